Source: an optimization exercise on an open RTL-to-GDS flow (aim: small area). Production flows keep margins and buffers that such runs may drop.
At most, simulation tests tie the RTL to the original design; equivalence was not proved.
Runs are listed by start time; runs that overlapped did not see each other's results, and the first one shown may already differ from the original design.
Not every run is shown, and edits may drop behaviour that the tests do not exercise.
No functional check of the RTL was part of runs 19, 20, 24, 25 and 27.
Power is estimated from default activity; no workload was simulated.

`flow/run.sh`:
```
#!/bin/bash
# synth_recipe.tcl (not shown) runs the flow's synth.tcl, then flattens the netlist and writes it again
# the make line also repeats each setting of config.mk as NAME=value (left out here)
make -C /OpenROAD-flow-scripts/flow DESIGN_CONFIG=/design/flow/config.mk WORK_HOME=/design/flow/orfs CLKGATE_MAP_FILE= SYNTH_SCRIPT=/design/flow/synth_recipe.tcl finish
```
`flow/config.mk`:
```
export PLATFORM = sky130hd
export DESIGN_NAME = inst_buffer
export DESIGN_NICKNAME = inst_buffer
export VERILOG_FILES = /design/flow/design.v
export SDC_FILE = /design/flow/constraint.sdc
export NUM_CORES = 4
export LEC_CHECK = 0
export CAP_MARGIN = 20
export CORE_MARGIN = 2
export CORE_UTILIZATION = 40
export SLEW_MARGIN = 20
```
`flow/constraint.sdc`:
```
create_clock -name core_clock -period 6.0 [get_ports {clk}]
set_input_delay 1.2000 -clock core_clock [delete_from_list [all_inputs] [get_ports {clk}]]
set_output_delay 1.2000 -clock core_clock [all_outputs]
set_load 0.01 [all_outputs]
```
`flow/design.v`:
```
module inst_buffer #(
  parameter int DEPTH       = 16,
  parameter int FULL_MARGIN = 4
) (
  input  logic        clk,
  input  logic        rst,
  input  logic        flush,
  input  logic        data_ok1,
  input  logic        data_ok2,
  input  logic [31:0] rdata1,
  input  logic [31:0] rdata2,
  input  logic [31:0] raddr1,
  input  logic [31:0] raddr2,
  input  logic [34:0] predict_pkt1,
  input  logic [34:0] predict_pkt2,
  input  logic        dec_stall,
  output logic        instbuffer_full,
  output logic        issue_valid1,
  output logic        issue_valid2,
  output logic [31:0] issue_inst1,
  output logic [31:0] issue_inst2,
  output logic [31:0] issue_addr1,
  output logic [31:0] issue_addr2,
  output logic [34:0] issue_pkt1,
  output logic [34:0] issue_pkt2,
  output logic        overflow_err
);
  localparam int AW = $clog2(DEPTH);
  localparam int CW = AW + 1;
  logic [98:0]   mem_q [DEPTH];
  logic [AW-1:0] rd_ptr_q, rd_ptr_d, wr_ptr_q, wr_ptr_d;
  logic [CW-1:0] count_q, count_d;
  logic          ovf_q, ovf_d;
  logic [1:0]    push_n, acc_n, pop_n;
  logic [CW-1:0] space;
  logic          drop, valid1, valid2, we1, we2;
  logic [AW-1:0] wr_ptr_p1, rd_ptr_p1;
  logic [98:0]   rd_ent1, rd_ent2;
  always_comb begin
    push_n    = {1'b0, data_ok1} + {1'b0, data_ok1 & data_ok2};
    space     = CW'(DEPTH) - count_q;
    drop      = {{(CW-2){1'b0}}, push_n} > space;
    acc_n     = drop ? space[1:0] : push_n;
    valid1    = (count_q != '0) & ~dec_stall;
    valid2    = (count_q >= CW'(2)) & ~dec_stall;
    pop_n     = {1'b0, valid1} + {1'b0, valid2};
    wr_ptr_p1 = wr_ptr_q + AW'(1);
    rd_ptr_p1 = rd_ptr_q + AW'(1);
    we1       = ~flush & (acc_n != 2'd0);
    we2       = ~flush & (acc_n == 2'd2);
    rd_ent1   = mem_q[rd_ptr_q];
    rd_ent2   = mem_q[rd_ptr_p1];
    rd_ptr_d  = rd_ptr_q + AW'(pop_n);
    wr_ptr_d  = wr_ptr_q + AW'(acc_n);
    count_d   = count_q + CW'(acc_n) - CW'(pop_n);
    ovf_d     = ovf_q | drop;
    if (flush) begin
      rd_ptr_d = '0;
      wr_ptr_d = '0;
      count_d  = '0;
      ovf_d    = 1'b0;
    end
  end
  always_ff @(posedge clk or negedge rst) begin
    if (!rst) begin
      rd_ptr_q <= '0;
      wr_ptr_q <= '0;
      count_q  <= '0;
      ovf_q    <= 1'b0;
    end else begin
      rd_ptr_q <= rd_ptr_d;
      wr_ptr_q <= wr_ptr_d;
      count_q  <= count_d;
      ovf_q    <= ovf_d;
    end
  end
  always_ff @(posedge clk) begin
    if (we1) mem_q[wr_ptr_q]  <= {predict_pkt1, raddr1, rdata1};
    if (we2) mem_q[wr_ptr_p1] <= {predict_pkt2, raddr2, rdata2};
  end
  assign issue_valid1    = valid1;
  assign issue_valid2    = valid2;
  assign issue_inst1     = valid1 ? rd_ent1[31:0]  : 32'd0;
  assign issue_addr1     = valid1 ? rd_ent1[63:32] : 32'd0;
  assign issue_pkt1      = valid1 ? rd_ent1[98:64] : 35'd0;
  assign issue_inst2     = valid2 ? rd_ent2[31:0]  : 32'd0;
  assign issue_addr2     = valid2 ? rd_ent2[63:32] : 32'd0;
  assign issue_pkt2      = valid2 ? rd_ent2[98:64] : 35'd0;
  assign instbuffer_full = (CW'(DEPTH) - count_q) < CW'(FULL_MARGIN);
  assign overflow_err    = ovf_q;
endmodule
```
==> results_dict.tcl, run 1 <==
set metrics [dict create \
    grt_antenna_before_repair 55 \
    cts-buffers-inserted 186 \
    nNetsFinal 5778 \
    yosys.area_share.adder 0.00336 \
    wl_per_cell_um 35.4 \
    place.port_buffers 405 \
    final_max_slew_viol_count 0 \
    holdPathEnd "ovf_q$_DFF_PN0_" \
    run_status "complete, no violations" \
    grt_max_degree 136 \
    cp_max_fo 35 \
    crit_family "buffers and inverters" \
    crit_path_top_delay_cell "ha_4" \
    final-hold-violation-count 0 \
    synthCells 5409 \
    drt_iter0_drc 6145 \
    cts_resized 2 \
    first_global_vias 58400 \
    synth-xor-area-share 0.000833 \
    wl_um 314000 \
    grt_util_all_layers 0.258 \
    synth_seq_cells 1598 \
    cpPeakStageDelay_ns 0.70 \
    r2r-start "count_q[0]$_DFF_PN0_" \
    via_per_inst 6.39 \
    cts_tree "done" \
    hold_buffers 0 \
    cp.required_ns 4.80 \
    leakage_nw 33.1 \
    mostFrequentLayoutCell "edfxtp_1" \
    fin_skew_ns 0.0460 \
    arrival_ns 4.75 \
    power.share.combinational 0.422 \
    period_share 0.992 \
    coreArea_um2 235000 \
    synth_comb_area_leader "multiplexers" \
    rows 178 \
    synth-simple-area-share 0.0180 \
    rr_endpoint "mem_q[6][61]$_DFFE_PP_" \
    chipHeight_um 490 \
    r2r_slack_ns 1.69 \
    synth_cell_types 49 \
    place_congestion 0.777 \
    cts.path.max_buffers 3 \
    grt_pass1_wl_um 446000 \
    clock_sinks 1598 \
    reg2reg_depth 11 \
    fin_crit_ns 5.95 \
    final_cell_mix "edfxtp_1 (1584), mux2_2 (1449), mux4_2 (891)" \
    drive_above_1_share 0.496 \
    dpl.cell_count 8513 \
    yosysWarnings 1 \
    antenna_left 0 \
    cp-start-kind "register" \
    p_per_area_nw_per_um2 391 \
    syn2layout_area_growth_pct 14.1 \
    globalRoute.totalOverflow 0 \
    fin_util 0.459 \
    hold_path.class "reg2reg" \
    io_pins 406 \
    fill_cells 20300 \
    internal_power_mw 28.3 \
    worstMarginPinSlew_ns 1.17 \
    die-area_um2 240000 \
    synthesis.area_um2 94600 \
    pwr-share-clk 0.264 \
    num_vias 56700 \
    irDropWorstVdd_v 0.000408 \
    switching_share 0.329 \
    hold_depth 2 \
    htree_levels 4 \
    syn_avg_cell_area_um2 17.5 \
    crit_chain "ha_4 > buf_12 > buf_12 > mux4_2 > nor2b_1 > a211oi_1 > a211oi_1 > clkdlybuf4s50_1" \
    yosysSeqAreaShare 0.507 \
    drc 0 \
    initial_utilization 0.402 \
    critPathBufInv 3 \
    finalNonFillerCells 8874 \
    dp_hpwl_um 173000 \
    drv_cap 0 \
    rsz0062_at_grt "no" \
    post_cts_buffers 0 \
    synth-compound-area-share 0.0188 \
    die_w_um 490 \
    clk-insertion-delay-late_ns 0.86 \
    seq_power_share 0.314 \
    synth_mux_area_frac 0.415 \
    clockRootBuffer "clkbuf_16" \
    hold_start "ovf_q$_DFF_PN0_" \
    p_sw_mw 13.9 \
    firstDrtPassIters 6 \
    setup_viol 0 \
    fmax_ghz 0.168 \
    slew_headroom 0.222 \
    crit_type "reg2out" \
    endpoint_kind "output port" \
    clk_pin_slew_ns 0.06 \
]
## cells by family after synthesis
| family | count (synthesis) |
|---|---|
| AO/OA/AOI/OAI | 238 |
| XOR/XNOR | 9 |
| adder cells (fa/ha/maj) | 23 |
| buffers and inverters | 660 |
| flip-flops | 1598 |
| multiplexers | 2591 |
| AND/OR/NAND/NOR | 290 |
## state kept, by name, indices dropped and copies added, names as in the netlist
signal and cells:
mem_q 1584, count_q 5, wr_ptr_q 4, rd_ptr_q 4, ovf_q 1
## through the flow
step           setup slack (ns)  hold slack (ns)  TNS [ns]  total power, mW  instance area [um2]
2_1_floorplan             -1.71            0.533  -1270.99             25.3                94700
3_3_place_gp              0.862            0.604         0             31.4               102000
3_5_place_dp              0.858            0.601         0             31.4               102000
6_report                 0.0488            0.574         0             42.2               108000
4_1_cts                  0.0343            0.618         0             42.6               108000
5_1_grt                  0.0125            0.658         0             43.9               108000
## worst register-to-register path: cells and delay by family (launching register included)
| family | cells | cell delay [ns] |
|---|---|---|
| mux | 2 | 1.02 |
| flops | 1 | 0.49 |
| compound gates | 2 | 0.61 |
| buf+inv | 4 | 1.07 |
| simple gates | 1 | 0.15 |
| fa+ha+maj | 2 | 0.69 |
## worst max-delay path by stage
stage / cells after the start / to / from
final: 8 / issue_pkt2[25] / rd_ptr_q[0]$_DFF_PN0_
after global routing: 7 / issue_pkt2[29] / rd_ptr_q[0]$_DFF_PN0_
after CTS: 8 / issue_pkt2[22] / rd_ptr_q[0]$_DFF_PN0_
after detailed placement: 10 / mem_q[6][37]$_DFFE_PP_ / data_ok1
after global placement: 5 / issue_inst2[7] / dec_stall
after floorplan: 7 / mem_q[7][0]$_DFFE_PP_ / data_ok1
## layout make-up
cell class              instances  area (um2)  area share
clock buffers                 248        4930      0.0457
inverters                      15        56.3    0.000522
well taps                    3150        3940      0.0365
flip-flops and latches       1598       47900       0.444
multi-input cells            3151       43400       0.403
diodes                         19        47.5    0.000441
clock inverters                94         880     0.00815
repair buffers                599        6680      0.0619
## routing by layer
layer	global-route usage	wire length, um	vias up
li1	-	-	22800
met1	0.338	125000	30700
met2	0.433	156000	2548
met3	0.0494	23700	550
met4	0.0799	9490	52
met5	0	329	-
## synthesized netlist by cell type, drive strengths merged
master	n	area, um2
mux2	1585	17800
edfxtp	1584	47600
mux4	891	20100
clkbuf	351	1320
buf	294	2160
a211oi	198	1490
mux2i	115	1330
nor2b	107	669
and2	102	638
nor3	21	105
ha	19	238
nand2	18	67.6
nor2	18	67.6
inv	15	56.3
dfrtp	14	350
nand2b	8	50.1
o31ai	7	52.6
a21oi	6	33.8
o21ai	6	30.0
o21bai	6	45.0
xnor2	6	52.6
or2	5	31.3
fa	4	80.1
nand3	4	20.0
a21boi	3	22.5
a21o	3	22.5
or3	3	18.8
xor2	3	26.3
nand3b	2	15.0
o211ai	2	20.0
a31o	1	8.76
a41o	1	10.0
and3b	1	8.76
nor3b	1	7.51
o2111ai	1	8.76
o211a	1	10.0
o221ai	1	8.76
o22a	1	8.76
o32ai	1	8.76
## power by group through the flow
stage          clock network, mW  registers, mW  logic (mW)
2_1_floorplan                  0           13.4        11.9
3_3_place_gp                   0           13.5        17.9
3_5_place_dp                   0           13.5        17.9
4_1_cts                     11.3           13.3        18.0
5_1_grt                     11.8           13.3        18.8
6_report                    11.2           13.3        17.8
==> run 2: changes to the inputs <==
==> flow/design.v (replaced) <==
module inst_buffer #(
  parameter int DEPTH       = 16,
  parameter int FULL_MARGIN = 4
) (
  input  logic        clk,
  input  logic        rst,
  input  logic        flush,
  input  logic        data_ok1,
  input  logic        data_ok2,
  input  logic [31:0] rdata1,
  input  logic [31:0] rdata2,
  input  logic [31:0] raddr1,
  input  logic [31:0] raddr2,
  input  logic [34:0] predict_pkt1,
  input  logic [34:0] predict_pkt2,
  input  logic        dec_stall,
  output logic        instbuffer_full,
  output logic        issue_valid1,
  output logic        issue_valid2,
  output logic [31:0] issue_inst1,
  output logic [31:0] issue_inst2,
  output logic [31:0] issue_addr1,
  output logic [31:0] issue_addr2,
  output logic [34:0] issue_pkt1,
  output logic [34:0] issue_pkt2,
  output logic        overflow_err
);
  localparam int AW = $clog2(DEPTH);
  localparam int CW = AW + 1;
  localparam int HD = DEPTH / 2;
  localparam int W  = 99;
  logic [W-1:0]  bank_e [HD];
  logic [W-1:0]  bank_o [HD];
  logic [AW-1:0] rd_ptr_q, wr_ptr_q;
  logic [CW-1:0] count_q;
  logic          ovf_q;
  logic [1:0]    push_n, acc_n, pop_n;
  logic [CW-1:0] space;
  logic          drop, valid1, valid2, we1, we2;
  logic [AW-1:0] wr_ptr_p1, rd_ptr_p1;
  logic [W-1:0]  in1, in2, wd_e, wd_o;
  logic [HD-1:0] sel_e, sel_o, wen_e, wen_o;
  logic [W-1:0]  rd_e, rd_o, out1, out2;
  assign in1 = {predict_pkt1, raddr1, rdata1};
  assign in2 = {predict_pkt2, raddr2, rdata2};
  always_comb begin
    push_n    = {1'b0, data_ok1} + {1'b0, data_ok1 & data_ok2};
    space     = CW'(DEPTH) - count_q;
    drop      = {{(CW-2){1'b0}}, push_n} > space;
    acc_n     = drop ? space[1:0] : push_n;
    valid1    = (count_q != '0) & ~dec_stall;
    valid2    = (count_q >= CW'(2)) & ~dec_stall;
    pop_n     = {1'b0, valid1} + {1'b0, valid2};
    wr_ptr_p1 = wr_ptr_q + AW'(1);
    rd_ptr_p1 = rd_ptr_q + AW'(1);
    we1       = ~flush & (acc_n != 2'd0);
    we2       = ~flush & (acc_n == 2'd2);
  end
  always_ff @(posedge clk or negedge rst) begin
    if (!rst) begin
      rd_ptr_q <= '0;
      wr_ptr_q <= '0;
      count_q  <= '0;
      ovf_q    <= 1'b0;
    end else if (flush) begin
      rd_ptr_q <= '0;
      wr_ptr_q <= '0;
      count_q  <= '0;
      ovf_q    <= 1'b0;
    end else begin
      rd_ptr_q <= rd_ptr_q + AW'(pop_n);
      wr_ptr_q <= wr_ptr_q + AW'(acc_n);
      count_q  <= count_q + CW'(acc_n) - CW'(pop_n);
      ovf_q    <= ovf_q | drop;
    end
  end
  assign wd_e = wr_ptr_q[0] ? in2 : in1;
  assign wd_o = wr_ptr_q[0] ? in1 : in2;
  always_comb begin
    for (int j = 0; j < HD; j++) begin
      wen_e[j] = (we1 & (wr_ptr_q    == AW'(2*j))) | (we2 & (wr_ptr_p1 == AW'(2*j)));
      wen_o[j] = (we1 & (wr_ptr_q    == AW'(2*j+1))) | (we2 & (wr_ptr_p1 == AW'(2*j+1)));
    end
  end
  always_ff @(posedge clk) begin
    for (int j = 0; j < HD; j++) begin
      if (wen_e[j]) bank_e[j] <= wd_e;
      if (wen_o[j]) bank_o[j] <= wd_o;
    end
  end
  always_comb begin
    for (int j = 0; j < HD; j++) begin
      sel_e[j] = (rd_ptr_p1[AW-1:1] == (AW-1)'(j)) & rd_ptr_q[0] | (rd_ptr_q[AW-1:1] == (AW-1)'(j)) & ~rd_ptr_q[0];
      sel_o[j] = (rd_ptr_q[AW-1:1] == (AW-1)'(j));
    end
    rd_e = '0;
    rd_o = '0;
    for (int j = 0; j < HD; j++) begin
      rd_e = rd_e | ({W{sel_e[j]}} & bank_e[j]);
      rd_o = rd_o | ({W{sel_o[j]}} & bank_o[j]);
    end
    out1 = ({W{valid1 & ~rd_ptr_q[0]}} & rd_e) | ({W{valid1 &  rd_ptr_q[0]}} & rd_o);
    out2 = ({W{valid2 &  rd_ptr_q[0]}} & rd_e) | ({W{valid2 & ~rd_ptr_q[0]}} & rd_o);
  end
  assign issue_valid1    = valid1;
  assign issue_valid2    = valid2;
  assign issue_inst1     = out1[31:0];
  assign issue_addr1     = out1[63:32];
  assign issue_pkt1      = out1[98:64];
  assign issue_inst2     = out2[31:0];
  assign issue_addr2     = out2[63:32];
  assign issue_pkt2      = out2[98:64];
  assign instbuffer_full = (CW'(DEPTH) - count_q) < CW'(FULL_MARGIN);
  assign overflow_err    = ovf_q;
endmodule
--- a/flow/config.mk
+++ b/flow/config.mk
@@ -5,7 +5,8 @@
 export SDC_FILE = /design/flow/constraint.sdc
 export NUM_CORES = 4
 export LEC_CHECK = 0
+export ABC_AREA = 1
 export CAP_MARGIN = 20
 export CORE_MARGIN = 2
-export CORE_UTILIZATION = 40
+export CORE_UTILIZATION = 60
 export SLEW_MARGIN = 20
==> run 2 against run 1 <==
Compared with the run above:
- synthesized cell count increased by 5.2%
- sequential power increased by 11%
- clock power is 17% lower
- die area decreased by 54%
- sequential cell count stayed put
- sequential share of layout area increased by 18 points
- total power is 16% lower
- non-clock buffer count shrank 78
- critical path depth grew 4
==> results_dict.tcl, run 2 <==
set metrics [dict create \
    slew_headroom 0.200 \
    coreArea_um2 107000 \
    wl_um 187000 \
    hold_depth 2 \
    hold_path.class "reg2reg" \
    synthCells 5691 \
    nNetsFinal 6340 \
    rows 120 \
    io_pins 406 \
    fmax_ghz 0.185 \
    grt_max_degree 100 \
    irDropWorstVdd_v 0.000485 \
    first_global_vias 41700 \
    grt_pass1_wl_um 272000 \
    firstDrtPassIters 6 \
    clk_pin_slew_ns 0.06 \
    synthesis.area_um2 65000 \
    hold_buffers 0 \
    via_per_inst 5.74 \
    drv_cap 0 \
    synth_most_common_cell "nand2_1" \
    cts.path.max_buffers 3 \
    die_w_um 333 \
    grt_util_all_layers 0.337 \
    die-area_um2 111000 \
    async_reset_ff_frac 0.00876 \
    grtUsageMet3 0.0540 \
    syn2layout_area_growth_pct 17.3 \
    mostFrequentLayoutCell "nand2_1" \
    synthTopCellsByCount "nand2_1 (2721), edfxtp_1 (1584), nor2_1 (256), o21ai_0 (211), inv_1 (197)" \
    synth_cell_types 34 \
    synth_area_leader_cell "edfxtp_1" \
    reg.largest.list "bank_e x792, bank_o x792, count_q x5" \
    clockRootBuffer "clkbuf_16" \
    synth_edf_count 1584 \
    synth_seq_cells 1598 \
    cp-start-kind "register" \
    place_congestion 0.911 \
    final_max_slew_viol_count 0 \
    rsz0062_at_grt "no" \
    htree_levels 4 \
    drt_iter0_drc 5085 \
    cts_resized 0 \
    endpoint_kind "output port" \
    dpl.cell_count 7357 \
    p_per_area_nw_per_um2 466 \
    grt_util_met2 0.541 \
    yosys_most_used_dff "edfxtp_1" \
    busiest_layer "met2" \
    initial_utilization 0.606 \
    chipHeight_um 333 \
    yosysSeqAreaShare 0.737 \
    syn_avg_cell_area_um2 11.4 \
    arrival_ns 4.20 \
    place.port_buffers 405 \
    final_cell_mix "nand2_1 (2705), edfxtp_1 (1584), clkdlybuf4s50_1 (405)" \
    fin_skew_ns 0.0243 \
    finalNonFillerCells 7643 \
    reg2reg_depth 14 \
    grtUsageMet1 0.471 \
    crit_type "reg2out" \
    final-hold-violation-count 0 \
    post_cts_buffers 0 \
    worstMarginPinSlew_ns 1.19 \
    finalPower_mw 35.6 \
    cts-buffers-inserted 157 \
    period_share 0.901 \
    dp_hpwl_um 114000 \
    clock_sinks 1598 \
    cts_tree "done" \
    clk-insertion-delay-late_ns 0.77 \
    fill_cells 7433 \
    cp.required_ns 4.80 \
    run_status "complete, no violations" \
    cp_max_fo 19 \
    globalRoute.totalOverflow 0 \
    wl_per_cell_um 24.4 \
    drc 0 \
    synthTopCellsByArea "edfxtp_1 (73%), nand2_1 (16%), o21ai_0 (1.6%), nor2_1 (1.5%), inv_1 (1.1%)" \
    yosysWarnings 3 \
    fin_crit_ns 5.40 \
    yosysTopAreaCellShare 0.732 \
    setup_viol 0 \
    num_vias 43900 \
    grt_antenna_before_repair 3 \
    antenna_left 0 \
    leakage_nw 28.7 \
    drive_above_1_share 0.0592 \
    tns_ns 0 \
]
[run 2: cell types whose count changed after synthesis, sizes merged, moves of 115 or more]
cell    delta
nand2   +2708
mux2    -1585
mux4     -891
nor2     +241
o21ai    +218
clkbuf   -217
a211oi   -196
inv      +191
buf      -171
mux2i    -115
[run 2: through the flow]
stage	hold slack (ns)	util	setup WS (ns)	cell area, um2
floorplan	0.542	-	0.801	65000
global placement	0.558	0.666	1.10	71400
detailed placement	0.546	0.666	1.02	71400
CTS	0.554	0.711	0.580	76200
global route	0.580	0.711	0.405	76200
finish	0.547	0.711	0.595	76200
[run 2: final timing paths]
check                           slack [ns]                  start                 endpoint
worst max register to register        2.23   count_q[0]$_DFF_PN0_  bank_e[7][61]$_DFFE_PP_
worst min-delay path                  0.55        ovf_q$_DFF_PN0_          ovf_q$_DFF_PN0_
max in group asynchronous             4.50                    rst    wr_ptr_q[0]$_DFF_PN0_
worst min register to register        0.55        ovf_q$_DFF_PN0_          ovf_q$_DFF_PN0_
worst max-delay path                  0.60  rd_ptr_q[1]$_DFF_PN0_          issue_inst2[16]
min in group asynchronous             0.92                    rst          ovf_q$_DFF_PN0_
[run 2: cells by family after synthesis]
| family | share of synthesized area |
|---|---|
| flops | 0.737 |
| xor+xnor | 0.000404 |
| fa+ha+maj | 0.00470 |
| simple gates | 0.190 |
| compound gates | 0.0381 |
| buf+inv | 0.0299 |
[run 2: final cells by class]
cell class | count | area [um2] | share of cell area
clock inverter | 90 | 686 | 0.00899
multi-input combinational | 3629 | 15300 | 0.201
antenna | 2 | 5.00 | 0.0000656
sequential | 1598 | 47900 | 0.628
tap | 1403 | 1760 | 0.0230
inverter | 207 | 800 | 0.0105
timing repair buffer | 521 | 5590 | 0.0733
clock buffer | 193 | 4150 | 0.0544
[run 2: power by group]
part           internal, mW  switching, mW
combinational          3.32           8.17
sequential             14.5          0.254
clock                  5.29           4.05
[run 2: layer usage]
layer | vias to the layer above | wire length [um]
met3 | 338 | 17100
met2 | 2164 | 88800
met5 | - | 13
met1 | 21300 | 74400
li1 | 20100 | -
met4 | 2 | 6480
[run 2: critical path, stage by stage (launching register included)]
cell	delay, ns
dfrtp_1	0.61
ha_1	0.34
nor2_1	0.18
nand2_1	0.12
o21ai_4	0.57
buf_4	0.43
nand2_1	0.09
nand2_1	0.07
nor2_1	0.04
nand2_1	0.27
nand2_1	0.09
nand2_1	0.08
clkdlybuf4s50_1	0.52
==> run 3: changes to the inputs <==
--- a/flow/design.v
+++ b/flow/design.v
@@ -38,9 +38,10 @@
   logic [CW-1:0] space;
   logic          drop, valid1, valid2, we1, we2;
   logic [AW-1:0] wr_ptr_p1, rd_ptr_p1;
-  logic [W-1:0]  in1, in2, wd_e, wd_o;
+  logic [W-1:0]  in1, in2, wdn_e, wdn_o;
   logic [HD-1:0] sel_e, sel_o, wen_e, wen_o;
-  logic [W-1:0]  rd_e, rd_o, out1, out2;
+  logic [W-1:0]  rdn_e, rdn_o, out1, out2;
+  logic          sel1_en, sel1_on, sel2_en, sel2_on;
   assign in1 = {predict_pkt1, raddr1, rdata1};
   assign in2 = {predict_pkt2, raddr2, rdata2};
   always_comb begin
@@ -74,8 +75,10 @@
       ovf_q    <= ovf_q | drop;
     end
   end
-  assign wd_e = wr_ptr_q[0] ? in2 : in1;
-  assign wd_o = wr_ptr_q[0] ? in1 : in2;
+  for (genvar b = 0; b < W; b++) begin : g_wmux
+    ib_mux2i u_we (.a(in1[b]), .b(in2[b]), .s(wr_ptr_q[0]), .y(wdn_e[b]));
+    ib_mux2i u_wo (.a(in2[b]), .b(in1[b]), .s(wr_ptr_q[0]), .y(wdn_o[b]));
+  end
   always_comb begin
     for (int j = 0; j < HD; j++) begin
       wen_e[j] = (we1 & (wr_ptr_q    == AW'(2*j))) | (we2 & (wr_ptr_p1 == AW'(2*j)));
@@ -84,23 +87,38 @@
   end
   always_ff @(posedge clk) begin
     for (int j = 0; j < HD; j++) begin
-      if (wen_e[j]) bank_e[j] <= wd_e;
-      if (wen_o[j]) bank_o[j] <= wd_o;
+      if (wen_e[j]) bank_e[j] <= wdn_e;
+      if (wen_o[j]) bank_o[j] <= wdn_o;
     end
   end
   always_comb begin
     for (int j = 0; j < HD; j++) begin
-      sel_e[j] = (rd_ptr_p1[AW-1:1] == (AW-1)'(j)) & rd_ptr_q[0] | (rd_ptr_q[AW-1:1] == (AW-1)'(j)) & ~rd_ptr_q[0];
+      sel_e[j] = rd_ptr_q[0] ? (rd_ptr_p1[AW-1:1] == (AW-1)'(j)) : (rd_ptr_q[AW-1:1] == (AW-1)'(j));
       sel_o[j] = (rd_ptr_q[AW-1:1] == (AW-1)'(j));
     end
-    rd_e = '0;
-    rd_o = '0;
-    for (int j = 0; j < HD; j++) begin
-      rd_e = rd_e | ({W{sel_e[j]}} & bank_e[j]);
-      rd_o = rd_o | ({W{sel_o[j]}} & bank_o[j]);
-    end
-    out1 = ({W{valid1 & ~rd_ptr_q[0]}} & rd_e) | ({W{valid1 &  rd_ptr_q[0]}} & rd_o);
-    out2 = ({W{valid2 &  rd_ptr_q[0]}} & rd_e) | ({W{valid2 & ~rd_ptr_q[0]}} & rd_o);
+    sel1_en = ~(valid1 & ~rd_ptr_q[0]);
+    sel1_on = ~(valid1 &  rd_ptr_q[0]);
+    sel2_en = ~(valid2 &  rd_ptr_q[0]);
+    sel2_on = ~(valid2 & ~rd_ptr_q[0]);
+  end
+  for (genvar b = 0; b < W; b++) begin : g_rd
+    logic [2:0] xe, xo;
+    ib_ao222n u_e0 (.a1(sel_e[0]), .a2(bank_e[0][b]), .b1(sel_e[1]), .b2(bank_e[1][b]),
+                    .c1(sel_e[2]), .c2(bank_e[2][b]), .y(xe[0]));
+    ib_ao222n u_e1 (.a1(sel_e[3]), .a2(bank_e[3][b]), .b1(sel_e[4]), .b2(bank_e[4][b]),
+                    .c1(sel_e[5]), .c2(bank_e[5][b]), .y(xe[1]));
+    ib_ao22n  u_e2 (.a1(sel_e[6]), .a2(bank_e[6][b]), .b1(sel_e[7]), .b2(bank_e[7][b]),
+                    .y(xe[2]));
+    ib_nand3  u_e3 (.a(xe[0]), .b(xe[1]), .c(xe[2]), .y(rdn_e[b]));
+    ib_ao222n u_o0 (.a1(sel_o[0]), .a2(bank_o[0][b]), .b1(sel_o[1]), .b2(bank_o[1][b]),
+                    .c1(sel_o[2]), .c2(bank_o[2][b]), .y(xo[0]));
+    ib_ao222n u_o1 (.a1(sel_o[3]), .a2(bank_o[3][b]), .b1(sel_o[4]), .b2(bank_o[4][b]),
+                    .c1(sel_o[5]), .c2(bank_o[5][b]), .y(xo[1]));
+    ib_ao22n  u_o2 (.a1(sel_o[6]), .a2(bank_o[6][b]), .b1(sel_o[7]), .b2(bank_o[7][b]),
+                    .y(xo[2]));
+    ib_nand3  u_o3 (.a(xo[0]), .b(xo[1]), .c(xo[2]), .y(rdn_o[b]));
+    ib_oa22n  u_s1 (.a1(sel1_en), .a2(rdn_e[b]), .b1(sel1_on), .b2(rdn_o[b]), .y(out1[b]));
+    ib_oa22n  u_s2 (.a1(sel2_en), .a2(rdn_e[b]), .b1(sel2_on), .b2(rdn_o[b]), .y(out2[b]));
   end
   assign issue_valid1    = valid1;
   assign issue_valid2    = valid2;
@@ -113,3 +131,18 @@
   assign instbuffer_full = (CW'(DEPTH) - count_q) < CW'(FULL_MARGIN);
   assign overflow_err    = ovf_q;
 endmodule
+module ib_mux2i (input logic a, b, s, output logic y);
+  assign y = ~(s ? b : a);
+endmodule
+module ib_ao222n (input logic a1, a2, b1, b2, c1, c2, output logic y);
+  assign y = ~((a1 & a2) | (b1 & b2) | (c1 & c2));
+endmodule
+module ib_ao22n (input logic a1, a2, b1, b2, output logic y);
+  assign y = ~((a1 & a2) | (b1 & b2));
+endmodule
+module ib_nand3 (input logic a, b, c, output logic y);
+  assign y = ~(a & b & c);
+endmodule
+module ib_oa22n (input logic a1, a2, b1, b2, output logic y);
+  assign y = ~((a1 | a2) & (b1 | b2));
+endmodule
--- a/flow/config.mk
+++ b/flow/config.mk
@@ -5,8 +5,9 @@
 export SDC_FILE = /design/flow/constraint.sdc
 export NUM_CORES = 4
 export LEC_CHECK = 0
-export ABC_AREA = 1
 export CAP_MARGIN = 20
 export CORE_MARGIN = 2
 export CORE_UTILIZATION = 60
 export SLEW_MARGIN = 20
+export SYNTH_HIERARCHICAL = 1
+export SYNTH_MINIMUM_KEEP_SIZE = 0
==> run 3 against run 2 <==
Compared with the run above:
- still clean
- largest cell class unchanged
- maximum frequency fell by 6.4%
- synthesized cell count fell by 48%
- core utilization rose by 2.0 points
==> results_dict.tcl, run 3 <==
set metrics [dict create \
    fill_cells 5907 \
    antenna_left 0 \
    ff_latch_area_um2 47900 \
    cts-buffers-inserted 157 \
    leakage_nw 22.1 \
    post_cts_buffers 0 \
    crit_family "compound AO/OA/AOI/OAI gates" \
    drv_cap 0 \
    num_vias 36300 \
    irDropWorstVdd_v 0.000412 \
    hold_path.class "reg2reg" \
    chipHeight_um 320 \
    cp_max_fo 28 \
    arrival_ns 4.57 \
    cp-endpoint "issue_addr1[0]" \
    clk_pin_slew_ns 0.06 \
    hold_buffers 0 \
    synth_edf_count 1584 \
    p_per_area_nw_per_um2 442 \
    cp.required_ns 4.80 \
    hold_depth 2 \
    async_reset_ff_frac 0.00876 \
    place_congestion 0.797 \
    rr_endpoint "bank_o[4][3]$_DFFE_PP_" \
    synth_most_common_cell "edfxtp_1" \
    syn2layout_area_growth_pct 20.5 \
    worstMarginPinSlew_ns 1.01 \
    finalPower_mw 31.9 \
    r2r-start "count_q[0]$_DFF_PN0_" \
    fin_skew_ns 0.0234 \
    clk-insertion-delay-late_ns 0.76 \
    dpl.cell_count 4752 \
    multi_input_area_um2 12300 \
    grtUsageMet3 0.0622 \
    clockRootBuffer "clkbuf_16" \
    fin_crit_ns 5.77 \
    cp-start-kind "register" \
    final_cell_mix "edfxtp_1 (1584), clkdlybuf4s50_1 (405), a222oi_1 (396)" \
    crit_path_start "rd_ptr_q[3]$_DFF_PN0_" \
    period_share 0.962 \
    clock_sinks 1598 \
    slew_headroom 0.306 \
    firstDrtPassIters 7 \
    run_status "complete, no violations" \
    die-area_um2 102000 \
    grt_antenna_before_repair 4 \
    synthTopCellsByCount "edfxtp_1 (1584), a222oi_1 (396), o22ai_1 (211), mux2i_1 (200), nand3_1 (200)" \
    setup_viol 0 \
    coreArea_um2 98700 \
    wl_per_cell_um 33.6 \
    drc 0 \
    place.port_buffers 405 \
    fmax_ghz 0.173 \
    critPathBufInv 2 \
    grt_max_degree 100 \
    dp_hpwl_um 92800 \
    globalRoute.totalOverflow 0 \
    synth_seq_cells 1598 \
    first_global_vias 36600 \
    rows 115 \
    yosysTopAreaCellShare 0.795 \
    wl_um 169000 \
    final_max_slew_viol_count 0 \
    htree_levels 4 \
    endpoint_kind "output port" \
    drt_iter0_drc 5733 \
    grt_util_met2 0.546 \
    final-hold-violation-count 0 \
    busiest_layer "met2" \
    grtUsageMet1 0.446 \
    die_w_um 320 \
    mostFrequentLayoutCell "edfxtp_1" \
    r2r_slack_ns 2.05 \
    syn_avg_cell_area_um2 20.1 \
    synthesis.area_um2 59900 \
    synthTopCellsByArea "edfxtp_1 (79%), a222oi_1 (6.6%), a22oi_2 (4.1%), mux2i_1 (3.3%), o22ai_1 (2.2%)" \
    hold_slack_ns 0.523 \
    synth_cell_types 46 \
    cts.path.max_buffers 3 \
    reg2reg_depth 10 \
    cp.depth 10 \
    synthCells 2973 \
    finalNonFillerCells 5040 \
    grt_pass1_wl_um 244000 \
    crit_chain "nand2b_1 > nand2_1 > nor2_1 > o21ai_1 > o22ai_4 > buf_4 > a222oi_1 > nand3_1 > o22ai_1 > clkdlybuf4s50_1" \
    drive_above_1_share 0.147 \
    initial_utilization 0.606 \
    reg.largest.list "bank_e x792, bank_o x792, count_q x5" \
    rsz0062_at_grt "no" \
    crit_type "reg2out" \
    yosysWarnings 11 \
    synth_area_leader_cell "edfxtp_1" \
    via_per_inst 7.20 \
    io_pins 406 \
    yosysSeqAreaShare 0.800 \
    grt_util_all_layers 0.330 \
    yosys_most_used_dff "edfxtp_1" \
    cpPeakStageDelay_ns 0.78 \
    crit_path_top_delay_cell "o22ai_4" \
    nNetsFinal 3851 \
    cts_tree "done" \
]
[run 3: per-module statistics from Yosys, one instance, submodules excluded]
module	copies in the design	cell area [um2]
ib_ao222n	396	10.0
ib_ao22n	198	12.5
ib_mux2i	198	10.0
ib_nand3	198	5.00
ib_oa22n	198	6.26
inst_buffer	1	49200
[run 3: cells by family (layout without fill, tap and decap cells)]
kind of cell	after synthesis	count (layout)	share of synthesized area
AOI/OAI and AO/OA	833	833	0.133
xor gates and xnor gates	8	8	0.00117
adders and majority gates	22	22	0.00510
buffers and inverters	24	801	0.00150
DFF	1598	1598	0.800
muxes	203	203	0.0341
other	0	3	0
and+or+nand+nor	285	285	0.0247
[run 3: repair_timing]
item / in CTS / in global routing
setup endpoints to repair: 166 / 90
hold endpoints to repair: 0 / 0
resized for setup: 1 / 1
[run 3: metrics by stage]
step           utilization  TNS [ns]  setup slack [ns]  cell area [um2]
3_3_place_gp         0.680         0             0.751            67200
3_5_place_dp         0.680         0             0.636            67200
5_1_grt              0.731         0            0.0682            72200
4_1_cts              0.731         0            0.0364            72100
2_1_floorplan            -   -272.25            -0.537            60100
6_report             0.731         0             0.227            72200
[run 3: worst reg2reg max path: cells and delay by family, from the launching register on]
kind / cells / cell delay (ns)
simple gates: 2 / 0.58
compound gates: 2 / 0.49
buf+inv: 3 / 0.80
mux: 1 / 0.45
fa+ha+maj: 2 / 0.64
flops: 1 / 0.51
[run 3: final cells by class]
class | instances | area share
Multi-Input combinational cell | 1351 | 0.170
Timing Repair Buffer | 503 | 0.0743
Clock buffer | 207 | 0.0600
Inverter | 14 | 0.000728
Sequential cell | 1598 | 0.664
Antenna cell | 3 | 0.000104
Tap cell | 1287 | 0.0223
Clock inverter | 77 | 0.00874
[run 3: how the worst min path moves through the flow]
stage | startpoint | end | slack, ns
finish | ovf_q$_DFF_PN0_ | ovf_q$_DFF_PN0_ | 0.52
global route | ovf_q$_DFF_PN0_ | ovf_q$_DFF_PN0_ | 0.57
CTS | ovf_q$_DFF_PN0_ | ovf_q$_DFF_PN0_ | 0.53
detailed placement | ovf_q$_DFF_PN0_ | ovf_q$_DFF_PN0_ | 0.49
global placement | ovf_q$_DFF_PN0_ | ovf_q$_DFF_PN0_ | 0.49
floorplan | ovf_q$_DFF_PN0_ | ovf_q$_DFF_PN0_ | 0.54
[run 3: power by group]
group	total (mW)	internal, mW	leakage [nW]	switching [mW]
combinational	8.92	3.41	5.16	5.51
sequential	13.5	13.4	14.5	0.188
clock	9.45	5.49	2.43	3.95
[run 3: layer usage]
metal	part of all wire	wire length, um
met1	0.37	62500
met2	0.49	82700
met3	0.11	18900
met4	0.030	5050
met5	0	0
==> run 4: changes to the inputs <==
--- a/flow/config.mk
+++ b/flow/config.mk
@@ -8,6 +8,9 @@
 export CAP_MARGIN = 20
 export CORE_MARGIN = 2
 export CORE_UTILIZATION = 60
+export CTS_BUF_LIST = sky130_fd_sc_hd__clkbuf_8
+export CTS_CLUSTER_DIAMETER = 50
+export CTS_CLUSTER_SIZE = 28
 export SLEW_MARGIN = 20
 export SYNTH_HIERARCHICAL = 1
 export SYNTH_MINIMUM_KEEP_SIZE = 0
==> run 4 against run 3 <==
Compared with the run above:
- global-route usage decreased by 0.17 points
- highest routed layer unchanged
- still clean on timing, DRC and antenna
- clock skew grew 0.0074 ns
- largest cell class unchanged
- critical path depth unchanged
- critical path type unchanged
- via count is 1.1% lower
- core utilization down 2.0 points
- critical endpoint is now issue_addr1[19]
==> results_dict.tcl, run 4 <==
set metrics [dict create \
    tns_ns 0 \
    p_per_area_nw_per_um2 413 \
    place_congestion 0.797 \
    synth_cell_types 46 \
    wl_um 168000 \
    syn2layout_area_growth_pct 17.3 \
    crit_path_top_delay_cell "o22ai_4" \
    syn_avg_cell_area_um2 20.1 \
    cpPeakStageDelay_ns 0.75 \
    period_share 0.966 \
    switching_share 0.330 \
    irDropWorstVdd_v 0.000438 \
    synthesis.area_um2 59900 \
    clk_pin_slew_ns 0.08 \
    fin_area_um2 70200 \
    clockRootBuffer "clkbuf_8" \
    num_vias 35900 \
    clk-insertion-delay-late_ns 0.86 \
    yosysSeqAreaShare 0.800 \
    run_status "complete, no violations" \
    slew_headroom 0.289 \
    power.share.combinational 0.307 \
    synthTopCellsByArea "edfxtp_1 (79%), a222oi_1 (6.6%), a22oi_2 (4.1%), mux2i_1 (3.3%), o22ai_1 (2.2%)" \
    cts_tree "done" \
    grt_pass1_wl_um 243000 \
    final-hold-violation-count 0 \
    drv_cap 0 \
    internal_power_mw 19.5 \
    drc 0 \
    worstMarginPinSlew_ns 1.04 \
    place.port_buffers 405 \
    final_cell_mix "edfxtp_1 (1584), clkdlybuf4s50_1 (405), a222oi_1 (396)" \
    grt_antenna_before_repair 5 \
    leakage_nw 21.1 \
    setup_viol 0 \
    cts.path.max_buffers 3 \
    rows 115 \
    antenna_left 0 \
    synth_edf_count 1584 \
    cp_max_fo 28 \
    cp.required_ns 4.80 \
    io_pins 406 \
    hold_slack_ns 0.530 \
    seq_power_share 0.466 \
    synth_seq_cells 1598 \
    grt_util_all_layers 0.328 \
    synthTopCellsByCount "edfxtp_1 (1584), a222oi_1 (396), o22ai_1 (211), mux2i_1 (200), nand3_1 (200)" \
    crit_chain "nand2b_1 > nand2_1 > nor2_1 > o21ai_1 > o22ai_4 > buf_4 > a222oi_1 > nand3_1 > o22ai_1 > clkdlybuf4s50_1" \
    drt_iter0_drc 5609 \
    crit_type "reg2out" \
    globalRoute.totalOverflow 0 \
    wl_per_cell_um 33.5 \
    mostFrequentLayoutCell "edfxtp_1" \
    chipHeight_um 320 \
    initial_utilization 0.606 \
    endpoint_kind "output port" \
    cp-start-kind "register" \
    reg.largest.list "bank_e x792, bank_o x792, count_q x5" \
    synth_area_leader_cell "edfxtp_1" \
    rsz0062_at_grt "no" \
    p_sw_mw 9.58 \
    coreArea_um2 98700 \
    yosysTopAreaCellShare 0.795 \
    firstDrtPassIters 9 \
    via_per_inst 7.17 \
    clock_sinks 1598 \
    synth_most_common_cell "edfxtp_1" \
    yosysWarnings 11 \
    hold_path.class "reg2reg" \
    synthCells 2973 \
    yosys_most_used_dff "edfxtp_1" \
    cts-buffers-inserted 136 \
    nNetsFinal 3830 \
    arrival_ns 4.60 \
    fin_crit_ns 5.80 \
    hold_buffers 0 \
    first_global_vias 36400 \
    placed_cell_area_um2 67200 \
    htree_levels 4 \
    drive_above_1_share 0.157 \
    die-area_um2 102000 \
    fin_skew_ns 0.0308 \
    pwr-share-clk 0.228 \
    die_w_um 320 \
    fmax_ghz 0.172 \
    dp_hpwl_um 92800 \
    final_max_slew_viol_count 0 \
    grt_max_degree 100 \
    async_reset_ff_frac 0.00876 \
]
run 4: cell count changes in the layout (fill, tap and decap cells not counted), sizes merged:
cell      delta
clkbuf      -67
inv         +40
clkinv      -27
clkinvlp    +24
bufinv       -3
diode        +2
run 4: stage by stage:
stage	utilization	std cells	total power, mW	worst slack [ns]
floorplan	-	2973	18.2	-0.537
global placement	0.680	4752	22.4	0.751
detailed placement	0.680	4752	22.6	0.636
CTS	0.711	5003	29.0	0.120
global route	0.711	5009	30.0	0.00841
finish	0.711	5009	29.0	0.201
run 4: worst paths after layout:
kind | startpoint | end | slack, ns | cells past startpoint
max | rd_ptr_q[3]$_DFF_PN0_ | issue_addr1[19] | 0.20 | 10
min | ovf_q$_DFF_PN0_ | ovf_q$_DFF_PN0_ | 0.53 | 2
max reg2reg | count_q[0]$_DFF_PN0_ | bank_o[1][50]$_DFFE_PP_ | 2.07 | 10
min reg2reg | ovf_q$_DFF_PN0_ | ovf_q$_DFF_PN0_ | 0.53 | 2
max in group asynchronous | rst | rd_ptr_q[3]$_DFF_PN0_ | 4.63 | 1
min in group asynchronous | rst | wr_ptr_q[0]$_DFF_PN0_ | 0.80 | 1
run 4: kinds of logic (layout without fill, tap and decap cells):
| family | count (synthesis) | after routing | synth area share |
|---|---|---|---|
| xor+xnor | 8 | 8 | 0.00117 |
| fa+ha+maj | 22 | 22 | 0.00510 |
| flops | 1598 | 1598 | 0.800 |
| buf+inv | 24 | 768 | 0.00150 |
| simple gates | 285 | 285 | 0.0247 |
| compound gates | 833 | 833 | 0.133 |
| mux | 203 | 203 | 0.0341 |
| other cells | 0 | 5 | 0 |
run 4: per-layer routing:
layer,GRT usage,part of all wire
met1,0.445,0.37
met2,0.543,0.49
met3,0.0584,0.11
met4,0.111,0.030
met5,0,0
run 4: critical path, delay by kind of cell, from the launching register on:
kind | cells | cell delay (ns)
buf+inv | 2 | 1.07
simple gates | 4 | 0.87
compound gates | 4 | 1.19
flops | 1 | 0.59
run 4: cell type report:
cell class | count | area, um2
Fill cell | 6151 | 28500
Sequential cell | 1598 | 47900
Tap cell | 1287 | 1610
Clock buffer | 140 | 1930
Timing Repair Buffer | 503 | 5360
Inverter | 14 | 52.6
Multi-Input combinational cell | 1351 | 12300
Antenna cell | 5 | 12.5
Clock inverter | 111 | 1090
run 4: what timing repair did:
item / 4_1_cts / 5_1_grt
pin swaps: 0 / 1
setup endpoints to repair: 195 / 4
gates resized for setup: 2 / 1
setup buffers: 0 / 0
run 4: power groups by stage:
stage	logic (mW)	registers [mW]	clock network, mW
2_1_floorplan	4.39	13.9	0
3_3_place_gp	8.63	13.7	0
3_5_place_dp	8.79	13.8	0
4_1_cts	8.83	13.5	6.70
5_1_grt	9.34	13.6	7.15
6_report	8.91	13.5	6.61
run 4: modules after synthesis, one instance, submodules excluded:
module,cells inside,copies in the design,cell area (um2),flip-flops and latches
ib_mux2i,1,198,10.0,0
ib_nand3,1,198,5.00,0
ib_oa22n,1,198,6.26,0
inst_buffer,1785,1,49200,1598
ib_ao22n,1,198,12.5,0
ib_ao222n,1,396,10.0,0
==> run 5: changes to the inputs <==
==> flow/flow/run.sh (new file) <==
#!/bin/bash
# Standard layout, with each port buffered by the smallest buffer cell.
set -euo pipefail
cd "$(dirname "$0")/.."
bash standard.sh 'BUFFER_PORTS_ARGS=-buffer_cell sky130_fd_sc_hd__buf_1' finish > standard_flow.log 2>&1
==> flow/standard.sh (new file) <==
#!/bin/bash
# synth_recipe.tcl (not shown) runs the flow's synth.tcl, then flattens the netlist and writes it again
# the make line also repeats each setting of config.mk as NAME=value (left out here)
make -C /OpenROAD-flow-scripts/flow DESIGN_CONFIG=/design/flow/config.mk WORK_HOME=/design/flow/orfs CLKGATE_MAP_FILE= SYNTH_SCRIPT=/design/flow/synth_recipe.tcl "${@:-finish}"
removed: flow/run.sh
==> run 5 against run 4 <==
Compared with the run above:
- clock skew rose by 0.012 ns
- largest cell class unchanged
- clock power rose by 3%
- via count fell by 0.33%
- still clean on timing, DRC and antenna
- routed wire length fell by 2.2%
==> results_dict.tcl, run 5 <==
set metrics [dict create \
    grt_pass1_wl_um 238000 \
    synth_edf_count 1584 \
    post_cts_buffers 0 \
    leakage_nw 20.2 \
    firstDrtPassIters 9 \
    syn_avg_cell_area_um2 20.1 \
    grt_max_degree 104 \
    die_w_um 320 \
    chipHeight_um 320 \
    synthTopCellsByArea "edfxtp_1 (79%), a222oi_1 (6.6%), a22oi_2 (4.1%), mux2i_1 (3.3%), o22ai_1 (2.2%)" \
    clock_sinks 1598 \
    r2r-start "count_q[0]$_DFF_PN0_" \
    globalRoute.totalOverflow 0 \
    yosysTopAreaCellShare 0.795 \
    irDropWorstVdd_v 0.000402 \
    async_reset_ff_frac 0.00876 \
    first_global_vias 36100 \
    wl_um 164000 \
    fin_skew_ns 0.0427 \
    syn2layout_area_growth_pct 13.1 \
    worstMarginPinSlew_ns 1.22 \
    initial_utilization 0.606 \
    tns_ns 0 \
    p_per_area_nw_per_um2 413 \
    yosysWarnings 11 \
    period_share 0.949 \
    rsz0062_at_grt "no" \
    fmax_ghz 0.176 \
    clockRootBuffer "clkbuf_8" \
    drive_above_1_share 0.155 \
    dp_hpwl_um 89200 \
    htree_levels 4 \
    grt_util_all_layers 0.320 \
    coreArea_um2 98700 \
    hold_path.class "in2async" \
    finalPower_mw 28.0 \
    final-hold-violation-count 0 \
    clk-insertion-delay-late_ns 0.87 \
    synth_area_leader_cell "edfxtp_1" \
    synthTopCellsByCount "edfxtp_1 (1584), a222oi_1 (396), o22ai_1 (211), mux2i_1 (200), nand3_1 (200)" \
    rows 115 \
    place_congestion 0.810 \
    final_cell_mix "edfxtp_1 (1584), buf_1 (405), a222oi_1 (396)" \
    nNetsFinal 3830 \
    fill_cells 6423 \
    reg.largest.list "bank_e x792, bank_o x792, count_q x5" \
    r2r_slack_ns 1.79 \
    synth_cell_types 46 \
    synth_seq_cells 1598 \
    hold_buffers 0 \
    die-area_um2 102000 \
    cts-buffers-inserted 138 \
    num_vias 35800 \
    crit_type "reg2out" \
    place.port_buffers 405 \
    final_max_slew_viol_count 0 \
    grt_antenna_before_repair 11 \
    synth_most_common_cell "edfxtp_1" \
    mostFrequentLayoutCell "edfxtp_1" \
    io_pins 406 \
    drc 0 \
    drv_cap 0 \
    cts_tree "done" \
    rr_endpoint "bank_e[3][47]$_DFFE_PP_" \
    drt_iter0_drc 5378 \
    setup_viol 0 \
    reg2reg_depth 11 \
    slew_headroom 0.187 \
    cts.path.max_buffers 3 \
    run_status "complete, no violations" \
    fin_crit_ns 5.69 \
    antenna_left 0 \
    wl_per_cell_um 32.8 \
    cp.required_ns 4.80 \
    synthesis.area_um2 59900 \
    cp-start-kind "register" \
    yosys_most_used_dff "edfxtp_1" \
    clk_pin_slew_ns 0.09 \
    cp_max_fo 17 \
    via_per_inst 7.14 \
    yosysSeqAreaShare 0.800 \
    synthCells 2973 \
    arrival_ns 4.49 \
    cts_resized 0 \
    endpoint_kind "output port" \
]
==> run 5: metrics by stage <==
stage,instance area [um2],util,std cells,hold WS (ns),worst slack (ns)
after CTS,67700,0.686,5003,0.434,0.0488
after floorplan,60100,-,2973,0.535,-0.537
final,67700,0.686,5015,0.472,0.309
after global placement,64600,0.654,4750,0.497,1.07
after global routing,67700,0.686,5010,0.483,0.125
after detailed placement,64600,0.654,4751,0.504,1.02
==> run 5: power by group <==
part	leakage, nW	internal (mW)	total (mW)	switching (mW)
clock	1.61	2.97	6.79	3.82
sequential	14.5	13.3	13.6	0.228
combinational	4.09	2.33	7.64	5.31
==> run 5: logic make-up (layout without fill, tap and decap cells) <==
logic type,Yosys count,count (layout),share of synthesized area
AO/OA/AOI/OAI,833,833,0.133
XOR/XNOR,8,8,0.00117
adder cells (fa/ha/maj),22,22,0.00510
buffers and inverters,24,767,0.00150
flip-flops,1598,1598,0.800
multiplexers,203,203,0.0341
other,0,12,0
AND/OR/NAND/NOR,285,285,0.0247
==> run 5: layout make-up <==
| class | count | area [um2] | share of cell area |
|---|---|---|---|
| sequential | 1598 | 47900 | 0.708 |
| multi-input combinational | 1351 | 12300 | 0.181 |
| timing repair buffer | 501 | 2750 | 0.0406 |
| clock buffer | 147 | 2020 | 0.0299 |
| tap | 1287 | 1610 | 0.0238 |
| clock inverter | 105 | 1080 | 0.0159 |
| inverter | 14 | 52.6 | 0.000776 |
| antenna | 12 | 30.0 | 0.000443 |
==> run 5: worst max-delay path, stage by stage (launching register included) <==
cell	delay [ns]
dfrtp_2	0.57
nand2b_1	0.39
and2_1	0.28
o21ai_0	0.15
nand2_1	0.16
o22ai_4	0.95
buf_4	0.46
a222oi_1	0.15
nand3_1	0.23
o22ai_1	0.14
buf_1	0.18
==> run 5: worst max-delay path by stage <==
stage	start	cells after the start	endpoint
detailed placement	rd_ptr_q[1]$_DFF_PN0_	10	issue_inst2[30]
CTS	rd_ptr_q[1]$_DFF_PN0_	10	issue_addr2[30]
global placement	rd_ptr_q[1]$_DFF_PN0_	10	issue_pkt2[30]
floorplan	wr_ptr_q[0]$_DFF_PN0_	3	bank_o[0][0]$_DFFE_PP_
finish	rd_ptr_q[1]$_DFF_PN0_	10	issue_pkt2[30]
global route	rd_ptr_q[1]$_DFF_PN0_	11	issue_pkt1[27]
==> run 5: per-module statistics from Yosys (local to each module, per instance) <==
module       flip-flops and latches  copies in the design
inst_buffer                    1598                     1
ib_oa22n                          0                   198
ib_ao22n                          0                   198
ib_mux2i                          0                   198
ib_nand3                          0                   198
ib_ao222n                         0                   396
==> run 5: layer usage <==
metal	global-route usage	routed length, um
met4	0.103	4210
met1	0.439	62200
met5	0	46
met3	0.0556	16700
met2	0.528	81200
==> run 6: changes to the inputs <==
--- a/flow/design.v
+++ b/flow/design.v
@@ -40,8 +40,8 @@
   logic [AW-1:0] wr_ptr_p1, rd_ptr_p1;
   logic [W-1:0]  in1, in2, wdn_e, wdn_o;
   logic [HD-1:0] sel_e, sel_o, wen_e, wen_o;
-  logic [W-1:0]  rdn_e, rdn_o, out1, out2;
-  logic          sel1_en, sel1_on, sel2_en, sel2_on;
+  logic [W-1:0]  rd_e, rd_o, out1, out2;
+  logic          sel1_e, sel1_o, sel2_e, sel2_o;
   assign in1 = {predict_pkt1, raddr1, rdata1};
   assign in2 = {predict_pkt2, raddr2, rdata2};
   always_comb begin
@@ -93,32 +93,26 @@
   end
   always_comb begin
     for (int j = 0; j < HD; j++) begin
-      sel_e[j] = rd_ptr_q[0] ? (rd_ptr_p1[AW-1:1] == (AW-1)'(j)) : (rd_ptr_q[AW-1:1] == (AW-1)'(j));
-      sel_o[j] = (rd_ptr_q[AW-1:1] == (AW-1)'(j));
+      sel_e[j] = ~(rd_ptr_q[0] ? (rd_ptr_p1[AW-1:1] == (AW-1)'(j)) : (rd_ptr_q[AW-1:1] == (AW-1)'(j)));
+      sel_o[j] = ~(rd_ptr_q[AW-1:1] == (AW-1)'(j));
     end
-    sel1_en = ~(valid1 & ~rd_ptr_q[0]);
-    sel1_on = ~(valid1 &  rd_ptr_q[0]);
-    sel2_en = ~(valid2 &  rd_ptr_q[0]);
-    sel2_on = ~(valid2 & ~rd_ptr_q[0]);
+    sel1_e = valid1 & ~rd_ptr_q[0];
+    sel1_o = valid1 &  rd_ptr_q[0];
+    sel2_e = valid2 &  rd_ptr_q[0];
+    sel2_o = valid2 & ~rd_ptr_q[0];
   end
   for (genvar b = 0; b < W; b++) begin : g_rd
-    logic [2:0] xe, xo;
-    ib_ao222n u_e0 (.a1(sel_e[0]), .a2(bank_e[0][b]), .b1(sel_e[1]), .b2(bank_e[1][b]),
-                    .c1(sel_e[2]), .c2(bank_e[2][b]), .y(xe[0]));
-    ib_ao222n u_e1 (.a1(sel_e[3]), .a2(bank_e[3][b]), .b1(sel_e[4]), .b2(bank_e[4][b]),
-                    .c1(sel_e[5]), .c2(bank_e[5][b]), .y(xe[1]));
-    ib_ao22n  u_e2 (.a1(sel_e[6]), .a2(bank_e[6][b]), .b1(sel_e[7]), .b2(bank_e[7][b]),
-                    .y(xe[2]));
-    ib_nand3  u_e3 (.a(xe[0]), .b(xe[1]), .c(xe[2]), .y(rdn_e[b]));
-    ib_ao222n u_o0 (.a1(sel_o[0]), .a2(bank_o[0][b]), .b1(sel_o[1]), .b2(bank_o[1][b]),
-                    .c1(sel_o[2]), .c2(bank_o[2][b]), .y(xo[0]));
-    ib_ao222n u_o1 (.a1(sel_o[3]), .a2(bank_o[3][b]), .b1(sel_o[4]), .b2(bank_o[4][b]),
-                    .c1(sel_o[5]), .c2(bank_o[5][b]), .y(xo[1]));
-    ib_ao22n  u_o2 (.a1(sel_o[6]), .a2(bank_o[6][b]), .b1(sel_o[7]), .b2(bank_o[7][b]),
-                    .y(xo[2]));
-    ib_nand3  u_o3 (.a(xo[0]), .b(xo[1]), .c(xo[2]), .y(rdn_o[b]));
-    ib_oa22n  u_s1 (.a1(sel1_en), .a2(rdn_e[b]), .b1(sel1_on), .b2(rdn_o[b]), .y(out1[b]));
-    ib_oa22n  u_s2 (.a1(sel2_en), .a2(rdn_e[b]), .b1(sel2_on), .b2(rdn_o[b]), .y(out2[b]));
+    logic [3:0] xe, xo;
+    for (genvar k = 0; k < HD / 2; k++) begin : g_pair
+      ib_oa22n u_e (.a1(sel_e[2*k]), .a2(bank_e[2*k][b]), .b1(sel_e[2*k+1]), .b2(bank_e[2*k+1][b]),
+                    .y(xe[k]));
+      ib_oa22n u_o (.a1(sel_o[2*k]), .a2(bank_o[2*k][b]), .b1(sel_o[2*k+1]), .b2(bank_o[2*k+1][b]),
+                    .y(xo[k]));
+    end
+    ib_or4   u_e3 (.a(xe[0]), .b(xe[1]), .c(xe[2]), .d(xe[3]), .y(rd_e[b]));
+    ib_or4   u_o3 (.a(xo[0]), .b(xo[1]), .c(xo[2]), .d(xo[3]), .y(rd_o[b]));
+    ib_ao22  u_s1 (.a1(sel1_e), .a2(rd_e[b]), .b1(sel1_o), .b2(rd_o[b]), .y(out1[b]));
+    ib_ao22  u_s2 (.a1(sel2_e), .a2(rd_e[b]), .b1(sel2_o), .b2(rd_o[b]), .y(out2[b]));
   end
   assign issue_valid1    = valid1;
   assign issue_valid2    = valid2;
@@ -134,15 +128,12 @@
 module ib_mux2i (input logic a, b, s, output logic y);
   assign y = ~(s ? b : a);
 endmodule
-module ib_ao222n (input logic a1, a2, b1, b2, c1, c2, output logic y);
-  assign y = ~((a1 & a2) | (b1 & b2) | (c1 & c2));
-endmodule
-module ib_ao22n (input logic a1, a2, b1, b2, output logic y);
-  assign y = ~((a1 & a2) | (b1 & b2));
-endmodule
-module ib_nand3 (input logic a, b, c, output logic y);
-  assign y = ~(a & b & c);
+module ib_or4 (input logic a, b, c, d, output logic y);
+  assign y = a | b | c | d;
 endmodule
 module ib_oa22n (input logic a1, a2, b1, b2, output logic y);
   assign y = ~((a1 | a2) & (b1 | b2));
 endmodule
+module ib_ao22 (input logic a1, a2, b1, b2, output logic y);
+  assign y = (a1 & a2) | (b1 & b2);
+endmodule
--- a/flow/config.mk
+++ b/flow/config.mk
@@ -9,8 +9,8 @@
 export CORE_MARGIN = 2
 export CORE_UTILIZATION = 60
 export CTS_BUF_LIST = sky130_fd_sc_hd__clkbuf_8
-export CTS_CLUSTER_DIAMETER = 50
-export CTS_CLUSTER_SIZE = 28
+export CTS_CLUSTER_DIAMETER = 45
+export CTS_CLUSTER_SIZE = 24
 export SLEW_MARGIN = 20
 export SYNTH_HIERARCHICAL = 1
 export SYNTH_MINIMUM_KEEP_SIZE = 0
==> run 6 against run 5 <==
Compared with the run above:
- still clean on timing, DRC and antenna
- first-iteration DRC count down 23%
- worst setup slack worse by 0.092 ns
- clock skew rose by 0.019 ns
- via count up 2.0%
- final cell count is 4.7% higher
- critical path depth decreased by 1
- area after synthesis down 0.80%
- routed wire length grew 1.0%
- largest cell class unchanged
==> results_dict.tcl, run 6 <==
set metrics [dict create \
    coreArea_um2 98300 \
    drive_above_1_share 0.106 \
    synth_seq_cells 1598 \
    cts.path.max_buffers 3 \
    async_reset_ff_frac 0.00876 \
    synth_edf_count 1584 \
    htree_levels 4 \
    synth_area_leader_cell "edfxtp_1" \
    crit_type "reg2out" \
    num_vias 36500 \
    die-area_um2 102000 \
    via_per_inst 6.95 \
    yosysSeqAreaShare 0.807 \
    fin_util 0.692 \
    mostFrequentLayoutCell "edfxtp_1" \
    antenna_left 0 \
    chipHeight_um 319 \
    dp_hpwl_um 94600 \
    setup_viol 0 \
    slew_headroom 0.280 \
    drc 0 \
    yosysWarnings 11 \
    hold_path.class "in2async" \
    reg.largest.list "bank_e x792, bank_o x792, count_q x5" \
    period_share 0.964 \
    arrival_ns 4.58 \
    die_w_um 319 \
    synthesis.area_um2 59400 \
    setup_slack_ns 0.217 \
    syn_avg_cell_area_um2 18.7 \
    crit_path_top_delay_cell "dfrtp_1" \
    final_cell_mix "edfxtp_1 (1584), o22ai_1 (793), buf_1 (405)" \
    crit_family "buffers and inverters" \
    finalNonFillerCells 5252 \
    yosys_most_used_dff "edfxtp_1" \
    nNetsFinal 4062 \
    pre_cts_slack_ns 0.981 \
    final-hold-violation-count 0 \
    cpPeakStageDelay_ns 0.75 \
    irDropWorstVdd_v 0.000255 \
    crit_top_cell "o22ai_1" \
    fill_cells 6415 \
    place.port_buffers 405 \
    cp.depth 9 \
    yosysTopAreaCellShare 0.801 \
    post_cts_buffers 0 \
    rsz0062_at_grt "no" \
    grt_util_all_layers 0.326 \
    fin_skew_ns 0.0619 \
    cp-start-kind "register" \
    crit_chain "clkinvlp_4 > nand2_1 > o22ai_1 > a32oi_4 > buf_12 > o22ai_1 > or4_1 > a22o_1 > buf_1" \
    first_global_vias 36000 \
    firstDrtPassIters 6 \
    rows 115 \
    drt_iter0_drc 4132 \
    grt_antenna_before_repair 6 \
    clk-insertion-delay-late_ns 0.89 \
    grt_pass1_wl_um 240000 \
    grt_max_degree 100 \
    final_max_slew_viol_count 0 \
    hold_buffers 0 \
    endpoint_kind "output port" \
    drv_cap 0 \
    worstMarginPinSlew_ns 1.08 \
    p_per_area_nw_per_um2 424 \
    wl_um 166000 \
    clk_pin_slew_ns 0.07 \
    critPathBufInv 3 \
    place_congestion 0.823 \
    fmax_ghz 0.173 \
    globalRoute.totalOverflow 0 \
    synthTopCellsByCount "edfxtp_1 (1584), o22ai_1 (793), mux2i_1 (202), a22o_1 (198), or4_1 (198)" \
    run_status "complete, no violations" \
    initial_utilization 0.604 \
    leakage_nw 21.3 \
    synthTopCellsByArea "edfxtp_1 (80%), o22ai_1 (8.4%), mux2i_1 (3.4%), a22o_1 (2.9%), or4_1 (2.5%)" \
    synthCells 3176 \
    dpl.cell_count 4972 \
    clock_sinks 1598 \
    syn2layout_area_growth_pct 14.5 \
    cp_max_fo 72 \
    reg2reg_depth 10 \
    fin_crit_ns 5.78 \
    synth_most_common_cell "edfxtp_1" \
    wl_per_cell_um 31.6 \
    tns_ns 0 \
    synth_cell_types 47 \
    cp.required_ns 4.80 \
    io_pins 406 \
    clockRootBuffer "clkbuf_8" \
    cts_tree "done" \
    cts-buffers-inserted 149 \
]
run 6: cell count changes after synthesis, moves of 4 or more:
cell / before / now
a21oi_1: 5 / 10
a222oi_1: 396 / 0
a22o_1: 0 / 198
a22oi_2: 198 / 0
nand2b_1: 10 / 6
nand3_1: 200 / 8
nor3_1: 6 / 11
o22ai_1: 211 / 793
o32a_1: 0 / 5
or4_1: 0 / 198
run 6: cell families (layout without fill, tap and decap cells):
group,count (synthesis),after routing,synth area share
flip-flops,1598,1598,0.807
AO/OA/AOI/OAI,1031,1031,0.118
AND/OR/NAND/NOR,284,284,0.0323
multiplexers,204,204,0.0344
buffers and inverters,28,815,0.00209
adder cells (fa/ha/maj),22,22,0.00514
XOR/XNOR,9,9,0.00133
other,0,2,0
run 6: area by class of cell:
class | count | area (um2) | area share
clock inverter | 123 | 1310 | 0.0193
multi-input combinational | 1550 | 11700 | 0.172
tap | 1287 | 1610 | 0.0237
inverter | 17 | 67.6 | 0.000994
timing repair buffer | 520 | 3200 | 0.0471
antenna | 2 | 5.00 | 0.0000736
clock buffer | 155 | 2130 | 0.0314
sequential | 1598 | 47900 | 0.705
run 6: per-stage QoR:
step	power, mW	hold slack (ns)	cell area (um2)
after global placement	21.5	0.479	64500
final	28.8	0.457	68000
after CTS	28.9	0.407	68000
after detailed placement	21.7	0.490	64500
after floorplan	18.4	0.535	59600
after global routing	29.8	0.477	68000
run 6: routing by layer:
| layer | part of all wire | track usage | wire length (um) | vias up |
|---|---|---|---|---|
| li1 | - | - | - | 15300 |
| met1 | 0.39 | 0.458 | 64300 | 18800 |
| met2 | 0.49 | 0.536 | 81400 | 2080 |
| met3 | 0.098 | 0.0546 | 16300 | 315 |
| met4 | 0.023 | 0.0894 | 3820 | 12 |
| met5 | 0.00055 | 0 | 92 | - |
run 6: final timing paths:
path / endpoint / from / slack (ns)
hold reg to reg: ovf_q$_DFF_PN0_ / ovf_q$_DFF_PN0_ / 0.51
max in group asynchronous: wr_ptr_q[0]$_DFF_PN0_ / rst / 4.88
min in group core_clock: ovf_q$_DFF_PN0_ / ovf_q$_DFF_PN0_ / 0.51
hold / removal: ovf_q$_DFF_PN0_ / rst / 0.46
setup reg to reg: bank_o[2][48]$_DFFE_PP_ / count_q[0]$_DFF_PN0_ / 1.86
setup / recovery: issue_pkt2[5] / rd_ptr_q[3]$_DFF_PN0_ / 0.22
run 6: power breakdown:
group | switching (mW) | internal [mW] | leakage, nW
Sequential | 0.233 | 13.3 | 14.5
Combinational | 5.36 | 2.66 | 5.09
Clock | 4.00 | 3.24 | 1.73
Total | 9.59 | 19.2 | 21.3
run 6: repair_timing:
action	CTS	global route
hold endpoints to repair	0	0
setup endpoints to repair	0	105
gates resized for setup	0	4
run 6: modules after synthesis, one instance, submodules excluded:
| module | flip-flops and latches | times used |
|---|---|---|
| ib_or4 | 0 | 198 |
| inst_buffer | 1598 | 1 |
| ib_mux2i | 0 | 198 |
| ib_ao22 | 0 | 198 |
| ib_oa22n | 0 | 792 |
run 6: worst reg2reg max path, delay by kind of cell (launching register included):
| family | cells | cell delay (ns) |
|---|---|---|
| AND/OR/NAND/NOR | 2 | 0.88 |
| multiplexers | 1 | 0.45 |
| adder cells (fa/ha/maj) | 2 | 0.63 |
| buffers and inverters | 3 | 0.77 |
| flip-flops | 1 | 0.51 |
| AO/OA/AOI/OAI | 2 | 0.52 |
==> run 7: changes to the inputs <==
--- a/flow/config.mk
+++ b/flow/config.mk
@@ -7,10 +7,11 @@
 export LEC_CHECK = 0
 export CAP_MARGIN = 20
 export CORE_MARGIN = 2
-export CORE_UTILIZATION = 60
+export CORE_UTILIZATION = 75
 export CTS_BUF_LIST = sky130_fd_sc_hd__clkbuf_8
 export CTS_CLUSTER_DIAMETER = 45
 export CTS_CLUSTER_SIZE = 24
+export PLACE_DENSITY = 0.8
 export SLEW_MARGIN = 20
 export SYNTH_HIERARCHICAL = 1
 export SYNTH_MINIMUM_KEEP_SIZE = 0
==> run 7 against run 6 <==
Compared with the run above:
- critical endpoint is now issue_addr1[30]
- via count rose by 3.0%
- global-route usage up 7.8 points
- die area shrank 20%
- count of clock-buffer cells in the layout fell by 16
- synthesized cell count is the same
- core utilization grew 16 points
- still clean on timing, DRC and antenna
==> results_dict.tcl, run 7 <==
set metrics [dict create \
    reg.largest.list "bank_e x792, bank_o x792, count_q x5" \
    globalRoute.totalOverflow 0 \
    rsz0062_at_grt "no" \
    fin_util 0.849 \
    clk-insertion-delay-late_ns 0.85 \
    drv_cap 0 \
    via_per_inst 7.55 \
    firstDrtPassIters 5 \
    chipHeight_um 285 \
    synth_cell_types 47 \
    r2r_slack_ns 1.53 \
    crit_type "reg2out" \
    dpl.cell_count 4716 \
    hold_path.class "in2async" \
    fin_skew_ns 0.0435 \
    coreArea_um2 78700 \
    r2r-start "count_q[0]$_DFF_PN0_" \
    finalPower_mw 28.0 \
    irDropWorstVdd_v 0.000343 \
    critPathBufInv 3 \
    cp_max_fo 33 \
    initial_utilization 0.754 \
    grt_max_degree 100 \
    die_w_um 285 \
    synth_edf_count 1584 \
    cp-start-kind "register" \
    die-area_um2 81400 \
    crit_path_top_delay_cell "dfrtp_1" \
    syn_avg_cell_area_um2 18.7 \
    finalNonFillerCells 4981 \
    synthesis.area_um2 59400 \
    first_global_vias 37300 \
    run_status "complete, no violations" \
    synthTopCellsByArea "edfxtp_1 (80%), o22ai_1 (8.4%), mux2i_1 (3.4%), a22o_1 (2.9%), or4_1 (2.5%)" \
    pwr-share-clk 0.234 \
    async_reset_ff_frac 0.00876 \
    p_per_area_nw_per_um2 419 \
    rows 103 \
    pre_cts_slack_ns 1.02 \
    post_cts_buffers 0 \
    nNetsFinal 4029 \
    num_vias 37600 \
    clockRootBuffer "clkbuf_8" \
    worstMarginPinSlew_ns 1.18 \
    wl_um 163000 \
    rr_endpoint "bank_e[2][23]$_DFFE_PP_" \
    fin_crit_ns 5.87 \
    wl_per_cell_um 32.8 \
    drive_above_1_share 0.0948 \
    grt_util_all_layers 0.404 \
    synthTopCellsByCount "edfxtp_1 (1584), o22ai_1 (793), mux2i_1 (202), a22o_1 (198), or4_1 (198)" \
    grt_antenna_before_repair 16 \
    reg2reg_depth 11 \
    clock_sinks 1598 \
    cts_resized 0 \
    switching_share 0.337 \
    synth_most_common_cell "edfxtp_1" \
    grt_pass1_wl_um 237000 \
    fin_area_um2 66900 \
    drt_iter0_drc 5154 \
    ff_latch_area_um2 47900 \
    cts.path.max_buffers 3 \
    crit_chain "clkinv_1 > nand2_1 > or2_4 > buf_12 > o22ai_1 > or4_1 > a22o_1 > buf_1" \
    synthCells 3176 \
    placed_cell_area_um2 63900 \
    period_share 0.978 \
    htree_levels 4 \
    final-hold-violation-count 0 \
    syn2layout_area_growth_pct 12.6 \
    p_sw_mw 9.46 \
    dp_hpwl_um 90100 \
    seq_power_share 0.484 \
    internal_power_mw 18.6 \
    yosysWarnings 11 \
    place.port_buffers 405 \
    yosysSeqAreaShare 0.807 \
    clk_pin_slew_ns 0.09 \
    hold_buffers 0 \
    io_pins 406 \
    cts_tree "done" \
    synth_area_leader_cell "edfxtp_1" \
    setup_slack_ns 0.131 \
    crit_family "simple AND/OR/NAND/NOR gates" \
    arrival_ns 4.67 \
    fmax_ghz 0.170 \
    fill_cells 3522 \
    synth_seq_cells 1598 \
    antenna_left 0 \
    drc 0 \
    yosysTopAreaCellShare 0.801 \
    power.share.combinational 0.282 \
    final_max_slew_viol_count 0 \
    cpPeakStageDelay_ns 0.70 \
    yosys_most_used_dff "edfxtp_1" \
    slew_headroom 0.214 \
    leakage_nw 20.9 \
    mostFrequentLayoutCell "edfxtp_1" \
    cp.required_ns 4.80 \
    setup_viol 0 \
    place_congestion 0.846 \
    endpoint_kind "output port" \
    cts-buffers-inserted 135 \
    final_cell_mix "edfxtp_1 (1584), o22ai_1 (793), buf_1 (405)" \
    multi_input_area_um2 11700 \
]
## run 7: worst max-delay path by stage
stage	depth (start not counted)	slack, ns	start	end
2_1_floorplan	4	-1.10	wr_ptr_q[0]$_DFF_PN0_	bank_o[0][0]$_DFFE_PP_
3_3_place_gp	10	1.06	data_ok1	bank_e[2][26]$_DFFE_PP_
3_5_place_dp	10	1.02	data_ok1	bank_e[2][26]$_DFFE_PP_
4_1_cts	10	0.16	rd_ptr_q[1]$_DFF_PN0_	issue_inst1[6]
5_1_grt	9	0.04	rd_ptr_q[3]$_DFF_PN0_	issue_pkt1[20]
6_report	8	0.13	rd_ptr_q[3]$_DFF_PN0_	issue_addr1[30]
## run 7: per-layer routing
layer  share of wire  track usage
met4           0.045        0.195
met1            0.33        0.547
met5         0.00042            0
met3            0.15       0.0941
met2            0.48        0.636
## run 7: stage by stage
| step | setup TNS [ns] | hold WS (ns) |
|---|---|---|
| after floorplan | -1010.49 | 0.535 |
| after CTS | 0 | 0.484 |
| final | 0 | 0.481 |
| after global routing | 0 | 0.524 |
| after detailed placement | 0 | 0.523 |
| after global placement | 0 | 0.554 |
## run 7: area by class of cell
cell class / count / share of cell area
multi-input combinational: 1550 / 0.175
timing repair buffer: 501 / 0.0426
sequential: 1598 / 0.717
inverter: 17 / 0.000954
tap: 1050 / 0.0196
antenna: 16 / 0.000599
clock buffer: 139 / 0.0286
clock inverter: 110 / 0.0159
## run 7: cells by family (layout without fill, tap and decap cells)
kind of cell,count (synthesis),count (layout),share of synthesized area
DFF,1598,1598,0.807
AOI/OAI and AO/OA,1031,1031,0.118
and+or+nand+nor,284,284,0.0323
muxes,204,204,0.0344
buffers and inverters,28,767,0.00209
adders and majority gates,22,22,0.00514
xor gates and xnor gates,9,9,0.00133
other,0,16,0
## run 7: worst reg2reg max path: stages, from the launching register on
cell	delay, ns
dfrtp_1	0.50
inv_1	0.16
ha_1	0.35
inv_1	0.07
ha_1	0.29
nor2b_1	0.18
o221ai_1	0.19
a21oi_4	0.32
mux2i_1	0.34
o32ai_4	0.36
buf_4	0.58
buf_4	0.76
## run 7: modules after synthesis (local to each module, per instance)
module | flops+latches | cell area (um2) | cells
ib_or4 | 0 | 7.51 | 1
ib_ao22 | 0 | 8.76 | 1
ib_oa22n | 0 | 6.26 | 1
ib_mux2i | 0 | 10.0 | 1
inst_buffer | 1598 | 49200 | 1790
## run 7: power groups by stage
stage / registers [mW] / logic, mW / clock network [mW]
after floorplan: 13.9 / 4.49 / 0
after global placement: 13.8 / 7.38 / 0
after detailed placement: 13.8 / 7.64 / 0
after CTS: 13.6 / 7.69 / 6.59
after global routing: 13.6 / 8.21 / 7.00
final: 13.6 / 7.90 / 6.57
==> run 8: changes to the inputs <==
==> flow/flow/run.sh (replaced) <==
#!/bin/bash
# Standard layout, with each port buffered by the smallest buffer cell and
# clock tree synthesis without dummy loads.
set -euo pipefail
cd "$(dirname "$0")/.."
bash standard.sh \
  'BUFFER_PORTS_ARGS=-buffer_cell sky130_fd_sc_hd__buf_1' \
  'CTS_ARGS=-sink_clustering_enable -repair_clock_nets -sink_clustering_size 24 -sink_clustering_max_diameter 45 -buf_list sky130_fd_sc_hd__clkbuf_8 -dont_use_dummy_load' \
  finish > standard_flow.log 2>&1
==> flow/config.mk (replaced) <==
export PLATFORM = sky130hd
export DESIGN_NAME = inst_buffer
export DESIGN_NICKNAME = inst_buffer
export VERILOG_FILES = /design/flow/design.v
export SDC_FILE = /design/flow/constraint.sdc
export NUM_CORES = 4
export LEC_CHECK = 0
export CAP_MARGIN = 20
export CORE_MARGIN = 2
export CORE_UTILIZATION = 70
export PLACE_DENSITY = 0.75
export SLEW_MARGIN = 20
export SYNTH_HIERARCHICAL = 1
export SYNTH_MINIMUM_KEEP_SIZE = 0
==> run 8 against run 7 <==
Compared with the run above:
- worst setup slack better by 0.025 ns
- global-route usage down 3.4 points
- maximum frequency up 0.43%
- clock power down 21%
- combinational power down 2%
- final cell count down 0.48%
- area after synthesis unchanged
- largest power group unchanged
==> results_dict.tcl, run 8 <==
set metrics [dict create \
    run_status "complete, no violations" \
    clockRootBuffer "clkbuf_8" \
    arrival_ns 4.64 \
    synth_area_leader_cell "edfxtp_1" \
    rr_endpoint "bank_e[6][30]$_DFFE_PP_" \
    setup_viol 0 \
    syn2layout_area_growth_pct 11.2 \
    grt_util_all_layers 0.370 \
    yosysSeqAreaShare 0.807 \
    period_share 0.974 \
    synth_most_common_cell "edfxtp_1" \
    synth_edf_count 1584 \
    async_reset_ff_frac 0.00876 \
    firstDrtPassIters 8 \
    drt_iter0_drc 4687 \
    fin_crit_ns 5.84 \
    htree_levels 4 \
    synthTopCellsByCount "edfxtp_1 (1584), o22ai_1 (793), mux2i_1 (202), a22o_1 (198), or4_1 (198)" \
    fin_util 0.788 \
    hold_buffers 0 \
    post_cts_buffers 0 \
    final_cell_mix "edfxtp_1 (1584), o22ai_1 (793), buf_1 (406)" \
    globalRoute.totalOverflow 0 \
    mostFrequentLayoutCell "edfxtp_1" \
    tns_ns 0 \
    grt_antenna_before_repair 10 \
    clk-insertion-delay-late_ns 0.85 \
    crit_family "compound AO/OA/AOI/OAI gates" \
    die_w_um 295 \
    via_per_inst 7.45 \
    irDropWorstVdd_v 0.000511 \
    place_congestion 0.843 \
    drc 0 \
    cp.required_ns 4.80 \
    wl_per_cell_um 32.5 \
    yosysTopAreaCellShare 0.801 \
    syn_avg_cell_area_um2 18.7 \
    hold_slack_ns 0.497 \
    dp_hpwl_um 91600 \
    cts.path.max_buffers 3 \
    final_max_slew_viol_count 0 \
    endpoint_kind "output port" \
    synthCells 3176 \
    clk_pin_slew_ns 0.07 \
    worstMarginPinSlew_ns 1.13 \
    cts_tree "done" \
    io_pins 406 \
    cp-start-kind "register" \
    slew_headroom 0.243 \
    synthesis.area_um2 59400 \
    coreArea_um2 83800 \
    crit_path_top_delay_cell "or4_1" \
    yosysWarnings 11 \
    clock_sinks 1598 \
    die-area_um2 87200 \
    antenna_left 0 \
    r2r_slack_ns 1.81 \
    nNetsFinal 4045 \
    fin_skew_ns 0.0973 \
    cp_max_fo 41 \
    setup_slack_ns 0.156 \
    reg2reg_depth 12 \
    num_vias 36900 \
    critPathBufInv 2 \
    cts_resized 0 \
    leakage_nw 20.4 \
    chipHeight_um 295 \
    synth_cell_types 47 \
    grt_max_degree 103 \
    place.port_buffers 405 \
    yosys_most_used_dff "edfxtp_1" \
    first_global_vias 36200 \
    initial_utilization 0.708 \
    drive_above_1_share 0.0762 \
    synthTopCellsByArea "edfxtp_1 (80%), o22ai_1 (8.4%), mux2i_1 (3.4%), a22o_1 (2.9%), or4_1 (2.5%)" \
    fmax_ghz 0.171 \
    crit_chain "ha_1 > nand2_1 > nor2_1 > nor2_1 > o22a_1 > o32a_2 > buf_12 > o22ai_1 > or4_1 > a22o_1 > buf_1" \
    hold_path.class "in2async" \
    p_per_area_nw_per_um2 401 \
    synth_seq_cells 1598 \
    r2r-start "count_q[0]$_DFF_PN0_" \
    cts-buffers-inserted 137 \
    reg.largest.list "bank_e x792, bank_o x792, count_q x5" \
    grt_pass1_wl_um 231000 \
    drv_cap 0 \
    rsz0062_at_grt "no" \
    final-hold-violation-count 0 \
    crit_top_cell "nor2_1" \
    rows 106 \
    placed_cell_area_um2 64100 \
    pre_cts_slack_ns 1.04 \
    cpPeakStageDelay_ns 0.65 \
    fin_area_um2 66100 \
    wl_um 161000 \
    crit_type "reg2out" \
]
run 8: through the flow:
| stage | std cells | total power [mW] |
|---|---|---|
| 5_1_grt | 4954 | 27.3 |
| 4_1_cts | 4949 | 26.4 |
| 6_report | 4957 | 26.5 |
| 2_1_floorplan | 3176 | 18.4 |
| 3_3_place_gp | 4807 | 21.1 |
| 3_5_place_dp | 4812 | 21.4 |
run 8: worst max path at each step:
stage	startpoint	end	slack [ns]	depth (start not counted)
finish	rd_ptr_q[0]$_DFF_PN0_	issue_inst2[19]	0.16	11
global route	rd_ptr_q[0]$_DFF_PN0_	issue_inst2[5]	0.004	11
CTS	rd_ptr_q[0]$_DFF_PN0_	issue_inst1[19]	0.18	11
detailed placement	rd_ptr_q[1]$_DFF_PN0_	issue_inst1[19]	1.04	11
global placement	data_ok1	bank_e[6][51]$_DFFE_PP_	1.04	9
floorplan	wr_ptr_q[0]$_DFF_PN0_	bank_o[0][0]$_DFFE_PP_	-1.10	4
run 8: layout make-up:
class	count	area, um2
Clock buffer	137	1890
Fill cell	4441	17800
Antenna cell	6	15.0
Timing Repair Buffer	515	3040
Sequential cell	1598	47900
Inverter	17	63.8
Multi-Input combinational cell	1550	11700
Tap cell	1134	1420
run 8: report_power, final:
| part | internal [mW] | total (mW) | switching, mW |
|---|---|---|---|
| clock network | 2.04 | 5.17 | 3.13 |
| logic | 2.51 | 7.76 | 5.25 |
| registers | 13.3 | 13.6 | 0.230 |
| total | 17.9 | 26.5 | 8.62 |
run 8: per-module statistics from Yosys, one instance, submodules excluded:
module / times used / flip-flops and latches
ib_ao22: 198 / 0
ib_mux2i: 198 / 0
ib_oa22n: 792 / 0
ib_or4: 198 / 0
inst_buffer: 1 / 1598
run 8: cell families (layout without fill, tap and decap cells):
kind of cell             after synthesis  count (layout)  share of synthesized area
AO/OA/AOI/OAI                       1031            1031                      0.118
XOR/XNOR                               9               9                    0.00133
adder cells (fa/ha/maj)               22              22                    0.00514
buffers and inverters                 28             669                    0.00209
flip-flops                          1598            1598                      0.807
multiplexers                         204             204                     0.0344
other                                  0               6                          0
AND/OR/NAND/NOR                      284             284                     0.0323
run 8: per-layer routing:
| metal | global-route usage | wire [um] | vias to the layer above |
|---|---|---|---|
| met5 | 0 | 93 | - |
| met4 | 0.150 | 6090 | 14 |
| met3 | 0.0810 | 21400 | 434 |
| met2 | 0.588 | 77400 | 2908 |
| met1 | 0.508 | 56000 | 18400 |
| li1 | - | - | 15200 |
==> run 9: changes to the inputs <==
--- a/flow/config.mk
+++ b/flow/config.mk
@@ -5,10 +5,10 @@
 export SDC_FILE = /design/flow/constraint.sdc
 export NUM_CORES = 4
 export LEC_CHECK = 0
-export CAP_MARGIN = 20
+export CAP_MARGIN = 0
 export CORE_MARGIN = 2
 export CORE_UTILIZATION = 70
 export PLACE_DENSITY = 0.75
-export SLEW_MARGIN = 20
+export SLEW_MARGIN = 0
 export SYNTH_HIERARCHICAL = 1
 export SYNTH_MINIMUM_KEEP_SIZE = 0
==> run 9 against run 8 <==
Compared with the run above:
- still clean on timing, DRC and antenna
- count of clock-buffer cells in the layout rose by 1
- clock skew fell by 0.0033 ns
- design area barely moved
- largest cell class unchanged
==> results_dict.tcl, run 9 <==
set metrics [dict create \
    synth_seq_cells 1598 \
    cp_max_fo 41 \
    clk_pin_slew_ns 0.07 \
    mostFrequentLayoutCell "edfxtp_1" \
    synth_cell_types 47 \
    place_congestion 0.843 \
    cts.path.max_buffers 3 \
    die-area_um2 87200 \
    tns_ns 0 \
    endpoint_kind "output port" \
    async_reset_ff_frac 0.00876 \
    worstMarginPinSlew_ns 1.33 \
    rsz0062_at_grt "no" \
    setup_viol 0 \
    chipHeight_um 295 \
    irDropWorstVdd_v 0.000507 \
    final_cell_mix "edfxtp_1 (1584), o22ai_1 (793), buf_1 (405)" \
    io_pins 406 \
    first_global_vias 36300 \
    synth_most_common_cell "edfxtp_1" \
    coreArea_um2 83800 \
    yosysSeqAreaShare 0.807 \
    finalNonFillerCells 4952 \
    post_cts_buffers 0 \
    grt_pass1_wl_um 231000 \
    htree_levels 4 \
    num_vias 37000 \
    period_share 0.970 \
    synthTopCellsByArea "edfxtp_1 (80%), o22ai_1 (8.4%), mux2i_1 (3.4%), a22o_1 (2.9%), or4_1 (2.5%)" \
    synthCells 3176 \
    grt_max_degree 103 \
    fmax_ghz 0.172 \
    die_w_um 295 \
    yosysWarnings 11 \
    synthesis.area_um2 59400 \
    synthTopCellsByCount "edfxtp_1 (1584), o22ai_1 (793), mux2i_1 (202), a22o_1 (198), or4_1 (198)" \
    drive_above_1_share 0.0755 \
    clk-insertion-delay-late_ns 0.86 \
    arrival_ns 4.62 \
    globalRoute.totalOverflow 0 \
    fin_crit_ns 5.82 \
    clockRootBuffer "clkbuf_8" \
    slew_headroom 0.109 \
    reg.largest.list "bank_e x792, bank_o x792, count_q x5" \
    leakage_nw 20.4 \
    drc 0 \
    final_max_slew_viol_count 0 \
    hold_path.class "in2async" \
    final-hold-violation-count 0 \
    cp.required_ns 4.80 \
    antenna_left 0 \
    cts_tree "done" \
    hold_slack_ns 0.479 \
    yosys_most_used_dff "edfxtp_1" \
    firstDrtPassIters 5 \
    drv_cap 0 \
    cts_resized 0 \
    initial_utilization 0.708 \
    clock_sinks 1598 \
    cts-buffers-inserted 138 \
    dpl.cell_count 4808 \
    fin_skew_ns 0.0940 \
    synth_area_leader_cell "edfxtp_1" \
    grt_antenna_before_repair 12 \
    nNetsFinal 4041 \
    crit_type "reg2out" \
    drt_iter0_drc 4714 \
    rows 106 \
    fin_util 0.788 \
    grt_util_all_layers 0.370 \
    run_status "complete, no violations" \
    dp_hpwl_um 91300 \
    place.port_buffers 405 \
    wl_per_cell_um 32.6 \
    via_per_inst 7.47 \
    synth_edf_count 1584 \
    syn_avg_cell_area_um2 18.7 \
    p_per_area_nw_per_um2 402 \
    yosysTopAreaCellShare 0.801 \
    cp-start-kind "register" \
    syn2layout_area_growth_pct 11.2 \
    wl_um 161000 \
    hold_buffers 0 \
]
==> run 9: cell counts after synthesis <==
No cell type changed its count.
==> run 9: per-layer routing <==
metal,vias up,global-route usage,routed length [um]
met5,-,0,110
met4,16,0.156,6390
met3,436,0.0792,21500
met2,2921,0.587,77500
met1,18400,0.508,55800
li1,15200,-,-
==> run 9: logic make-up (layout without fill, tap and decap cells) <==
group / count (synthesis) / count (layout) / share of synthesized area
multiplexers: 204 / 204 / 0.0344
other: 0 / 5 / 0
AND/OR/NAND/NOR: 284 / 284 / 0.0323
XOR/XNOR: 9 / 9 / 0.00133
flip-flops: 1598 / 1598 / 0.807
adder cells (fa/ha/maj): 22 / 22 / 0.00514
buffers and inverters: 28 / 665 / 0.00209
AO/OA/AOI/OAI: 1031 / 1031 / 0.118
==> run 9: path summary, 6_finish.rpt <==
kind | from | cells after the start | slack [ns] | to
setup / recovery | rd_ptr_q[0]$_DFF_PN0_ | 11 | 0.18 | issue_inst1[19]
hold / removal | rst | 1 | 0.48 | ovf_q$_DFF_PN0_
setup reg to reg | count_q[0]$_DFF_PN0_ | 10 | 1.69 | bank_e[5][27]$_DFFE_PP_
hold reg to reg | ovf_q$_DFF_PN0_ | 2 | 0.52 | ovf_q$_DFF_PN0_
max in group asynchronous | rst | 1 | 4.89 | wr_ptr_q[0]$_DFF_PN0_
min in group core_clock | ovf_q$_DFF_PN0_ | 2 | 0.52 | ovf_q$_DFF_PN0_
==> run 9: power breakdown <==
| part | switching, mW | internal [mW] | total [mW] | leakage (nW) |
|---|---|---|---|---|
| clock | 3.15 | 2.05 | 5.20 | 0.992 |
| sequential | 0.230 | 13.3 | 13.6 | 14.5 |
| combinational | 5.26 | 2.51 | 7.77 | 4.96 |
| total | 8.64 | 17.9 | 26.5 | 20.4 |
==> run 9: per-module statistics from Yosys, one instance, submodules excluded <==
module	copies in the design	area [um2]	cells
ib_or4	198	7.51	1
ib_ao22	198	8.76	1
inst_buffer	1	49200	1790
ib_mux2i	198	10.0	1
ib_oa22n	792	6.26	1
==> run 9: per-stage QoR <==
step | total power [mW] | worst slack [ns] | instance area, um2
global placement | 21.1 | 1.04 | 64100
detailed placement | 21.4 | 1.06 | 64100
CTS | 26.4 | 0.194 | 66000
floorplan | 18.4 | -1.10 | 59600
finish | 26.5 | 0.181 | 66000
global route | 27.3 | 0.0390 | 66000
==> run 9: layout make-up <==
cell class,instances,area [um2]
flip-flops and latches,1598,47900
fillers,4473,17800
inverters,17,63.8
diodes,5,12.5
well taps,1134,1420
clock buffers,138,1900
repair buffers,510,3000
multi-input cells,1550,11700
==> run 9: critical path, cell delays in order (launching register included) <==
cell     delay (ns)
dfrtp_1        0.60
ha_1           0.39
nand2_1        0.10
nor2_1         0.12
nor2_1         0.19
o22a_1         0.19
o32a_2         0.62
buf_12         0.33
o22ai_1        0.14
or4_1          0.65
a22o_1         0.25
buf_1          0.13
==> run 10: changes to the inputs <==
==> flow/flow/run.sh (replaced) <==
#!/bin/bash
# Standard layout, with each port buffered by the smallest buffer cell and
# clock tree synthesis without dummy loads.
set -euo pipefail
cd "$(dirname "$0")/.."
bash standard.sh \
  'BUFFER_PORTS_ARGS=-buffer_cell sky130_fd_sc_hd__buf_1' \
  'CTS_ARGS=-sink_clustering_enable -repair_clock_nets -sink_clustering_size 30 -sink_clustering_max_diameter 55 -buf_list sky130_fd_sc_hd__clkbuf_16 -dont_use_dummy_load' \
  finish > standard_flow.log 2>&1
--- a/flow/config.mk
+++ b/flow/config.mk
@@ -5,10 +5,10 @@
 export SDC_FILE = /design/flow/constraint.sdc
 export NUM_CORES = 4
 export LEC_CHECK = 0
-export CAP_MARGIN = 0
+export CAP_MARGIN = 20
 export CORE_MARGIN = 2
 export CORE_UTILIZATION = 70
 export PLACE_DENSITY = 0.75
-export SLEW_MARGIN = 0
+export SLEW_MARGIN = 20
 export SYNTH_HIERARCHICAL = 1
 export SYNTH_MINIMUM_KEEP_SIZE = 0
==> run 10 against run 9 <==
Compared with the run above:
- routed wire length is 0.99% higher
- largest power group unchanged
- design area is 1.2% higher
- core utilization is 0.92 points higher
- final cell count is 0.57% lower
- sequential share of layout area is 0.83 points lower
- register-to-register slack better by 0.14 ns
- still clean
==> results_dict.tcl, run 10 <==
set metrics [dict create \
    rows 106 \
    clockRootBuffer "clkbuf_16" \
    synthTopCellsByArea "edfxtp_1 (80%), o22ai_1 (8.4%), mux2i_1 (3.4%), a22o_1 (2.9%), or4_1 (2.5%)" \
    arrival_ns 4.53 \
    crit_type "reg2out" \
    hold_path.class "reg2reg" \
    final_cell_mix "edfxtp_1 (1584), o22ai_1 (793), buf_1 (406)" \
    chipHeight_um 295 \
    post_cts_buffers 0 \
    yosys_most_used_dff "edfxtp_1" \
    endpoint_kind "output port" \
    first_global_vias 36300 \
    drt_iter0_drc 4950 \
    cts_tree "done" \
    setup_slack_ns 0.268 \
    mostFrequentLayoutCell "edfxtp_1" \
    clk_pin_slew_ns 0.08 \
    grt_util_all_layers 0.373 \
    leakage_nw 20.8 \
    dpl.cell_count 4812 \
    synth_edf_count 1584 \
    placed_cell_area_um2 64100 \
    syn_avg_cell_area_um2 18.7 \
    fin_area_um2 66800 \
    wl_um 163000 \
    p_per_area_nw_per_um2 415 \
    die-area_um2 87200 \
    worstMarginPinSlew_ns 1.08 \
    slew_headroom 0.258 \
    reg.largest.list "bank_e x792, bank_o x792, count_q x5" \
    fin_skew_ns 0.0909 \
    grt_antenna_before_repair 12 \
    cts.path.max_buffers 3 \
    fin_util 0.797 \
    synth_area_leader_cell "edfxtp_1" \
    r2r_slack_ns 1.83 \
    pre_cts_slack_ns 1.04 \
    run_status "complete, no violations" \
    grt_util_met2 0.597 \
    io_pins 406 \
    cts-buffers-inserted 105 \
    finalPower_mw 27.7 \
    grt_pass1_wl_um 234000 \
    yosysWarnings 11 \
    coreArea_um2 83800 \
    nNetsFinal 4013 \
    finalNonFillerCells 4924 \
    htree_levels 3 \
    hold_depth 2 \
    synthesis.area_um2 59400 \
    fin_crit_ns 5.73 \
    busiest_layer "met2" \
    synthTopCellsByCount "edfxtp_1 (1584), o22ai_1 (793), mux2i_1 (202), a22o_1 (198), or4_1 (198)" \
    fill_cells 4374 \
    cp-start-kind "register" \
    ff_latch_area_um2 47900 \
    grtUsageMet1 0.514 \
    wl_per_cell_um 33.1 \
    rsz0062_at_grt "no" \
    yosysSeqAreaShare 0.807 \
    drive_above_1_share 0.0684 \
    place_congestion 0.843 \
    die_w_um 295 \
    num_vias 37000 \
    dp_hpwl_um 91600 \
    setup_viol 0 \
    cp_max_fo 41 \
    globalRoute.totalOverflow 0 \
    hold_slack_ns 0.494 \
    synth_most_common_cell "edfxtp_1" \
    grt_max_degree 103 \
    syn2layout_area_growth_pct 12.5 \
    drv_cap 0 \
    hold_buffers 0 \
    antenna_left 0 \
    grtUsageMet3 0.0786 \
    irDropWorstVdd_v 0.000514 \
    synth_seq_cells 1598 \
    place.port_buffers 405 \
    reg2reg_depth 12 \
    final_max_slew_viol_count 0 \
    tns_ns 0 \
    initial_utilization 0.708 \
    multi_input_area_um2 11700 \
    cp.required_ns 4.80 \
    period_share 0.955 \
    final-hold-violation-count 0 \
    synth_cell_types 47 \
    cts_resized 0 \
    clock_sinks 1598 \
    firstDrtPassIters 6 \
    drc 0 \
    yosysTopAreaCellShare 0.801 \
    clk-insertion-delay-late_ns 0.71 \
    synthCells 3176 \
    async_reset_ff_frac 0.00876 \
    via_per_inst 7.52 \
    fmax_ghz 0.174 \
]
run 10: worst paths after layout:
check                                 startpoint                 endpoint
max                        rd_ptr_q[1]$_DFF_PN0_          issue_inst2[19]
min                              ovf_q$_DFF_PN0_          ovf_q$_DFF_PN0_
max reg2reg                 count_q[0]$_DFF_PN0_  bank_e[6][95]$_DFFE_PP_
min reg2reg                      ovf_q$_DFF_PN0_          ovf_q$_DFF_PN0_
max in group asynchronous                    rst    wr_ptr_q[0]$_DFF_PN0_
min in group asynchronous                    rst    rd_ptr_q[1]$_DFF_PN0_
run 10: modules after synthesis (local to each module, per instance):
module       flops+latches  cells
inst_buffer           1598   1790
ib_oa22n                 0      1
ib_mux2i                 0      1
ib_or4                   0      1
ib_ao22                  0      1
run 10: cell type report:
type / count / share of cell area
diodes: 5 / 0.000187
multi-input cells: 1550 / 0.175
repair buffers: 515 / 0.0455
inverters: 17 / 0.000955
clock buffers: 105 / 0.0393
flip-flops and latches: 1598 / 0.717
well taps: 1134 / 0.0212
run 10: cells by family (layout without fill, tap and decap cells):
family,after synthesis,in the layout,synth area share
xor gates and xnor gates,9,9,0.00133
AOI/OAI and AO/OA,1031,1031,0.118
buffers and inverters,28,637,0.00209
other,0,5,0
and+or+nand+nor,284,284,0.0323
DFF,1598,1598,0.807
muxes,204,204,0.0344
adders and majority gates,22,22,0.00514
run 10: power by group:
part | switching (mW) | internal, mW
sequential | 0.234 | 13.3
clock | 3.26 | 3.08
combinational | 5.29 | 2.51
total | 8.79 | 18.9
run 10: critical path, stage by stage, from the launching register on:
cell     delay, ns
dfrtp_1       0.64
ha_1          0.40
nand2_1       0.11
nor2_1        0.12
nor2_1        0.21
o22a_1        0.19
o32a_2        0.63
buf_12        0.31
o22ai_1       0.13
or4_1         0.65
a22o_1        0.25
buf_1         0.12
run 10: metal layers:
metal  share of wire  wire (um)
met1            0.35      56700
met2            0.49      79000
met3            0.13      20800
met4           0.038       6230
met5         0.00076        124
==> run 11: changes to the inputs <==
--- a/flow/design.v
+++ b/flow/design.v
@@ -34,6 +34,7 @@
   logic [AW-1:0] rd_ptr_q, wr_ptr_q;
   logic [CW-1:0] count_q;
   logic          ovf_q;
+  assign wr_ptr_q = rd_ptr_q + count_q[AW-1:0];
   logic [1:0]    push_n, acc_n, pop_n;
   logic [CW-1:0] space;
   logic          drop, valid1, valid2, we1, we2;
@@ -60,17 +61,14 @@
   always_ff @(posedge clk or negedge rst) begin
     if (!rst) begin
       rd_ptr_q <= '0;
-      wr_ptr_q <= '0;
       count_q  <= '0;
       ovf_q    <= 1'b0;
     end else if (flush) begin
       rd_ptr_q <= '0;
-      wr_ptr_q <= '0;
       count_q  <= '0;
       ovf_q    <= 1'b0;
     end else begin
       rd_ptr_q <= rd_ptr_q + AW'(pop_n);
-      wr_ptr_q <= wr_ptr_q + AW'(acc_n);
       count_q  <= count_q + CW'(acc_n) - CW'(pop_n);
       ovf_q    <= ovf_q | drop;
     end
@@ -79,10 +77,16 @@
     ib_mux2i u_we (.a(in1[b]), .b(in2[b]), .s(wr_ptr_q[0]), .y(wdn_e[b]));
     ib_mux2i u_wo (.a(in2[b]), .b(in1[b]), .s(wr_ptr_q[0]), .y(wdn_o[b]));
   end
+  logic [AW-2:0] wrow_e, wrow_o;
+  logic          wbe, wbo;
   always_comb begin
+    wrow_o = wr_ptr_q[AW-1:1];
+    wrow_e = wr_ptr_p1[AW-1:1];
+    wbe    = wr_ptr_q[0] ? we2 : we1;
+    wbo    = wr_ptr_q[0] ? we1 : we2;
     for (int j = 0; j < HD; j++) begin
-      wen_e[j] = (we1 & (wr_ptr_q    == AW'(2*j))) | (we2 & (wr_ptr_p1 == AW'(2*j)));
-      wen_o[j] = (we1 & (wr_ptr_q    == AW'(2*j+1))) | (we2 & (wr_ptr_p1 == AW'(2*j+1)));
+      wen_e[j] = wbe & (wrow_e == (AW-1)'(j));
+      wen_o[j] = wbo & (wrow_o == (AW-1)'(j));
     end
   end
   always_ff @(posedge clk) begin
==> flow/flow/run.sh (replaced) <==
#!/bin/bash
# Standard layout, with each port buffered by the smallest buffer cell and
# clock tree synthesis without dummy loads.
set -euo pipefail
cd "$(dirname "$0")/.."
bash standard.sh \
  'BUFFER_PORTS_ARGS=-buffer_cell sky130_fd_sc_hd__buf_1' \
  'CTS_ARGS=-sink_clustering_enable -repair_clock_nets -sink_clustering_size 24 -sink_clustering_max_diameter 45 -buf_list sky130_fd_sc_hd__clkbuf_8 -dont_use_dummy_load' \
  finish > standard_flow.log 2>&1
==> run 11 against run 10 <==
Compared with the run above:
- still clean on timing, DRC and antenna
- sequential cell count fell by 4
- total power up 13%
- via count grew 0.21%
- sequential share of layout area grew 0.83 points
- hold slack got worse by 0.10 ns
- core utilization down 1.1 points
- largest power group unchanged
==> results_dict.tcl, run 11 <==
set metrics [dict create \
    run_status "complete, no violations" \
    arrival_ns 4.61 \
    yosys_most_used_dff "edfxtp_1" \
    final_cell_mix "edfxtp_1 (1584), o22ai_1 (796), buf_1 (405)" \
    grt_max_degree 107 \
    dpl.cell_count 4797 \
    place_congestion 0.829 \
    worstMarginPinSlew_ns 1.09 \
    synthTopCellsByCount "edfxtp_1 (1584), o22ai_1 (796), mux2i_1 (199), a22o_1 (198), or4_1 (198)" \
    cts.path.max_buffers 3 \
    yosysTopAreaCellShare 0.802 \
    reg2reg_depth 10 \
    hold_path.class "in2async" \
    chipHeight_um 295 \
    finalNonFillerCells 4950 \
    fmax_ghz 0.172 \
    synth_edf_count 1584 \
    htree_levels 4 \
    clk-insertion-delay-late_ns 0.85 \
    wl_um 164000 \
    rsz0062_at_grt "no" \
    fin_util 0.786 \
    cp.required_ns 4.80 \
    cp_max_fo 17 \
    p_per_area_nw_per_um2 476 \
    cts-buffers-inserted 140 \
    wl_per_cell_um 33.1 \
    initial_utilization 0.708 \
    drive_above_1_share 0.0728 \
    die_w_um 295 \
    clockRootBuffer "clkbuf_8" \
    final_max_slew_viol_count 0 \
    finalPower_mw 31.4 \
    post_cts_buffers 0 \
    coreArea_um2 83800 \
    hold_slack_ns 0.395 \
    hold_buffers 0 \
    fin_skew_ns 0.104 \
    syn_avg_cell_area_um2 18.7 \
    cp-start-kind "register" \
    synthTopCellsByArea "edfxtp_1 (80%), o22ai_1 (8.4%), mux2i_1 (3.4%), a22o_1 (2.9%), or4_1 (2.5%)" \
    synth_seq_cells 1594 \
    drv_cap 0 \
    yosysWarnings 11 \
    drc 0 \
    grt_util_all_layers 0.375 \
    via_per_inst 7.50 \
    dp_hpwl_um 89500 \
    synthCells 3175 \
    reg.largest.list "bank_e x792, bank_o x792, count_q x5" \
    period_share 0.968 \
    mostFrequentLayoutCell "edfxtp_1" \
    endpoint_kind "output port" \
    globalRoute.totalOverflow 0 \
    crit_type "reg2out" \
    leakage_nw 20.7 \
    firstDrtPassIters 8 \
    yosysSeqAreaShare 0.806 \
    r2r-start "rd_ptr_q[1]$_DFF_PN0_" \
    io_pins 406 \
    nNetsFinal 4034 \
    cpPeakStageDelay_ns 0.74 \
    synth_area_leader_cell "edfxtp_1" \
    crit_path_start "rd_ptr_q[0]$_DFF_PN0_" \
    crit_chain "ha_1 > o21ai_0 > a32oi_1 > nor2_1 > a41oi_4 > buf_4 > o22ai_1 > or4_1 > a22o_1 > buf_1" \
    slew_headroom 0.270 \
    clk_pin_slew_ns 0.09 \
    die-area_um2 87100 \
    grt_antenna_before_repair 15 \
    antenna_left 0 \
    fin_crit_ns 5.81 \
    rows 106 \
    grt_pass1_wl_um 233000 \
    crit_path_top_delay_cell "a41oi_4" \
    irDropWorstVdd_v 0.000579 \
    cts_tree "done" \
    async_reset_ff_frac 0.00627 \
    clock_sinks 1594 \
    place.port_buffers 405 \
    setup_viol 0 \
    final-hold-violation-count 0 \
    drt_iter0_drc 4768 \
    synth_most_common_cell "edfxtp_1" \
    synth_cell_types 47 \
    cts_resized 0 \
    syn2layout_area_growth_pct 11.0 \
    first_global_vias 35900 \
    fill_cells 4608 \
    num_vias 37100 \
    synthesis.area_um2 59300 \
]
## run 11: changes by cell type after synthesis, moves of 4 or more
cell       delta
nor3_1        -7
o32ai_1       -4
nor2b_1       +6
dfrtp_1       -4
nand2b_1      -4
nand2_1       +4
a2bb2oi_1     +4
o32a_1        -5
nand3_1       -4
## run 11: power by group
part	internal (mW)	leakage, nW	switching (mW)	total [mW]
logic	3.18	5.29	7.42	10.6
registers	15.2	14.4	0.354	15.5
clock network	2.08	1.01	3.12	5.20
## run 11: per-module statistics from Yosys (local to each module, per instance)
module / cells inside / flops+latches / times used
ib_ao22: 1 / 0 / 198
ib_mux2i: 1 / 0 / 198
ib_oa22n: 1 / 0 / 792
ib_or4: 1 / 0 / 198
inst_buffer: 1789 / 1594 / 1
## run 11: per-layer routing
metal  routed length [um]  vias up  track usage
met4                 6530       10        0.156
li1                     -    15100            -
met2                79000     3034        0.596
met3                22200      455       0.0754
met5                   56        -            0
met1                56100    18500        0.521
## run 11: final timing paths
path	endpoint	slack, ns
min in group core_clock	ovf_q$_DFF_PN0_	0.52
hold / removal	rd_ptr_q[1]$_DFF_PN0_	0.39
max in group asynchronous	rd_ptr_q[0]$_DFF_PN0_	5.08
hold reg to reg	ovf_q$_DFF_PN0_	0.52
setup / recovery	issue_inst1[7]	0.19
setup reg to reg	bank_e[7][94]$_DFFE_PP_	1.40
## run 11: through the flow
| step | setup slack, ns | setup TNS, ns | area (um2) |
|---|---|---|---|
| 2_1_floorplan | -0.875 | -542.21 | 59600 |
| 4_1_cts | 0.194 | 0 | 65900 |
| 5_1_grt | 0.0474 | 0 | 65900 |
| 3_5_place_dp | 1.01 | 0 | 63900 |
| 3_3_place_gp | 1.13 | 0 | 63900 |
| 6_report | 0.190 | 0 | 65900 |
## run 11: logic make-up (layout without fill, tap and decap cells)
family | count (synthesis) | count (layout) | share of synthesized area
buffers and inverters | 27 | 655 | 0.00202
adder cells (fa/ha/maj) | 25 | 25 | 0.00578
AO/OA/AOI/OAI | 1031 | 1031 | 0.118
multiplexers | 202 | 202 | 0.0342
flip-flops | 1594 | 1594 | 0.806
XOR/XNOR | 11 | 11 | 0.00198
other | 0 | 13 | 0
AND/OR/NAND/NOR | 285 | 285 | 0.0325
## run 11: layout make-up
class	instances	area (um2)	share of cell area
Antenna cell	13	32.5	0.000494
Clock buffer	140	1930	0.0292
Inverter	18	67.6	0.00103
Multi-Input combinational cell	1554	11800	0.179
Sequential cell	1594	47800	0.726
Tap cell	1134	1420	0.0215
Timing Repair Buffer	497	2850	0.0432
## run 11: worst max-delay path: cells and delay by family, from the launching register on
family                     cells  cell delay (ns)
AOI/OAI and AO/OA              5             1.46
adders and majority gates      1             0.48
buffers and inverters          2             0.44
DFF                            1             0.64
and+or+nand+nor                2             0.82
==> run 12: changes to the inputs <==
==> flow/flow/run.sh (replaced) <==
#!/bin/bash
# Standard layout, with each port buffered by the smallest buffer cell and
# clock tree synthesis without dummy loads.
set -euo pipefail
cd "$(dirname "$0")/.."
bash standard.sh \
  'BUFFER_PORTS_ARGS=-buffer_cell sky130_fd_sc_hd__buf_1' \
  'CTS_ARGS=-sink_clustering_enable -repair_clock_nets -sink_clustering_size 20 -sink_clustering_max_diameter 60 -buf_list sky130_fd_sc_hd__clkbuf_8 -dont_use_dummy_load' \
  finish > standard_flow.log 2>&1
==> run 12 against run 11 <==
Compared with the run above:
- design area is 0.85% lower
- sequential cell count stayed put
- sequential share of layout area is 0.62 points higher
- via count is 0.53% lower
- global-route usage is 0.15 points lower
- routed wire length hardly changed
- register-to-register slack better by 0.04 ns
- largest power group unchanged
- highest routed layer unchanged
==> results_dict.tcl, run 12 <==
set metrics [dict create \
    run_status "complete, no violations" \
    io_pins 406 \
    via_per_inst 7.52 \
    hold_slack_ns 0.475 \
    place.port_buffers 405 \
    dpl.cell_count 4797 \
    yosys_most_used_dff "edfxtp_1" \
    grt_pass1_wl_um 233000 \
    synth_cell_types 47 \
    endpoint_kind "output port" \
    synth_seq_cells 1594 \
    grt_util_all_layers 0.374 \
    nNetsFinal 3993 \
    chipHeight_um 295 \
    synth-simple-area-share 0.0325 \
    antenna_left 0 \
    drt_iter0_drc 4564 \
    synthTopCellsByArea "edfxtp_1 (80%), o22ai_1 (8.4%), mux2i_1 (3.4%), a22o_1 (2.9%), or4_1 (2.5%)" \
    reg2reg_depth 10 \
    rsz0062_at_grt "no" \
    fin_skew_ns 0.113 \
    p_per_area_nw_per_um2 469 \
    synth_comb_area_leader "compound AO/OA/AOI/OAI gates" \
    wl_um 164000 \
    irDropWorstVdd_v 0.000582 \
    synthCells 3175 \
    syn2layout_area_growth_pct 10.1 \
    synth_area_leader_cell "edfxtp_1" \
    die_w_um 295 \
    synthesis.area_um2 59300 \
    htree_levels 3 \
    final_cell_mix "edfxtp_1 (1584), o22ai_1 (796), buf_1 (405)" \
    slew_headroom 0.285 \
    cp-start-kind "register" \
    leakage_nw 20.4 \
    final_max_slew_viol_count 0 \
    clock_sinks 1594 \
    async_reset_ff_frac 0.00627 \
    dp_hpwl_um 89500 \
    multi_input_area_um2 11800 \
    clockRootBuffer "clkbuf_8" \
    cts_tree "done" \
    setup_viol 0 \
    synth-compound-area-share 0.118 \
    post_cts_buffers 0 \
    hold_buffers 0 \
    yosysSeqAreaShare 0.806 \
    first_global_vias 35700 \
    period_share 0.957 \
    rr_endpoint "bank_e[7][94]$_DFFE_PP_" \
    hold_path.class "in2async" \
    drive_above_1_share 0.0627 \
    synth_mux_area_frac 0.0342 \
    cp.required_ns 4.80 \
    firstDrtPassIters 7 \
    cts.path.max_buffers 3 \
    clk-insertion-delay-late_ns 0.76 \
    die-area_um2 87100 \
    coreArea_um2 83800 \
    cp_max_fo 17 \
    cts-buffers-inserted 99 \
    place_congestion 0.829 \
    worstMarginPinSlew_ns 1.07 \
    globalRoute.totalOverflow 0 \
    yosysWarnings 11 \
    fmax_ghz 0.174 \
    num_vias 36900 \
    setup_slack_ns 0.256 \
    initial_utilization 0.708 \
    pre_cts_slack_ns 1.01 \
    reg.largest.list "bank_e x792, bank_o x792, count_q x5" \
    synth_edf_count 1584 \
    finalPower_mw 30.6 \
    clk_pin_slew_ns 0.10 \
    drc 0 \
    r2r_slack_ns 1.44 \
    fill_cells 4658 \
    yosysTopAreaCellShare 0.802 \
    syn_avg_cell_area_um2 18.7 \
    yosys.area_share.adder 0.00578 \
    finalNonFillerCells 4910 \
    mostFrequentLayoutCell "edfxtp_1" \
    cts_resized 0 \
    r2r-start "rd_ptr_q[1]$_DFF_PN0_" \
    fin_crit_ns 5.74 \
    synth-xor-area-share 0.00198 \
    synthTopCellsByCount "edfxtp_1 (1584), o22ai_1 (796), mux2i_1 (199), a22o_1 (198), or4_1 (198)" \
    ff_latch_area_um2 47800 \
    rows 106 \
    drv_cap 0 \
    synth_most_common_cell "edfxtp_1" \
    grt_max_degree 107 \
    crit_type "reg2out" \
    final-hold-violation-count 0 \
    arrival_ns 4.54 \
    wl_per_cell_um 33.4 \
    grt_antenna_before_repair 15 \
]
-- run 12: cell counts after synthesis --
No cell type changed its count.
-- run 12: worst max path at each step --
stage	cells after the start	end	slack (ns)	start
finish	10	issue_inst2[7]	0.26	rd_ptr_q[0]$_DFF_PN0_
global route	10	issue_addr2[28]	0.07	rd_ptr_q[0]$_DFF_PN0_
CTS	10	issue_addr1[10]	0.26	rd_ptr_q[0]$_DFF_PN0_
detailed placement	10	issue_addr1[10]	1.01	rd_ptr_q[0]$_DFF_PN0_
global placement	10	issue_addr1[10]	1.13	rd_ptr_q[0]$_DFF_PN0_
floorplan	4	bank_o[2][0]$_DFFE_PP_	-0.87	count_q[0]$_DFF_PN0_
-- run 12: layer usage --
metal  vias to the layer above  global-route usage  share of wire  wire (um)
met2                      2925               0.599           0.48      79400
met4                         6               0.139          0.039       6360
met1                     18500               0.523           0.34      56400
li1                      15000                   -              -          -
met5                         -                   0        0.00020         33
met3                       439              0.0713           0.13      21700
-- run 12: per-module statistics from Yosys (local to each module, per instance) --
module	flops+latches	copies in the design	cells
ib_ao22	0	198	1
ib_or4	0	198	1
ib_mux2i	0	198	1
ib_oa22n	0	792	1
inst_buffer	1594	1	1789
-- run 12: kinds of logic (layout without fill, tap and decap cells) --
family	after synthesis	count (layout)
DFF	1594	1594
AOI/OAI and AO/OA	1031	1031
and+or+nand+nor	285	285
muxes	202	202
buffers and inverters	27	614
adders and majority gates	25	25
xor gates and xnor gates	11	11
other	0	14
-- run 12: power breakdown --
part           switching [mW]  internal, mW
Combinational            7.42          3.18
Sequential              0.355          15.2
Clock                    3.00          1.48
-- run 12: cell type report --
| cell class | count | area share |
|---|---|---|
| flip-flops and latches | 1594 | 0.732 |
| inverters | 18 | 0.00103 |
| clock buffers | 99 | 0.0209 |
| repair buffers | 497 | 0.0436 |
| well taps | 1134 | 0.0217 |
| multi-input cells | 1554 | 0.180 |
| diodes | 14 | 0.000536 |
-- run 12: per-stage QoR --
| stage | utilization | setup TNS (ns) | cell area, um2 |
|---|---|---|---|
| global route | 0.779 | 0 | 65300 |
| finish | 0.779 | 0 | 65300 |
| global placement | 0.763 | 0 | 63900 |
| CTS | 0.779 | 0 | 65300 |
| floorplan | - | -542.21 | 59600 |
| detailed placement | 0.763 | 0 | 63900 |
-- run 12: worst max-delay path, stage by stage (launching register included) --
cell     delay, ns
dfrtp_2       0.65
ha_1          0.47
o21ai_0       0.13
a32oi_1       0.23
nor2_1        0.10
a41oi_4       0.74
buf_4         0.31
o22ai_1       0.08
or4_1         0.72
a22o_1        0.28
buf_1         0.13
==> run 13: changes to the inputs <==
--- a/flow/config.mk
+++ b/flow/config.mk
@@ -8,6 +8,7 @@
 export CAP_MARGIN = 20
 export CORE_MARGIN = 2
 export CORE_UTILIZATION = 70
+export GPL_TIMING_DRIVEN = 0
 export PLACE_DENSITY = 0.75
 export SLEW_MARGIN = 20
 export SYNTH_HIERARCHICAL = 1
==> run 13 against run 12 <==
Compared with the run above:
- largest power group unchanged
- global-route usage up 1.3 points
- largest cell class unchanged
- critical path depth up 2
- area after synthesis unchanged
- routed wire length up 3.3%
- register-to-register slack worse by 0.06 ns
- critical endpoint is now issue_inst1[3]
- highest routed layer unchanged
==> results_dict.tcl, run 13 <==
set metrics [dict create \
    run_status "complete, no violations" \
    irDropWorstVdd_v 0.000521 \
    nNetsFinal 4159 \
    clockRootBuffer "clkbuf_8" \
    grt_util_all_layers 0.387 \
    place.port_buffers 405 \
    synthTopCellsByArea "edfxtp_1 (80%), o22ai_1 (8.4%), mux2i_1 (3.4%), a22o_1 (2.9%), or4_1 (2.5%)" \
    final_cell_mix "edfxtp_1 (1584), o22ai_1 (796), buf_1 (406)" \
    synthCells 3175 \
    rsz0062_at_grt "no" \
    grt_max_degree 46 \
    first_global_vias 37800 \
    hold_slack_ns 0.424 \
    fin_crit_ns 5.89 \
    grt_antenna_before_repair 17 \
    rows 106 \
    yosysSeqAreaShare 0.806 \
    arrival_ns 4.69 \
    syn_avg_cell_area_um2 18.7 \
    synth_area_leader_cell "edfxtp_1" \
    num_vias 38000 \
    synth_edf_count 1584 \
    initial_utilization 0.708 \
    chipHeight_um 295 \
    fin_skew_ns 0.0744 \
    via_per_inst 7.49 \
    drt_iter0_drc 5303 \
    drc 0 \
    slew_headroom 0.264 \
    reg.largest.list "bank_e x792, bank_o x792, count_q x5" \
    fin_util 0.816 \
    p_per_area_nw_per_um2 465 \
    setup_slack_ns 0.108 \
    cts.path.max_buffers 3 \
    wl_um 169000 \
    cp.required_ns 4.80 \
    globalRoute.totalOverflow 0 \
    htree_levels 3 \
    syn2layout_area_growth_pct 15.3 \
    clk-insertion-delay-late_ns 0.80 \
    dp_hpwl_um 114000 \
    synthTopCellsByCount "edfxtp_1 (1584), o22ai_1 (796), mux2i_1 (199), a22o_1 (198), or4_1 (198)" \
    clock_sinks 1594 \
    synthesis.area_um2 59300 \
    fin_area_um2 68400 \
    setup_viol 0 \
    drv_cap 0 \
    r2r_slack_ns 1.38 \
    cp-start-kind "register" \
    async_reset_ff_frac 0.00627 \
    placed_cell_area_um2 67000 \
    coreArea_um2 83800 \
    final_max_slew_viol_count 0 \
    wl_per_cell_um 33.4 \
    mostFrequentLayoutCell "edfxtp_1" \
    final-hold-violation-count 0 \
    leakage_nw 21.9 \
    antenna_left 0 \
    cts-buffers-inserted 99 \
    synth_cell_types 47 \
    worstMarginPinSlew_ns 1.10 \
    endpoint_kind "output port" \
    synth_most_common_cell "edfxtp_1" \
    place_congestion 0.780 \
    crit_type "reg2out" \
    clk_pin_slew_ns 0.07 \
    synth_seq_cells 1594 \
    pre_cts_slack_ns 0.522 \
    die_w_um 295 \
    drive_above_1_share 0.102 \
    die-area_um2 87100 \
    finalPower_mw 31.8 \
    yosysWarnings 11 \
    firstDrtPassIters 6 \
    io_pins 406 \
    hold_path.class "in2async" \
    period_share 0.982 \
    fmax_ghz 0.170 \
    cp_max_fo 18 \
    grt_pass1_wl_um 241000 \
    yosysTopAreaCellShare 0.802 \
    cts_tree "done" \
    yosys_most_used_dff "edfxtp_1" \
]
run 13: cell counts after synthesis:
No cell type changed its count.
run 13: critical path, stage by stage, from the launching register on:
cell and delay, ns:
dfrtp_1 0.36, buf_2 0.18, inv_1 0.12, clkbuf_1 0.61, o21ai_0 0.31, a2bb2oi_4 0.55
buf_16 0.25, buf_8 0.19, buf_16 0.18, o22ai_1 0.08, or4_1 0.67, a22o_1 0.29
buf_1 0.13
run 13: timing repair:
item | in CTS | in global routing
endpoints found under the setup margin | 106 | 81
pin swaps | 1 | 0
gates resized for setup | 0 | 3
setup buffers | 5 | 0
cloned | 0 | 0
hold buffers | 0 | 0
run 13: cells by family (layout without fill, tap and decap cells):
family                   Yosys count  after routing  synth area share
buffers and inverters             27            780           0.00202
adder cells (fa/ha/maj)           25             25           0.00578
XOR/XNOR                          11             11           0.00198
other                              0             12                 0
multiplexers                     202            202            0.0342
AO/OA/AOI/OAI                   1031           1031             0.118
AND/OR/NAND/NOR                  285            285            0.0325
flip-flops                      1594           1594             0.806
run 13: layout make-up:
class / instances / area [um2]
Sequential cell: 1594 / 47800
Fill cell: 4237 / 15400
Multi-Input combinational cell: 1554 / 11800
Timing Repair Buffer: 655 / 5880
Tap cell: 1134 / 1420
Clock buffer: 99 / 1360
Inverter: 18 / 67.6
Buffer: 8 / 50.0
Antenna cell: 12 / 30.0
run 13: worst paths after layout:
check                                           start                 endpoint  cells after the start
worst max-delay path            rd_ptr_q[3]$_DFF_PN0_           issue_inst1[3]                     12
worst min-delay path                              rst     count_q[1]$_DFF_PN0_                      1
worst max register to register   count_q[1]$_DFF_PN0_  bank_o[6][24]$_DFFE_PP_                     14
worst min register to register        ovf_q$_DFF_PN0_          ovf_q$_DFF_PN0_                      2
max in group asynchronous                         rst     count_q[0]$_DFF_PN0_                      1
min in group core_clock               ovf_q$_DFF_PN0_          ovf_q$_DFF_PN0_                      2
run 13: through the flow:
| stage | cells | TNS (ns) |
|---|---|---|
| 6_report | 5074 | 0 |
| 3_3_place_gp | 4714 | -6611.38 |
| 4_1_cts | 5063 | 0 |
| 5_1_grt | 5071 | 0 |
| 3_5_place_dp | 4959 | 0 |
| 2_1_floorplan | 3175 | -542.21 |
run 13: modules after synthesis, one instance, submodules excluded:
module,cell area [um2],cells inside
ib_ao22,8.76,1
ib_mux2i,10.0,1
ib_oa22n,6.26,1
ib_or4,7.51,1
inst_buffer,49200,1789
run 13: layer usage:
| layer | wire (um) | vias to the layer above | track usage |
|---|---|---|---|
| li1 | - | 15400 | - |
| met1 | 58500 | 18900 | 0.533 |
| met2 | 79900 | 3180 | 0.603 |
| met3 | 23200 | 574 | 0.0885 |
| met4 | 7660 | 14 | 0.177 |
| met5 | 85 | - | 0 |
run 13: power breakdown:
group	switching, mW	leakage (nW)	internal (mW)
Combinational	7.75	6.78	4.07
Sequential	0.361	14.4	15.2
Clock	3.01	0.712	1.48
==> run 14: changes to the inputs <==
==> flow/flow/run.sh (replaced) <==
#!/bin/bash
# Standard layout, with each port buffered by the smallest buffer cell and
# clock tree synthesis without dummy loads.
set -euo pipefail
cd "$(dirname "$0")/.."
bash standard.sh \
  'BUFFER_PORTS_ARGS=-buffer_cell sky130_fd_sc_hd__buf_1' \
  'CTS_ARGS=-sink_clustering_enable -repair_clock_nets -sink_clustering_size 20 -sink_clustering_max_diameter 55 -buf_list sky130_fd_sc_hd__clkbuf_8 -dont_use_dummy_load' \
  RECOVER_POWER=100 \
  finish > standard_flow.log 2>&1
--- a/flow/config.mk
+++ b/flow/config.mk
@@ -8,7 +8,6 @@
 export CAP_MARGIN = 20
 export CORE_MARGIN = 2
 export CORE_UTILIZATION = 70
-export GPL_TIMING_DRIVEN = 0
 export PLACE_DENSITY = 0.75
 export SLEW_MARGIN = 20
 export SYNTH_HIERARCHICAL = 1
==> run 14 against run 13 <==
Compared with the run above:
- now fails the layout checks on capacitance limit, slew limit
- global-route usage fell by 1.4 points
- maximum frequency is 1.9% higher
- final cell count fell by 3.0%
- via count shrank 2.8%
- total power down 3.3%
- critical path type unchanged
- critical endpoint is now issue_addr1[10]
- largest cell class unchanged
==> results_dict.tcl, run 14 <==
set metrics [dict create \
    run_status "failed layout checks" \
    so_faults "capacitance limit, slew limit" \
    coreArea_um2 83800 \
    place.port_buffers 405 \
    clk-insertion-delay-late_ns 0.80 \
    chipHeight_um 295 \
    reg.largest.list "bank_e x792, bank_o x792, count_q x5" \
    slew_headroom -0.529 \
    synthTopCellsByCount "edfxtp_1 (1584), o22ai_1 (796), mux2i_1 (199), a22o_1 (198), or4_1 (198)" \
    internal_power_mw 20.1 \
    cpPeakStageDelay_ns 0.73 \
    crit_chain "ha_1 > o21ai_0 > a32oi_1 > nor2_1 > a41oi_4 > buf_4 > o22ai_1 > or4_1 > a22o_1 > buf_1" \
    synth_edf_count 1584 \
    period_share 0.964 \
    rsz0062_at_grt "no" \
    crit_type "reg2out" \
    synthesis.area_um2 59300 \
    antenna_left 0 \
    cts_resized 0 \
    grt_antenna_before_repair 16 \
    drc 0 \
    hold_buffers 0 \
    hold_path.class "in2async" \
    synthTopCellsByArea "edfxtp_1 (80%), o22ai_1 (8.4%), mux2i_1 (3.4%), a22o_1 (2.9%), or4_1 (2.5%)" \
    irDropWorstVdd_v 0.000558 \
    final_max_slew_viol_count 1370 \
    cts-buffers-inserted 111 \
    wl_per_cell_um 33.3 \
    synth_most_common_cell "edfxtp_1" \
    yosys_most_used_dff "edfxtp_1" \
    firstDrtPassIters 6 \
    p_per_area_nw_per_um2 474 \
    globalRoute.totalOverflow 0 \
    fin_crit_ns 5.78 \
    initial_utilization 0.708 \
    io_pins 406 \
    yosysSeqAreaShare 0.806 \
    cts.path.max_buffers 3 \
    clock_sinks 1594 \
    dpl.cell_count 4797 \
    final_cell_mix "edfxtp_1 (1584), o22ai_1 (796), buf_1 (404)" \
    grt_pass1_wl_um 232000 \
    num_vias 36900 \
    seq_power_share 0.508 \
    crit_path_top_delay_cell "a41oi_4" \
    syn_avg_cell_area_um2 18.7 \
    grt_max_degree 107 \
    setup_viol 0 \
    r2r_slack_ns 0.25 \
    hold_slack_ns 0.434 \
    drt_iter0_drc 4917 \
    fill_cells 4716 \
    dp_hpwl_um 89500 \
    endpoint_kind "output port" \
    post_cts_buffers 0 \
    finalNonFillerCells 4921 \
    arrival_ns 4.58 \
    drv_cap 27 \
    pwr-share-clk 0.152 \
    cp_max_fo 17 \
    synth_area_leader_cell "edfxtp_1" \
    async_reset_ff_frac 0.00627 \
    p_sw_mw 10.7 \
    rr_endpoint "bank_e[3][9]$_DFFE_PP_" \
    synthCells 3175 \
    syn2layout_area_growth_pct 9.47 \
    crit_path_start "rd_ptr_q[0]$_DFF_PN0_" \
    fin_skew_ns 0.104 \
    cts_tree "done" \
    clockRootBuffer "clkbuf_8" \
    drive_above_1_share 0.0594 \
    grt_util_all_layers 0.373 \
    die_w_um 295 \
    htree_levels 3 \
    via_per_inst 7.51 \
    leakage_nw 20.4 \
    mostFrequentLayoutCell "edfxtp_1" \
    place_congestion 0.829 \
    fmax_ghz 0.173 \
    die-area_um2 87100 \
    wl_um 164000 \
    yosysTopAreaCellShare 0.802 \
    worstMarginPinSlew_ns 2.29 \
    power.share.combinational 0.339 \
    cp.required_ns 4.80 \
    switching_share 0.348 \
    r2r-start "rd_ptr_q[1]$_DFF_PN0_" \
    reg2reg_depth 10 \
    nNetsFinal 4005 \
    synth_seq_cells 1594 \
    cp-start-kind "register" \
    finalPower_mw 30.8 \
    first_global_vias 35900 \
    rows 106 \
    clk_pin_slew_ns 0.10 \
    final-hold-violation-count 0 \
    yosysWarnings 11 \
    synth_cell_types 47 \
]
==> run 14: changes by cell type in the layout (fill, tap and decap cells not counted), sizes merged <==
cell | previous run | this run
clkbuf | 104 | 150
diode | 12 | 13
buf | 658 | 458
==> run 14: layout make-up <==
class                           instances  area [um2]  area share
Sequential cell                      1594       47800       0.736
Multi-Input combinational cell       1554       11600       0.179
Timing Repair Buffer                  497        2470      0.0380
Clock buffer                          111        1530      0.0235
Tap cell                             1134        1420      0.0218
Inverter                               18        67.6     0.00104
Antenna cell                           13        32.5    0.000501
==> run 14: power groups by stage <==
| stage | logic (mW) | clock network (mW) | registers [mW] |
|---|---|---|---|
| 2_1_floorplan | 6.26 | 0 | 15.8 |
| 3_3_place_gp | 10.0 | 0 | 15.7 |
| 3_5_place_dp | 10.4 | 0 | 15.8 |
| 4_1_cts | 10.4 | 4.70 | 15.5 |
| 5_1_grt | 10.9 | 5.05 | 15.7 |
| 6_report | 10.4 | 4.69 | 15.6 |
==> run 14: modules after synthesis, one instance, submodules excluded <==
module	times used	cells
ib_or4	198	1
ib_mux2i	198	1
ib_oa22n	792	1
ib_ao22	198	1
inst_buffer	1	1789
==> run 14: cells by family (layout without fill, tap and decap cells) <==
family          Yosys count  count (layout)  synth area share
buf+inv                  27             626           0.00202
simple gates            285             285            0.0325
compound gates         1031            1031             0.118
flops                  1594            1594             0.806
fa+ha+maj                25              25           0.00578
xor+xnor                 11              11           0.00198
other cells               0              13                 0
mux                     202             202            0.0342
==> run 14: worst max-delay path, delay by kind of cell, from the launching register on <==
kind            cells  cell delay, ns
compound gates      5            1.46
buf+inv             2            0.43
simple gates        2            0.82
fa+ha+maj           1            0.48
flops               1            0.64
==> run 14: worst max-delay path by stage <==
stage / end / slack (ns)
after floorplan: bank_o[2][0]$_DFFE_PP_ / -0.87
after global placement: issue_addr1[10] / 1.13
after detailed placement: issue_addr1[10] / 1.01
after CTS: issue_addr1[10] / 0.25
after global routing: issue_addr2[10] / 0.06
final: issue_addr1[10] / 0.22
==> run 14: per-stage QoR <==
step	setup TNS (ns)	util	worst slack (ns)	cell area, um2
2_1_floorplan	-542.21	-	-0.875	59600
3_3_place_gp	0	0.763	1.13	63900
3_5_place_dp	0	0.763	1.01	63900
4_1_cts	0	0.781	0.249	65500
5_1_grt	0	0.775	0.0581	64900
6_report	0	0.775	0.216	65000
==> run 14: layer usage <==
| layer | up-vias | GRT usage | wire (um) |
|---|---|---|---|
| met5 | - | 0 | 57 |
| met4 | 10 | 0.141 | 6180 |
| met3 | 436 | 0.0725 | 22300 |
| met2 | 3005 | 0.597 | 79000 |
| met1 | 18400 | 0.522 | 56300 |
| li1 | 15100 | - | - |
==> run 15: changes to the inputs <==
--- a/flow/flow/run.sh
+++ b/flow/flow/run.sh
@@ -6,5 +6,5 @@
 bash standard.sh \
   'BUFFER_PORTS_ARGS=-buffer_cell sky130_fd_sc_hd__buf_1' \
   'CTS_ARGS=-sink_clustering_enable -repair_clock_nets -sink_clustering_size 20 -sink_clustering_max_diameter 55 -buf_list sky130_fd_sc_hd__clkbuf_8 -dont_use_dummy_load' \
-  RECOVER_POWER=100 \
+  RECOVER_POWER=100 REMOVE_ABC_BUFFERS=1 \
   finish > standard_flow.log 2>&1
==> run 15 against run 14 <==
Compared with the run above:
- still fails the layout checks on capacitance limit, slew limit
- critical path depth stayed put
- count of clock-buffer cells in the layout up 3
- register-to-register slack worse by 0.02 ns
- clock power rose by 2%
- first-iteration DRC count down 2.2%
- sequential power about the same
- core utilization is 0.18 points higher
- clock skew is 0.0063 ns lower
- area after synthesis is the same
- routed wire length fell by 1.5%
- total power grew 0.28%
- critical path type is now reg2reg
- largest power group unchanged
==> results_dict.tcl, run 15 <==
set metrics [dict create \
    htree_levels 3 \
    slew_headroom -1.27 \
    synth_cell_types 47 \
    cts_resized 0 \
    crit_family "simple AND/OR/NAND/NOR gates" \
    cp-start-kind "register" \
    drive_above_1_share 0.0591 \
    mostFrequentLayoutCell "edfxtp_1" \
    synthTopCellsByArea "edfxtp_1 (80%), o22ai_1 (8.4%), mux2i_1 (3.4%), a22o_1 (2.9%), or4_1 (2.5%)" \
    rsz0062_at_grt "no" \
    endpoint_kind "register" \
    cpPeakStageDelay_ns 1.54 \
    clock_sinks 1594 \
    drt_iter0_drc 4811 \
    clk_pin_slew_ns 0.06 \
    first_global_vias 36000 \
    grt_antenna_before_repair 21 \
    io_pins 406 \
    crit_chain "inv_1 > ha_1 > inv_1 > ha_1 > nor2b_1 > o22ai_1 > a2111oi_0 > a32oi_1 > nor2_1 > clkbuf_4" \
    grt_max_degree 111 \
    fin_area_um2 65100 \
    chipHeight_um 295 \
    drc 0 \
    place.port_buffers 405 \
    syn_avg_cell_area_um2 18.7 \
    so_faults "capacitance limit, slew limit" \
    yosysWarnings 11 \
    antenna_left 0 \
    rows 106 \
    finalPower_mw 30.9 \
    cp_max_fo 43 \
    setup_viol 0 \
    async_reset_ff_frac 0.00627 \
    num_vias 36900 \
    die-area_um2 87100 \
    run_status "failed layout checks" \
    p_per_area_nw_per_um2 474 \
    initial_utilization 0.708 \
    crit_path_top_delay_cell "nor2_1" \
    synth_most_common_cell "edfxtp_1" \
    crit_type "reg2reg" \
    place_congestion 0.804 \
    wl_um 161000 \
    firstDrtPassIters 5 \
    drv_cap 25 \
    irDropWorstVdd_v 0.000654 \
    placed_cell_area_um2 63900 \
    via_per_inst 7.48 \
    wl_per_cell_um 32.7 \
    synth_edf_count 1584 \
    cp.required_ns 6.34 \
    clk-insertion-delay-late_ns 0.82 \
    cts.path.max_buffers 3 \
    final_max_slew_viol_count 1358 \
    yosysSeqAreaShare 0.806 \
    dp_hpwl_um 88700 \
    period_share 0.961 \
    synth_area_leader_cell "edfxtp_1" \
    clockRootBuffer "clkbuf_8" \
    nNetsFinal 4007 \
    synthTopCellsByCount "edfxtp_1 (1584), o22ai_1 (796), mux2i_1 (199), a22o_1 (198), or4_1 (198)" \
    critPathBufInv 3 \
    coreArea_um2 83800 \
    arrival_ns 6.11 \
    leakage_nw 20.4 \
    worstMarginPinSlew_ns 3.40 \
    yosys_most_used_dff "edfxtp_1" \
    fin_crit_ns 5.77 \
    synthesis.area_um2 59300 \
    post_cts_buffers 0 \
    yosysTopAreaCellShare 0.802 \
    cts-buffers-inserted 114 \
    tns_ns 0 \
    synthCells 3175 \
    hold_path.class "in2async" \
    die_w_um 295 \
    synth_seq_cells 1594 \
    final_cell_mix "edfxtp_1 (1584), o22ai_1 (796), buf_1 (403)" \
    hold_buffers 0 \
    syn2layout_area_growth_pct 9.72 \
    reg.largest.list "bank_e x792, bank_o x792, count_q x5" \
    fin_skew_ns 0.0978 \
    globalRoute.totalOverflow 0 \
    grt_pass1_wl_um 232000 \
    cts_tree "done" \
    fmax_ghz 0.173 \
    grt_util_all_layers 0.371 \
    final-hold-violation-count 0 \
]
run 15: per-module statistics from Yosys, one instance, submodules excluded:
module	area, um2	copies in the design
inst_buffer	49200	1
ib_mux2i	10.0	198
ib_ao22	8.76	198
ib_or4	7.51	198
ib_oa22n	6.26	792
run 15: cell families after synthesis:
family / share of synthesized area
DFF: 0.806
muxes: 0.0342
AOI/OAI and AO/OA: 0.118
and+or+nand+nor: 0.0325
adders and majority gates: 0.00578
xor gates and xnor gates: 0.00198
buffers and inverters: 0.00202
run 15: stage by stage:
stage | hold WS, ns | worst slack, ns | cells | utilization
detailed placement | 0.519 | 1.23 | 4796 | 0.763
floorplan | 0.537 | -11.58 | 3166 | -
finish | 0.418 | 0.234 | 4929 | 0.777
global route | 0.484 | 0.150 | 4919 | 0.776
CTS | 0.389 | 0.392 | 4910 | 0.781
global placement | 0.502 | 1.32 | 4796 | 0.763
run 15: cell type report:
type / count / area, um2
flip-flops and latches: 1594 / 47800
inverters: 18 / 67.6
clock buffers: 114 / 1570
multi-input cells: 1554 / 11600
well taps: 1134 / 1420
fillers: 4712 / 18700
repair buffers: 496 / 2550
diodes: 19 / 47.5
run 15: path summary, 6_finish.rpt:
kind	from	end	slack (ns)	depth (start not counted)
max	count_q[0]$_DFF_PN0_	bank_e[0][15]$_DFFE_PP_	0.23	10
min	rst	count_q[2]$_DFF_PN0_	0.42	1
max reg2reg	count_q[0]$_DFF_PN0_	bank_e[0][15]$_DFFE_PP_	0.23	10
min reg2reg	ovf_q$_DFF_PN0_	ovf_q$_DFF_PN0_	0.52	2
max in group asynchronous	rst	count_q[1]$_DFF_PN0_	5.20	1
min in group core_clock	ovf_q$_DFF_PN0_	ovf_q$_DFF_PN0_	0.52	2
run 15: per-layer routing:
metal | up-vias | wire [um] | global-route usage
li1 | 15100 | - | -
met1 | 18600 | 57100 | 0.519
met2 | 2821 | 78100 | 0.591
met3 | 337 | 21000 | 0.0703
met4 | 14 | 5080 | 0.146
met5 | - | 92 | 0
run 15: power breakdown:
group	leakage, nW	total [mW]	switching (mW)	internal [mW]
Combinational	5.17	10.5	7.27	3.18
Sequential	14.4	15.6	0.334	15.3
Clock	0.820	4.77	3.08	1.69
==> run 16: changes to the inputs <==
--- a/flow/flow/run.sh
+++ b/flow/flow/run.sh
@@ -6,5 +6,4 @@
 bash standard.sh \
   'BUFFER_PORTS_ARGS=-buffer_cell sky130_fd_sc_hd__buf_1' \
   'CTS_ARGS=-sink_clustering_enable -repair_clock_nets -sink_clustering_size 20 -sink_clustering_max_diameter 55 -buf_list sky130_fd_sc_hd__clkbuf_8 -dont_use_dummy_load' \
-  RECOVER_POWER=100 REMOVE_ABC_BUFFERS=1 \
   finish > standard_flow.log 2>&1
==> run 16 against run 15 <==
Compared with the run above:
- the run now finishes clean
- total power about the same
- clock power shrank 2%
- routed wire length up 1.7%
- via count grew 0.77%
- design area increased by 0.59%
==> results_dict.tcl, run 16 <==
set metrics [dict create \
    run_status "complete, no violations" \
    synthCells 3175 \
    drive_above_1_share 0.0657 \
    endpoint_kind "output port" \
    r2r_slack_ns 1.43 \
    leakage_nw 20.5 \
    fin_util 0.781 \
    cts_resized 0 \
    fill_cells 4637 \
    fmax_ghz 0.172 \
    cp_max_fo 17 \
    cp-start-kind "register" \
    synth_seq_cells 1594 \
    coreArea_um2 83800 \
    cp.required_ns 4.80 \
    crit_path_top_delay_cell "a41oi_4" \
    power.share.combinational 0.344 \
    synth_cell_types 47 \
    hold_path.class "in2async" \
    synth_most_common_cell "edfxtp_1" \
    firstDrtPassIters 7 \
    dpl.cell_count 4797 \
    internal_power_mw 20.0 \
    die_w_um 295 \
    yosysWarnings 11 \
    globalRoute.totalOverflow 0 \
    mostFrequentLayoutCell "edfxtp_1" \
    cts_tree "done" \
    drv_cap 0 \
    cts.path.max_buffers 3 \
    num_vias 37100 \
    final_cell_mix "edfxtp_1 (1584), o22ai_1 (796), buf_1 (405)" \
    fin_area_um2 65500 \
    post_cts_buffers 0 \
    wl_per_cell_um 33.3 \
    grt_max_degree 107 \
    clk-insertion-delay-late_ns 0.80 \
    irDropWorstVdd_v 0.000578 \
    seq_power_share 0.504 \
    cp-endpoint "issue_addr1[10]" \
    syn_avg_cell_area_um2 18.7 \
    drc 0 \
    wl_um 164000 \
    chipHeight_um 295 \
    nNetsFinal 4005 \
    final-hold-violation-count 0 \
    pwr-share-clk 0.152 \
    htree_levels 3 \
    synth_area_leader_cell "edfxtp_1" \
    crit_path_start "rd_ptr_q[0]$_DFF_PN0_" \
    syn2layout_area_growth_pct 10.4 \
    dp_hpwl_um 89500 \
    worstMarginPinSlew_ns 1.08 \
    synth_edf_count 1584 \
    hold_buffers 0 \
    grt_antenna_before_repair 16 \
    setup_viol 0 \
    die-area_um2 87100 \
    finalNonFillerCells 4921 \
    rr_endpoint "bank_e[7][94]$_DFFE_PP_" \
    yosys_most_used_dff "edfxtp_1" \
    grt_pass1_wl_um 232000 \
    clockRootBuffer "clkbuf_8" \
    via_per_inst 7.55 \
    place.port_buffers 405 \
    arrival_ns 4.61 \
    clock_sinks 1594 \
    drt_iter0_drc 5101 \
    reg2reg_depth 10 \
    cts-buffers-inserted 111 \
    p_sw_mw 10.8 \
    final_max_slew_viol_count 0 \
    fin_crit_ns 5.81 \
    switching_share 0.351 \
    clk_pin_slew_ns 0.10 \
    rsz0062_at_grt "no" \
    synthTopCellsByCount "edfxtp_1 (1584), o22ai_1 (796), mux2i_1 (199), a22o_1 (198), or4_1 (198)" \
    io_pins 406 \
    synthTopCellsByArea "edfxtp_1 (80%), o22ai_1 (8.4%), mux2i_1 (3.4%), a22o_1 (2.9%), or4_1 (2.5%)" \
    p_per_area_nw_per_um2 471 \
    slew_headroom 0.260 \
    async_reset_ff_frac 0.00627 \
    initial_utilization 0.708 \
    synthesis.area_um2 59300 \
    crit_type "reg2out" \
    crit_chain "ha_1 > o21ai_0 > a32oi_1 > nor2_1 > a41oi_4 > buf_4 > o22ai_1 > or4_1 > a22o_1 > buf_1" \
    rows 106 \
    first_global_vias 35900 \
    yosysSeqAreaShare 0.806 \
    placed_cell_area_um2 63900 \
    reg.largest.list "bank_e x792, bank_o x792, count_q x5" \
    antenna_left 0 \
    cpPeakStageDelay_ns 0.74 \
    place_congestion 0.829 \
    period_share 0.969 \
    fin_skew_ns 0.108 \
    grt_util_all_layers 0.373 \
    yosysTopAreaCellShare 0.802 \
    r2r-start "rd_ptr_q[1]$_DFF_PN0_" \
]
-- run 16: cell counts after synthesis --
Identical to the previous run, type by type.
-- run 16: worst min-delay path by stage --
stage | startpoint | slack (ns) | cells past startpoint | endpoint
after global routing | rst | 0.46 | 1 | rd_ptr_q[1]$_DFF_PN0_
after detailed placement | ovf_q$_DFF_PN0_ | 0.52 | 2 | ovf_q$_DFF_PN0_
final | rst | 0.43 | 1 | rd_ptr_q[1]$_DFF_PN0_
after global placement | ovf_q$_DFF_PN0_ | 0.50 | 2 | ovf_q$_DFF_PN0_
after CTS | rst | 0.42 | 1 | rd_ptr_q[1]$_DFF_PN0_
after floorplan | ovf_q$_DFF_PN0_ | 0.54 | 2 | ovf_q$_DFF_PN0_
-- run 16: final cells by class --
| class | count | area (um2) | share of cell area |
|---|---|---|---|
| Sequential cell | 1594 | 47800 | 0.730 |
| Multi-Input combinational cell | 1554 | 11800 | 0.180 |
| Timing Repair Buffer | 497 | 2850 | 0.0435 |
| Clock buffer | 111 | 1530 | 0.0233 |
| Tap cell | 1134 | 1420 | 0.0217 |
| Inverter | 18 | 67.6 | 0.00103 |
| Antenna cell | 13 | 32.5 | 0.000497 |
-- run 16: per-layer routing --
| metal | up-vias | routed length, um | GRT usage |
|---|---|---|---|
| met5 | - | 58 | 0 |
| met4 | 10 | 6500 | 0.141 |
| met3 | 471 | 22100 | 0.0725 |
| met2 | 3031 | 79200 | 0.597 |
| met1 | 18600 | 56200 | 0.522 |
| li1 | 15100 | - | - |
-- run 16: critical path: cells and delay by family (launching register included) --
| family | cells | cell delay (ns) |
|---|---|---|
| simple gates | 2 | 0.83 |
| flops | 1 | 0.65 |
| buf+inv | 2 | 0.43 |
| fa+ha+maj | 1 | 0.47 |
| compound gates | 5 | 1.49 |
-- run 16: per-module statistics from Yosys (local to each module, per instance) --
module	area [um2]	flops+latches
inst_buffer	49200	1594
ib_mux2i	10.0	0
ib_ao22	8.76	0
ib_or4	7.51	0
ib_oa22n	6.26	0
-- run 16: logic make-up after synthesis --
family                     synth area share
DFF                                   0.806
AOI/OAI and AO/OA                     0.118
and+or+nand+nor                      0.0325
muxes                                0.0342
buffers and inverters               0.00202
adders and majority gates           0.00578
xor gates and xnor gates            0.00198
-- run 16: power groups by stage --
stage,logic (mW),registers [mW],clock network [mW]
6_report,10.6,15.5,4.69
5_1_grt,11.1,15.6,5.05
4_1_cts,10.4,15.5,4.70
3_5_place_dp,10.4,15.8,0
3_3_place_gp,10.0,15.7,0
2_1_floorplan,6.26,15.8,0
-- run 16: stage by stage --
step | setup slack [ns] | power, mW | setup TNS (ns) | hold slack, ns
2_1_floorplan | -0.875 | 22.0 | -542.21 | 0.543
6_report | 0.187 | 30.9 | 0 | 0.435
3_3_place_gp | 1.13 | 25.8 | 0 | 0.501
5_1_grt | 0.0612 | 31.8 | 0 | 0.457
4_1_cts | 0.249 | 30.6 | 0 | 0.417
3_5_place_dp | 1.01 | 26.1 | 0 | 0.519
==> run 17: changes to the inputs <==
==> flow/flow/run.sh (replaced) <==
#!/bin/bash
# Standard layout, with each port buffered by the smallest buffer cell, clock
# tree synthesis without dummy loads, and power recovery (gate downsizing)
# after global routing followed by a design repair.
set -euo pipefail
cd "$(dirname "$0")/.."
here=$(pwd)
bash standard.sh \
  'BUFFER_PORTS_ARGS=-buffer_cell sky130_fd_sc_hd__buf_1' \
  'CTS_ARGS=-sink_clustering_enable -repair_clock_nets -sink_clustering_size 20 -sink_clustering_max_diameter 55 -buf_list sky130_fd_sc_hd__clkbuf_8 -dont_use_dummy_load' \
  RECOVER_POWER=100 \
  "POST_GLOBAL_ROUTE_TCL=$here/flow/post_grt.tcl" \
  finish > standard_flow.log 2>&1
==> flow/flow/post_grt.tcl (new file) <==
# After power recovery has downsized gates, fix any slew or capacitance
# violations it left, then refresh the placement, routing and guides.
log_cmd global_route -start_incremental
repair_design_helper
log_cmd detailed_placement
log_cmd global_route -end_incremental
log_cmd estimate_parasitics -global_routing
report_check_types -max_slew -max_capacitance -violators
write_guides $::env(RESULTS_DIR)/route.guide
==> run 17 against run 16 <==
Compared with the run above:
- largest power group unchanged
- non-clock buffer count grew 27
- still clean on timing, DRC and antenna
- sequential power barely moved
- design area is 0.32% higher
- sequential share of layout area shrank 0.23 points
==> results_dict.tcl, run 17 <==
set metrics [dict create \
    run_status "complete, no violations" \
    grt_pass1_wl_um 232000 \
    fin_skew_ns 0.105 \
    fin_crit_ns 5.78 \
    yosysTopAreaCellShare 0.802 \
    tns_ns 0 \
    synth_cell_types 47 \
    synth_seq_cells 1594 \
    grt_max_degree 107 \
    final_max_slew_viol_count 0 \
    rows 106 \
    io_pins 406 \
    synth_most_common_cell "edfxtp_1" \
    async_reset_ff_frac 0.00627 \
    htree_levels 3 \
    final_cell_mix "edfxtp_1 (1584), o22ai_1 (796), buf_1 (404)" \
    p_sw_mw 10.8 \
    dp_hpwl_um 89500 \
    cts_tree "done" \
    cp-start-kind "register" \
    leakage_nw 20.7 \
    reg.largest.list "bank_e x792, bank_o x792, count_q x5" \
    synthCells 3175 \
    globalRoute.totalOverflow 0 \
    yosysSeqAreaShare 0.806 \
    crit_type "reg2out" \
    cp_max_fo 17 \
    fin_util 0.784 \
    die-area_um2 87100 \
    yosys_most_used_dff "edfxtp_1" \
    place_congestion 0.829 \
    drt_iter0_drc 5146 \
    grt_util_all_layers 0.373 \
    cpPeakStageDelay_ns 0.73 \
    worstMarginPinSlew_ns 1.18 \
    wl_um 164000 \
    grt_antenna_before_repair 16 \
    arrival_ns 4.58 \
    seq_power_share 0.504 \
    irDropWorstVdd_v 0.000573 \
    die_w_um 295 \
    drc 0 \
    period_share 0.964 \
    chipHeight_um 295 \
    fill_cells 4597 \
    synthTopCellsByCount "edfxtp_1 (1584), o22ai_1 (796), mux2i_1 (199), a22o_1 (198), or4_1 (198)" \
    syn_avg_cell_area_um2 18.7 \
    antenna_left 0 \
    first_global_vias 35900 \
    cts.path.max_buffers 3 \
    drv_cap 0 \
    wl_per_cell_um 33.2 \
    synthesis.area_um2 59300 \
    via_per_inst 7.50 \
    synthTopCellsByArea "edfxtp_1 (80%), o22ai_1 (8.4%), mux2i_1 (3.4%), a22o_1 (2.9%), or4_1 (2.5%)" \
    cp.required_ns 4.80 \
    finalPower_mw 30.8 \
    firstDrtPassIters 6 \
    cts-buffers-inserted 111 \
    endpoint_kind "output port" \
    crit_chain "ha_1 > o21ai_0 > a32oi_1 > nor2_1 > a41oi_4 > buf_4 > o22ai_1 > or4_1 > a22o_1 > buf_1" \
    initial_utilization 0.708 \
    clk-insertion-delay-late_ns 0.80 \
    num_vias 37100 \
    clk_pin_slew_ns 0.10 \
    synth_area_leader_cell "edfxtp_1" \
    mostFrequentLayoutCell "edfxtp_1" \
    internal_power_mw 20.1 \
    post_cts_buffers 0 \
    nNetsFinal 4032 \
    fmax_ghz 0.173 \
    crit_path_top_delay_cell "a41oi_4" \
    clock_sinks 1594 \
    hold_path.class "in2async" \
    power.share.combinational 0.344 \
    setup_viol 0 \
    coreArea_um2 83800 \
    place.port_buffers 405 \
    p_per_area_nw_per_um2 470 \
    hold_buffers 0 \
    clockRootBuffer "clkbuf_8" \
    final-hold-violation-count 0 \
    switching_share 0.350 \
    drive_above_1_share 0.0684 \
    syn2layout_area_growth_pct 10.7 \
    critPathBufInv 2 \
    slew_headroom 0.211 \
    cts_resized 0 \
    yosysWarnings 11 \
    hold_slack_ns 0.434 \
    synth_edf_count 1584 \
    crit_family "compound AO/OA/AOI/OAI gates" \
    pwr-share-clk 0.152 \
]
-- run 17: layout make-up --
| cell class | instances | area, um2 | share of cell area |
|---|---|---|---|
| Sequential cell | 1594 | 47800 | 0.728 |
| Multi-Input combinational cell | 1554 | 11600 | 0.177 |
| Antenna cell | 13 | 32.5 | 0.000495 |
| Tap cell | 1134 | 1420 | 0.0216 |
| Inverter | 18 | 67.6 | 0.00103 |
| Clock buffer | 111 | 1530 | 0.0233 |
| Timing Repair Buffer | 524 | 3190 | 0.0486 |
-- run 17: power groups by stage --
stage / combinational (mW) / clock [mW] / sequential, mW
finish: 10.6 / 4.69 / 15.5
floorplan: 6.26 / 0 / 15.8
global placement: 10.0 / 0 / 15.7
CTS: 10.4 / 4.70 / 15.5
detailed placement: 10.4 / 0 / 15.8
-- run 17: cell families after synthesis --
logic type                 share of synthesized area
and+or+nand+nor                               0.0325
adders and majority gates                    0.00578
buffers and inverters                        0.00202
muxes                                         0.0342
AOI/OAI and AO/OA                              0.118
xor gates and xnor gates                     0.00198
DFF                                            0.806
-- run 17: routing by layer --
layer  part of all wire  track usage
met4              0.037        0.141
met5            0.00038            0
met3               0.13       0.0725
met1               0.35        0.522
met2               0.48        0.597
-- run 17: path summary, 6_finish.rpt --
check                                      start                 endpoint  slack [ns]  cells after the start
max                        rd_ptr_q[0]$_DFF_PN0_          issue_addr1[10]        0.22                     10
min                                          rst    rd_ptr_q[1]$_DFF_PN0_        0.43                      1
max reg2reg                 count_q[0]$_DFF_PN0_  bank_e[4][72]$_DFFE_PP_        1.26                     10
min reg2reg                      ovf_q$_DFF_PN0_          ovf_q$_DFF_PN0_        0.53                      2
max in group asynchronous                    rst    rd_ptr_q[0]$_DFF_PN0_        5.07                      1
min in group core_clock          ovf_q$_DFF_PN0_          ovf_q$_DFF_PN0_        0.53                      2
-- run 17: worst reg2reg max path: stages (launching register included) --
cell,delay [ns]
dfrtp_1,0.60
inv_1,0.16
ha_1,0.35
inv_1,0.07
ha_1,0.29
nor2b_1,0.13
o22ai_1,0.10
a2111oi_0,0.52
a32oi_1,0.44
nor2b_2,0.67
clkbuf_2,1.00
-- run 17: Yosys stat by module, one instance, submodules excluded --
module       cells inside  flops+latches
ib_ao22                 1              0
ib_mux2i                1              0
ib_oa22n                1              0
ib_or4                  1              0
inst_buffer          1789           1594
-- run 17: per-stage QoR --
stage | cell area [um2] | setup WS (ns) | instances
6_report | 65700 | 0.217 | 4948
3_3_place_gp | 63900 | 1.13 | 4797
2_1_floorplan | 59600 | -0.875 | 3175
3_5_place_dp | 63900 | 1.01 | 4797
4_1_cts | 65500 | 0.249 | 4908
==> run 18: changes to the inputs <==
==> flow/flow/run.sh (replaced) <==
#!/bin/bash
# Standard layout, with each port buffered by the smallest buffer cell and
# clock tree synthesis without dummy loads.
set -euo pipefail
cd "$(dirname "$0")/.."
bash standard.sh \
  'BUFFER_PORTS_ARGS=-buffer_cell sky130_fd_sc_hd__buf_1' \
  'CTS_ARGS=-sink_clustering_enable -repair_clock_nets -sink_clustering_size 20 -sink_clustering_max_diameter 55 -buf_list sky130_fd_sc_hd__clkbuf_8 -dont_use_dummy_load' \
  finish > standard_flow.log 2>&1
--- a/flow/config.mk
+++ b/flow/config.mk
@@ -7,8 +7,8 @@
 export LEC_CHECK = 0
 export CAP_MARGIN = 20
 export CORE_MARGIN = 2
-export CORE_UTILIZATION = 70
-export PLACE_DENSITY = 0.75
+export CORE_UTILIZATION = 80
+export PLACE_DENSITY = 0.85
 export SLEW_MARGIN = 20
 export SYNTH_HIERARCHICAL = 1
 export SYNTH_MINIMUM_KEEP_SIZE = 0
removed: flow/flow/post_grt.tcl
==> run 18 against run 17 <==
Compared with the run above:
- still clean
- final cell count down 4.5%
- hold slack better by 0.030 ns
- clock skew decreased by 0.0020 ns
- first-iteration DRC count grew 22%
- worst setup slack better by 0.062 ns
- total power decreased by 0.39%
- non-clock buffer count decreased by 33
- routed wire length down 1.6%
- sequential share of layout area up 0.63 points
- sequential power is essentially flat
- die area is 12% lower
- critical endpoint is now issue_addr1[4]
- largest cell class unchanged
==> results_dict.tcl, run 18 <==
set metrics [dict create \
    run_status "complete, no violations" \
    yosys.area_share.adder 0.00578 \
    die_w_um 276 \
    first_global_vias 38300 \
    reg.largest.list "bank_e x792, bank_o x792, count_q x5" \
    dp_hpwl_um 90800 \
    placed_cell_area_um2 63700 \
    fin_crit_ns 5.72 \
    hold_path.class "in2async" \
    fmax_ghz 0.175 \
    place_congestion 0.801 \
    yosysWarnings 11 \
    final-hold-violation-count 0 \
    cts.path.max_buffers 3 \
    yosysTopAreaCellShare 0.802 \
    die-area_um2 76400 \
    cts-buffers-inserted 102 \
    drc 0 \
    grt_max_degree 100 \
    rr_endpoint "bank_e[0][21]$_DFFE_PP_" \
    place.port_buffers 405 \
    tns_ns 0 \
    wl_per_cell_um 34.2 \
    synth_mux_area_frac 0.0342 \
    synthTopCellsByCount "edfxtp_1 (1584), o22ai_1 (796), mux2i_1 (199), a22o_1 (198), or4_1 (198)" \
    leakage_nw 20.4 \
    wl_um 161000 \
    synthesis.area_um2 59300 \
    setup_slack_ns 0.279 \
    reg2reg_depth 4 \
    nNetsFinal 3990 \
    initial_utilization 0.810 \
    synth-xor-area-share 0.00198 \
    synth_cell_types 47 \
    cts_tree "done" \
    clk_pin_slew_ns 0.06 \
    synthCells 3175 \
    cp.required_ns 4.80 \
    drt_iter0_drc 6283 \
    hold_buffers 0 \
    synth_comb_area_leader "compound AO/OA/AOI/OAI gates" \
    drive_above_1_share 0.0620 \
    slew_headroom 0.217 \
    clk-insertion-delay-late_ns 0.78 \
    final_max_slew_viol_count 0 \
    r2r_slack_ns 1.57 \
    mostFrequentLayoutCell "edfxtp_1" \
    clockRootBuffer "clkbuf_8" \
    synth_seq_cells 1594 \
    cp_max_fo 17 \
    fin_skew_ns 0.103 \
    via_per_inst 8.04 \
    grt_pass1_wl_um 236000 \
    synth-compound-area-share 0.118 \
    setup_viol 0 \
    yosysSeqAreaShare 0.806 \
    pre_cts_slack_ns 1.10 \
    antenna_left 0 \
    crit_type "reg2out" \
    fin_util 0.890 \
    endpoint_kind "output port" \
    synth_area_leader_cell "edfxtp_1" \
    grt_util_all_layers 0.423 \
    fin_area_um2 65100 \
    syn_avg_cell_area_um2 18.7 \
    final_cell_mix "edfxtp_1 (1584), o22ai_1 (796), buf_1 (405)" \
    period_share 0.953 \
    cts_resized 0 \
    num_vias 38000 \
    chipHeight_um 276 \
    r2r-start "rd_ptr_q[0]$_DFF_PN0_" \
    synth_most_common_cell "edfxtp_1" \
    arrival_ns 4.52 \
    grt_antenna_before_repair 10 \
    cp-start-kind "register" \
    synth_edf_count 1584 \
    drv_cap 0 \
    irDropWorstVdd_v 0.000336 \
    rsz0062_at_grt "no" \
    htree_levels 3 \
    rows 99 \
    coreArea_um2 73200 \
    p_per_area_nw_per_um2 472 \
    post_cts_buffers 0 \
    yosys_most_used_dff "edfxtp_1" \
    synth-simple-area-share 0.0325 \
    clock_sinks 1594 \
    async_reset_ff_frac 0.00627 \
    io_pins 406 \
    worstMarginPinSlew_ns 1.17 \
    syn2layout_area_growth_pct 9.77 \
    firstDrtPassIters 6 \
    globalRoute.totalOverflow 0 \
    synthTopCellsByArea "edfxtp_1 (80%), o22ai_1 (8.4%), mux2i_1 (3.4%), a22o_1 (2.9%), or4_1 (2.5%)" \
]
[run 18: cell counts after synthesis]
Identical to the previous run, type by type.
[run 18: worst max-delay path: stages, from the launching register on]
cell and delay [ns]:
dfrtp_2 0.64, ha_1 0.48, o21ai_0 0.14, a32oi_1 0.26, nor2_1 0.11, a21oi_4 0.59, buf_4 0.43, o22ai_1 0.16
or4_1 0.56, a22o_1 0.28, buf_1 0.16
[run 18: kinds of logic (layout without fill, tap and decap cells)]
group	Yosys count	after routing
AOI/OAI and AO/OA	1031	1031
xor gates and xnor gates	11	11
adders and majority gates	25	25
buffers and inverters	27	611
DFF	1594	1594
muxes	202	202
other	0	6
and+or+nand+nor	285	285
[run 18: cell type report]
| cell class | instances | area [um2] |
|---|---|---|
| diodes | 6 | 15.0 |
| clock buffers | 102 | 1400 |
| inverters | 18 | 67.6 |
| flip-flops and latches | 1594 | 47800 |
| repair buffers | 491 | 2840 |
| fillers | 2598 | 8080 |
| multi-input cells | 1554 | 11800 |
| well taps | 959 | 1200 |
[run 18: report_power, final]
part / internal [mW] / switching [mW]
Sequential: 15.2 / 0.400
Combinational: 3.18 / 7.42
Clock: 1.52 / 3.01
Total: 19.9 / 10.8
[run 18: per-module statistics from Yosys, one instance, submodules excluded]
module / copies in the design / flip-flops and latches
inst_buffer: 1 / 1594
ib_or4: 198 / 0
ib_ao22: 198 / 0
ib_mux2i: 198 / 0
ib_oa22n: 792 / 0
[run 18: how the worst max path moves through the flow]
| stage | depth (start not counted) | slack (ns) | from | endpoint |
|---|---|---|---|---|
| 2_1_floorplan | 4 | -0.87 | count_q[0]$_DFF_PN0_ | bank_o[2][0]$_DFFE_PP_ |
| 3_3_place_gp | 11 | 1.32 | rd_ptr_q[0]$_DFF_PN0_ | issue_inst2[10] |
| 3_5_place_dp | 11 | 1.10 | rd_ptr_q[0]$_DFF_PN0_ | issue_pkt1[14] |
| 4_1_cts | 11 | 0.34 | rd_ptr_q[0]$_DFF_PN0_ | issue_inst2[0] |
| 5_1_grt | 11 | 0.15 | rd_ptr_q[0]$_DFF_PN0_ | issue_addr1[2] |
| 6_report | 10 | 0.28 | rd_ptr_q[0]$_DFF_PN0_ | issue_addr1[4] |
[run 18: through the flow]
stage	hold slack, ns	cells	power (mW)
after floorplan	0.543	3175	22.0
after global placement	0.499	4615	25.4
after detailed placement	0.521	4615	26.0
after CTS	0.447	4717	30.3
after global routing	0.512	4723	31.5
final	0.463	4724	30.7
[run 18: routing by layer]
metal,track usage,vias to the layer above,share of wire
met5,0,-,0.00038
met4,0.207,10,0.052
met3,0.102,691,0.16
met2,0.673,3842,0.48
met1,0.563,18400,0.31
li1,-,15000,-
==> run 19: changes to the inputs <==
--- a/flow/design.v
+++ b/flow/design.v
@@ -40,9 +40,15 @@
   logic          drop, valid1, valid2, we1, we2;
   logic [AW-1:0] wr_ptr_p1, rd_ptr_p1;
   logic [W-1:0]  in1, in2, wdn_e, wdn_o;
-  logic [HD-1:0] sel_e, sel_o, wen_e, wen_o;
+  localparam int NG = 3;                  
+  localparam int GW = (W + NG - 1) / NG;   
+  logic [HD-1:0] sel_e [NG];
+  logic [HD-1:0] sel_o [NG];
+  logic [HD-1:0] wen_e [NG];
+  logic [HD-1:0] wen_o [NG];
+  logic [NG-1:0] wsel;
   logic [W-1:0]  rd_e, rd_o, out1, out2;
-  logic          sel1_e, sel1_o, sel2_e, sel2_o;
+  logic [NG-1:0] sel1_e, sel1_o, sel2_e, sel2_o;
   assign in1 = {predict_pkt1, raddr1, rdata1};
   assign in2 = {predict_pkt2, raddr2, rdata2};
   always_comb begin
@@ -74,49 +80,48 @@
     end
   end
   for (genvar b = 0; b < W; b++) begin : g_wmux
-    ib_mux2i u_we (.a(in1[b]), .b(in2[b]), .s(wr_ptr_q[0]), .y(wdn_e[b]));
-    ib_mux2i u_wo (.a(in2[b]), .b(in1[b]), .s(wr_ptr_q[0]), .y(wdn_o[b]));
+    ib_mux2i u_we (.a(in1[b]), .b(in2[b]), .s(wsel[b / GW]), .y(wdn_e[b]));
+    ib_mux2i u_wo (.a(in2[b]), .b(in1[b]), .s(wsel[b / GW]), .y(wdn_o[b]));
   end
-  logic [AW-2:0] wrow_e, wrow_o;
+  logic [AW-2:0] wrow_e, wrow_o, rrow_e, rrow_o;
   logic          wbe, wbo;
   always_comb begin
     wrow_o = wr_ptr_q[AW-1:1];
     wrow_e = wr_ptr_p1[AW-1:1];
     wbe    = wr_ptr_q[0] ? we2 : we1;
     wbo    = wr_ptr_q[0] ? we1 : we2;
-    for (int j = 0; j < HD; j++) begin
-      wen_e[j] = wbe & (wrow_e == (AW-1)'(j));
-      wen_o[j] = wbo & (wrow_o == (AW-1)'(j));
-    end
+    rrow_o = rd_ptr_q[AW-1:1];
+    rrow_e = rd_ptr_q[0] ? rd_ptr_p1[AW-1:1] : rd_ptr_q[AW-1:1];
+  end
+  for (genvar g = 0; g < NG; g++) begin : g_dec
+    ib_dec u_dec (
+      .rrow_e(rrow_e), .rrow_o(rrow_o), .wrow_e(wrow_e), .wrow_o(wrow_o),
+      .wbe(wbe), .wbo(wbo), .rd0(rd_ptr_q[0]), .cnt0(count_q[0]),
+      .valid1(valid1), .valid2(valid2),
+      .sel_e_n(sel_e[g]), .sel_o_n(sel_o[g]), .wen_e(wen_e[g]), .wen_o(wen_o[g]),
+      .sel1_e(sel1_e[g]), .sel1_o(sel1_o[g]), .sel2_e(sel2_e[g]), .sel2_o(sel2_o[g]),
+      .wsel(wsel[g]));
   end
   always_ff @(posedge clk) begin
     for (int j = 0; j < HD; j++) begin
-      if (wen_e[j]) bank_e[j] <= wdn_e;
-      if (wen_o[j]) bank_o[j] <= wdn_o;
+      for (int b = 0; b < W; b++) begin
+        if (wen_e[b / GW][j]) bank_e[j][b] <= wdn_e[b];
+        if (wen_o[b / GW][j]) bank_o[j][b] <= wdn_o[b];
+      end
     end
-  end
-  always_comb begin
-    for (int j = 0; j < HD; j++) begin
-      sel_e[j] = ~(rd_ptr_q[0] ? (rd_ptr_p1[AW-1:1] == (AW-1)'(j)) : (rd_ptr_q[AW-1:1] == (AW-1)'(j)));
-      sel_o[j] = ~(rd_ptr_q[AW-1:1] == (AW-1)'(j));
-    end
-    sel1_e = valid1 & ~rd_ptr_q[0];
-    sel1_o = valid1 &  rd_ptr_q[0];
-    sel2_e = valid2 &  rd_ptr_q[0];
-    sel2_o = valid2 & ~rd_ptr_q[0];
   end
   for (genvar b = 0; b < W; b++) begin : g_rd
     logic [3:0] xe, xo;
     for (genvar k = 0; k < HD / 2; k++) begin : g_pair
-      ib_oa22n u_e (.a1(sel_e[2*k]), .a2(bank_e[2*k][b]), .b1(sel_e[2*k+1]), .b2(bank_e[2*k+1][b]),
+      ib_oa22n u_e (.a1(sel_e[b / GW][2*k]), .a2(bank_e[2*k][b]), .b1(sel_e[b / GW][2*k+1]), .b2(bank_e[2*k+1][b]),
                     .y(xe[k]));
-      ib_oa22n u_o (.a1(sel_o[2*k]), .a2(bank_o[2*k][b]), .b1(sel_o[2*k+1]), .b2(bank_o[2*k+1][b]),
+      ib_oa22n u_o (.a1(sel_o[b / GW][2*k]), .a2(bank_o[2*k][b]), .b1(sel_o[b / GW][2*k+1]), .b2(bank_o[2*k+1][b]),
                     .y(xo[k]));
     end
     ib_or4   u_e3 (.a(xe[0]), .b(xe[1]), .c(xe[2]), .d(xe[3]), .y(rd_e[b]));
     ib_or4   u_o3 (.a(xo[0]), .b(xo[1]), .c(xo[2]), .d(xo[3]), .y(rd_o[b]));
-    ib_ao22  u_s1 (.a1(sel1_e), .a2(rd_e[b]), .b1(sel1_o), .b2(rd_o[b]), .y(out1[b]));
-    ib_ao22  u_s2 (.a1(sel2_e), .a2(rd_e[b]), .b1(sel2_o), .b2(rd_o[b]), .y(out2[b]));
+    ib_ao22  u_s1 (.a1(sel1_e[b / GW]), .a2(rd_e[b]), .b1(sel1_o[b / GW]), .b2(rd_o[b]), .y(out1[b]));
+    ib_ao22  u_s2 (.a1(sel2_e[b / GW]), .a2(rd_e[b]), .b1(sel2_o[b / GW]), .b2(rd_o[b]), .y(out2[b]));
   end
   assign issue_valid1    = valid1;
   assign issue_valid2    = valid2;
@@ -128,6 +133,26 @@
   assign issue_pkt2      = out2[98:64];
   assign instbuffer_full = (CW'(DEPTH) - count_q) < CW'(FULL_MARGIN);
   assign overflow_err    = ovf_q;
+endmodule
+module ib_dec (
+  input  logic [2:0] rrow_e, rrow_o, wrow_e, wrow_o,
+  input  logic       wbe, wbo, rd0, cnt0, valid1, valid2,
+  output logic [7:0] sel_e_n, sel_o_n, wen_e, wen_o,
+  output logic       sel1_e, sel1_o, sel2_e, sel2_o, wsel
+);
+  always_comb begin
+    for (int j = 0; j < 8; j++) begin
+      sel_e_n[j] = ~(rrow_e == 3'(j));
+      sel_o_n[j] = ~(rrow_o == 3'(j));
+      wen_e[j]   = wbe & (wrow_e == 3'(j));
+      wen_o[j]   = wbo & (wrow_o == 3'(j));
+    end
+    sel1_e = valid1 & ~rd0;
+    sel1_o = valid1 &  rd0;
+    sel2_e = valid2 &  rd0;
+    sel2_o = valid2 & ~rd0;
+    wsel   = rd0 ^ cnt0;
+  end
 endmodule
 module ib_mux2i (input logic a, b, s, output logic y);
   assign y = ~(s ? b : a);
--- a/flow/config.mk
+++ b/flow/config.mk
@@ -7,8 +7,8 @@
 export LEC_CHECK = 0
 export CAP_MARGIN = 20
 export CORE_MARGIN = 2
-export CORE_UTILIZATION = 80
-export PLACE_DENSITY = 0.85
+export CORE_UTILIZATION = 70
+export PLACE_DENSITY = 0.75
 export SLEW_MARGIN = 20
 export SYNTH_HIERARCHICAL = 1
 export SYNTH_MINIMUM_KEEP_SIZE = 0
==> run 19 against run 18 <==
Compared with the run above:
- still clean
- clock skew fell by 0.043 ns
- sequential power barely moved
- synthesized cell count rose by 0.57%
- die area rose by 15%
- sequential share of layout area fell by 0.27 points
- core utilization fell by 12 points
- via count fell by 4.4%
- critical path depth did not move
- area after synthesis rose by 0.74%
- maximum frequency rose by 2.8%
- non-clock buffer count rose by 29
- critical endpoint is now issue_addr1[16]
- largest cell class unchanged
==> results_dict.tcl, run 19 <==
set metrics [dict create \
    run_status "complete, no violations" \
    hold_buffers 0 \
    finalPower_mw 31.4 \
    yosysWarnings 16 \
    setup_slack_ns 0.436 \
    post_cts_buffers 0 \
    synthCells 3193 \
    clk_pin_slew_ns 0.11 \
    grt_pass1_wl_um 223000 \
    num_vias 36300 \
    fin_skew_ns 0.0594 \
    place_congestion 0.855 \
    drt_iter0_drc 4684 \
    fmax_ghz 0.180 \
    yosys_most_used_dff "edfxtp_1" \
    hold_slack_ns 0.454 \
    synth_seq_cells 1594 \
    via_per_inst 7.30 \
    nNetsFinal 4051 \
    synthTopCellsByArea "edfxtp_1 (80%), o22ai_1 (8.3%), mux2i_1 (3.4%), a22o_1 (2.9%), or4_1 (2.5%)" \
    globalRoute.totalOverflow 0 \
    endpoint_kind "output port" \
    grt_antenna_before_repair 10 \
    synth_most_common_cell "edfxtp_1" \
    synth_comb_area_leader "compound AO/OA/AOI/OAI gates" \
    clockRootBuffer "clkbuf_8" \
    reg.largest.list "bank_e x792, bank_o x792, count_q x5" \
    final_max_slew_viol_count 0 \
    coreArea_um2 84900 \
    rows 107 \
    grt_util_all_layers 0.355 \
    final_cell_mix "edfxtp_1 (1584), o22ai_1 (792), buf_1 (405)" \
    irDropWorstVdd_v 0.000573 \
    dp_hpwl_um 93200 \
    synth_cell_types 39 \
    worstMarginPinSlew_ns 1.20 \
    slew_headroom 0.202 \
    cp-start-kind "register" \
    fin_crit_ns 5.56 \
    rsz0062_at_grt "no" \
    cp_max_fo 33 \
    period_share 0.927 \
    first_global_vias 35100 \
    crit_type "reg2out" \
    wl_per_cell_um 31.8 \
    drv_cap 0 \
    synth_edf_count 1584 \
    fill_cells 4831 \
    pwr-share-clk 0.147 \
    power.share.combinational 0.354 \
    syn_avg_cell_area_um2 18.7 \
    switching_share 0.358 \
    syn2layout_area_growth_pct 9.36 \
    seq_power_share 0.499 \
    synthesis.area_um2 59800 \
    fin_util 0.770 \
    grt_max_degree 67 \
    cts_resized 0 \
    synthTopCellsByCount "edfxtp_1 (1584), o22ai_1 (792), mux2i_1 (202), a22o_1 (198), or4_1 (198)" \
    hold_path.class "in2async" \
    initial_utilization 0.704 \
    internal_power_mw 20.1 \
    clk-insertion-delay-late_ns 0.77 \
    synth_area_leader_cell "edfxtp_1" \
    drive_above_1_share 0.0780 \
    firstDrtPassIters 6 \
    clock_sinks 1594 \
    drc 0 \
    synth-compound-area-share 0.114 \
    fin_area_um2 65400 \
    synth-xor-area-share 0.00220 \
    antenna_left 0 \
    die_w_um 296 \
    cts.path.max_buffers 3 \
    final-hold-violation-count 0 \
    yosysTopAreaCellShare 0.796 \
    r2r_slack_ns 1.41 \
    mostFrequentLayoutCell "edfxtp_1" \
    die-area_um2 87700 \
    place.port_buffers 405 \
    p_per_area_nw_per_um2 480 \
    chipHeight_um 296 \
    synth_mux_area_frac 0.0341 \
    placed_cell_area_um2 63800 \
    synth-simple-area-share 0.0430 \
    cts_tree "done" \
    p_sw_mw 11.2 \
    setup_viol 0 \
    yosys.area_share.adder 0.00574 \
    wl_um 158000 \
    arrival_ns 4.36 \
    cts-buffers-inserted 108 \
    cp.required_ns 4.80 \
    io_pins 406 \
    htree_levels 3 \
    leakage_nw 20.5 \
    pre_cts_slack_ns 1.24 \
    async_reset_ff_frac 0.00627 \
    yosysSeqAreaShare 0.800 \
]
==> run 19: kinds of logic after synthesis <==
kind of cell / Yosys count
fa+ha+maj: 25
xor+xnor: 15
flops: 1594
simple gates: 331
compound gates: 1010
buf+inv: 15
mux: 203
==> run 19: worst paths after layout <==
kind                                             from                      end  depth (start not counted)
worst min register to register        ovf_q$_DFF_PN0_          ovf_q$_DFF_PN0_                          2
worst max register to register   count_q[0]$_DFF_PN0_  bank_e[5][97]$_DFFE_PP_                          5
max in group asynchronous                         rst     count_q[2]$_DFF_PN0_                          1
worst max-delay path            rd_ptr_q[1]$_DFF_PN0_          issue_addr1[16]                         10
worst min-delay path                              rst    rd_ptr_q[1]$_DFF_PN0_                          1
min in group core_clock               ovf_q$_DFF_PN0_          ovf_q$_DFF_PN0_                          2
==> run 19: per-layer routing <==
layer | global-route usage | routed length [um] | vias up
met5 | 0.00499 | 136 | -
met4 | 0.145 | 5710 | 14
li1 | - | - | 15300
met2 | 0.570 | 76900 | 2487
met3 | 0.0924 | 20200 | 360
met1 | 0.472 | 55200 | 18200
==> run 19: per-module statistics from Yosys (local to each module, per instance) <==
module	flip-flops and latches	copies in the design	cells inside	area, um2
ib_or4	0	198	1	7.51
inst_buffer	1594	1	1696	48600
ib_oa22n	0	792	1	6.26
ib_mux2i	0	198	1	10.0
ib_dec	0	3	37	324
ib_ao22	0	198	1	8.76
==> run 19: worst max-delay path, cell delays in order, from the launching register on <==
cell and delay, ns:
dfrtp_1 0.95, ha_1 0.29, nand2_1 0.07, xnor2_1 0.14, buf_4 0.23, or3b_1 0.18
buf_4 0.51, o22ai_1 0.16, or4_1 0.68, a22o_1 0.27, buf_1 0.13
==> run 19: power by group through the flow <==
stage          logic [mW]  registers, mW  clock network (mW)
6_report             11.1           15.6                4.62
5_1_grt              11.6           15.8                5.03
4_1_cts              10.8           15.7                4.66
3_5_place_dp         10.8           15.9                   0
3_3_place_gp         10.4           15.8                   0
2_1_floorplan        6.68           15.9                   0
==> run 19: through the flow <==
step,TNS [ns],std cells
6_report,0,4968
4_1_cts,0,4964
3_3_place_gp,0,4855
5_1_grt,0,4965
2_1_floorplan,-724.06,3193
3_5_place_dp,0,4856
==> run 19: cell type report <==
type                       instances  area, um2  area share
sequential                      1594      47800       0.732
clock buffer                     108       1490      0.0227
tap                             1144       1430      0.0219
timing repair buffer             520       2420      0.0371
inverter                          14       52.6    0.000804
multi-input combinational       1584      12100       0.186
antenna                            4       10.0    0.000153
==> run 20: changes to the inputs <==
--- a/flow/design.v
+++ b/flow/design.v
@@ -40,7 +40,7 @@
   logic          drop, valid1, valid2, we1, we2;
   logic [AW-1:0] wr_ptr_p1, rd_ptr_p1;
   logic [W-1:0]  in1, in2, wdn_e, wdn_o;
-  localparam int NG = 3;                  
+  localparam int NG = 4;                  
   localparam int GW = (W + NG - 1) / NG;   
   logic [HD-1:0] sel_e [NG];
   logic [HD-1:0] sel_o [NG];
==> run 20 against run 19 <==
Compared with the run above:
- largest power group unchanged
- critical endpoint is now issue_addr2[21]
- non-clock buffer count increased by 23
- still clean on timing, DRC and antenna
- maximum frequency decreased by 2.2%
- area after synthesis increased by 0.54%
==> results_dict.tcl, run 20 <==
set metrics [dict create \
    grt_pass1_wl_um 227000 \
    drv_cap 0 \
    dpl.cell_count 4914 \
    antenna_left 0 \
    crit_type "reg2out" \
    power.share.combinational 0.356 \
    seq_power_share 0.495 \
    firstDrtPassIters 5 \
    yosysTopAreaCellShare 0.792 \
    post_cts_buffers 0 \
    place.port_buffers 405 \
    fin_area_um2 65900 \
    nNetsFinal 4116 \
    globalRoute.totalOverflow 0 \
    clk_pin_slew_ns 0.08 \
    fill_cells 4862 \
    pwr-share-clk 0.149 \
    placed_cell_area_um2 64300 \
    reg.largest.list "bank_e x792, bank_o x792, count_q x5" \
    die-area_um2 88200 \
    wl_per_cell_um 31.1 \
    rsz0062_at_grt "no" \
    synthesis.area_um2 60100 \
    die_w_um 297 \
    synthTopCellsByCount "edfxtp_1 (1584), o22ai_1 (792), mux2i_1 (202), a22o_1 (198), or4_1 (198)" \
    clock_sinks 1594 \
    cp-start-kind "register" \
    cts.path.max_buffers 3 \
    final_max_slew_viol_count 0 \
    initial_utilization 0.706 \
    dp_hpwl_um 93000 \
    final-hold-violation-count 0 \
    setup_viol 0 \
    grt_max_degree 51 \
    cp.required_ns 4.80 \
    async_reset_ff_frac 0.00627 \
    synth_area_leader_cell "edfxtp_1" \
    drive_above_1_share 0.0811 \
    setup_slack_ns 0.313 \
    slew_headroom 0.200 \
    hold_path.class "in2async" \
    p_sw_mw 11.2 \
    fin_skew_ns 0.0890 \
    grt_util_all_layers 0.350 \
    synthCells 3230 \
    yosysSeqAreaShare 0.796 \
    grt_antenna_before_repair 11 \
    internal_power_mw 20.4 \
    worstMarginPinSlew_ns 1.20 \
    syn2layout_area_growth_pct 9.68 \
    wl_um 157000 \
    leakage_nw 20.8 \
    yosys_most_used_dff "edfxtp_1" \
    fin_crit_ns 5.69 \
    cp_max_fo 18 \
    synthTopCellsByArea "edfxtp_1 (79%), o22ai_1 (8.2%), mux2i_1 (3.4%), a22o_1 (2.9%), or4_1 (2.5%)" \
    switching_share 0.355 \
    yosysWarnings 16 \
    syn_avg_cell_area_um2 18.6 \
    run_status "complete, no violations" \
    via_per_inst 7.26 \
    clk-insertion-delay-late_ns 0.77 \
    io_pins 406 \
    arrival_ns 4.49 \
    chipHeight_um 297 \
    drt_iter0_drc 4339 \
    irDropWorstVdd_v 0.000415 \
    rows 107 \
    cts_tree "done" \
    cts_resized 0 \
    coreArea_um2 85100 \
    place_congestion 0.846 \
    hold_slack_ns 0.450 \
    period_share 0.948 \
    num_vias 36600 \
    synth_most_common_cell "edfxtp_1" \
    finalNonFillerCells 5033 \
    synth_seq_cells 1594 \
    pre_cts_slack_ns 1.01 \
    drc 0 \
    final_cell_mix "edfxtp_1 (1584), o22ai_1 (792), buf_1 (405)" \
    clockRootBuffer "clkbuf_8" \
    fmax_ghz 0.176 \
    hold_buffers 0 \
    htree_levels 3 \
    p_per_area_nw_per_um2 479 \
    mostFrequentLayoutCell "edfxtp_1" \
    endpoint_kind "output port" \
    cts-buffers-inserted 113 \
    synth_cell_types 39 \
    first_global_vias 36400 \
    synth_edf_count 1584 \
]
==> run 20: cell count changes after synthesis, sizes merged <==
cell	delta
and4bb	+6
or3	+2
nor4b	+2
nand3	+2
or3b	+6
and4b	+6
nand3b	+6
and2	+2
nor2b	+2
xor2	+1
and4	+2
==> run 20: per-module statistics from Yosys, one instance, submodules excluded <==
module / cells / copies in the design
ib_dec: 37 / 4
ib_oa22n: 1 / 792
inst_buffer: 1696 / 1
ib_mux2i: 1 / 198
ib_ao22: 1 / 198
ib_or4: 1 / 198
==> run 20: layout make-up <==
| class | instances | area [um2] | share of cell area |
|---|---|---|---|
| inverters | 14 | 52.6 | 0.000797 |
| well taps | 1144 | 1430 | 0.0217 |
| multi-input cells | 1621 | 12500 | 0.189 |
| diodes | 4 | 10.0 | 0.000152 |
| clock buffers | 113 | 1560 | 0.0236 |
| repair buffers | 543 | 2590 | 0.0393 |
| flip-flops and latches | 1594 | 47800 | 0.725 |
==> run 20: layer usage <==
| metal | GRT usage | wire, um |
|---|---|---|
| met3 | 0.0489 | 15300 |
| met2 | 0.586 | 78700 |
| met5 | 0 | 93 |
| met1 | 0.458 | 54300 |
| met4 | 0.174 | 8200 |
==> run 20: power by group through the flow <==
stage / logic (mW) / clock network [mW] / registers, mW
after detailed placement: 11.1 / 0 / 15.9
after CTS: 11.1 / 4.75 / 15.6
after global placement: 10.7 / 0 / 15.8
after global routing: 11.8 / 5.10 / 15.7
final: 11.2 / 4.71 / 15.6
after floorplan: 6.68 / 0 / 15.8
==> run 20: critical path: stages, from the launching register on <==
cell and delay (ns):
dfrtp_1 0.60, nand3_1 0.19, xnor2_2 0.75, or3b_1 0.83, buf_4 0.29, o22ai_1 0.10, or4_1 0.59, a22o_1 0.25
buf_1 0.14
==> run 20: per-stage QoR <==
stage	util	power, mW	setup TNS, ns
after global routing	0.774	32.6	0
after detailed placement	0.755	27.0	0
after floorplan	-	22.5	-24.71
after CTS	0.773	31.5	0
after global placement	0.755	26.5	0
final	0.774	31.6	0
==> run 20: cells by family (layout without fill, tap and decap cells) <==
group | after synthesis | in the layout | share of synthesized area
AO/OA/AOI/OAI | 1010 | 1010 | 0.113
XOR/XNOR | 16 | 16 | 0.00233
adder cells (fa/ha/maj) | 25 | 25 | 0.00571
buffers and inverters | 15 | 670 | 0.000937
flip-flops | 1594 | 1594 | 0.796
multiplexers | 203 | 203 | 0.0339
other | 0 | 4 | 0
AND/OR/NAND/NOR | 367 | 367 | 0.0480
==> run 20: worst paths after layout <==
path | startpoint | end | slack (ns) | depth (start not counted)
setup / recovery | rd_ptr_q[0]$_DFF_PN0_ | issue_addr2[21] | 0.31 | 8
hold / removal | rst | rd_ptr_q[1]$_DFF_PN0_ | 0.45 | 1
setup reg to reg | rd_ptr_q[0]$_DFF_PN0_ | bank_e[1][69]$_DFFE_PP_ | 1.50 | 5
hold reg to reg | ovf_q$_DFF_PN0_ | ovf_q$_DFF_PN0_ | 0.66 | 2
max in group asynchronous | rst | count_q[1]$_DFF_PN0_ | 5.09 | 1
min in group core_clock | ovf_q$_DFF_PN0_ | ovf_q$_DFF_PN0_ | 0.66 | 2
==> run 21: changes to the inputs <==
--- a/flow/design.v
+++ b/flow/design.v
@@ -40,7 +40,7 @@
   logic          drop, valid1, valid2, we1, we2;
   logic [AW-1:0] wr_ptr_p1, rd_ptr_p1;
   logic [W-1:0]  in1, in2, wdn_e, wdn_o;
-  localparam int NG = 4;                  
+  localparam int NG = 2;                  
   localparam int GW = (W + NG - 1) / NG;   
   logic [HD-1:0] sel_e [NG];
   logic [HD-1:0] sel_o [NG];
==> run 21 against run 20 <==
Compared with the run above:
- still clean on timing, DRC and antenna
- global-route usage up 2.5 points
- combinational power about the same
- area after synthesis down 1.1%
- sequential power about the same
- worst setup slack better by 0.037 ns
- maximum frequency up 0.66%
- non-clock buffer count down 51
- synthesized cell count down 2.3%
- count of clock-buffer cells in the layout down 1
- sequential cell count unchanged
- register-to-register slack worse by 0.20 ns
- highest routed layer unchanged
==> results_dict.tcl, run 21 <==
set metrics [dict create \
    crit_path_top_delay_cell "nor2b_4" \
    worstMarginPinSlew_ns 1.18 \
    grt_util_all_layers 0.375 \
    reg.largest.list "bank_e x792, bank_o x792, count_q x5" \
    via_per_inst 7.54 \
    arrival_ns 4.45 \
    cts_tree "done" \
    place_congestion 0.817 \
    yosys_most_used_dff "edfxtp_1" \
    mostFrequentLayoutCell "edfxtp_1" \
    p_per_area_nw_per_um2 480 \
    first_global_vias 36100 \
    synthCells 3156 \
    place.port_buffers 405 \
    synth_most_common_cell "edfxtp_1" \
    leakage_nw 20.5 \
    setup_viol 0 \
    crit_family "simple AND/OR/NAND/NOR gates" \
    clock_sinks 1594 \
    endpoint_kind "output port" \
    drv_cap 0 \
    io_pins 406 \
    yosysSeqAreaShare 0.804 \
    cts-buffers-inserted 112 \
    r2r-start "count_q[0]$_DFF_PN0_" \
    clk_pin_slew_ns 0.09 \
    irDropWorstVdd_v 0.000569 \
    nNetsFinal 3990 \
    period_share 0.942 \
    firstDrtPassIters 5 \
    cp.required_ns 4.80 \
    drive_above_1_share 0.0734 \
    fmax_ghz 0.177 \
    fin_util 0.780 \
    yosysTopAreaCellShare 0.800 \
    placed_cell_area_um2 63700 \
    final_max_slew_viol_count 0 \
    synth_cell_types 39 \
    wl_per_cell_um 33.4 \
    run_status "complete, no violations" \
    cpPeakStageDelay_ns 0.93 \
    hold_slack_ns 0.499 \
    cp_max_fo 21 \
    dp_hpwl_um 89000 \
    fin_crit_ns 5.65 \
    hold_buffers 0 \
    critPathBufInv 3 \
    async_reset_ff_frac 0.00627 \
    rsz0062_at_grt "no" \
    wl_um 164000 \
    cts.path.max_buffers 3 \
    chipHeight_um 295 \
    grt_pass1_wl_um 233000 \
    fin_skew_ns 0.101 \
    finalPower_mw 31.4 \
    synth_area_leader_cell "edfxtp_1" \
    initial_utilization 0.709 \
    die-area_um2 87300 \
    clk-insertion-delay-late_ns 0.81 \
    rows 106 \
    drc 0 \
    clockRootBuffer "clkbuf_8" \
    final_cell_mix "edfxtp_1 (1584), o22ai_1 (792), buf_1 (405)" \
    globalRoute.totalOverflow 0 \
    drt_iter0_drc 5212 \
    synthTopCellsByCount "edfxtp_1 (1584), o22ai_1 (792), mux2i_1 (202), a22o_1 (198), or4_1 (198)" \
    fin_area_um2 65400 \
    htree_levels 3 \
    hold_path.class "in2async" \
    crit_type "reg2out" \
    grt_max_degree 99 \
    synthesis.area_um2 59400 \
    grt_antenna_before_repair 16 \
    synthTopCellsByArea "edfxtp_1 (80%), o22ai_1 (8.3%), mux2i_1 (3.4%), a22o_1 (2.9%), or4_1 (2.5%)" \
    crit_path_start "count_q[0]$_DFF_PN0_" \
    crit_top_cell "ha_1" \
    die_w_um 295 \
    dpl.cell_count 4779 \
    antenna_left 0 \
    synth_seq_cells 1594 \
    crit_chain "inv_1 > ha_1 > and2_1 > ha_1 > nor2_1 > nor2b_4 > buf_4 > a22o_1 > buf_1" \
    final-hold-violation-count 0 \
    num_vias 37000 \
    slew_headroom 0.213 \
    yosysWarnings 16 \
    syn_avg_cell_area_um2 18.8 \
    synth_edf_count 1584 \
    finalNonFillerCells 4908 \
    r2r_slack_ns 1.30 \
    syn2layout_area_growth_pct 9.93 \
    coreArea_um2 83800 \
    cp-start-kind "register" \
]
## run 21: cell type report
cell class	instances	area [um2]
sequential	1594	47800
fill	4679	18500
multi-input combinational	1547	11800
timing repair buffer	492	2670
clock buffer	112	1540
tap	1134	1420
inverter	14	52.6
antenna	15	37.5
## run 21: final timing paths
kind                                           to  cells after the start
max in group asynchronous    count_q[2]$_DFF_PN0_                      1
min in group core_clock           ovf_q$_DFF_PN0_                      2
max reg2reg                bank_o[5][5]$_DFFE_PP_                     10
min reg2reg                       ovf_q$_DFF_PN0_                      2
max                                issue_pkt1[30]                      9
min                               ovf_q$_DFF_PN0_                      1
## run 21: power breakdown
part | leakage [nW] | switching [mW] | total, mW | internal (mW)
combinational | 5.26 | 7.71 | 11.0 | 3.33
sequential | 14.4 | 0.371 | 15.6 | 15.3
clock | 0.805 | 3.05 | 4.71 | 1.66
## run 21: per-module statistics from Yosys, one instance, submodules excluded
| module | cell area (um2) | cells inside | times used | flops+latches |
|---|---|---|---|---|
| ib_ao22 | 8.76 | 1 | 198 | 0 |
| inst_buffer | 48600 | 1696 | 1 | 1594 |
| ib_oa22n | 6.26 | 1 | 792 | 0 |
| ib_dec | 324 | 37 | 2 | 0 |
| ib_mux2i | 10.0 | 1 | 198 | 0 |
| ib_or4 | 7.51 | 1 | 198 | 0 |
## run 21: metrics by stage
stage	worst slack (ns)	TNS, ns
CTS	0.0307	0
global placement	1.05	0
finish	0.350	0
detailed placement	0.799	0
floorplan	-2.44	-472.24
global route	0.144	0
## run 21: what timing repair did
action                                 4_1_cts  5_1_grt
setup buffers                                0        2
setup endpoints to repair                    0      197
endpoints found under the hold margin        0        0
gates resized for setup                      0        2
## run 21: per-layer routing
metal / vias up / routed length (um) / global-route usage
met5: - / 27 / 0
met3: 420 / 23700 / 0.0939
li1: 15100 / - / -
met1: 18600 / 57000 / 0.528
met2: 2985 / 77000 / 0.581
met4: 4 / 6070 / 0.137
## run 21: logic make-up after synthesis
kind of cell	Yosys count	synth area share
compound gates	1010	0.115
xor+xnor	14	0.00206
flops	1594	0.804
simple gates	295	0.0379
mux	203	0.0343
fa+ha+maj	25	0.00577
buf+inv	15	0.000947
==> run 22: changes to the inputs <==
--- a/flow/config.mk
+++ b/flow/config.mk
@@ -7,8 +7,8 @@
 export LEC_CHECK = 0
 export CAP_MARGIN = 20
 export CORE_MARGIN = 2
-export CORE_UTILIZATION = 70
-export PLACE_DENSITY = 0.75
+export CORE_UTILIZATION = 75
+export PLACE_DENSITY = 0.8
 export SLEW_MARGIN = 20
 export SYNTH_HIERARCHICAL = 1
 export SYNTH_MINIMUM_KEEP_SIZE = 0
==> run 22 against run 21 <==
Compared with the run above:
- largest cell class unchanged
- sequential share of layout area is 0.54 points higher
- via count hardly changed
- worst setup slack worse by 0.14 ns
- non-clock buffer count is 9 lower
- clock power is 4% lower
- final cell count is 2.3% lower
- still clean
- total power is 0.96% lower
==> results_dict.tcl, run 22 <==
set metrics [dict create \
    multi_input_area_um2 11800 \
    hold_slack_ns 0.469 \
    clk_pin_slew_ns 0.09 \
    drt_iter0_drc 5404 \
    final_max_slew_viol_count 0 \
    rows 103 \
    clk-insertion-delay-late_ns 0.76 \
    die-area_um2 81500 \
    crit_chain "inv_1 > ha_1 > and2_1 > ha_1 > nor2_1 > and2_2 > buf_4 > a22o_1 > buf_1" \
    fin_area_um2 64900 \
    cpPeakStageDelay_ns 0.86 \
    hold_path.class "in2async" \
    die_w_um 286 \
    final-hold-violation-count 0 \
    cts-buffers-inserted 101 \
    wl_um 160000 \
    crit_type "reg2out" \
    busiest_layer "met2" \
    final_cell_mix "edfxtp_1 (1584), o22ai_1 (792), buf_1 (405)" \
    grt_util_all_layers 0.392 \
    grt_max_degree 99 \
    period_share 0.966 \
    arrival_ns 4.59 \
    p_per_area_nw_per_um2 479 \
    cp.required_ns 4.80 \
    yosysWarnings 16 \
    firstDrtPassIters 12 \
    setup_slack_ns 0.206 \
    leakage_nw 20.3 \
    fmax_ghz 0.173 \
    place_congestion 0.851 \
    drc 0 \
    tns_ns 0 \
    worstMarginPinSlew_ns 1.10 \
    synthTopCellsByCount "edfxtp_1 (1584), o22ai_1 (792), mux2i_1 (202), a22o_1 (198), or4_1 (198)" \
    rr_endpoint "bank_e[4][75]$_DFFE_PP_" \
    post_cts_buffers 0 \
    synth_most_common_cell "edfxtp_1" \
    first_global_vias 36800 \
    dpl.cell_count 4687 \
    hold_buffers 0 \
    fin_skew_ns 0.0644 \
    chipHeight_um 286 \
    wl_per_cell_um 33.5 \
    reg.largest.list "bank_e x792, bank_o x792, count_q x5" \
    grt_pass1_wl_um 232000 \
    async_reset_ff_frac 0.00627 \
    cts_tree "done" \
    synth_area_leader_cell "edfxtp_1" \
    reg2reg_depth 7 \
    rsz0062_at_grt "no" \
    crit_top_cell "ha_1" \
    yosysSeqAreaShare 0.804 \
    htree_levels 3 \
    ff_latch_area_um2 47800 \
    dp_hpwl_um 88800 \
    num_vias 37000 \
    syn_avg_cell_area_um2 18.8 \
    irDropWorstVdd_v 0.000499 \
    initial_utilization 0.755 \
    synth_edf_count 1584 \
    grtUsageMet1 0.538 \
    placed_cell_area_um2 63400 \
    clock_sinks 1594 \
    r2r-start "count_q[0]$_DFF_PN0_" \
    r2r_slack_ns 1.09 \
    place.port_buffers 405 \
    nNetsFinal 3970 \
    drv_cap 0 \
    clockRootBuffer "clkbuf_8" \
    coreArea_um2 78700 \
    yosysTopAreaCellShare 0.800 \
    synthCells 3156 \
    drive_above_1_share 0.0671 \
    synth_cell_types 39 \
    fin_crit_ns 5.79 \
    antenna_left 0 \
    via_per_inst 7.72 \
    cp_max_fo 31 \
    finalPower_mw 31.1 \
    mostFrequentLayoutCell "edfxtp_1" \
    io_pins 406 \
    grtUsageMet3 0.104 \
    slew_headroom 0.248 \
    globalRoute.totalOverflow 0 \
    endpoint_kind "output port" \
    cts.path.max_buffers 3 \
    yosys_most_used_dff "edfxtp_1" \
    synthTopCellsByArea "edfxtp_1 (80%), o22ai_1 (8.3%), mux2i_1 (3.4%), a22o_1 (2.9%), or4_1 (2.5%)" \
    fin_util 0.824 \
    crit_path_top_delay_cell "and2_2" \
    finalNonFillerCells 4796 \
    synthesis.area_um2 59400 \
    grt_antenna_before_repair 14 \
    synth_seq_cells 1594 \
    cp-start-kind "register" \
    setup_viol 0 \
    pre_cts_slack_ns 0.862 \
    fill_cells 3816 \
    grt_util_met2 0.617 \
    run_status "complete, no violations" \
    syn2layout_area_growth_pct 9.13 \
]
-- run 22: cell counts after synthesis --
Identical to the previous run, type by type.
-- run 22: routing by layer --
metal,up-vias,wire (um)
met3,515,24700
met1,18200,53400
li1,15000,-
met4,10,6320
met2,3305,76000
met5,-,70
-- run 22: per-module statistics from Yosys, one instance, submodules excluded --
module	copies in the design	cells
ib_oa22n	792	1
ib_or4	198	1
inst_buffer	1	1696
ib_ao22	198	1
ib_mux2i	198	1
ib_dec	2	37
-- run 22: power breakdown --
part           internal [mW]  switching [mW]  total, mW
clock                   1.51            3.01       4.52
combinational           3.26            7.66       10.9
sequential              15.3           0.371       15.6
total                   20.0            11.0       31.1
-- run 22: cell type report --
cell class / instances / share of cell area
Tap cell: 1050 / 0.0203
Inverter: 14 / 0.000810
Multi-Input combinational cell: 1547 / 0.182
Timing Repair Buffer: 483 / 0.0386
Antenna cell: 7 / 0.000270
Clock buffer: 101 / 0.0214
Sequential cell: 1594 / 0.737
-- run 22: logic make-up after synthesis --
kind of cell | synth area share
AO/OA/AOI/OAI | 0.115
flip-flops | 0.804
buffers and inverters | 0.000947
XOR/XNOR | 0.00206
multiplexers | 0.0343
adder cells (fa/ha/maj) | 0.00577
AND/OR/NAND/NOR | 0.0379
-- run 22: worst max-delay path: cells and delay by family (launching register included) --
family / cells / cell delay [ns]
and+or+nand+nor: 3 / 1.59
buffers and inverters: 3 / 0.78
AOI/OAI and AO/OA: 1 / 0.20
DFF: 1 / 0.75
adders and majority gates: 2 / 0.47
-- run 22: what timing repair did --
item / CTS / global route
endpoints found under the setup margin: 0 / 140
resized for setup: 0 / 1
hold endpoints to repair: 0 / 0
-- run 22: worst max path at each step --
stage	start	to	slack (ns)	cells past startpoint
3_3_place_gp	rd_ptr_q[2]$_DFF_PN0_	issue_pkt2[19]	1.02	8
4_1_cts	rd_ptr_q[2]$_DFF_PN0_	issue_addr1[20]	0.06	8
5_1_grt	count_q[0]$_DFF_PN0_	issue_pkt1[30]	0.10	9
2_1_floorplan	data_ok1	bank_e[0][0]$_DFFE_PP_	-2.44	7
3_5_place_dp	rd_ptr_q[2]$_DFF_PN0_	issue_pkt1[19]	0.86	8
6_report	count_q[0]$_DFF_PN0_	issue_pkt1[13]	0.21	9
==> run 23: changes to the inputs <==
--- a/flow/design.v
+++ b/flow/design.v
@@ -35,8 +35,6 @@
   logic [CW-1:0] count_q;
   logic          ovf_q;
   assign wr_ptr_q = rd_ptr_q + count_q[AW-1:0];
-  logic [1:0]    push_n, acc_n, pop_n;
-  logic [CW-1:0] space;
   logic          drop, valid1, valid2, we1, we2;
   logic [AW-1:0] wr_ptr_p1, rd_ptr_p1;
   logic [W-1:0]  in1, in2, wdn_e, wdn_o;
@@ -51,18 +49,19 @@
   logic [NG-1:0] sel1_e, sel1_o, sel2_e, sel2_o;
   assign in1 = {predict_pkt1, raddr1, rdata1};
   assign in2 = {predict_pkt2, raddr2, rdata2};
+  logic c16, c15;
+  logic [2:0] delta;   
   always_comb begin
-    push_n    = {1'b0, data_ok1} + {1'b0, data_ok1 & data_ok2};
-    space     = CW'(DEPTH) - count_q;
-    drop      = {{(CW-2){1'b0}}, push_n} > space;
-    acc_n     = drop ? space[1:0] : push_n;
+    c16       = count_q[CW-1];
+    c15       = ~count_q[CW-1] & (&count_q[CW-2:0]);
+    drop      = data_ok1 & (c16 | (c15 & data_ok2));
     valid1    = (count_q != '0) & ~dec_stall;
-    valid2    = (count_q >= CW'(2)) & ~dec_stall;
-    pop_n     = {1'b0, valid1} + {1'b0, valid2};
+    valid2    = (count_q[CW-1:1] != '0) & ~dec_stall;
+    we1       = ~flush & data_ok1 & ~c16;
+    we2       = ~flush & data_ok1 & data_ok2 & ~c16 & ~c15;
     wr_ptr_p1 = wr_ptr_q + AW'(1);
     rd_ptr_p1 = rd_ptr_q + AW'(1);
-    we1       = ~flush & (acc_n != 2'd0);
-    we2       = ~flush & (acc_n == 2'd2);
+    delta     = 3'({we2, we1 ^ we2}) - 3'({valid2, valid1 ^ valid2});
   end
   always_ff @(posedge clk or negedge rst) begin
     if (!rst) begin
@@ -74,8 +73,8 @@
       count_q  <= '0;
       ovf_q    <= 1'b0;
     end else begin
-      rd_ptr_q <= rd_ptr_q + AW'(pop_n);
-      count_q  <= count_q + CW'(acc_n) - CW'(pop_n);
+      rd_ptr_q <= rd_ptr_q + AW'({valid2, valid1 ^ valid2});
+      count_q  <= count_q + {{(CW-2){delta[2]}}, delta[1:0]};
       ovf_q    <= ovf_q | drop;
     end
   end
@@ -91,7 +90,7 @@
     wbe    = wr_ptr_q[0] ? we2 : we1;
     wbo    = wr_ptr_q[0] ? we1 : we2;
     rrow_o = rd_ptr_q[AW-1:1];
-    rrow_e = rd_ptr_q[0] ? rd_ptr_p1[AW-1:1] : rd_ptr_q[AW-1:1];
+    rrow_e = rd_ptr_p1[AW-1:1];
   end
   for (genvar g = 0; g < NG; g++) begin : g_dec
     ib_dec u_dec (
@@ -131,7 +130,7 @@
   assign issue_inst2     = out2[31:0];
   assign issue_addr2     = out2[63:32];
   assign issue_pkt2      = out2[98:64];
-  assign instbuffer_full = (CW'(DEPTH) - count_q) < CW'(FULL_MARGIN);
+  assign instbuffer_full = count_q > CW'(DEPTH - FULL_MARGIN);
   assign overflow_err    = ovf_q;
 endmodule
 module ib_dec (
==> run 23 against run 22 <==
Compared with the run above:
- combinational power fell by 35%
- core utilization fell by 0.32 points
- design area fell by 0.55%
- area after synthesis fell by 0.40%
- worst setup slack got worse by 0.059 ns
- critical endpoint is now issue_inst2[19]
==> results_dict.tcl, run 23 <==
set metrics [dict create \
    yosysSeqAreaShare 0.808 \
    async_reset_ff_frac 0.00627 \
    synthTopCellsByArea "edfxtp_1 (80%), o22ai_1 (8.4%), mux2i_1 (3.3%), a22o_1 (2.9%), or4_1 (2.5%)" \
    syn_avg_cell_area_um2 18.9 \
    internal_power_mw 17.4 \
    rows 103 \
    leakage_nw 19.8 \
    worstMarginPinSlew_ns 1.22 \
    crit_type "reg2out" \
    cp-start-kind "register" \
    synth_area_leader_cell "edfxtp_1" \
    globalRoute.totalOverflow 0 \
    synth_seq_cells 1594 \
    final-hold-violation-count 0 \
    irDropWorstVdd_v 0.000337 \
    setup_viol 0 \
    final_cell_mix "edfxtp_1 (1584), o22ai_1 (792), buf_1 (405)" \
    cts_tree "done" \
    power.share.combinational 0.277 \
    hold_path.class "in2async" \
    fin_util 0.821 \
    switching_share 0.318 \
    drc 0 \
    hold_buffers 0 \
    fin_crit_ns 5.85 \
    die_w_um 285 \
    synthTopCellsByCount "edfxtp_1 (1584), o22ai_1 (792), a22o_1 (198), mux2i_1 (198), or4_1 (198)" \
    fin_skew_ns 0.0510 \
    run_status "complete, no violations" \
    pre_cts_slack_ns 0.835 \
    slew_headroom 0.182 \
    p_sw_mw 8.10 \
    yosys_most_used_dff "edfxtp_1" \
    finalPower_mw 25.5 \
    num_vias 36500 \
    via_per_inst 7.64 \
    first_global_vias 36300 \
    syn2layout_area_growth_pct 8.96 \
    clk-insertion-delay-late_ns 0.77 \
    period_share 0.976 \
    fmax_ghz 0.171 \
    synthesis.area_um2 59200 \
    yosysTopAreaCellShare 0.803 \
    drv_cap 0 \
    grt_util_met2 0.632 \
    grt_pass1_wl_um 226000 \
    synthCells 3132 \
    wl_um 157000 \
    p_per_area_nw_per_um2 395 \
    chipHeight_um 285 \
    crit_path_start "rd_ptr_q[2]$_DFF_PN0_" \
    grt_max_degree 65 \
    seq_power_share 0.546 \
    firstDrtPassIters 5 \
    mostFrequentLayoutCell "edfxtp_1" \
    synth_edf_count 1584 \
    setup_slack_ns 0.147 \
    clk_pin_slew_ns 0.11 \
    fill_cells 3809 \
    grt_util_all_layers 0.384 \
    coreArea_um2 78600 \
    cp_max_fo 35 \
    grtUsageMet1 0.508 \
    io_pins 406 \
    initial_utilization 0.753 \
    place.port_buffers 405 \
    drive_above_1_share 0.0680 \
    clock_sinks 1594 \
    htree_levels 3 \
    antenna_left 0 \
    grtUsageMet3 0.0774 \
    reg.largest.list "bank_e x792, bank_o x792, count_q x5" \
    r2r-start "rd_ptr_q[0]$_DFF_PN0_" \
    clockRootBuffer "clkbuf_8" \
    arrival_ns 4.65 \
    dp_hpwl_um 86500 \
    pwr-share-clk 0.177 \
    synth_cell_types 36 \
    wl_per_cell_um 32.9 \
    grt_antenna_before_repair 5 \
    drt_iter0_drc 4697 \
    yosysWarnings 16 \
    place_congestion 0.822 \
    synth_most_common_cell "edfxtp_1" \
    nNetsFinal 3944 \
    cts-buffers-inserted 102 \
    endpoint_kind "output port" \
    cts.path.max_buffers 3 \
    die-area_um2 81200 \
    busiest_layer "met2" \
    cp.required_ns 4.80 \
    final_max_slew_viol_count 0 \
    post_cts_buffers 0 \
]
[run 23: cell types whose count changed in the layout (fill, tap and decap cells not counted), sizes merged, moves of 3 or more]
| cell | before | now |
|---|---|---|
| buf | 483 | 489 |
| diode | 7 | 4 |
| ha | 21 | 12 |
| inv | 14 | 11 |
| mux2i | 202 | 198 |
| o21ai | 5 | 2 |
| xnor2 | 8 | 5 |
[run 23: layer usage]
metal  up-vias  wire, um
met2      2982     77200
met1     18100     51800
met5         -        33
met4         6      7510
li1      14900         -
met3       518     20700
[run 23: path summary, 6_finish.rpt]
path,endpoint,slack (ns),cells after the start
setup / recovery,issue_inst2[19],0.15,8
hold / removal,count_q[2]$_DFF_PN0_,0.45,1
setup reg to reg,bank_e[2][93]$_DFFE_PP_,1.37,7
hold reg to reg,ovf_q$_DFF_PN0_,0.55,2
max in group asynchronous,rd_ptr_q[1]$_DFF_PN0_,5.07,1
min in group core_clock,ovf_q$_DFF_PN0_,0.55,2
[run 23: cell type report]
cell class | instances | area, um2 | share of cell area
sequential | 1594 | 47800 | 0.741
multi-input combinational | 1526 | 11600 | 0.179
timing repair buffer | 489 | 2360 | 0.0366
clock buffer | 102 | 1400 | 0.0218
tap | 1050 | 1310 | 0.0204
inverter | 11 | 41.3 | 0.000640
antenna | 4 | 10.0 | 0.000155
[run 23: worst max-delay path, cell delays in order (launching register included)]
cell and delay (ns):
dfrtp_1 0.84, nand3_1 0.26, xnor2_2 0.64, or3b_2 0.63, buf_12 0.32, o22ai_1 0.12
or4_1 0.69, a22o_1 0.27, buf_1 0.12
[run 23: stage by stage]
| step | instances | hold WS (ns) | TNS, ns | area, um2 |
|---|---|---|---|---|
| floorplan | 3132 | 0.526 | -359.48 | 59200 |
| global placement | 4670 | 0.490 | 0 | 63100 |
| detailed placement | 4670 | 0.522 | 0 | 63100 |
| CTS | 4772 | 0.424 | 0 | 64500 |
| global route | 4773 | 0.467 | -0.333 | 64500 |
| finish | 4776 | 0.446 | 0 | 64500 |
[run 23: cells by family after synthesis]
kind of cell | share of synthesized area
and+or+nand+nor | 0.0380
muxes | 0.0335
AOI/OAI and AO/OA | 0.114
adders and majority gates | 0.00389
DFF | 0.808
buffers and inverters | 0.000761
xor gates and xnor gates | 0.00192
[run 23: Yosys stat by module, one instance, submodules excluded]
module,flops+latches,cell area [um2]
ib_oa22n,0,6.26
ib_dec,0,324
ib_mux2i,0,10.0
ib_or4,0,7.51
inst_buffer,1594,48400
ib_ao22,0,8.76
[run 23: what timing repair did]
action,4_1_cts,5_1_grt
resized for setup,0,5
endpoints found under the hold margin,0,0
setup endpoints to repair,0,170
[run 23: power by group through the flow]
stage               logic, mW  registers (mW)  clock network (mW)
finish                   7.05            13.9                4.50
global route             7.32            14.0                4.86
CTS                      6.86            13.9                4.51
detailed placement       6.84            14.2                   0
global placement         6.59            14.1                   0
floorplan                4.06            14.1                   0
==> run 24: changes to the inputs <==
--- a/flow/design.v
+++ b/flow/design.v
@@ -92,11 +92,27 @@
     rrow_o = rd_ptr_q[AW-1:1];
     rrow_e = rd_ptr_p1[AW-1:1];
   end
+  logic [3:0] re_hi, ro_hi, we_hi_n, wo_hi_n;
+  logic [1:0] re_lo, ro_lo, we_lo_n, wo_lo_n;
+  always_comb begin
+    for (int i = 0; i < 4; i++) begin
+      re_hi[i]   = rrow_e[2:1] == 2'(i);
+      ro_hi[i]   = rrow_o[2:1] == 2'(i);
+      we_hi_n[i] = ~(wrow_e[2:1] == 2'(i));
+      wo_hi_n[i] = ~(wrow_o[2:1] == 2'(i));
+    end
+    for (int i = 0; i < 2; i++) begin
+      re_lo[i]   = rrow_e[0] == 1'(i);
+      ro_lo[i]   = rrow_o[0] == 1'(i);
+      we_lo_n[i] = ~(wbe & (wrow_e[0] == 1'(i)));
+      wo_lo_n[i] = ~(wbo & (wrow_o[0] == 1'(i)));
+    end
+  end
   for (genvar g = 0; g < NG; g++) begin : g_dec
     ib_dec u_dec (
-      .rrow_e(rrow_e), .rrow_o(rrow_o), .wrow_e(wrow_e), .wrow_o(wrow_o),
-      .wbe(wbe), .wbo(wbo), .rd0(rd_ptr_q[0]), .cnt0(count_q[0]),
-      .valid1(valid1), .valid2(valid2),
+      .re_hi(re_hi), .re_lo(re_lo), .ro_hi(ro_hi), .ro_lo(ro_lo),
+      .we_hi_n(we_hi_n), .we_lo_n(we_lo_n), .wo_hi_n(wo_hi_n), .wo_lo_n(wo_lo_n),
+      .rd0(rd_ptr_q[0]), .cnt0(count_q[0]), .valid1(valid1), .valid2(valid2),
       .sel_e_n(sel_e[g]), .sel_o_n(sel_o[g]), .wen_e(wen_e[g]), .wen_o(wen_o[g]),
       .sel1_e(sel1_e[g]), .sel1_o(sel1_o[g]), .sel2_e(sel2_e[g]), .sel2_o(sel2_o[g]),
       .wsel(wsel[g]));
@@ -134,17 +150,18 @@
   assign overflow_err    = ovf_q;
 endmodule
 module ib_dec (
-  input  logic [2:0] rrow_e, rrow_o, wrow_e, wrow_o,
-  input  logic       wbe, wbo, rd0, cnt0, valid1, valid2,
+  input  logic [3:0] re_hi, ro_hi, we_hi_n, wo_hi_n,
+  input  logic [1:0] re_lo, ro_lo, we_lo_n, wo_lo_n,
+  input  logic       rd0, cnt0, valid1, valid2,
   output logic [7:0] sel_e_n, sel_o_n, wen_e, wen_o,
   output logic       sel1_e, sel1_o, sel2_e, sel2_o, wsel
 );
   always_comb begin
     for (int j = 0; j < 8; j++) begin
-      sel_e_n[j] = ~(rrow_e == 3'(j));
-      sel_o_n[j] = ~(rrow_o == 3'(j));
-      wen_e[j]   = wbe & (wrow_e == 3'(j));
-      wen_o[j]   = wbo & (wrow_o == 3'(j));
+      sel_e_n[j] = ~(re_hi[j / 2] & re_lo[j % 2]);
+      sel_o_n[j] = ~(ro_hi[j / 2] & ro_lo[j % 2]);
+      wen_e[j]   = ~(we_hi_n[j / 2] | we_lo_n[j % 2]);
+      wen_o[j]   = ~(wo_hi_n[j / 2] | wo_lo_n[j % 2]);
     end
     sel1_e = valid1 & ~rd0;
     sel1_o = valid1 &  rd0;
==> run 24 against run 23 <==
Compared with the run above:
- still clean on timing, DRC and antenna
- routed wire length increased by 4.0%
- non-clock buffer count increased by 17
- largest cell class unchanged
- core utilization increased by 1.3 points
- hold slack got worse by 0.033 ns
- highest routed layer unchanged
- design area increased by 0.39%
- worst setup slack improved by 0.15 ns
- total power increased by 1.4%
- global-route usage increased by 1.7 points
- critical path depth increased by 2
- first-iteration DRC count increased by 21%
- sequential power about the same
==> results_dict.tcl, run 24 <==
set metrics [dict create \
    run_status "complete, no violations" \
    globalRoute.totalOverflow 0 \
    cp.required_ns 4.80 \
    synthCells 3164 \
    dpl.cell_count 4707 \
    tns_ns 0 \
    placed_cell_area_um2 63300 \
    reg.largest.list "bank_e x792, bank_o x792, count_q x5" \
    yosysWarnings 16 \
    r2r_slack_ns 1.89 \
    multi_input_area_um2 11700 \
    crit_path_start "rd_ptr_q[0]$_DFF_PN0_" \
    synthTopCellsByArea "edfxtp_1 (80%), o22ai_1 (8.4%), mux2i_1 (3.4%), a22o_1 (2.9%), or4_1 (2.5%)" \
    yosysSeqAreaShare 0.809 \
    grt_pass1_wl_um 235000 \
    final_max_slew_viol_count 0 \
    finalPower_mw 25.8 \
    htree_levels 3 \
    hold_path.class "in2async" \
    first_global_vias 37100 \
    cp-start-kind "register" \
    setup_slack_ns 0.295 \
    via_per_inst 7.73 \
    endpoint_kind "output port" \
    yosysTopAreaCellShare 0.805 \
    clockRootBuffer "clkbuf_8" \
    cp-endpoint "issue_inst1[9]" \
    rr_endpoint "bank_e[7][88]$_DFFE_PP_" \
    grt_util_all_layers 0.401 \
    arrival_ns 4.51 \
    synth_seq_cells 1594 \
    critPathBufInv 3 \
    chipHeight_um 285 \
    fin_util 0.833 \
    cts_tree "done" \
    die_w_um 285 \
    synth_cell_types 40 \
    place_congestion 0.869 \
    slew_headroom 0.166 \
    pre_cts_slack_ns 0.851 \
    coreArea_um2 77700 \
    grt_antenna_before_repair 16 \
    clock_sinks 1594 \
    synth_most_common_cell "edfxtp_1" \
    drv_cap 0 \
    place.port_buffers 405 \
    period_share 0.951 \
    cts-buffers-inserted 106 \
    fmax_ghz 0.175 \
    firstDrtPassIters 7 \
    drc 0 \
    crit_type "reg2out" \
    fin_skew_ns 0.0694 \
    clk_pin_slew_ns 0.11 \
    num_vias 37300 \
    grtUsageMet3 0.113 \
    synth_area_leader_cell "edfxtp_1" \
    initial_utilization 0.760 \
    synthTopCellsByCount "edfxtp_1 (1584), o22ai_1 (792), or4_1 (199), a22o_1 (198), mux2i_1 (198)" \
    wl_um 164000 \
    syn2layout_area_growth_pct 9.60 \
    crit_path_top_delay_cell "dfrtp_1" \
    fin_crit_ns 5.71 \
    hold_slack_ns 0.413 \
    syn_avg_cell_area_um2 18.7 \
    antenna_left 0 \
    async_reset_ff_frac 0.00627 \
    nNetsFinal 3995 \
    setup_viol 0 \
    synth_edf_count 1584 \
    yosys_most_used_dff "edfxtp_1" \
    fin_area_um2 64800 \
    ff_latch_area_um2 47800 \
    worstMarginPinSlew_ns 1.25 \
    die-area_um2 81100 \
    cpPeakStageDelay_ns 0.75 \
    final-hold-violation-count 0 \
    busiest_layer "met2" \
    wl_per_cell_um 33.9 \
    io_pins 406 \
    dp_hpwl_um 93800 \
    cp_max_fo 20 \
    fill_cells 3695 \
    clk-insertion-delay-late_ns 0.80 \
    grt_max_degree 101 \
    drt_iter0_drc 5701 \
    drive_above_1_share 0.0758 \
    synthesis.area_um2 59100 \
    irDropWorstVdd_v 0.000335 \
    crit_chain "ha_2 > inv_1 > nand3_1 > nand2_1 > nand2_2 > buf_4 > o22ai_1 > or4_1 > a22o_1 > buf_1" \
    p_per_area_nw_per_um2 399 \
    r2r-start "rd_ptr_q[0]$_DFF_PN0_" \
    grt_util_met2 0.625 \
    rsz0062_at_grt "no" \
    final_cell_mix "edfxtp_1 (1584), o22ai_1 (792), buf_1 (405)" \
    grtUsageMet1 0.548 \
    finalNonFillerCells 4824 \
    cp.depth 10 \
    leakage_nw 19.9 \
    mostFrequentLayoutCell "edfxtp_1" \
    crit_family "simple AND/OR/NAND/NOR gates" \
    reg2reg_depth 6 \
    cts.path.max_buffers 3 \
    rows 102 \
]
==> run 24: changes by cell type after synthesis, moves of 6 or more <==
cell | previous run | this run
and4b_1 | 12 | 0
and4bb_2 | 12 | 0
nand2_1 | 1 | 46
nand3_1 | 8 | 2
nand3b_1 | 12 | 0
nor2_1 | 7 | 44
or3b_1 | 12 | 0
==> run 24: kinds of logic (layout without fill, tap and decap cells) <==
| logic type | Yosys count | count (layout) | synth area share |
|---|---|---|---|
| buf+inv | 12 | 621 | 0.000889 |
| other cells | 0 | 11 | 0 |
| fa+ha+maj | 16 | 16 | 0.00390 |
| simple gates | 317 | 317 | 0.0342 |
| flops | 1594 | 1594 | 0.809 |
| xor+xnor | 15 | 15 | 0.00235 |
| compound gates | 1012 | 1012 | 0.116 |
| mux | 198 | 198 | 0.0335 |
==> run 24: modules after synthesis (local to each module, per instance) <==
| module | times used | cells inside | cell area [um2] | flops+latches |
|---|---|---|---|---|
| ib_mux2i | 198 | 1 | 10.0 | 0 |
| ib_dec | 2 | 37 | 161 | 0 |
| ib_oa22n | 792 | 1 | 6.26 | 0 |
| ib_or4 | 198 | 1 | 7.51 | 0 |
| inst_buffer | 1 | 1704 | 48600 | 1594 |
| ib_ao22 | 198 | 1 | 8.76 | 0 |
==> run 24: area by class of cell <==
type | instances | area share
Multi-Input combinational cell | 1558 | 0.181
Timing Repair Buffer | 506 | 0.0375
Antenna cell | 11 | 0.000425
Inverter | 9 | 0.000522
Tap cell | 1040 | 0.0201
Clock buffer | 106 | 0.0225
Sequential cell | 1594 | 0.738
==> run 24: per-layer routing <==
layer | up-vias | share of wire
met5 | - | 0.00056
met1 | 18300 | 0.33
li1 | 15000 | -
met3 | 517 | 0.16
met4 | 14 | 0.042
met2 | 3442 | 0.48
==> run 24: power breakdown <==
group	switching, mW	total (mW)	leakage [nW]	internal [mW]
Combinational	5.15	7.29	4.74	2.15
Sequential	0.240	13.9	14.4	13.7
Clock	3.03	4.61	0.762	1.58
Total	8.42	25.8	19.9	17.4
==> run 24: what timing repair did <==
item	in CTS	in global routing
resized for setup	0	2
setup buffers	0	0
endpoints found under the setup margin	0	83
hold buffers	0	0
==> run 24: worst min-delay path by stage <==
stage	from	end	slack, ns
6_report	rst	count_q[2]$_DFF_PN0_	0.41
3_5_place_dp	ovf_q$_DFF_PN0_	ovf_q$_DFF_PN0_	0.54
3_3_place_gp	ovf_q$_DFF_PN0_	ovf_q$_DFF_PN0_	0.54
4_1_cts	rst	count_q[2]$_DFF_PN0_	0.39
2_1_floorplan	ovf_q$_DFF_PN0_	ovf_q$_DFF_PN0_	0.53
5_1_grt	rst	count_q[2]$_DFF_PN0_	0.42
==> run 25: changes to the inputs <==
--- a/flow/design.v
+++ b/flow/design.v
@@ -34,9 +34,10 @@
   logic [AW-1:0] rd_ptr_q, wr_ptr_q;
   logic [CW-1:0] count_q;
   logic          ovf_q;
+  logic [AW-2:0] rrow_e_q;   
   assign wr_ptr_q = rd_ptr_q + count_q[AW-1:0];
   logic          drop, valid1, valid2, we1, we2;
-  logic [AW-1:0] wr_ptr_p1, rd_ptr_p1;
+  logic [AW-1:0] wr_ptr_p1, rd_ptr_p1, rd_ptr_p2;
   logic [W-1:0]  in1, in2, wdn_e, wdn_o;
   localparam int NG = 2;                  
   localparam int GW = (W + NG - 1) / NG;   
@@ -61,19 +62,23 @@
     we2       = ~flush & data_ok1 & data_ok2 & ~c16 & ~c15;
     wr_ptr_p1 = wr_ptr_q + AW'(1);
     rd_ptr_p1 = rd_ptr_q + AW'(1);
+    rd_ptr_p2 = rd_ptr_q + AW'({valid2, valid1 ^ valid2}) + AW'(1);
     delta     = 3'({we2, we1 ^ we2}) - 3'({valid2, valid1 ^ valid2});
   end
   always_ff @(posedge clk or negedge rst) begin
     if (!rst) begin
       rd_ptr_q <= '0;
+      rrow_e_q <= '0;
       count_q  <= '0;
       ovf_q    <= 1'b0;
     end else if (flush) begin
       rd_ptr_q <= '0;
+      rrow_e_q <= '0;
       count_q  <= '0;
       ovf_q    <= 1'b0;
     end else begin
       rd_ptr_q <= rd_ptr_q + AW'({valid2, valid1 ^ valid2});
+      rrow_e_q <= rd_ptr_p2[AW-1:1];
       count_q  <= count_q + {{(CW-2){delta[2]}}, delta[1:0]};
       ovf_q    <= ovf_q | drop;
     end
@@ -90,29 +95,13 @@
     wbe    = wr_ptr_q[0] ? we2 : we1;
     wbo    = wr_ptr_q[0] ? we1 : we2;
     rrow_o = rd_ptr_q[AW-1:1];
-    rrow_e = rd_ptr_p1[AW-1:1];
-  end
-  logic [3:0] re_hi, ro_hi, we_hi_n, wo_hi_n;
-  logic [1:0] re_lo, ro_lo, we_lo_n, wo_lo_n;
-  always_comb begin
-    for (int i = 0; i < 4; i++) begin
-      re_hi[i]   = rrow_e[2:1] == 2'(i);
-      ro_hi[i]   = rrow_o[2:1] == 2'(i);
-      we_hi_n[i] = ~(wrow_e[2:1] == 2'(i));
-      wo_hi_n[i] = ~(wrow_o[2:1] == 2'(i));
-    end
-    for (int i = 0; i < 2; i++) begin
-      re_lo[i]   = rrow_e[0] == 1'(i);
-      ro_lo[i]   = rrow_o[0] == 1'(i);
-      we_lo_n[i] = ~(wbe & (wrow_e[0] == 1'(i)));
-      wo_lo_n[i] = ~(wbo & (wrow_o[0] == 1'(i)));
-    end
+    rrow_e = rrow_e_q;
   end
   for (genvar g = 0; g < NG; g++) begin : g_dec
     ib_dec u_dec (
-      .re_hi(re_hi), .re_lo(re_lo), .ro_hi(ro_hi), .ro_lo(ro_lo),
-      .we_hi_n(we_hi_n), .we_lo_n(we_lo_n), .wo_hi_n(wo_hi_n), .wo_lo_n(wo_lo_n),
-      .rd0(rd_ptr_q[0]), .cnt0(count_q[0]), .valid1(valid1), .valid2(valid2),
+      .rrow_e(rrow_e), .rrow_o(rrow_o), .wrow_e(wrow_e), .wrow_o(wrow_o),
+      .wbe(wbe), .wbo(wbo), .rd0(rd_ptr_q[0]), .cnt0(count_q[0]),
+      .valid1(valid1), .valid2(valid2),
       .sel_e_n(sel_e[g]), .sel_o_n(sel_o[g]), .wen_e(wen_e[g]), .wen_o(wen_o[g]),
       .sel1_e(sel1_e[g]), .sel1_o(sel1_o[g]), .sel2_e(sel2_e[g]), .sel2_o(sel2_o[g]),
       .wsel(wsel[g]));
@@ -150,18 +139,17 @@
   assign overflow_err    = ovf_q;
 endmodule
 module ib_dec (
-  input  logic [3:0] re_hi, ro_hi, we_hi_n, wo_hi_n,
-  input  logic [1:0] re_lo, ro_lo, we_lo_n, wo_lo_n,
-  input  logic       rd0, cnt0, valid1, valid2,
+  input  logic [2:0] rrow_e, rrow_o, wrow_e, wrow_o,
+  input  logic       wbe, wbo, rd0, cnt0, valid1, valid2,
   output logic [7:0] sel_e_n, sel_o_n, wen_e, wen_o,
   output logic       sel1_e, sel1_o, sel2_e, sel2_o, wsel
 );
   always_comb begin
     for (int j = 0; j < 8; j++) begin
-      sel_e_n[j] = ~(re_hi[j / 2] & re_lo[j % 2]);
-      sel_o_n[j] = ~(ro_hi[j / 2] & ro_lo[j % 2]);
-      wen_e[j]   = ~(we_hi_n[j / 2] | we_lo_n[j % 2]);
-      wen_o[j]   = ~(wo_hi_n[j / 2] | wo_lo_n[j % 2]);
+      sel_e_n[j] = ~(rrow_e == 3'(j));
+      sel_o_n[j] = ~(rrow_o == 3'(j));
+      wen_e[j]   = wbe & (wrow_e == 3'(j));
+      wen_o[j]   = wbo & (wrow_o == 3'(j));
     end
     sel1_e = valid1 & ~rd0;
     sel1_o = valid1 &  rd0;
==> run 25 against run 24 <==
Compared with the run above:
- still clean on timing, DRC and antenna
- sequential power about the same
- final cell count is 1.1% lower
- sequential cell count increased by 3
- synthesized cell count fell by 0.79%
- clock skew grew 0.013 ns
- design area is 0.53% lower
- non-clock buffer count shrank 25
- first-iteration DRC count down 12%
- routed wire length shrank 7.2%
- register-to-register slack got worse by 0.70 ns
- worst setup slack gained 0.59 ns
- critical path type unchanged
- largest power group unchanged
==> results_dict.tcl, run 25 <==
set metrics [dict create \
    syn2layout_area_growth_pct 8.63 \
    place_congestion 0.813 \
    grt_max_degree 99 \
    drt_iter0_drc 4996 \
    seq_power_share 0.560 \
    finalNonFillerCells 4770 \
    firstDrtPassIters 6 \
    reg.largest.list "bank_e x792, bank_o x792, count_q x5" \
    pwr-share-clk 0.179 \
    synth_area_leader_cell "edfxtp_1" \
    busiest_layer "met2" \
    num_vias 36100 \
    finalPower_mw 24.9 \
    hold_slack_ns 0.509 \
    cts.path.max_buffers 3 \
    final-hold-violation-count 0 \
    yosys_most_used_dff "edfxtp_1" \
    grtUsageMet1 0.520 \
    async_reset_ff_frac 0.00814 \
    cts-buffers-inserted 99 \
    drc 0 \
    crit_chain "or3b_2 > buf_4 > o22ai_1 > or4_1 > a22o_1 > buf_1" \
    worstMarginPinSlew_ns 1.13 \
    io_pins 406 \
    r2r_slack_ns 1.19 \
    fin_util 0.820 \
    leakage_nw 19.7 \
    r2r-start "rd_ptr_q[0]$_DFF_PN0_" \
    reg2reg_depth 6 \
    p_sw_mw 7.77 \
    synth_seq_cells 1597 \
    crit_type "reg2out" \
    p_per_area_nw_per_um2 387 \
    cts_resized 0 \
    coreArea_um2 78600 \
    globalRoute.totalOverflow 0 \
    htree_levels 3 \
    grt_antenna_before_repair 2 \
    setup_viol 0 \
    cpPeakStageDelay_ns 0.83 \
    die_w_um 285 \
    switching_share 0.312 \
    wl_per_cell_um 31.8 \
    chipHeight_um 285 \
    internal_power_mw 17.1 \
    synthesis.area_um2 59300 \
    cp_max_fo 29 \
    clk_pin_slew_ns 0.12 \
    clockRootBuffer "clkbuf_8" \
    cp-start-kind "register" \
    endpoint_kind "output port" \
    cp.required_ns 4.80 \
    grtUsageMet3 0.104 \
    clk-insertion-delay-late_ns 0.76 \
    final_max_slew_viol_count 0 \
    final_cell_mix "edfxtp_1 (1584), o22ai_1 (792), buf_1 (405)" \
    synth_edf_count 1584 \
    yosysTopAreaCellShare 0.802 \
    hold_path.class "in2async" \
    hold_buffers 0 \
    slew_headroom 0.223 \
    fmax_ghz 0.195 \
    post_cts_buffers 0 \
    run_status "complete, no violations" \
    wl_um 152000 \
    synth_cell_types 38 \
    grt_pass1_wl_um 220000 \
    nNetsFinal 3940 \
    irDropWorstVdd_v 0.000407 \
    yosysSeqAreaShare 0.807 \
    rsz0062_at_grt "no" \
    grt_util_met2 0.570 \
    rr_endpoint "bank_e[2][36]$_DFFE_PP_" \
    dpl.cell_count 4668 \
    yosysWarnings 16 \
    clock_sinks 1597 \
    die-area_um2 81300 \
    arrival_ns 3.92 \
    place.port_buffers 405 \
    drive_above_1_share 0.0659 \
    synthCells 3139 \
    synthTopCellsByCount "edfxtp_1 (1584), o22ai_1 (792), a22o_1 (198), mux2i_1 (198), or4_1 (198)" \
    synth_most_common_cell "edfxtp_1" \
    power.share.combinational 0.261 \
    crit_family "simple AND/OR/NAND/NOR gates" \
    critPathBufInv 2 \
    grt_util_all_layers 0.370 \
    via_per_inst 7.57 \
    tns_ns 0 \
    antenna_left 0 \
    drv_cap 0 \
    fin_skew_ns 0.0827 \
    mostFrequentLayoutCell "edfxtp_1" \
    synthTopCellsByArea "edfxtp_1 (80%), o22ai_1 (8.4%), mux2i_1 (3.3%), a22o_1 (2.9%), or4_1 (2.5%)" \
    cts_tree "done" \
    period_share 0.853 \
    rows 103 \
    dp_hpwl_um 87100 \
    fin_crit_ns 5.12 \
    first_global_vias 35800 \
    initial_utilization 0.754 \
    crit_path_top_delay_cell "or3b_2" \
    syn_avg_cell_area_um2 18.9 \
]
## run 25: cell types whose count changed after synthesis, moves of 4 or more
cell / change
and2b_2: -4
and2_2: -4
nand3_1: +6
and4b_1: +12
and4_1: +4
nor2_1: -36
nand2_1: -45
nand3b_1: +12
and4bb_2: +12
or3b_1: +12
nor4b_1: +4
## run 25: stage by stage
| step | worst slack [ns] | cell area (um2) |
|---|---|---|
| after floorplan | -2.02 | 59300 |
| after global placement | 1.34 | 63000 |
| after detailed placement | 1.07 | 63000 |
| after CTS | 0.927 | 64400 |
| after global routing | 0.796 | 64400 |
| final | 0.880 | 64400 |
## run 25: metal layers
| layer | share of wire | wire length (um) |
|---|---|---|
| met4 | 0.035 | 5290 |
| met3 | 0.15 | 22600 |
| met2 | 0.47 | 71300 |
| met1 | 0.35 | 52500 |
| met5 | 0 | 0 |
## run 25: power groups by stage
| stage | clock [mW] | sequential, mW | combinational (mW) |
|---|---|---|---|
| 4_1_cts | 4.46 | 13.9 | 6.30 |
| 3_5_place_dp | 0 | 14.2 | 6.28 |
| 3_3_place_gp | 0 | 14.1 | 6.07 |
| 5_1_grt | 4.82 | 14.0 | 6.78 |
| 6_report | 4.45 | 14.0 | 6.51 |
| 2_1_floorplan | 0 | 14.2 | 3.80 |
## run 25: worst max path at each step
stage | slack (ns) | cells after the start | startpoint | to
after floorplan | -2.02 | 6 | rd_ptr_q[0]$_DFF_PN0_ | bank_e[0][0]$_DFFE_PP_
after global placement | 1.34 | 7 | rd_ptr_q[0]$_DFF_PN0_ | bank_e[4][48]$_DFFE_PP_
after detailed placement | 1.07 | 7 | rd_ptr_q[0]$_DFF_PN0_ | bank_e[4][25]$_DFFE_PP_
after CTS | 0.93 | 6 | rrow_e_q[0]$_DFF_PN0_ | issue_inst1[16]
after global routing | 0.80 | 6 | rrow_e_q[0]$_DFF_PN0_ | issue_inst1[16]
final | 0.88 | 6 | rrow_e_q[0]$_DFF_PN0_ | issue_inst1[16]
## run 25: kinds of logic (layout without fill, tap and decap cells)
kind of cell,after synthesis,in the layout,share of synthesized area
DFF,1597,1597,0.807
adders and majority gates,16,16,0.00388
AOI/OAI and AO/OA,1005,1005,0.114
muxes,199,199,0.0336
and+or+nand+nor,298,298,0.0382
buffers and inverters,12,591,0.000759
xor gates and xnor gates,12,12,0.00177
other,0,2,0
## run 25: per-module statistics from Yosys, one instance, submodules excluded
module / cells / times used
inst_buffer: 1679 / 1
ib_or4: 1 / 198
ib_oa22n: 1 / 792
ib_dec: 37 / 2
ib_mux2i: 1 / 198
ib_ao22: 1 / 198
## run 25: cell type report
type,count,area [um2]
Inverter,11,41.3
Clock buffer,99,1360
Fill cell,3793,14200
Timing Repair Buffer,481,2220
Antenna cell,2,5.00
Tap cell,1050,1310
Sequential cell,1597,47900
Multi-Input combinational cell,1530,11600
==> run 26: changes to the inputs <==
--- a/flow/design.v
+++ b/flow/design.v
@@ -34,12 +34,11 @@
   logic [AW-1:0] rd_ptr_q, wr_ptr_q;
   logic [CW-1:0] count_q;
   logic          ovf_q;
-  logic [AW-2:0] rrow_e_q;   
   assign wr_ptr_q = rd_ptr_q + count_q[AW-1:0];
   logic          drop, valid1, valid2, we1, we2;
-  logic [AW-1:0] wr_ptr_p1, rd_ptr_p1, rd_ptr_p2;
+  logic [AW-1:0] wr_ptr_p1, rd_ptr_p1;
   logic [W-1:0]  in1, in2, wdn_e, wdn_o;
-  localparam int NG = 2;                  
+  localparam int NG = 1;                  
   localparam int GW = (W + NG - 1) / NG;   
   logic [HD-1:0] sel_e [NG];
   logic [HD-1:0] sel_o [NG];
@@ -62,23 +61,19 @@
     we2       = ~flush & data_ok1 & data_ok2 & ~c16 & ~c15;
     wr_ptr_p1 = wr_ptr_q + AW'(1);
     rd_ptr_p1 = rd_ptr_q + AW'(1);
-    rd_ptr_p2 = rd_ptr_q + AW'({valid2, valid1 ^ valid2}) + AW'(1);
     delta     = 3'({we2, we1 ^ we2}) - 3'({valid2, valid1 ^ valid2});
   end
   always_ff @(posedge clk or negedge rst) begin
     if (!rst) begin
       rd_ptr_q <= '0;
-      rrow_e_q <= '0;
       count_q  <= '0;
       ovf_q    <= 1'b0;
     end else if (flush) begin
       rd_ptr_q <= '0;
-      rrow_e_q <= '0;
       count_q  <= '0;
       ovf_q    <= 1'b0;
     end else begin
       rd_ptr_q <= rd_ptr_q + AW'({valid2, valid1 ^ valid2});
-      rrow_e_q <= rd_ptr_p2[AW-1:1];
       count_q  <= count_q + {{(CW-2){delta[2]}}, delta[1:0]};
       ovf_q    <= ovf_q | drop;
     end
@@ -95,7 +90,7 @@
     wbe    = wr_ptr_q[0] ? we2 : we1;
     wbo    = wr_ptr_q[0] ? we1 : we2;
     rrow_o = rd_ptr_q[AW-1:1];
-    rrow_e = rrow_e_q;
+    rrow_e = rd_ptr_p1[AW-1:1];
   end
   for (genvar g = 0; g < NG; g++) begin : g_dec
     ib_dec u_dec (
==> run 26 against run 25 <==
Compared with the run above:
- global-route usage is 1.5 points higher
- critical path type unchanged
- clock power grew 3%
- clock skew fell by 0.028 ns
- hold slack worse by 0.082 ns
- routed wire length grew 2.9%
- combinational power is 6.6% higher
- via count grew 0.52%
==> results_dict.tcl, run 26 <==
set metrics [dict create \
    run_status "complete, no violations" \
    finalPower_mw 25.4 \
    grt_pass1_wl_um 227000 \
    post_cts_buffers 0 \
    clockRootBuffer "clkbuf_8" \
    finalNonFillerCells 4735 \
    nNetsFinal 3914 \
    multi_input_area_um2 11200 \
    cts_tree "done" \
    chipHeight_um 284 \
    synthesis.area_um2 58900 \
    cp-start-kind "register" \
    synthCells 3095 \
    fin_area_um2 64400 \
    hold_path.class "in2async" \
    synth_most_common_cell "edfxtp_1" \
    die-area_um2 80800 \
    yosysSeqAreaShare 0.812 \
    yosysWarnings 16 \
    first_global_vias 36500 \
    syn_avg_cell_area_um2 19.0 \
    async_reset_ff_frac 0.00627 \
    initial_utilization 0.759 \
    die_w_um 284 \
    synthTopCellsByCount "edfxtp_1 (1584), o22ai_1 (792), a22o_1 (198), mux2i_1 (198), or4_1 (198)" \
    syn2layout_area_growth_pct 9.36 \
    globalRoute.totalOverflow 0 \
    hold_slack_ns 0.427 \
    yosys_most_used_dff "edfxtp_1" \
    drt_iter0_drc 5486 \
    slew_headroom 0.209 \
    grt_max_degree 111 \
    dp_hpwl_um 87800 \
    grt_antenna_before_repair 8 \
    place.port_buffers 405 \
    via_per_inst 7.67 \
    setup_slack_ns 0.320 \
    final_max_slew_viol_count 0 \
    fill_cells 3783 \
    fin_crit_ns 5.68 \
    wl_per_cell_um 33.0 \
    coreArea_um2 77600 \
    crit_path_top_delay_cell "or3b_4" \
    cts_resized 0 \
    synth_cell_types 36 \
    fmax_ghz 0.176 \
    final-hold-violation-count 0 \
    fin_skew_ns 0.0550 \
    cp.required_ns 4.80 \
    crit_chain "ha_1 > xor2_1 > or3b_4 > buf_12 > o22ai_1 > or4_1 > a22o_1 > buf_1" \
    cts-buffers-inserted 104 \
    grt_util_all_layers 0.385 \
    p_per_area_nw_per_um2 395 \
    reg.largest.list "bank_e x792, bank_o x792, count_q x5" \
    leakage_nw 19.7 \
    drc 0 \
    yosysTopAreaCellShare 0.808 \
    clock_sinks 1594 \
    dpl.cell_count 4628 \
    place_congestion 0.823 \
    cpPeakStageDelay_ns 0.78 \
    antenna_left 0 \
    arrival_ns 4.48 \
    period_share 0.947 \
    clk_pin_slew_ns 0.11 \
    io_pins 406 \
    final_cell_mix "edfxtp_1 (1584), o22ai_1 (792), buf_1 (405)" \
    irDropWorstVdd_v 0.000330 \
    synth_area_leader_cell "edfxtp_1" \
    crit_type "reg2out" \
    drv_cap 0 \
    hold_buffers 0 \
    rsz0062_at_grt "no" \
    drive_above_1_share 0.0618 \
    synth_edf_count 1584 \
    tns_ns 0 \
    worstMarginPinSlew_ns 1.19 \
    cp_max_fo 45 \
    clk-insertion-delay-late_ns 0.74 \
    num_vias 36300 \
    ff_latch_area_um2 47800 \
    endpoint_kind "output port" \
    setup_viol 0 \
    rows 102 \
    fin_util 0.830 \
    synthTopCellsByArea "edfxtp_1 (81%), o22ai_1 (8.4%), mux2i_1 (3.4%), a22o_1 (2.9%), or4_1 (2.5%)" \
    placed_cell_area_um2 63000 \
    pre_cts_slack_ns 1.14 \
    synth_seq_cells 1594 \
    wl_um 156000 \
    htree_levels 3 \
    mostFrequentLayoutCell "edfxtp_1" \
    cts.path.max_buffers 3 \
    firstDrtPassIters 6 \
]
[run 26: cell count changes after synthesis, moves of 2 or more]
| cell | before | now |
|---|---|---|
| and4b_1 | 12 | 6 |
| and4bb_2 | 12 | 6 |
| nand3b_1 | 12 | 6 |
| or3b_1 | 12 | 6 |
| nor2b_1 | 12 | 8 |
| dfrtp_1 | 13 | 10 |
| and2_1 | 4 | 2 |
| and4_1 | 4 | 2 |
| nand3_1 | 8 | 6 |
| nor4b_1 | 4 | 2 |
| or3_1 | 4 | 2 |
[run 26: worst paths after layout]
check / startpoint / to / slack [ns] / cells after the start
max in group asynchronous: rst / rd_ptr_q[0]$_DFF_PN0_ / 5.11 / 1
hold reg to reg: ovf_q$_DFF_PN0_ / ovf_q$_DFF_PN0_ / 0.52 / 2
setup reg to reg: rd_ptr_q[0]$_DFF_PN0_ / bank_e[7][88]$_DFFE_PP_ / 1.46 / 7
min in group core_clock: ovf_q$_DFF_PN0_ / ovf_q$_DFF_PN0_ / 0.52 / 2
setup / recovery: rd_ptr_q[1]$_DFF_PN0_ / issue_pkt2[32] / 0.32 / 8
hold / removal: rst / count_q[4]$_DFF_PN0_ / 0.43 / 1
[run 26: metal layers]
metal  share of wire  wire length [um]  vias to the layer above  track usage
met1            0.33             51500                    17900        0.523
met2            0.49             76000                     3171        0.619
met5         0.00044                68                        -            0
met4           0.041              6360                       10        0.155
li1                -                 -                    14800            -
met3            0.14             22300                      463       0.0876
[run 26: layout make-up]
class / instances / share of cell area
Sequential cell: 1594 / 0.743
Multi-Input combinational cell: 1489 / 0.174
Timing Repair Buffer: 494 / 0.0404
Clock buffer: 104 / 0.0222
Tap cell: 1040 / 0.0202
Inverter: 11 / 0.000641
Antenna cell: 3 / 0.000117
[run 26: kinds of logic after synthesis]
family	Yosys count	synth area share
fa+ha+maj	16	0.00391
mux	198	0.0337
buf+inv	12	0.000765
compound gates	1004	0.115
simple gates	259	0.0328
flops	1594	0.812
xor+xnor	12	0.00178
[run 26: power breakdown]
part | internal [mW] | switching, mW
Combinational | 2.17 | 4.78
Sequential | 13.7 | 0.249
Clock | 1.55 | 3.01
[run 26: critical path: cells and delay by family (launching register included)]
kind | cells | cell delay [ns]
fa+ha+maj | 1 | 0.26
flops | 1 | 0.68
buf+inv | 2 | 0.47
simple gates | 2 | 1.41
compound gates | 2 | 0.37
xor+xnor | 1 | 0.50
[run 26: Yosys stat by module (local to each module, per instance)]
module | times used | cells | area, um2
ib_ao22 | 198 | 1 | 8.76
ib_oa22n | 792 | 1 | 6.26
inst_buffer | 1 | 1672 | 48400
ib_mux2i | 198 | 1 | 10.0
ib_dec | 1 | 37 | 324
ib_or4 | 198 | 1 | 7.51
==> run 27: changes to the inputs <==
--- a/flow/design.v
+++ b/flow/design.v
@@ -34,9 +34,10 @@
   logic [AW-1:0] rd_ptr_q, wr_ptr_q;
   logic [CW-1:0] count_q;
   logic          ovf_q;
+  logic [AW-2:0] rrow_e_q;   
   assign wr_ptr_q = rd_ptr_q + count_q[AW-1:0];
   logic          drop, valid1, valid2, we1, we2;
-  logic [AW-1:0] wr_ptr_p1, rd_ptr_p1;
+  logic [AW-1:0] wr_ptr_p1, rd_ptr_p1, rd_ptr_p2;
   logic [W-1:0]  in1, in2, wdn_e, wdn_o;
   localparam int NG = 1;                  
   localparam int GW = (W + NG - 1) / NG;   
@@ -61,19 +62,23 @@
     we2       = ~flush & data_ok1 & data_ok2 & ~c16 & ~c15;
     wr_ptr_p1 = wr_ptr_q + AW'(1);
     rd_ptr_p1 = rd_ptr_q + AW'(1);
+    rd_ptr_p2 = rd_ptr_q + AW'({valid2, valid1 ^ valid2}) + AW'(1);
     delta     = 3'({we2, we1 ^ we2}) - 3'({valid2, valid1 ^ valid2});
   end
   always_ff @(posedge clk or negedge rst) begin
     if (!rst) begin
       rd_ptr_q <= '0;
+      rrow_e_q <= '0;
       count_q  <= '0;
       ovf_q    <= 1'b0;
     end else if (flush) begin
       rd_ptr_q <= '0;
+      rrow_e_q <= '0;
       count_q  <= '0;
       ovf_q    <= 1'b0;
     end else begin
       rd_ptr_q <= rd_ptr_q + AW'({valid2, valid1 ^ valid2});
+      rrow_e_q <= rd_ptr_p2[AW-1:1];
       count_q  <= count_q + {{(CW-2){delta[2]}}, delta[1:0]};
       ovf_q    <= ovf_q | drop;
     end
@@ -90,7 +95,7 @@
     wbe    = wr_ptr_q[0] ? we2 : we1;
     wbo    = wr_ptr_q[0] ? we1 : we2;
     rrow_o = rd_ptr_q[AW-1:1];
-    rrow_e = rd_ptr_p1[AW-1:1];
+    rrow_e = rrow_e_q;
   end
   for (genvar g = 0; g < NG; g++) begin : g_dec
     ib_dec u_dec (
==> run 27 against run 26 <==
Compared with the run above:
- still clean on timing, DRC and antenna
- core utilization down 0.061 points
- sequential share of layout area about the same
- worst setup slack improved by 0.63 ns
- maximum frequency up 12%
- sequential power about the same
- global-route usage is 1.0 points higher
- critical endpoint is now issue_pkt1[34]
==> results_dict.tcl, run 27 <==
set metrics [dict create \
    run_status "complete, no violations" \
    hold_path.class "in2async" \
    drive_above_1_share 0.0591 \
    p_sw_mw 7.81 \
    power.share.combinational 0.262 \
    busiest_layer "met2" \
    firstDrtPassIters 5 \
    place_congestion 0.847 \
    arrival_ns 3.85 \
    clk_pin_slew_ns 0.11 \
    via_per_inst 7.76 \
    switching_share 0.312 \
    finalNonFillerCells 4740 \
    cp_max_fo 39 \
    crit_chain "or3b_4 > buf_4 > o22ai_1 > or4_1 > a22o_1 > buf_1" \
    rows 102 \
    worstMarginPinSlew_ns 1.20 \
    yosysSeqAreaShare 0.812 \
    chipHeight_um 284 \
    nNetsFinal 3910 \
    coreArea_um2 77700 \
    grt_util_met2 0.633 \
    die-area_um2 80900 \
    cts_tree "done" \
    yosys_most_used_dff "edfxtp_1" \
    period_share 0.842 \
    rsz0062_at_grt "no" \
    wl_um 161000 \
    async_reset_ff_frac 0.00814 \
    cts_resized 0 \
    setup_viol 0 \
    initial_utilization 0.759 \
    reg.largest.list "bank_e x792, bank_o x792, count_q x5" \
    drc 0 \
    final-hold-violation-count 0 \
    synthesis.area_um2 59000 \
    slew_headroom 0.200 \
    yosysWarnings 16 \
    synth_area_leader_cell "edfxtp_1" \
    endpoint_kind "output port" \
    fmax_ghz 0.198 \
    die_w_um 284 \
    irDropWorstVdd_v 0.000422 \
    globalRoute.totalOverflow 0 \
    synth_edf_count 1584 \
    grt_max_degree 100 \
    clk-insertion-delay-late_ns 0.77 \
    fin_crit_ns 5.05 \
    synth_most_common_cell "edfxtp_1" \
    mostFrequentLayoutCell "edfxtp_1" \
    grt_antenna_before_repair 17 \
    pre_cts_slack_ns 1.50 \
    cts-buffers-inserted 103 \
    setup_slack_ns 0.947 \
    final_max_slew_viol_count 0 \
    internal_power_mw 17.2 \
    final_cell_mix "edfxtp_1 (1584), o22ai_1 (792), buf_1 (405)" \
    synth_cell_types 38 \
    crit_path_start "rrow_e_q[0]$_DFF_PN0_" \
    cp.required_ns 4.80 \
    fin_skew_ns 0.0544 \
    drt_iter0_drc 5702 \
    io_pins 406 \
    p_per_area_nw_per_um2 388 \
    syn2layout_area_growth_pct 9.27 \
    antenna_left 0 \
    yosysTopAreaCellShare 0.806 \
    critPathBufInv 2 \
    cpPeakStageDelay_ns 0.83 \
    r2r-start "rd_ptr_q[0]$_DFF_PN0_" \
    first_global_vias 36800 \
    crit_path_top_delay_cell "or3b_4" \
    synth_seq_cells 1597 \
    syn_avg_cell_area_um2 19.0 \
    cp-start-kind "register" \
    grtUsageMet1 0.536 \
    post_cts_buffers 0 \
    htree_levels 3 \
    seq_power_share 0.557 \
    wl_per_cell_um 33.9 \
    cts.path.max_buffers 3 \
    grt_util_all_layers 0.395 \
    dp_hpwl_um 87600 \
    synthTopCellsByArea "edfxtp_1 (81%), o22ai_1 (8.4%), mux2i_1 (3.4%), a22o_1 (2.9%), or4_1 (2.5%)" \
    place.port_buffers 405 \
    grt_pass1_wl_um 231000 \
    leakage_nw 19.7 \
    synthCells 3102 \
    num_vias 36800 \
    synthTopCellsByCount "edfxtp_1 (1584), o22ai_1 (792), a22o_1 (198), mux2i_1 (198), or4_1 (198)" \
    finalPower_mw 25.0 \
    grtUsageMet3 0.0852 \
    drv_cap 0 \
    crit_type "reg2out" \
    clock_sinks 1597 \
    hold_buffers 0 \
    pwr-share-clk 0.182 \
    crit_family "simple AND/OR/NAND/NOR gates" \
    clockRootBuffer "clkbuf_8" \
    dpl.cell_count 4625 \
]
run 27: power by group through the flow:
stage,Clock (mW),Combinational (mW),Sequential [mW]
2_1_floorplan,0,3.81,14.2
3_3_place_gp,0,6.13,14.1
3_5_place_dp,0,6.33,14.2
4_1_cts,4.53,6.35,13.9
5_1_grt,4.89,6.76,14.0
6_report,4.54,6.54,13.9
run 27: routing by layer:
metal	part of all wire	vias to the layer above
met1	0.32	18100
met5	0.00043	-
met4	0.046	10
li1	-	14800
met3	0.15	537
met2	0.48	3334
run 27: per-module statistics from Yosys (local to each module, per instance):
module,flops+latches,cell area [um2],cells inside
inst_buffer,1597,48500,1679
ib_dec,0,324,37
ib_mux2i,0,10.0,1
ib_ao22,0,8.76,1
ib_or4,0,7.51,1
ib_oa22n,0,6.26,1
run 27: final cells by class:
| type | instances | area (um2) |
|---|---|---|
| Fill cell | 3611 | 13300 |
| Inverter | 11 | 41.3 |
| Multi-Input combinational cell | 1493 | 11200 |
| Antenna cell | 12 | 30.0 |
| Sequential cell | 1597 | 47900 |
| Timing Repair Buffer | 484 | 2550 |
| Tap cell | 1040 | 1300 |
| Clock buffer | 103 | 1420 |
run 27: logic make-up (layout without fill, tap and decap cells):
| logic type | after synthesis | count (layout) | share of synthesized area |
|---|---|---|---|
| AND/OR/NAND/NOR | 262 | 262 | 0.0331 |
| other | 0 | 12 | 0 |
| multiplexers | 199 | 199 | 0.0338 |
| buffers and inverters | 12 | 598 | 0.000764 |
| flip-flops | 1597 | 1597 | 0.812 |
| XOR/XNOR | 11 | 11 | 0.00163 |
| adder cells (fa/ha/maj) | 16 | 16 | 0.00390 |
| AO/OA/AOI/OAI | 1005 | 1005 | 0.115 |
run 27: final timing paths:
check	endpoint	slack, ns	depth (start not counted)
setup / recovery	issue_pkt1[34]	0.95	6
hold / removal	count_q[4]$_DFF_PN0_	0.49	1
setup reg to reg	bank_e[7][77]$_DFFE_PP_	1.68	7
hold reg to reg	ovf_q$_DFF_PN0_	0.52	2
max in group asynchronous	rd_ptr_q[0]$_DFF_PN0_	4.92	1
min in group core_clock	ovf_q$_DFF_PN0_	0.52	2
run 27: metrics by stage:
stage / hold WS (ns) / cell area, um2 / setup TNS, ns / utilization
after global routing: 0.514 / 64500 / 0 / 0.829
after floorplan: 0.526 / 59000 / -1181.11 / -
final: 0.487 / 64500 / 0 / 0.829
after detailed placement: 0.496 / 63000 / 0 / 0.811
after CTS: 0.447 / 64400 / 0 / 0.829
after global placement: 0.487 / 63000 / 0 / 0.811

## static timing again, ports no longer ideal
No port has a modelled driver above. Below, the same layouts with a new extraction and two added sets of constraints. Step 1, drivers: a clkbuf_16 drives clk and a buf_2 each remaining input, both assumed. Step 2 moves the port delays by t, midway between the first and last clock arrival at a register: inputs arrive t later, outputs are due t later. That takes back most of the time a late clock gives input paths. Slacks: ideal ports / drivers / drivers and shift; pairs: ideal ports / drivers.
| run | shift t [ns] | slack for setup (ns) | latest minus earliest clock arrival (ns) |
|---|---|---|---|
| run 1 | 0.936 | 0.049 / -0.048 / 0.739 | 0.049 / 0.049 |
| run 2 | 0.824 | 0.595 / 0.519 / 0.945 | 0.036 / 0.036 |
| run 3 | 0.819 | 0.227 / 0.155 / 0.621 | 0.028 / 0.028 |
| run 4 | 0.909 | 0.201 / 0.131 / 0.617 | 0.052 / 0.051 |
| run 5 | 0.912 | 0.309 / 0.241 / 1.104 | 0.044 / 0.044 |
| run 6 | 0.929 | 0.217 / 0.142 / 1.071 | 0.062 / 0.062 |
| run 7 | 0.895 | 0.131 / 0.059 / 0.950 | 0.061 / 0.061 |
| run 8 | 0.869 | 0.156 / 0.087 / 0.956 | 0.109 / 0.109 |
| run 9 | 0.861 | 0.181 / 0.114 / 0.974 | 0.137 / 0.137 |
| run 10 | 0.736 | 0.268 / 0.194 / 0.930 | 0.091 / 0.091 |
| run 11 | 0.869 | 0.190 / 0.117 / 0.986 | 0.104 / 0.104 |
| run 12 | 0.777 | 0.256 / 0.185 / 0.963 | 0.113 / 0.113 |
| run 13 | 0.815 | 0.108 / 0.041 / 0.856 | 0.109 / 0.109 |
| run 14 | 0.814 | 0.216 / 0.146 / -0.038 | 0.104 / 0.104 |
| run 15 | 0.835 | 0.234 / 0.234 / -0.238 | 0.100 / 0.100 |
| run 16 | 0.812 | 0.187 / 0.117 / 0.930 | 0.108 / 0.109 |
| run 17 | 0.816 | 0.217 / 0.146 / 0.919 | 0.105 / 0.105 |
| run 18 | 0.797 | 0.279 / 0.207 / 1.004 | 0.103 / 0.103 |
| run 19 | 0.799 | 0.436 / 0.377 / 1.176 | 0.069 / 0.069 |
| run 20 | 0.797 | 0.313 / 0.243 / 1.040 | 0.090 / 0.090 |
| run 21 | 0.828 | 0.350 / 0.280 / 1.107 | 0.101 / 0.101 |
| run 22 | 0.797 | 0.206 / 0.135 / 0.932 | 0.074 / 0.074 |
| run 23 | 0.797 | 0.147 / 0.079 / 0.877 | 0.072 / 0.071 |
| run 24 | 0.826 | 0.295 / 0.226 / 1.052 | 0.083 / 0.083 |
| run 25 | 0.788 | 0.880 / 0.813 / 1.193 | 0.084 / 0.084 |
| run 26 | 0.796 | 0.320 / 0.249 / 1.046 | 0.073 / 0.073 |
| run 27 | 0.831 | 0.947 / 0.875 / 1.344 | 0.077 / 0.077 |
For run 15, which loses most, drivers alone change the setup slack by 0.000 ns; drivers and shift together by -0.472 ns.
